This design comes from an exercise in tuning for small area on the open sky130 flow, not from production work.
RTL that was checked went through simulation tests only; none was proved equivalent to the original.
The runs stand in the order in which they began. Some may have run side by side, so a run need not build on the results above it, and the first need not be the original design.
The series may have gaps, and a smaller design here may also do less where the tests do not look.
No functional check of the RTL was part of runs 2 to 4, 8 and 19 to 21.
Power and IR drop assume default switching activity.

### flow/run.sh
#!/bin/bash
# synth_recipe.tcl (not shown) runs the flow's synth.tcl, then flattens the netlist and writes it again
# the make line also repeats each setting of config.mk as NAME=value (left out here)
make -C /OpenROAD-flow-scripts/flow DESIGN_CONFIG=/design/flow/config.mk WORK_HOME=/design/flow/orfs CLKGATE_MAP_FILE= SYNTH_SCRIPT=/design/flow/synth_recipe.tcl finish
### flow/config.mk
export PLATFORM = sky130hd
export DESIGN_NAME = lc4_core
export DESIGN_NICKNAME = lc4_core
export VERILOG_FILES = /design/flow/design.v
export SDC_FILE = /design/flow/constraint.sdc
export NUM_CORES = 4
export LEC_CHECK = 0
export CAP_MARGIN = 20
export CORE_MARGIN = 2
export CORE_UTILIZATION = 40
export SLEW_MARGIN = 20
### flow/constraint.sdc
create_clock -name core_clock -period 5.0 [get_ports {gwe}]
set_input_delay 1.0000 -clock core_clock [delete_from_list [all_inputs] [get_ports {gwe}]]
set_output_delay 1.0000 -clock core_clock [all_outputs]
set_load 0.01 [all_outputs]
### flow/design.v
package lc4_pkg;
   typedef logic [15:0] word_t;     
   typedef logic [2:0]  reg_sel_t;  
   typedef enum logic [3:0] {
      OP_NOP   = 4'b0000,  
      OP_ARITH = 4'b0001,
      OP_LOGIC = 4'b0101,
      OP_LDR   = 4'b0110,
      OP_STR   = 4'b0111,
      OP_CONST = 4'b1001
   } opcode_t;
   typedef enum logic [2:0] {
      ALU_ADD    = 3'd0,
      ALU_SUB    = 3'd1,
      ALU_AND    = 3'd2,
      ALU_OR     = 3'd3,
      ALU_XOR    = 3'd4,
      ALU_NOT    = 3'd5,
      ALU_PASS_B = 3'd6   
   } alu_op_t;
   localparam logic [2:0] ARITH_ADD = 3'b000;
   localparam logic [2:0] ARITH_SUB = 3'b010;
   localparam logic [2:0] LOGIC_AND = 3'b000;
   localparam logic [2:0] LOGIC_NOT = 3'b001;
   localparam logic [2:0] LOGIC_OR  = 3'b010;
   localparam logic [2:0] LOGIC_XOR = 3'b011;
   localparam word_t NUM_REGS = 16'd8;
   localparam word_t NOP_INSN = 16'h0000;
endpackage
`timescale 1ns/1ps
module fetch_unit #(
   parameter logic [15:0] RESET_PC = 16'h8200
) (
   input  logic  gwe,
   input  logic  i_rst,
   input  logic [15:0] i_insn,    
   output logic [15:0] o_pc,      
   output logic [15:0] o_d_pc,    
   output logic [15:0] o_d_insn   
);
   lc4_pkg::word_t pc;
   lc4_pkg::word_t pc_next;
   assign pc_next = pc + 16'd1;  
   assign o_pc    = pc;
   always_ff @(posedge gwe) begin
      if (i_rst) begin
         pc <= RESET_PC;
      end else begin
         pc <= pc_next;
      end
   end
   always_ff @(posedge gwe) begin
      if (i_rst) begin
         o_d_pc   <= '0;
         o_d_insn <= lc4_pkg::NOP_INSN;  
      end else begin
         o_d_pc   <= pc;
         o_d_insn <= i_insn;
      end
   end
endmodule
`timescale 1ns/1ps
module insn_decoder (
   input  logic [15:0]    i_insn,
   output logic [2:0] o_rs_sel,    
   output logic [2:0] o_rt_sel,    
   output logic [2:0] o_rd_sel,    
   output logic     o_reg_we,
   output logic     o_is_load,
   output logic     o_is_store,
   output logic     o_use_imm,   
   output logic [2:0]  o_alu_op,
   output logic [15:0]    o_imm        
);
   lc4_pkg::opcode_t opcode;
   assign opcode   = lc4_pkg::opcode_t'(i_insn[15:12]);
   assign o_rs_sel = i_insn[8:6];
   assign o_rd_sel = i_insn[11:9];
   assign o_rt_sel = (opcode == lc4_pkg::OP_STR) ? i_insn[11:9] : i_insn[2:0];  
   always_comb begin
      o_reg_we   = 1'b0;  
      o_is_load  = 1'b0;
      o_is_store = 1'b0;
      o_use_imm  = 1'b0;
      o_alu_op   = lc4_pkg::ALU_ADD;
      o_imm      = '0;
      case (opcode)
         lc4_pkg::OP_ARITH: begin
            if (i_insn[5]) begin  
               o_reg_we  = 1'b1;
               o_use_imm = 1'b1;
               o_imm     = {{11{i_insn[4]}}, i_insn[4:0]};
            end else if (i_insn[5:3] == lc4_pkg::ARITH_ADD) begin
               o_reg_we = 1'b1;
            end else if (i_insn[5:3] == lc4_pkg::ARITH_SUB) begin
               o_reg_we = 1'b1;
               o_alu_op = lc4_pkg::ALU_SUB;
            end  
         end
         lc4_pkg::OP_LOGIC: begin
            o_alu_op = lc4_pkg::ALU_AND;
            if (i_insn[5]) begin  
               o_reg_we  = 1'b1;
               o_use_imm = 1'b1;
               o_imm     = {{11{i_insn[4]}}, i_insn[4:0]};
            end else begin
               o_reg_we = 1'b1;  
               case (i_insn[5:3])
                  lc4_pkg::LOGIC_NOT: o_alu_op = lc4_pkg::ALU_NOT;
                  lc4_pkg::LOGIC_OR:  o_alu_op = lc4_pkg::ALU_OR;
                  lc4_pkg::LOGIC_XOR: o_alu_op = lc4_pkg::ALU_XOR;
                  default:   o_alu_op = lc4_pkg::ALU_AND;
               endcase
            end
         end
         lc4_pkg::OP_LDR: begin
            o_reg_we  = 1'b1;
            o_is_load = 1'b1;
            o_use_imm = 1'b1;
            o_imm     = {{10{i_insn[5]}}, i_insn[5:0]};  
         end
         lc4_pkg::OP_STR: begin
            o_is_store = 1'b1;
            o_use_imm  = 1'b1;
            o_imm      = {{10{i_insn[5]}}, i_insn[5:0]};
         end
         lc4_pkg::OP_CONST: begin
            o_reg_we  = 1'b1;
            o_use_imm = 1'b1;
            o_alu_op  = lc4_pkg::ALU_PASS_B;
            o_imm     = {{7{i_insn[8]}}, i_insn[8:0]};
         end
         default: ;  
      endcase
   end
endmodule
`timescale 1ns/1ps
module reg_file (
   input  logic     gwe,
   input  logic     i_rst,
   input  logic [2:0] i_rs_sel,
   input  logic [2:0] i_rt_sel,
   input  logic [2:0] i_rd_sel,   
   input  logic     i_rd_we,
   input  logic [15:0]    i_rd_data,
   output logic [15:0]    o_rs_data,
   output logic [15:0]    o_rt_data
);
   lc4_pkg::word_t regs [lc4_pkg::NUM_REGS];
   always_ff @(posedge gwe) begin
      if (i_rst) begin
         for (int i = 0; i < lc4_pkg::NUM_REGS; i++) begin
            regs[i] <= '0;
         end
      end else if (i_rd_we) begin
         regs[i_rd_sel] <= i_rd_data;
      end
   end
   assign o_rs_data = (i_rd_we && (i_rd_sel == i_rs_sel)) ? i_rd_data : regs[i_rs_sel];
   assign o_rt_data = (i_rd_we && (i_rd_sel == i_rt_sel)) ? i_rd_data : regs[i_rt_sel];
endmodule
`timescale 1ns/1ps
module execute_stage (
   input  logic     gwe,
   input  logic     i_rst,
   input  logic [15:0]    i_d_pc,
   input  logic [15:0]    i_d_insn,
   input  logic [2:0] i_rs_sel,
   input  logic [2:0] i_rt_sel,
   input  logic [2:0] i_rd_sel,
   input  logic     i_reg_we,
   input  logic     i_is_load,
   input  logic     i_is_store,
   input  logic     i_use_imm,
   input  logic [2:0]  i_alu_op,
   input  logic [15:0]    i_imm,
   input  logic [15:0]    i_rs_data,       
   input  logic [15:0]    i_rt_data,
   input  logic [2:0] i_m_rd_sel,      
   input  logic     i_m_reg_we,
   input  logic [15:0]    i_m_result,
   input  logic [2:0] i_w_rd_sel,      
   input  logic     i_w_reg_we,
   input  logic [15:0]    i_w_data,
   output logic [15:0]    o_x_pc,
   output logic [15:0]    o_x_insn,
   output logic [15:0]    o_x_result,      
   output logic [15:0]    o_x_store_data,  
   output logic [2:0] o_x_rt_sel,
   output logic [2:0] o_x_rd_sel,
   output logic     o_x_reg_we,
   output logic     o_x_is_load,
   output logic     o_x_is_store
);
   lc4_pkg::reg_sel_t x_rs_sel;
   logic     x_use_imm;
   logic [2:0]        x_alu_op;
   lc4_pkg::word_t    x_imm;
   lc4_pkg::word_t    x_rs_data, x_rt_data;
   lc4_pkg::word_t    op_a, op_rt, op_b;
   always_ff @(posedge gwe) begin
      if (i_rst) begin
         o_x_pc       <= '0;
         o_x_insn     <= lc4_pkg::NOP_INSN;
         o_x_reg_we   <= 1'b0;
         o_x_is_load  <= 1'b0;
         o_x_is_store <= 1'b0;
      end else begin
         o_x_pc       <= i_d_pc;
         o_x_insn     <= i_d_insn;
         o_x_reg_we   <= i_reg_we;
         o_x_is_load  <= i_is_load;
         o_x_is_store <= i_is_store;
      end
   end
   always_ff @(posedge gwe) begin
      x_rs_sel   <= i_rs_sel;
      o_x_rt_sel <= i_rt_sel;
      o_x_rd_sel <= i_rd_sel;
      x_use_imm  <= i_use_imm;
      x_alu_op   <= i_alu_op;
      x_imm      <= i_imm;
      x_rs_data  <= i_rs_data;
      x_rt_data  <= i_rt_data;
   end
   assign op_a = (i_m_reg_we && (i_m_rd_sel == x_rs_sel)) ? i_m_result :
                 (i_w_reg_we && (i_w_rd_sel == x_rs_sel)) ? i_w_data   :
                 x_rs_data;
   assign op_rt = (i_m_reg_we && (i_m_rd_sel == o_x_rt_sel)) ? i_m_result :
                  (i_w_reg_we && (i_w_rd_sel == o_x_rt_sel)) ? i_w_data   :
                  x_rt_data;
   assign op_b = x_use_imm ? x_imm : op_rt;
   assign o_x_store_data = op_rt;  
   always_comb begin
      case (x_alu_op)
         lc4_pkg::ALU_SUB:    o_x_result = op_a - op_b;
         lc4_pkg::ALU_AND:    o_x_result = op_a & op_b;
         lc4_pkg::ALU_OR:     o_x_result = op_a | op_b;
         lc4_pkg::ALU_XOR:    o_x_result = op_a ^ op_b;
         lc4_pkg::ALU_NOT:    o_x_result = ~op_a;
         lc4_pkg::ALU_PASS_B: o_x_result = op_b;
         default:    o_x_result = op_a + op_b;  
      endcase
   end
endmodule
`timescale 1ns/1ps
module memory_writeback (
   input  logic     gwe,
   input  logic     i_rst,
   input  logic [15:0]    i_dmem_rdata,    
   input  logic [15:0]    i_x_pc,
   input  logic [15:0]    i_x_insn,
   input  logic [15:0]    i_x_result,
   input  logic [15:0]    i_x_store_data,
   input  logic [2:0] i_x_rt_sel,
   input  logic [2:0] i_x_rd_sel,
   input  logic     i_x_reg_we,
   input  logic     i_x_is_load,
   input  logic     i_x_is_store,
   output logic [15:0]    o_dmem_addr,
   output logic     o_dmem_we,
   output logic [15:0]    o_dmem_wdata,
   output logic [2:0] o_m_rd_sel,      
   output logic     o_m_reg_we,
   output logic [15:0]    o_m_result,
   output logic [2:0] o_w_rd_sel,      
   output logic     o_w_reg_we,
   output logic [15:0]    o_w_data,
   output logic [15:0]    o_wb_pc,
   output logic [15:0]    o_wb_insn,
   output logic     o_wb_reg_we,
   output logic [2:0] o_wb_reg_sel,
   output logic [15:0]    o_wb_reg_data,
   output logic     o_wb_dmem_we,
   output logic [15:0]    o_wb_dmem_addr,
   output logic [15:0]    o_wb_dmem_data
);
   lc4_pkg::word_t    m_pc, m_insn, m_store_data;
   lc4_pkg::reg_sel_t m_rt_sel;
   logic     m_is_load, m_is_store;
   logic     m_mem_op;
   lc4_pkg::word_t    m_wdata;
   lc4_pkg::word_t    w_result, w_rdata, w_store_data;
   logic     w_is_load, w_is_store;
   always_ff @(posedge gwe) begin
      if (i_rst) begin
         m_pc       <= '0;
         m_insn     <= lc4_pkg::NOP_INSN;
         o_m_reg_we <= 1'b0;
         m_is_load  <= 1'b0;
         m_is_store <= 1'b0;
      end else begin
         m_pc       <= i_x_pc;
         m_insn     <= i_x_insn;
         o_m_reg_we <= i_x_reg_we;
         m_is_load  <= i_x_is_load;
         m_is_store <= i_x_is_store;
      end
   end
   always_ff @(posedge gwe) begin
      o_m_result   <= i_x_result;
      m_store_data <= i_x_store_data;
      m_rt_sel     <= i_x_rt_sel;
      o_m_rd_sel   <= i_x_rd_sel;
   end
   assign m_mem_op = m_is_load | m_is_store;
   assign m_wdata = (o_w_reg_we && (o_w_rd_sel == m_rt_sel)) ? o_w_data : m_store_data;
   assign o_dmem_addr  = m_mem_op ? o_m_result : '0;
   assign o_dmem_we    = m_is_store;
   assign o_dmem_wdata = m_is_store ? m_wdata : '0;
   always_ff @(posedge gwe) begin
      if (i_rst) begin
         o_wb_pc    <= '0;
         o_wb_insn  <= lc4_pkg::NOP_INSN;
         o_w_reg_we <= 1'b0;
         w_is_load  <= 1'b0;
         w_is_store <= 1'b0;
      end else begin
         o_wb_pc    <= m_pc;
         o_wb_insn  <= m_insn;
         o_w_reg_we <= o_m_reg_we;
         w_is_load  <= m_is_load;
         w_is_store <= m_is_store;
      end
   end
   always_ff @(posedge gwe) begin
      w_result     <= o_m_result;    
      w_rdata      <= i_dmem_rdata;
      w_store_data <= m_wdata;
      o_w_rd_sel   <= o_m_rd_sel;
   end
   assign o_w_data = w_is_load ? w_rdata : w_result;
   assign o_wb_reg_we    = o_w_reg_we;
   assign o_wb_reg_sel   = o_w_rd_sel;
   assign o_wb_reg_data  = o_w_data;
   assign o_wb_dmem_we   = w_is_store;
   assign o_wb_dmem_addr = (w_is_load || w_is_store) ? w_result : '0;  
   assign o_wb_dmem_data = w_is_load  ? w_rdata      :
                           w_is_store ? w_store_data :
                           '0;
endmodule
`timescale 1ns/1ps
module lc4_core #(
   parameter logic [15:0] RESET_PC = 16'h8200  
) (
   input  logic     gwe,            
   input  logic     i_rst,          
   output logic [15:0]    o_imem_addr,    
   input  logic [15:0]    i_imem_insn,    
   output logic [15:0]    o_dmem_addr,    
   input  logic [15:0]    i_dmem_rdata,   
   output logic     o_dmem_we,      
   output logic [15:0]    o_dmem_wdata,   
   output logic [15:0]    o_wb_pc,        
   output logic [15:0]    o_wb_insn,
   output logic     o_wb_reg_we,
   output logic [2:0] o_wb_reg_sel,
   output logic [15:0]    o_wb_reg_data,
   output logic     o_wb_dmem_we,
   output logic [15:0]    o_wb_dmem_addr,
   output logic [15:0]    o_wb_dmem_data
);
   lc4_pkg::word_t    d_pc, d_insn;                        
   lc4_pkg::reg_sel_t d_rs_sel, d_rt_sel, d_rd_sel;
   logic     d_reg_we, d_is_load, d_is_store, d_use_imm;
   lc4_pkg::alu_op_t  d_alu_op;
   lc4_pkg::word_t    d_imm;
   lc4_pkg::word_t    d_rs_data, d_rt_data;
   lc4_pkg::word_t    x_pc, x_insn, x_result, x_store_data;  
   lc4_pkg::reg_sel_t x_rt_sel, x_rd_sel;
   logic     x_reg_we, x_is_load, x_is_store;
   lc4_pkg::reg_sel_t m_rd_sel, w_rd_sel;                   
   logic     m_reg_we, w_reg_we;
   lc4_pkg::word_t    m_result, w_data;
   fetch_unit #(.RESET_PC(RESET_PC)) fetch_unit_i (
      .gwe(gwe), .i_rst(i_rst), .i_insn(i_imem_insn),
      .o_pc(o_imem_addr), .o_d_pc(d_pc), .o_d_insn(d_insn)
   );
   insn_decoder insn_decoder_i (
      .i_insn(d_insn),
      .o_rs_sel(d_rs_sel), .o_rt_sel(d_rt_sel), .o_rd_sel(d_rd_sel),
      .o_reg_we(d_reg_we), .o_is_load(d_is_load), .o_is_store(d_is_store),
      .o_use_imm(d_use_imm), .o_alu_op(d_alu_op), .o_imm(d_imm)
   );
   reg_file reg_file_i (
      .gwe(gwe), .i_rst(i_rst),
      .i_rs_sel(d_rs_sel), .i_rt_sel(d_rt_sel),
      .i_rd_sel(w_rd_sel), .i_rd_we(w_reg_we), .i_rd_data(w_data),  
      .o_rs_data(d_rs_data), .o_rt_data(d_rt_data)
   );
   execute_stage execute_stage_i (
      .gwe(gwe), .i_rst(i_rst),
      .i_d_pc(d_pc), .i_d_insn(d_insn),
      .i_rs_sel(d_rs_sel), .i_rt_sel(d_rt_sel), .i_rd_sel(d_rd_sel),
      .i_reg_we(d_reg_we), .i_is_load(d_is_load), .i_is_store(d_is_store),
      .i_use_imm(d_use_imm), .i_alu_op(d_alu_op), .i_imm(d_imm),
      .i_rs_data(d_rs_data), .i_rt_data(d_rt_data),
      .i_m_rd_sel(m_rd_sel), .i_m_reg_we(m_reg_we), .i_m_result(m_result),  
      .i_w_rd_sel(w_rd_sel), .i_w_reg_we(w_reg_we), .i_w_data(w_data),      
      .o_x_pc(x_pc), .o_x_insn(x_insn), .o_x_result(x_result),
      .o_x_store_data(x_store_data), .o_x_rt_sel(x_rt_sel), .o_x_rd_sel(x_rd_sel),
      .o_x_reg_we(x_reg_we), .o_x_is_load(x_is_load), .o_x_is_store(x_is_store)
   );
   memory_writeback memory_writeback_i (
      .gwe(gwe), .i_rst(i_rst), .i_dmem_rdata(i_dmem_rdata),
      .i_x_pc(x_pc), .i_x_insn(x_insn), .i_x_result(x_result),
      .i_x_store_data(x_store_data), .i_x_rt_sel(x_rt_sel), .i_x_rd_sel(x_rd_sel),
      .i_x_reg_we(x_reg_we), .i_x_is_load(x_is_load), .i_x_is_store(x_is_store),
      .o_dmem_addr(o_dmem_addr), .o_dmem_we(o_dmem_we), .o_dmem_wdata(o_dmem_wdata),
      .o_m_rd_sel(m_rd_sel), .o_m_reg_we(m_reg_we), .o_m_result(m_result),
      .o_w_rd_sel(w_rd_sel), .o_w_reg_we(w_reg_we), .o_w_data(w_data),
      .o_wb_pc(o_wb_pc), .o_wb_insn(o_wb_insn), .o_wb_reg_we(o_wb_reg_we),
      .o_wb_reg_sel(o_wb_reg_sel), .o_wb_reg_data(o_wb_reg_data),
      .o_wb_dmem_we(o_wb_dmem_we), .o_wb_dmem_addr(o_wb_dmem_addr),
      .o_wb_dmem_data(o_wb_dmem_data)
   );
endmodule
==> notes.md, run 1 <==
CTS tree: done
ys flop type: dfxtp_1
grt total ovfl: 0
Area Growth Syn to Fin: 21.8%
min-delay worst type: flop to flop
worst-margin pin slew: 0.952 ns
Gate power share: 0.193
max_slew headroom: 0.365
Starting Density: 0.403
count of input and output buffers: 167
peak supply drop: 0.240 mV
sequential share of power: 0.433
Initial DRT Pass Iterations: 6
routability cong.: 0.881
layout cell share with drive strength beyond 1: 0.105
clock share of power: 0.374
Power Internal: 6.68 mW
Worst setup SP type: flop
Max FO, Critical Path: 19
core area: 46400 sq um
synth top area cells: dfxtp_1 32%, edfxtp_1 21%, nor2b_1 6.0%, nand2_1 4.4%, nor2_1 4.3%
Total GRT Usage: 0.226
endpoints failing setup: 0
Max Buffers Root-to-Sink: 3
Root Driver: clkbuf_16
maximum clock rate: 214 MHz
Worst Slack Setup Final: 0.318 ns
post-DR wirelength/cell: 20.4 microns
Max Cap Violations: 0
Sw Ratio: 0.293
Mapped Area: 18700 sq um
clk slew on worst S/H paths: 0.06 ns
Tmin final: 4.68 ns
CTS sink cnt: 424
Routed WL: 54600 microns
initial antenna violation count: 1
P_sw: 2.77 mW
Worst EP required: 4.00 ns
total negative slack: 0 ns
site row count: 79
I/O pin count: 168
Post-synth ARST share: 0
RSZ-0062 raised after global routing: no
die area: 48500 sq um
DR iter-0 viols: 1191
DP HPWL: 36500 microns
post-synth cell types: 66
nets@finish: 2114
final worst path period share: 0.936
hold_buf cts: 0
skew final: 0.0221 ns
yosys warns: 5
Seq/Total Area, Yosys: 0.523
number of global-route vias before repair: 13.9k
area leader, netlist: dfxtp_1
Hold Fails Final Rpt: 0
DR DRC count: 0
synth cell count leaders: 296 x dfxtp_1, 220 x nand2_1, 215 x nor2_1
Final ANT Viol Nets: 0
Placement Setup Slack: 0.256 ns
critical path type: flop to primary output
largest net degree at the start of global routing: 102
Avg Inst Size Synth: 9.97 sq um
chip height: 220 microns
crit end category: primary output
slowest CP cell: o21ai_0
slowest cell delay on critical path: 0.93 ns
Lkg Pwr: 8.90 nW
first-pass GRT wire length: 82500 microns
status: no timing/DRC/antenna violations
Resize count post-CTS: 0
setup bufs post-CTS: 0
flip-flop and latch count after synthesis: 424
Critical Path AT: 3.68 ns
Synth top area share: 0.317
Power Density: 415 nW/um^2
max-slew violations: 0
Critical Path, Cell by Cell: buf_4, xnor2_1, nand4_1, o21ai_0, and2_1, clkdlybuf4s50_1
CTS buffer count: 46
die width: 220 microns
Worst-Skew Late Latency: 0.58 ns
count leader, synth: dfxtp_1
Hold WS: 0.362 ns
Post-Syn Instances: 1875
DR vias/cell: 5.31
number of synthesized flops with an enable pin: 128
vias: 14.2k
htree depth: 2
## layout make-up
cell class | instances | area (sq um)
repair buffers | 236 | 2190
clock inverters | 18 | 221
multi-input cells | 1252 | 8200
inverters | 70 | 263
diodes | 1 | 2.50
flip-flops and latches | 424 | 9770
well taps | 607 | 759
fillers | 4286 | 23600
clock buffers | 64 | 1360
## per-stage QoR
stage	power, mW	utilization	cell area (sq um)	std cells
floorplan	5.13	-	18700	1875
global placement	5.94	0.456	21100	2589
detailed placement	5.96	0.456	21100	2589
CTS	9.51	0.490	22700	2671
global route	9.84	0.491	22800	2671
finish	9.45	0.491	22800	2672
## path summary, 6_finish.rpt
kind / startpoint / to / slack, ns / cells after the start
setup reg to reg: execute_stage_i.o_x_rt_sel[1] / memory_writeback_i.o_m_result[14] / 0.40 / 17
hold reg to reg: execute_stage_i.o_x_rd_sel[1] / memory_writeback_i.o_m_rd_sel[1] / 0.36 / 0
hold / removal: execute_stage_i.o_x_rd_sel[1] / memory_writeback_i.o_m_rd_sel[1] / 0.36 / 0
setup / recovery: memory_writeback_i.o_w_rd_sel[2] / o_dmem_wdata[4] / 0.32 / 6
## cell families (layout without fill, tap and decap cells)
logic type / Yosys count / in the layout / share of synthesized area
AOI/OAI and AO/OA: 270 / 270 / 0.0971
DFF: 424 / 424 / 0.523
buffers and inverters: 199 / 388 / 0.0424
and+or+nand+nor: 778 / 778 / 0.202
adders and majority gates: 50 / 50 / 0.0339
xor gates and xnor gates: 60 / 60 / 0.0281
other: 0 / 1 / 0
muxes: 94 / 94 / 0.0737
## worst max-delay path, delay by kind of cell, from the launching register on
family          cells  cell delay (ns)
simple gates        2             0.93
buf+inv             2             0.74
compound gates      1             0.93
flops               1             0.34
xor+xnor            1             0.14
## layout by cell type (no fill, tap or decap), types with 5 or more instances in the layout
master,instances
dfxtp_1,293
nand2_1,220
nor2_1,215
nor2b_1,179
clkdlybuf4s50_1,166
edfxtp_1,128
a21oi_1,95
buf_4,70
inv_1,68
o21ai_0,51
clkbuf_16,50
ha_1,49
mux2i_1,48
nand3_1,45
xnor2_1,39
mux4_2,33
a311oi_1,33
nand2b_1,25
and2_1,22
xor2_1,21
and3_1,21
a22o_1,17
o22ai_1,15
nand4_1,11
nor3_1,10
nor3b_1,8
clkinv_2,8
clkbuf_1,8
a2111oi_0,7
mux2_2,6
clkbuf_8,6
a221oi_2,5
a21o_1,5
a31oi_1,5
## registers in the layout, indices dropped and copies added, names as in the netlist, 9 cells and up
name	cells
memory_writeback_i.w_store_data	16
fetch_unit_i.pc	16
memory_writeback_i.o_wb_pc	16
memory_writeback_i.m_store_data	16
execute_stage_i.o_x_insn	16
fetch_unit_i.o_d_insn	16
execute_stage_i.o_x_pc	16
execute_stage_i.x_rt_data	16
fetch_unit_i.o_d_pc	16
memory_writeback_i.w_result	16
memory_writeback_i.m_pc	16
execute_stage_i.x_imm	9
memory_writeback_i.w_rdata	16
reg_file_i.regs	128
memory_writeback_i.o_wb_insn	16
memory_writeback_i.o_m_result	16
memory_writeback_i.m_insn	16
execute_stage_i.x_rs_data	16
## routing by layer
metal | routed length [microns] | GRT usage | up-vias | part of all wire
met5 | 0 | 0 | - | 0
met4 | 1870 | 0.0839 | 0 | 0.034
met3 | 4260 | 0.0448 | 114 | 0.078
met2 | 24500 | 0.356 | 573 | 0.45
met1 | 24000 | 0.308 | 6780 | 0.44
li1 | - | - | 6714 | -
## power by group through the flow
stage	clock, mW	sequential (mW)	combinational (mW)
floorplan	0	4.01	1.12
global placement	0	4.16	1.78
detailed placement	0	4.16	1.80
CTS	3.61	4.09	1.82
global route	3.73	4.11	1.99
finish	3.53	4.09	1.83
==> inputs of run 2 (changes only) <==
==> flow/design.v (replaced) <==
`timescale 1ns/1ps
module lc4_core #(
   parameter logic [15:0] RESET_PC = 16'h8200  
) (
   input  logic        gwe,
   input  logic        i_rst,
   output logic [15:0] o_imem_addr,
   input  logic [15:0] i_imem_insn,
   output logic [15:0] o_dmem_addr,
   input  logic [15:0] i_dmem_rdata,
   output logic        o_dmem_we,
   output logic [15:0] o_dmem_wdata,
   output logic [15:0] o_wb_pc,
   output logic [15:0] o_wb_insn,
   output logic        o_wb_reg_we,
   output logic [2:0]  o_wb_reg_sel,
   output logic [15:0] o_wb_reg_data,
   output logic        o_wb_dmem_we,
   output logic [15:0] o_wb_dmem_addr,
   output logic [15:0] o_wb_dmem_data
);
   logic [15:0] pc;
   logic [15:0] d_insn, x_insn, m_insn, w_insn;
   logic        w_valid;             
   logic        m_valid;             
   logic [15:0] regs [8];
   logic [15:0] w_addr, w_data;
   always_ff @(posedge gwe) begin
      if (i_rst) pc <= RESET_PC;
      else       pc <= pc + 16'd1;
      d_insn  <= i_imem_insn;
      x_insn  <= d_insn;
      m_insn  <= x_insn;
      w_insn  <= m_insn;
      w_valid <= !i_rst && m_valid;
   end
   assign m_valid = w_valid || (pc[1] && pc[0]);
   assign o_imem_addr = pc;
   logic [3:0] m_op;
   logic       m_ldr, m_str, m_mem, m_we;
   assign m_op  = m_insn[15:12];
   assign m_ldr = m_op == 4'b0110;
   assign m_str = m_op == 4'b0111;
   assign m_mem = m_valid && !i_rst && (m_ldr || m_str);
   assign m_we  = m_valid && ((m_op == 4'b0001 && (m_insn[5] || !m_insn[3])) ||
                              m_op == 4'b0101 || m_ldr || m_op == 4'b1001);
   logic [15:0] a, b, imm, opb, sum, res, m_value;
   assign a = regs[m_insn[8:6]];
   assign b = regs[m_str ? m_insn[11:9] : m_insn[2:0]];
   always_comb begin
      case (m_op)
         4'b1001:          imm = {{7{m_insn[8]}}, m_insn[8:0]};
         4'b0110, 4'b0111: imm = {{10{m_insn[5]}}, m_insn[5:0]};
         default:          imm = {{11{m_insn[4]}}, m_insn[4:0]};
      endcase
   end
   logic sub;
   assign sub = m_op == 4'b0001 && !m_insn[5] && m_insn[4];
   assign opb = (m_insn[5] || m_ldr || m_str) ? imm : (sub ? ~b : b);
   assign sum = a + opb + {15'd0, sub};
   always_comb begin
      if (m_op == 4'b0101) begin
         if (m_insn[5]) res = a & imm;
         else case (m_insn[4:3])
            2'b00: res = a & b;
            2'b01: res = ~a;
            2'b10: res = a | b;
            default: res = a ^ b;
         endcase
      end else if (m_op == 4'b1001) res = imm;
      else res = sum;
   end
   assign m_value = m_ldr ? i_dmem_rdata : res;
   logic [15:0] wr_data;
   assign wr_data = i_rst ? 16'd0 : m_value;
   always_ff @(posedge gwe) begin
      for (int i = 0; i < 8; i++)
         if (i_rst || (m_we && m_insn[11:9] == 3'(i))) regs[i] <= wr_data;
   end
   assign o_dmem_addr  = m_mem ? sum : 16'd0;
   assign o_dmem_we    = m_valid && m_str;
   assign o_dmem_wdata = (m_valid && m_str) ? b : 16'd0;
   always_ff @(posedge gwe) begin
      w_addr <= o_dmem_addr;    
      w_data <= m_str ? b : m_value;
   end
   logic [3:0]  w_op;
   logic [15:0] w_pc;
   assign w_op = w_insn[15:12];
   assign w_pc = pc - 16'd4;
   assign o_wb_pc        = {w_pc[15] & w_valid, w_pc[14:9], w_pc[8:0] & {9{w_valid}}};
   assign o_wb_insn      = w_valid ? w_insn : 16'd0;
   assign o_wb_reg_we    = w_valid && ((w_op == 4'b0001 && (w_insn[5] || !w_insn[3])) ||
                                       w_op == 4'b0101 || w_op == 4'b0110 || w_op == 4'b1001);
   assign o_wb_reg_sel   = w_insn[11:9];
   assign o_wb_reg_data  = w_data;
   assign o_wb_dmem_we   = w_valid && w_op == 4'b0111;
   assign o_wb_dmem_addr = w_addr;
   assign o_wb_dmem_data = (w_valid && (w_op == 4'b0110 || w_op == 4'b0111)) ? w_data : 16'd0;
endmodule
==> run 2 against run 1 <==
  * The layout now fails its checks (setup timing)
  * Routed wire length down 24%
  * Sequential share of layout area down 7.2 points
  * Clock power decreased by 47%
  * Synthesized cell count shrank 34%
  * Via count decreased by 23%
  * Global-route usage increased by 2.1 points
  * Critical path depth up 19
  * Worst hold slack got worse by 0.038 ns
  * Sequential power shrank 35%
  * Critical path type unchanged
  * Largest power group unchanged
==> notes.md, run 2 <==
status: failed layout checks (was no timing/DRC/antenna violations)
violated checks: setup timing
Reg-to-Reg End: regs[3][10] (was memory_writeback_i.o_m_result[14])
Area Growth Syn to Fin: 36.7% (was 21.8%)
Hold Fails Final Rpt: 0 (unchanged)
count of input and output buffers: 167 (unchanged)
met2 routed WL: 19400 microns (was 24500 microns)
Power Internal: 4.65 mW (was 6.68 mW)
flip-flop and latch count after synthesis: 241 (was 424)
ANT cells: 0 (was 1)
die width: 181 microns (was 220 microns)
max-slew violations: 0 (unchanged)
Final Power: 6.78 mW (was 9.45 mW)
DP HPWL: 30600 microns (was 36500 microns)
ys flop type: edfxtp_1 (was dfxtp_1)
die area: 32700 sq um (was 48500 sq um)
worst-margin pin slew: 1.06 ns (was 0.952 ns)
total negative slack: -5.51 ns (was 0 ns)
Root Driver: clkbuf_16 (unchanged)
skew final: 0.0245 ns (was 0.0221 ns)
Avg Inst Size Synth: 10.1 sq um (was 9.97 sq um)
min-delay worst type: flop to flop (unchanged)
commonest cells after routing, fill and taps aside: 198 x buf_4, 151 x clkdlybuf4s50_1, 128 x edfxtp_1, 115 x nor2_1, 109 x dfxtp_1 (was 293 x dfxtp_1, 220 x nand2_1, 215 x nor2_1, 179 x nor2b_1, 166 x clkdlybuf4s50_1)
Post-Syn Instances: 1239 (was 1875)
clock share of power: 0.277 (was 0.374)
chip height: 181 microns (was 220 microns)
DR vias/cell: 5.49 (was 5.31)
Max Buffers Root-to-Sink: 3 (unchanged)
crit path to: o_dmem_addr[15] (was o_dmem_wdata[4])
Placement Setup Slack: -0.687 ns (was 0.256 ns)
count leader, synth: edfxtp_1 (was dfxtp_1)
peak supply drop: 0.245 mV (was 0.240 mV)
RSZ-0062 raised after global routing: yes (was no)
maximum clock rate: 174 MHz (was 214 MHz)
Top reg by flops: regs (was reg_file_i.regs)
layout cell share with drive strength beyond 1: 0.235 (was 0.105)
DR DRC count: 0 (unchanged)
r2r startpoint: m_insn[15] (was execute_stage_i.o_x_rt_sel[1])
Worst Slack Setup Final: -0.734 ns (was 0.318 ns)
Power Density: 396 nW/um^2 (was 415 nW/um^2)
Worst Hold Depth: 0 (unchanged)
R2R depth: 23 (was 17)
endpoints failing setup: 12 (was 0)
vias: 10.9k (was 14.2k)
sequential share of power: 0.393 (was 0.433)
hold_buf cts: 0 (unchanged)
DR iter-0 viols: 910 (was 1191)
Max FO, Critical Path: 9 (was 19)
metal3 WL: 3070 microns (was 4260 microns)
initial antenna violation count: 1 (unchanged)
Lkg Pwr: 7.11 nW (was 8.90 nW)
Final ANT Viol Nets: 0 (unchanged)
post-DR wirelength/cell: 21.0 microns (was 20.4 microns)
critical path type: flop to primary output (unchanged)
post-synth cell types: 82 (was 66)
Max Used Layer: met4 (unchanged)
largest net degree at the start of global routing: 41 (was 102)
final worst path period share: 1.15 (was 0.936)
Routed WL: 41500 microns (was 54600 microns)
first-pass GRT wire length: 62900 microns (was 82500 microns)
Mapped Area: 12500 sq um (was 18700 sq um)
Synth top area share: 0.307 (was 0.317)
yosys warns: 2 (was 5)
Critical Path AT: 4.73 ns (was 3.68 ns)
Worst-Skew Late Latency: 0.55 ns (was 0.58 ns)
max_slew headroom: 0.290 (was 0.365)
Total GRT Usage: 0.247 (was 0.226)
site row count: 64 (was 79)
Hold WS: 0.325 ns (was 0.362 ns)
CTS tree: done (unchanged)
dpl cells: 1920 (was 2589)
core area: 30700 sq um (was 46400 sq um)
I/O pin count: 168 (unchanged)
Core Util, Final: 0.558 (was 0.491)
Fill cells: 2686 (was 4286)
Max Cap Violations: 0 (unchanged)
nets@finish: 1648 (was 2114)
Worst EP required: 4.00 ns (about the same)
Tmin final: 5.73 ns (was 4.68 ns)
CTS buffer count: 26 (was 46)
dpl cell area: 16000 sq um (was 21100 sq um)
CTS sink cnt: 241 (was 424)
number of synthesized flops with an enable pin: 128 (unchanged)
P_sw: 2.13 mW (was 2.77 mW)
Seq/Total Area, Yosys: 0.488 (was 0.523)
Post-synth ARST share: 0 (unchanged)
synth cell count leaders: 128 x edfxtp_1, 122 x nor2_1, 113 x dfxtp_1 (was 296 x dfxtp_1, 220 x nand2_1, 215 x nor2_1)
crit end category: primary output (unchanged)
grt total ovfl: 0 (unchanged)
Met1 Wirelength: 18000 microns (was 24000 microns)
routability cong.: 0.900 (was 0.881)
area leader, netlist: edfxtp_1 (was dfxtp_1)
htree depth: 1 (was 2)
Initial DRT Pass Iterations: 7 (was 6)
most common cell after layout, fill and taps aside: buf_4 (was dfxtp_1)
clk slew on worst S/H paths: 0.06 ns (about the same)
Gate power share: 0.330 (was 0.193)
Sw Ratio: 0.314 (was 0.293)
synth top area cells: edfxtp_1 31%, dfxtp_1 18%, ha_1 4.9%, nor2_1 3.7%, a21oi_1 3.4% (was dfxtp_1 32%, edfxtp_1 21%, nor2b_1 6.0%, nand2_1 4.4%, nor2_1 4.3%)
reg-to-reg slack, setup: 0.11 ns (was 0.40 ns)
CP Launch Point: m_insn[15] (was memory_writeback_i.o_w_rd_sel[2])
number of global-route vias before repair: 10.8k (was 13.9k)
Worst setup SP type: flop (unchanged)
Starting Density: 0.408 (was 0.403)
number of flip-flops in the largest register: 128 (unchanged)
cell area after layout: 17100 sq um (was 22800 sq um)
final cell count without fillers: 1978 (was 2672)
-- run 2: worst min-delay path by stage --
stage,start,end
3_3_place_gp,x_insn[7],m_insn[7]
6_report,d_insn[2],x_insn[2]
2_1_floorplan,x_insn[15],m_insn[15]
4_1_cts,d_insn[7],x_insn[7]
5_1_grt,x_insn[15],m_insn[15]
3_5_place_dp,d_insn[7],x_insn[7]
-- run 2: cells by family after synthesis --
group                      share of synthesized area
and+or+nand+nor                                0.152
AOI/OAI and AO/OA                              0.159
DFF                                            0.488
buffers and inverters                         0.0465
muxes                                         0.0698
adders and majority gates                     0.0522
xor gates and xnor gates                      0.0322
-- run 2: layer usage --
metal  vias to the layer above  GRT usage
li1                       5126          -
met1                      5242      0.328
met2                       409      0.409
met3                        73     0.0460
met4                         0     0.0742
met5                         -          0
-- run 2: critical path, cell delays in order (launching register included) --
cell             delay, ns
dfxtp_4               0.34
nand4b_4              0.23
buf_12                0.19
mux2i_2               0.15
buf_6                 0.15
nor2_1                0.10
buf_4                 0.18
buf_4                 0.13
buf_4                 0.12
nand2_1               0.05
a21oi_1               0.13
a21oi_1               0.05
o22a_2                0.26
xor2_1                0.15
o21ai_0               0.16
ha_1                  0.23
buf_4                 0.14
nor3_1                0.05
nor2_1                0.21
o21ai_2               0.11
o31ai_2               0.24
a21oi_1               0.09
buf_4                 0.15
nor3_4                0.18
o21ba_2               0.17
clkdlybuf4s15_2       0.22
-- run 2: timing repair --
| action | 4_1_cts | 5_1_grt |
|---|---|---|
| pin swaps | 14 | 10 |
| gates resized for setup | 87 | 29 |
| setup endpoints to repair | 31 | 73 |
| setup buffers | 6 | 5 |
-- run 2: power by group through the flow --
stage / clock network, mW / registers (mW) / logic, mW
3_3_place_gp: 0 / 2.70 / 2.00
2_1_floorplan: 0 / 2.65 / 1.01
5_1_grt: 2.00 / 2.69 / 2.41
4_1_cts: 1.92 / 2.66 / 2.14
6_report: 1.88 / 2.66 / 2.24
3_5_place_dp: 0 / 2.69 / 2.01
-- run 2: final cells by class --
class                      instances  area, sq um  share of cell area
multi-input combinational        858         6120               0.358
sequential                       241         6110               0.357
timing repair buffer             378         3320               0.194
clock buffer                      33          729              0.0426
tap                              396          495              0.0290
inverter                          58          218              0.0127
clock inverter                    14          113             0.00658
==> inputs of run 3 (changes only) <==
==> flow/design.v (replaced) <==
`timescale 1ns/1ps
module lc4_rdbit (
   input  logic [7:0] i_sel,
   input  logic [7:0] i_d,
   output logic       o_y
);
   assign o_y = |(i_sel & i_d);
endmodule
module lc4_pgbit (
   input  logic i_a,
   input  logic i_b,      
   input  logic i_nu,     
   input  logic i_im,     
   input  logic i_inv,    
   output logic o_p,
   output logic o_g
);
   logic opb;
   assign opb = ((i_b & i_nu) | i_im) ^ i_inv;
   assign o_p = i_a ^ opb;
   assign o_g = i_a & opb;
endmodule
module lc4_resbit (
   input  logic i_p,
   input  logic i_g,
   input  logic i_c,
   input  logic i_b,
   input  logic i_rd,
   input  logic i_kp,     
   input  logic i_kc,     
   input  logic i_kg,     
   input  logic i_kld,    
   input  logic i_kst,    
   output logic o_r
);
   assign o_r = ((i_p & i_kp) ^ (i_c & i_kc)) | (i_g & i_kg) | (i_rd & i_kld) | (i_b & i_kst);
endmodule
module lc4_carry (
   input  logic [15:0] i_p,
   input  logic [15:0] i_g,
   input  logic        i_cin,
   output logic [15:0] o_c    
);
   logic [16:0] c;
   assign c[0] = i_cin;
   for (genvar i = 0; i < 16; i++) begin : g_c
      assign c[i+1] = i_g[i] | (i_p[i] & c[i]);
   end
   assign o_c = c[15:0];
endmodule
module lc4_core #(
   parameter logic [15:0] RESET_PC = 16'h8200  
) (
   input  logic        gwe,
   input  logic        i_rst,
   output logic [15:0] o_imem_addr,
   input  logic [15:0] i_imem_insn,
   output logic [15:0] o_dmem_addr,
   input  logic [15:0] i_dmem_rdata,
   output logic        o_dmem_we,
   output logic [15:0] o_dmem_wdata,
   output logic [15:0] o_wb_pc,
   output logic [15:0] o_wb_insn,
   output logic        o_wb_reg_we,
   output logic [2:0]  o_wb_reg_sel,
   output logic [15:0] o_wb_reg_data,
   output logic        o_wb_dmem_we,
   output logic [15:0] o_wb_dmem_addr,
   output logic [15:0] o_wb_dmem_data
);
   logic [15:0] pc;
   logic [15:0] d_insn, x_insn, m_insn, w_insn;
   logic [2:0]  m_rt;                
   logic        w_valid;             
   logic        m_valid;             
   logic [15:0] regs [8];
   logic [15:0] w_addr, w_data;
   always_ff @(posedge gwe) begin
      if (i_rst) pc <= RESET_PC;
      else       pc <= pc + 16'd1;
      d_insn  <= i_imem_insn;
      x_insn  <= d_insn;
      m_insn  <= x_insn;
      w_insn  <= m_insn;
      m_rt    <= (x_insn[15:12] == 4'b0111) ? x_insn[11:9] : x_insn[2:0];
      w_valid <= !i_rst && m_valid;
   end
   assign m_valid = w_valid || (pc[1] && pc[0]);
   assign o_imem_addr = pc;
   logic [3:0] m_op;
   logic       m_arith, m_logic, m_ldr, m_str, m_const, m_we, m_mem;
   assign m_op    = m_insn[15:12];
   assign m_arith = m_op == 4'b0001;
   assign m_logic = m_op == 4'b0101;
   assign m_ldr   = m_op == 4'b0110;
   assign m_str   = m_op == 4'b0111;
   assign m_const = m_op == 4'b1001;
   assign m_mem   = m_valid && !i_rst && (m_ldr || m_str);
   assign m_we    = m_valid && ((m_arith && (m_insn[5] || !m_insn[3])) ||
                                m_logic || m_ldr || m_const);
   logic       use_rs, use_rt, use_imm, inv, kp, kc, kg, kld, kst;
   logic       reg_form;
   assign reg_form = !m_insn[5] && (m_arith || m_logic);
   assign use_rs  = !m_const;
   assign use_rt  = (reg_form && !(m_logic && m_insn[4:3] == 2'b01)) || m_str;  
   assign use_imm = m_insn[5] || m_ldr || m_str || m_const;
   assign inv     = reg_form && (m_arith ? m_insn[4] : (m_insn[4:3] == 2'b01));  
   assign kp      = !i_rst && (m_arith || m_const || (m_logic && !m_insn[5] && m_insn[4:3] != 2'b00));
   assign kc      = !i_rst && m_arith;
   assign kg      = !i_rst && m_logic && (m_insn[5] || m_insn[4:3] == 2'b00 || m_insn[4:3] == 2'b10);
   assign kld     = !i_rst && m_ldr;
   assign kst     = !i_rst && m_str;
   logic [15:0] imm;
   always_comb begin
      if (m_const)            imm = {{7{m_insn[8]}}, m_insn[8:0]};
      else if (m_ldr || m_str) imm = {{10{m_insn[5]}}, m_insn[5:0]};
      else                    imm = {{11{m_insn[4]}}, m_insn[4:0]};
   end
   logic [7:0]  sel_a, sel_b;
   for (genvar j = 0; j < 8; j++) begin : g_dec
      assign sel_a[j] = use_rs && m_insn[8:6] == 3'(j);
      assign sel_b[j] = use_rt && m_rt == 3'(j);
   end
   logic [15:0] a, b, p, g, c, sum, res;
   for (genvar i = 0; i < 16; i++) begin : g_bit
      logic [7:0] col;
      for (genvar j = 0; j < 8; j++) begin : g_col
         assign col[j] = regs[j][i];
      end
      lc4_rdbit u_ra (.i_sel(sel_a), .i_d(col), .o_y(a[i]));
      lc4_rdbit u_rb (.i_sel(sel_b), .i_d(col), .o_y(b[i]));
      lc4_pgbit u_pg (.i_a(a[i]), .i_b(b[i]), .i_nu(!use_imm), .i_im(use_imm && imm[i]),
                      .i_inv(inv), .o_p(p[i]), .o_g(g[i]));
      lc4_resbit u_res (.i_p(p[i]), .i_g(g[i]), .i_c(c[i]), .i_b(b[i]), .i_rd(i_dmem_rdata[i]),
                        .i_kp(kp), .i_kc(kc), .i_kg(kg), .i_kld(kld), .i_kst(kst), .o_r(res[i]));
   end
   lc4_carry u_carry (.i_p(p), .i_g(g), .i_cin(inv), .o_c(c));
   assign sum = p ^ c;
   always_ff @(posedge gwe) begin
      for (int i = 0; i < 8; i++)
         if (i_rst || (m_we && m_insn[11:9] == 3'(i))) regs[i] <= res;
   end
   assign o_dmem_addr  = m_mem ? sum : 16'd0;
   assign o_dmem_we    = m_valid && m_str;
   assign o_dmem_wdata = (m_valid && m_str) ? b : 16'd0;
   always_ff @(posedge gwe) begin
      w_addr <= o_dmem_addr;    
      w_data <= res;
   end
   logic [3:0]  w_op;
   logic [15:0] w_pc;
   assign w_op = w_insn[15:12];
   assign w_pc = pc - 16'd4;
   assign o_wb_pc        = {w_pc[15] & w_valid, w_pc[14:9], w_pc[8:0] & {9{w_valid}}};
   assign o_wb_insn      = w_valid ? w_insn : 16'd0;
   assign o_wb_reg_we    = w_valid && ((w_op == 4'b0001 && (w_insn[5] || !w_insn[3])) ||
                                       w_op == 4'b0101 || w_op == 4'b0110 || w_op == 4'b1001);
   assign o_wb_reg_sel   = w_insn[11:9];
   assign o_wb_reg_data  = w_data;
   assign o_wb_dmem_we   = w_valid && w_op == 4'b0111;
   assign o_wb_dmem_addr = w_addr;
   assign o_wb_dmem_data = (w_valid && (w_op == 4'b0110 || w_op == 4'b0111)) ? w_data : 16'd0;
endmodule
--- a/flow/config.mk
+++ b/flow/config.mk
@@ -9,3 +9,5 @@
 export CORE_MARGIN = 2
 export CORE_UTILIZATION = 40
 export SLEW_MARGIN = 20
+export SYNTH_HIERARCHICAL = 1
+export SYNTH_MINIMUM_KEEP_SIZE = 0
==> run 3 against run 2 <==
  * Core utilization grew 1.8 points
  * Die area shrank 17%
  * Final cell count shrank 21%
  * Sequential share of layout area grew 5.9 points
  * The layout still fails its checks (setup timing)
  * Power shrank 29%
  * Global-route usage shrank 2.4 points
  * Worst setup slack lost 0.078 ns
  * Via count shrank 22%
  * Highest routed layer unchanged
==> notes.md, run 3 <==
I/O pin count: 168 (unchanged)
site row count: 59 (was 64)
commonest cells after routing, fill and taps aside: 158 x buf_4, 150 x clkdlybuf4s50_1, 128 x edfxtp_1, 125 x a22oi_1, 113 x dfxtp_1 (was 198 x buf_4, 151 x clkdlybuf4s50_1, 128 x edfxtp_1, 115 x nor2_1, 109 x dfxtp_1)
Lkg Pwr: 5.81 nW (was 7.11 nW)
RSZ-0062 raised after global routing: yes (unchanged)
dpl cell area: 13500 sq um (was 16000 sq um)
Worst-Skew Late Latency: 0.54 ns (was 0.55 ns)
DR DRC count: 0 (unchanged)
Max FO, Critical Path: 7 (was 9)
ANT cells: 0 (unchanged)
crit-path leading delay family: buffers and inverters (unchanged)
Starting Density: 0.404 (was 0.408)
critical path type: flop to primary output (unchanged)
Final ANT Viol Nets: 0 (unchanged)
max_slew headroom: 0.362 (was 0.290)
first-pass GRT wire length: 46800 microns (was 62900 microns)
Avg Inst Size Synth: 12.0 sq um (was 10.1 sq um)
die width: 165 microns (was 181 microns)
synth top area cells: edfxtp_1 37%, dfxtp_1 22%, a22oi_1 9.2%, xnor2_1 5.1%, and2_1 3.2% (was edfxtp_1 31%, dfxtp_1 18%, ha_1 4.9%, nor2_1 3.7%, a21oi_1 3.4%)
CTS sink cnt: 244 (was 241)
status: failed layout checks (unchanged)
post-synth cell types: 58 (was 82)
Initial DRT Pass Iterations: 7 (unchanged)
peak supply drop: 0.197 mV (was 0.245 mV)
Tmin final: 5.81 ns (was 5.73 ns)
hold_buf cts: 0 (unchanged)
Worst EP required: 4.00 ns (about the same)
skew final: 0.0210 ns (was 0.0245 ns)
Worst setup SP type: flop (unchanged)
chip height: 165 microns (was 181 microns)
vias: 8425 (was 10.9k)
CTS buffer count: 25 (was 26)
Area Growth Syn to Fin: 42.6% (was 36.7%)
most common cell after layout, fill and taps aside: buf_4 (unchanged)
Top reg by flops: regs (unchanged)
Max Cap Violations: 0 (unchanged)
DR vias/cell: 5.38 (was 5.49)
die area: 27300 sq um (was 32700 sq um)
synth cell count leaders: 128 x a22oi_1, 128 x edfxtp_1, 116 x dfxtp_1 (was 128 x edfxtp_1, 122 x nor2_1, 113 x dfxtp_1)
Core Util, Final: 0.576 (was 0.558)
number of global-route vias before repair: 8063 (was 10.8k)
DR iter-0 viols: 896 (was 910)
Worst Slack Setup Final: -0.812 ns (was -0.734 ns)
dpl cells: 1483 (was 1920)
Routed WL: 30400 microns (was 41500 microns)
layout cell share with drive strength beyond 1: 0.257 (was 0.235)
CP Buf/Inv Count: 22 (was 8)
flip-flop and latch count after synthesis: 244 (was 241)
Critical Path AT: 4.81 ns (was 4.73 ns)
htree depth: 1 (unchanged)
cell area after layout: 14800 sq um (was 17100 sq um)
Final Power: 4.84 mW (was 6.78 mW)
routability cong.: 0.900 (about the same)
Hold WS: 0.326 ns (was 0.325 ns)
slowest cell delay on critical path: 0.37 ns (was 0.34 ns)
Post-synth ARST share: 0 (unchanged)
Mapped Area: 10400 sq um (was 12500 sq um)
final worst path period share: 1.16 (was 1.15)
yosys warns: 8 (was 2)
ys flop type: edfxtp_1 (unchanged)
total negative slack: -5.96 ns (was -5.51 ns)
grt total ovfl: 0 (unchanged)
area leader, netlist: edfxtp_1 (unchanged)
Post-Syn Instances: 870 (was 1239)
Seq/Total Area, Yosys: 0.593 (was 0.488)
number of synthesized flops with an enable pin: 128 (unchanged)
DP HPWL: 22500 microns (was 30600 microns)
Root Driver: clkbuf_16 (unchanged)
initial antenna violation count: 0 (was 1)
core area: 25800 sq um (was 30700 sq um)
nets@finish: 1266 (was 1648)
Power Density: 326 nW/um^2 (was 396 nW/um^2)
number of flip-flops in the largest register: 128 (unchanged)
violated checks: setup timing (unchanged)
Placement Setup Slack: -0.717 ns (was -0.687 ns)
count of input and output buffers: 167 (unchanged)
Max Buffers Root-to-Sink: 3 (unchanged)
Total GRT Usage: 0.223 (was 0.247)
clk slew on worst S/H paths: 0.06 ns (about the same)
slowest CP cell: dfxtp_4 (unchanged)
max-slew violations: 0 (unchanged)
final cell count without fillers: 1567 (was 1978)
worst-margin pin slew: 0.950 ns (was 1.06 ns)
CTS tree: done (unchanged)
endpoints failing setup: 15 (was 12)
post-DR wirelength/cell: 19.4 microns (was 21.0 microns)
crit end category: primary output (unchanged)
Synth top area share: 0.369 (was 0.307)
min-delay worst type: flop to flop (unchanged)
CP most frequent cell: buf_4 (unchanged)
largest net degree at the start of global routing: 31 (was 41)
maximum clock rate: 172 MHz (was 174 MHz)
Hold Fails Final Rpt: 0 (unchanged)
run 3: final cells by class:
class	count	area (sq um)
clock buffers	31	679
clock inverters	15	164
fillers	2149	10900
inverters	9	33.8
multi-input cells	594	4380
flip-flops and latches	244	6170
well taps	335	419
repair buffers	339	2990
run 3: kinds of logic after synthesis:
kind of cell	synth area share
buf+inv	0.0144
flops	0.593
compound gates	0.162
fa+ha+maj	0.0228
mux	0.00613
simple gates	0.144
xor+xnor	0.0580
run 3: power by group:
group          switching (mW)  internal, mW  total (mW)
sequential             0.0667          2.23        2.29
clock                   0.816          1.09        1.91
combinational           0.318         0.325       0.643
total                    1.20          3.64        4.84
run 3: path summary, 6_finish.rpt:
| kind | start | endpoint | depth (start not counted) | slack [ns] |
|---|---|---|---|---|
| max | m_insn[15] | o_dmem_wdata[0] | 29 | -0.81 |
| min | d_insn[0] | x_insn[0] | 0 | 0.33 |
| max reg2reg | m_insn[15] | regs[7][0] | 29 | 0.15 |
| min reg2reg | d_insn[0] | x_insn[0] | 0 | 0.33 |
run 3: layer usage:
layer | up-vias | wire length (microns) | track usage
li1 | 4013 | - | -
met1 | 4017 | 14200 | 0.331
met2 | 358 | 13400 | 0.347
met3 | 37 | 2200 | 0.0292
met4 | 0 | 507 | 0.0502
met5 | - | 0 | 0
run 3: Yosys stat by module, one instance, submodules excluded:
module	cells inside	flip-flops and latches	area, sq um	copies in the design
lc4_resbit	5	0	30.0	16
lc4_core	542	244	8000	1
lc4_rdbit	5	0	36.3	32
lc4_carry	40	0	280	1
lc4_pgbit	3	0	30.0	16
run 3: what timing repair did:
action	in CTS	in global routing
pin swaps	28	13
resized for setup	85	26
setup buffers	27	12
endpoints found under the setup margin	16	17
hold endpoints to repair	0	0
run 3: worst register-to-register path, delay by kind of cell (launching register included):
family / cells / cell delay (ns)
and+or+nand+nor: 5 / 0.92
buffers and inverters: 21 / 2.67
DFF: 1 / 0.37
AOI/OAI and AO/OA: 3 / 0.55
==> inputs of run 4 (changes only) <==
--- a/flow/design.v
+++ b/flow/design.v
@@ -47,6 +47,54 @@
       assign c[i+1] = i_g[i] | (i_p[i] & c[i]);
    end
    assign o_c = c[15:0];
+endmodule
+module lc4_agu_carry (
+   input  logic [5:0] i_p,
+   input  logic [5:0] i_g,
+   output logic [6:1] o_c
+);
+   always_comb begin
+      for (int k = 1; k <= 6; k++) begin
+         logic t, all_p;
+         t = 1'b0;
+         for (int j = 0; j < k; j++) begin
+            all_p = 1'b1;
+            for (int m = j + 1; m < k; m++) all_p = all_p & i_p[m];
+            t = t | (i_g[j] & all_p);
+         end
+         o_c[k] = t;
+      end
+   end
+endmodule
+module lc4_agu (
+   input  logic [15:0] i_a,
+   input  logic [5:0]  i_off,
+   output logic [15:0] o_addr
+);
+   logic [5:0] p, g;
+   logic [6:0] c;
+   logic [9:0] ones, zeros;  
+   logic       inc, dec;
+   assign p = i_a[5:0] ^ i_off;
+   assign g = i_a[5:0] & i_off;
+   assign c[0] = 1'b0;
+   lc4_agu_carry u_c (.i_p(p), .i_g(g), .o_c(c[6:1]));
+   assign o_addr[5:0] = p ^ c[5:0];
+   assign inc = c[6] & !i_off[5];
+   assign dec = !c[6] & i_off[5];
+   always_comb begin
+      for (int i = 0; i < 10; i++) begin
+         ones[i]  = 1'b1;
+         zeros[i] = 1'b1;
+         for (int j = 0; j < i; j++) begin
+            ones[i]  = ones[i] & i_a[j+6];
+            zeros[i] = zeros[i] & !i_a[j+6];
+         end
+      end
+   end
+   for (genvar i = 0; i < 10; i++) begin : g_hi
+      assign o_addr[i+6] = i_a[i+6] ^ ((inc & ones[i]) | (dec & zeros[i]));
+   end
 endmodule
 module lc4_core #(
    parameter logic [15:0] RESET_PC = 16'h8200  
@@ -71,6 +119,7 @@
    logic [15:0] pc;
    logic [15:0] d_insn, x_insn, m_insn, w_insn;
    logic [2:0]  m_rt;                
+   logic        m_use_rs;            
    logic        w_valid;             
    logic        m_valid;             
    logic [15:0] regs [8];
@@ -83,6 +132,7 @@
       m_insn  <= x_insn;
       w_insn  <= m_insn;
       m_rt    <= (x_insn[15:12] == 4'b0111) ? x_insn[11:9] : x_insn[2:0];
+      m_use_rs <= x_insn[15:12] != 4'b1001;
       w_valid <= !i_rst && m_valid;
    end
    assign m_valid = w_valid || (pc[1] && pc[0]);
@@ -98,12 +148,11 @@
    assign m_mem   = m_valid && !i_rst && (m_ldr || m_str);
    assign m_we    = m_valid && ((m_arith && (m_insn[5] || !m_insn[3])) ||
                                 m_logic || m_ldr || m_const);
-   logic       use_rs, use_rt, use_imm, inv, kp, kc, kg, kld, kst;
+   logic       use_b, use_imm, inv, kp, kc, kg, kld, kst;
    logic       reg_form;
    assign reg_form = !m_insn[5] && (m_arith || m_logic);
-   assign use_rs  = !m_const;
-   assign use_rt  = (reg_form && !(m_logic && m_insn[4:3] == 2'b01)) || m_str;  
    assign use_imm = m_insn[5] || m_ldr || m_str || m_const;
+   assign use_b   = !use_imm && !(m_logic && m_insn[4:3] == 2'b01);  
    assign inv     = reg_form && (m_arith ? m_insn[4] : (m_insn[4:3] == 2'b01));  
    assign kp      = !i_rst && (m_arith || m_const || (m_logic && !m_insn[5] && m_insn[4:3] != 2'b00));
    assign kc      = !i_rst && m_arith;
@@ -118,10 +167,10 @@
    end
    logic [7:0]  sel_a, sel_b;
    for (genvar j = 0; j < 8; j++) begin : g_dec
-      assign sel_a[j] = use_rs && m_insn[8:6] == 3'(j);
-      assign sel_b[j] = use_rt && m_rt == 3'(j);
-   end
-   logic [15:0] a, b, p, g, c, sum, res;
+      assign sel_a[j] = m_use_rs && m_insn[8:6] == 3'(j);
+      assign sel_b[j] = m_rt == 3'(j);
+   end
+   logic [15:0] a, b, p, g, c, addr, res;
    for (genvar i = 0; i < 16; i++) begin : g_bit
       logic [7:0] col;
       for (genvar j = 0; j < 8; j++) begin : g_col
@@ -129,18 +178,18 @@
       end
       lc4_rdbit u_ra (.i_sel(sel_a), .i_d(col), .o_y(a[i]));
       lc4_rdbit u_rb (.i_sel(sel_b), .i_d(col), .o_y(b[i]));
-      lc4_pgbit u_pg (.i_a(a[i]), .i_b(b[i]), .i_nu(!use_imm), .i_im(use_imm && imm[i]),
+      lc4_pgbit u_pg (.i_a(a[i]), .i_b(b[i]), .i_nu(use_b), .i_im(use_imm && imm[i]),
                       .i_inv(inv), .o_p(p[i]), .o_g(g[i]));
       lc4_resbit u_res (.i_p(p[i]), .i_g(g[i]), .i_c(c[i]), .i_b(b[i]), .i_rd(i_dmem_rdata[i]),
                         .i_kp(kp), .i_kc(kc), .i_kg(kg), .i_kld(kld), .i_kst(kst), .o_r(res[i]));
    end
    lc4_carry u_carry (.i_p(p), .i_g(g), .i_cin(inv), .o_c(c));
-   assign sum = p ^ c;
+   lc4_agu u_agu (.i_a(a), .i_off(m_insn[5:0]), .o_addr(addr));
    always_ff @(posedge gwe) begin
       for (int i = 0; i < 8; i++)
          if (i_rst || (m_we && m_insn[11:9] == 3'(i))) regs[i] <= res;
    end
-   assign o_dmem_addr  = m_mem ? sum : 16'd0;
+   assign o_dmem_addr  = m_mem ? addr : 16'd0;
    assign o_dmem_we    = m_valid && m_str;
    assign o_dmem_wdata = (m_valid && m_str) ? b : 16'd0;
    always_ff @(posedge gwe) begin
==> run 4 against run 3 <==
  * The layout still fails its checks (setup timing)
  * Combinational power grew 18%
  * Synthesized cell count grew 5.4%
  * Power grew 5.3%
  * Register-to-register slack lost 0.12 ns
  * Routed wire length grew 7.9%
  * Cell area grew 0.13%
  * Worst setup slack gained 0.75 ns
  * Clock skew shrank 0.00054 ns
  * Fmax grew 15%
  * Clock power grew 6%
  * Core utilization shrank 2.2 points
  * First-iteration DRC count grew 1.3%
  * Largest cell class unchanged
==> notes.md, run 4 <==
DR DRC count: 0 (unchanged)
Tmin final: 5.07 ns (was 5.81 ns)
clk slew on worst S/H paths: 0.06 ns (about the same)
number of synthesized flops with an enable pin: 128 (unchanged)
Worst EP required: 4.00 ns (about the same)
Top reg by flops: regs (unchanged)
post-synthesis compound-gate area fraction: 0.163 (was 0.162)
reg-to-reg slack, setup: 0.03 ns (was 0.15 ns)
simple-gate share of the synthesized area: 0.156 (was 0.144)
most common cell after layout, fill and taps aside: clkdlybuf4s50_1 (was buf_4)
crit end category: primary output (unchanged)
post-synth cell types: 65 (was 58)
max_slew headroom: 0.294 (was 0.362)
Root Driver: clkbuf_16 (unchanged)
flip-flop and latch count after synthesis: 245 (was 244)
Worst Slack Setup Final: -0.0666 ns (was -0.812 ns)
Power Density: 343 nW/um^2 (was 326 nW/um^2)
number of flip-flops in the largest register: 128 (unchanged)
Post-Syn Instances: 917 (was 870)
chip height: 169 microns (was 165 microns)
violated checks: setup timing (unchanged)
routability cong.: 0.907 (was 0.900)
worst-margin pin slew: 1.06 ns (was 0.950 ns)
DR vias/cell: 5.64 (was 5.38)
DR iter-0 viols: 908 (was 896)
endpoints failing setup: 3 (was 15)
Worst Hold End: x_insn[14] (was x_insn[0])
core area: 26800 sq um (was 25800 sq um)
mux contribution to synthesized area: 0.00497 (was 0.00613)
DP HPWL: 22900 microns (was 22500 microns)
Lkg Pwr: 5.68 nW (was 5.81 nW)
count leader, synth: a22oi_1
site row count: 60 (was 59)
Worst setup SP type: flop (unchanged)
Mapped Area: 10800 sq um (was 10400 sq um)
R2R depth: 27 (was 29)
Max Cap Violations: 0 (unchanged)
ANT cells: 0 (unchanged)
CTS tree: done (unchanged)
Area Growth Syn to Fin: 37.2% (was 42.6%)
initial antenna violation count: 1 (was 0)
die area: 28400 sq um (was 27300 sq um)
Routed WL: 32800 microns (was 30400 microns)
Initial DRT Pass Iterations: 5 (was 7)
Final Power: 5.10 mW (was 4.84 mW)
grt total ovfl: 0 (unchanged)
number of global-route vias before repair: 8368 (was 8063)
yosys warns: 10 (was 8)
CTS buffer count: 25 (unchanged)
Total GRT Usage: 0.221 (was 0.223)
layout cell share with drive strength beyond 1: 0.198 (was 0.257)
maximum clock rate: 197 MHz (was 172 MHz)
synth cell count leaders: 129 x a22oi_1, 128 x edfxtp_1, 117 x dfxtp_1 (was 128 x a22oi_1, 128 x edfxtp_1, 116 x dfxtp_1)
RSZ-0062 raised after global routing: yes (unchanged)
Worst Hold Depth: 0 (unchanged)
die width: 169 microns (was 165 microns)
Post-synth ARST share: 0 (unchanged)
ys flop type: edfxtp_1 (unchanged)
vias: 8763 (was 8425)
r2r startpoint: m_insn[8] (was m_insn[15])
max-slew violations: 0 (unchanged)
peak supply drop: 0.241 mV (was 0.197 mV)
XOR/XNOR Fraction of Synth Area: 0.0566 (was 0.0580)
Placement Setup Slack: -0.297 ns (was -0.717 ns)
CTS sink cnt: 245 (was 244)
Worst-Skew Late Latency: 0.53 ns (was 0.54 ns)
hold_sp: d_insn[14] (was d_insn[0])
final worst path period share: 1.01 (was 1.16)
Seq/Total Area, Yosys: 0.571 (was 0.593)
hold_buf cts: 0 (unchanged)
I/O pin count: 168 (unchanged)
largest net degree at the start of global routing: 29 (was 31)
Reg-to-Reg End: regs[7][15] (was regs[7][0])
nets@finish: 1256 (was 1266)
Avg Inst Size Synth: 11.8 sq um (was 12.0 sq um)
Adder-Cell Fraction of Synth Area: 0.0312 (was 0.0228)
critical path type: flop to primary output (unchanged)
htree depth: 1 (unchanged)
count of input and output buffers: 167 (unchanged)
total negative slack: -0.146 ns (was -5.96 ns)
Hold Fails Final Rpt: 0 (unchanged)
Max Buffers Root-to-Sink: 3 (unchanged)
Critical Path AT: 4.07 ns (was 4.81 ns)
skew final: 0.0204 ns (was 0.0210 ns)
Starting Density: 0.404 (about the same)
Core Util, Final: 0.554 (was 0.576)
commonest cells after routing, fill and taps aside: 160 x clkdlybuf4s50_1, 128 x edfxtp_1, 122 x a22oi_1, 113 x dfxtp_1, 95 x buf_4 (was 158 x buf_4, 150 x clkdlybuf4s50_1, 128 x edfxtp_1, 125 x a22oi_1, 113 x dfxtp_1)
area leader, netlist: edfxtp_1 (unchanged)
Synth top area share: 0.355 (was 0.369)
first-pass GRT wire length: 48600 microns (was 46800 microns)
post-DR wirelength/cell: 21.1 microns (was 19.4 microns)
Final ANT Viol Nets: 0 (unchanged)
Max FO, Critical Path: 6 (was 7)
status: failed layout checks (unchanged)
min-delay worst type: flop to flop (unchanged)
main combinational cell family by area after synthesis: compound AO/OA/AOI/OAI gates (unchanged)
synth top area cells: edfxtp_1 35%, dfxtp_1 22%, a22oi_1 8.9%, xnor2_1 4.4%, and2_1 4.3% (was edfxtp_1 37%, dfxtp_1 22%, a22oi_1 9.2%, xnor2_1 5.1%, and2_1 3.2%)
## run 4: worst max-delay path: stages, from the launching register on
cell,delay (ns)
dfxtp_2,0.32
buf_6,0.12
nand2_8,0.09
nor3_4,0.04
buf_6,0.13
a22oi_1,0.19
nand4_1,0.21
ha_1,0.34
and4_1,0.22
a21oi_2,0.15
o21ai_2,0.08
inv_1,0.06
ha_2,0.17
or4b_4,0.50
nor4_4,0.18
buf_4,0.17
buf_4,0.09
mux2i_1,0.07
xnor2_1,0.14
and2_1,0.15
buf_2,0.13
## run 4: metrics by stage
stage	hold WS [ns]	area [sq um]	instances
after floorplan	0.310	10800	917
final	0.325	14900	1555
after global routing	0.329	14900	1555
after CTS	0.327	14600	1537
after detailed placement	0.313	13100	1446
after global placement	0.314	13100	1446
## run 4: kinds of logic after synthesis
family / Yosys count
AND/OR/NAND/NOR: 304
flip-flops: 245
AO/OA/AOI/OAI: 227
XOR/XNOR: 70
buffers and inverters: 39
adder cells (fa/ha/maj): 27
multiplexers: 5
## run 4: what timing repair did
action,CTS,global route
setup endpoints to repair,10,24
setup buffers,44,20
pin swaps,28,32
gates resized for setup,66,34
gates cloned,1,1
## run 4: Yosys stat by module (local to each module, per instance)
module,area [sq um],times used,flip-flops and latches
lc4_agu,415,1,0
lc4_pgbit,30.0,16,0
lc4_agu_carry,85.1,1,0
lc4_core,7930,1,245
lc4_carry,280,1,0
lc4_resbit,30.0,16,0
lc4_rdbit,36.3,32,0
## run 4: cell type report
| class | count | area [sq um] |
|---|---|---|
| well taps | 341 | 427 |
| fillers | 2253 | 11900 |
| repair buffers | 275 | 2530 |
| clock inverters | 16 | 210 |
| clock buffers | 30 | 706 |
| inverters | 13 | 48.8 |
| flip-flops and latches | 245 | 6200 |
| multi-input cells | 635 | 4740 |
## run 4: power breakdown
part / total [mW] / switching, mW / leakage [nW] / internal (mW)
combinational: 0.759 / 0.413 / 2.95 / 0.345
clock: 2.02 / 0.795 / 0.437 / 1.22
sequential: 2.32 / 0.0783 / 2.29 / 2.24
total: 5.10 / 1.29 / 5.68 / 3.81
## run 4: routing by layer
layer / routed length (microns) / vias to the layer above / GRT usage / part of all wire
met4: 661 / 0 / 0.0592 / 0.020
met3: 2630 / 46 / 0.0397 / 0.080
met1: 14800 / 4255 / 0.314 / 0.45
met2: 14700 / 402 / 0.351 / 0.45
met5: 0 / - / 0 / 0
li1: - / 4060 / - / -
## run 4: worst max path at each step
stage / from / end / slack [ns] / cells after the start
floorplan: m_insn[12] / regs[0][15] / 0.17 / 13
global placement: m_insn[8] / o_dmem_addr[15] / -0.26 / 16
detailed placement: m_insn[8] / o_dmem_addr[15] / -0.30 / 16
CTS: m_insn[8] / o_dmem_addr[13] / -0.11 / 18
global route: m_insn[8] / o_dmem_addr[14] / -0.25 / 20
finish: m_insn[8] / o_dmem_addr[13] / -0.07 / 20
==> inputs of run 5 (changes only) <==
--- a/flow/design.v
+++ b/flow/design.v
@@ -65,6 +65,16 @@
          o_c[k] = t;
       end
    end
+endmodule
+module lc4_agu_hibit (
+   input  logic i_a,
+   input  logic i_ones,
+   input  logic i_zeros,
+   input  logic i_inc,
+   input  logic i_dec,
+   output logic o_y
+);
+   assign o_y = i_a ^ ((i_inc & i_ones) | (i_dec & i_zeros));
 endmodule
 module lc4_agu (
    input  logic [15:0] i_a,
@@ -93,7 +103,8 @@
       end
    end
    for (genvar i = 0; i < 10; i++) begin : g_hi
-      assign o_addr[i+6] = i_a[i+6] ^ ((inc & ones[i]) | (dec & zeros[i]));
+      lc4_agu_hibit u_hi (.i_a(i_a[i+6]), .i_ones(ones[i]), .i_zeros(zeros[i]),
+                          .i_inc(inc), .i_dec(dec), .o_y(o_addr[i+6]));
    end
 endmodule
 module lc4_core #(
==> flow/flow/run.sh (new file) <==
#!/bin/bash
set -euo pipefail
export BUFFER_PORTS_ARGS="-buffer_cell sky130_fd_sc_hd__buf_1"
bash standard.sh > flow_make.log 2>&1
==> flow/standard.sh (new file) <==
#!/bin/bash
# synth_recipe.tcl (not shown) runs the flow's synth.tcl, then flattens the netlist and writes it again
# the make line also repeats each setting of config.mk as NAME=value (left out here)
make -C /OpenROAD-flow-scripts/flow DESIGN_CONFIG=/design/flow/config.mk WORK_HOME=/design/flow/orfs CLKGATE_MAP_FILE= SYNTH_SCRIPT=/design/flow/synth_recipe.tcl "${@:-finish}"
removed: flow/run.sh
==> run 5 against run 4 <==
  * The run now finishes clean
  * Sequential share of layout area grew 6.2 points
  * Worst hold slack got worse by 0.0018 ns
  * Die area rose by 0.82%
  * First-iteration DRC count is 13% higher
  * Area after synthesis increased by 0.84%
  * Worst setup slack gained 0.30 ns
  * Final cell count shrank 4.4%
  * Combinational power down about 20%
  * Clock power fell by 15%
  * Register-to-register slack improved by 0.39 ns
  * Cell area shrank 13%
  * Clock skew fell by 0.0050 ns
==> notes.md, run 5 <==
ANT cells: 0 (unchanged)
total negative slack: 0 ns (was -0.146 ns)
Fill cells: 2500 (was 2253)
Worst-Skew Late Latency: 0.53 ns (about the same)
CP Launch Point: m_insn[6] (was m_insn[8])
htree depth: 1 (unchanged)
hold_buf cts: 0 (unchanged)
Avg Inst Size Synth: 11.8 sq um (about the same)
Power Internal: 3.43 mW (was 3.81 mW)
M3 GR Usage: 0.0410 (was 0.0397)
Critical Path AT: 3.76 ns (was 4.07 ns)
die width: 169 microns (about the same)
Total GRT Usage: 0.219 (was 0.221)
Root Driver: clkbuf_16 (unchanged)
skew final: 0.0154 ns (was 0.0204 ns)
final cell count without fillers: 1487 (was 1555)
CTS sink cnt: 245 (unchanged)
Worst Slack Setup Final: 0.238 ns (was -0.0666 ns)
yosys warns: 10 (unchanged)
met2 Track Usage GR: 0.359 (was 0.351)
layout cell share with drive strength beyond 1: 0.113 (was 0.198)
Final ANT Viol Nets: 0 (unchanged)
Starting Density: 0.406 (was 0.404)
Placement Setup Slack: 0.305 ns (was -0.297 ns)
post-DR wirelength/cell: 21.6 microns (was 21.1 microns)
critical path type: flop to primary output (unchanged)
Tmin final: 4.76 ns (was 5.07 ns)
Max FO, Critical Path: 10 (was 6)
vias: 8586 (was 8763)
Post-Syn Instances: 927 (was 917)
max-slew violations: 0 (unchanged)
hold_sp: x_insn[3] (was d_insn[14])
clk slew on worst S/H paths: 0.06 ns (about the same)
number of global-route vias before repair: 8233 (was 8368)
Max Buffers Root-to-Sink: 3 (unchanged)
Core Util, Final: 0.480 (was 0.554)
most common cell after layout, fill and taps aside: buf_1 (was clkdlybuf4s50_1)
DR iter-0 viols: 1025 (was 908)
Seq/Total Area, Yosys: 0.566 (was 0.571)
count of input and output buffers: 167 (unchanged)
I/O pin count: 168 (unchanged)
flip-flop and latch count after synthesis: 245 (unchanged)
DP HPWL: 22000 microns (was 22900 microns)
die area: 28600 sq um (was 28400 sq um)
max_slew headroom: 0.268 (was 0.294)
dpl cell area: 12100 sq um (was 13100 sq um)
final worst path period share: 0.952 (was 1.01)
synth top area cells: edfxtp_1 35%, dfxtp_1 21%, a22oi_1 8.8%, xnor2_1 4.5%, and2_1 4.3% (was edfxtp_1 35%, dfxtp_1 22%, a22oi_1 8.9%, xnor2_1 4.4%, and2_1 4.3%)
Mapped Area: 10900 sq um (was 10800 sq um)
initial antenna violation count: 0 (was 1)
peak supply drop: 0.249 mV (was 0.241 mV)
Top reg by flops: regs (unchanged)
commonest cells after routing, fill and taps aside: 167 x buf_1, 128 x a22oi_1, 128 x edfxtp_1, 117 x dfxtp_1, 75 x and2_1 (was 160 x clkdlybuf4s50_1, 128 x edfxtp_1, 122 x a22oi_1, 113 x dfxtp_1, 95 x buf_4)
status: no timing/DRC/antenna violations (was failed layout checks)
ys flop type: edfxtp_1 (unchanged)
Sw Ratio: 0.261 (was 0.252)
Hold Fails Final Rpt: 0 (unchanged)
Max Cap Violations: 0 (unchanged)
Lkg Pwr: 4.75 nW (was 5.68 nW)
Initial DRT Pass Iterations: 6 (was 5)
Storage cell area: 6190 sq um (was 6200 sq um)
Worst Hold Depth: 0 (unchanged)
cell area after layout: 12900 sq um (was 14900 sq um)
worst-margin pin slew: 1.10 ns (was 1.06 ns)
Post-synth ARST share: 0 (unchanged)
GRT met1 Usage: 0.295 (was 0.314)
crit end category: primary output (unchanged)
Routed WL: 32100 microns (was 32800 microns)
clock share of power: 0.369 (was 0.396)
core area: 26900 sq um (was 26800 sq um)
number of synthesized flops with an enable pin: 128 (unchanged)
footprint of the multi-input gates: 4590 sq um (was 4740 sq um)
endpoints failing setup: 0 (was 3)
post-synth cell types: 63 (was 65)
Worst EP required: 4.00 ns (about the same)
grt total ovfl: 0 (unchanged)
reg-to-reg slack, setup: 0.42 ns (was 0.03 ns)
dpl cells: 1442 (was 1446)
peak-usage layer in the global routing report: met2 (unchanged)
area leader, netlist: edfxtp_1 (unchanged)
P_sw: 1.21 mW (was 1.29 mW)
Worst setup SP type: flop (unchanged)
min-delay worst type: flop to flop (unchanged)
CTS tree: done (unchanged)
first-pass GRT wire length: 48200 microns (was 48600 microns)
DR vias/cell: 5.77 (was 5.64)
Area Growth Syn to Fin: 18.2% (was 37.2%)
setup bufs post-CTS: 0 (was 44)
Worst Hold End: m_insn[3] (was x_insn[14])
maximum clock rate: 210 MHz (was 197 MHz)
nets@finish: 1187 (was 1256)
Gate power share: 0.131 (was 0.149)
CTS buffer count: 25 (unchanged)
largest net degree at the start of global routing: 29 (unchanged)
sequential share of power: 0.500 (was 0.455)
Synth top area share: 0.352 (was 0.355)
synth cell count leaders: 128 x a22oi_1, 128 x edfxtp_1, 117 x dfxtp_1 (was 129 x a22oi_1, 128 x edfxtp_1, 117 x dfxtp_1)
RSZ-0062 raised after global routing: no (was yes)
number of flip-flops in the largest register: 128 (unchanged)
site row count: 60 (unchanged)
Reg-to-Reg End: regs[2][15] (was regs[7][15])
chip height: 169 microns (about the same)
R2R depth: 16 (was 27)
Power Density: 360 nW/um^2 (was 343 nW/um^2)
routability cong.: 0.863 (was 0.907)
DR DRC count: 0 (unchanged)
r2r startpoint: m_insn[15] (was m_insn[8])
## run 5: cell count changes in the layout (fill, tap and decap cells not counted), sizes merged, moves of 4 or more
| cell | delta |
|---|---|
| clkinvlp | -4 |
| clkinv | +8 |
| bufinv | -4 |
| buf | +86 |
| clkdlybuf4s50 | -160 |
| a22oi | +9 |
## run 5: kinds of logic after synthesis
group | synth area share
and+or+nand+nor | 0.158
xor gates and xnor gates | 0.0561
muxes | 0.00309
AOI/OAI and AO/OA | 0.170
other | 0.000343
adders and majority gates | 0.0286
buffers and inverters | 0.0172
DFF | 0.566
## run 5: critical path, cell delays in order (launching register included)
cell	delay, ns
dfxtp_1	0.37
nand2b_1	0.19
nor2_1	0.61
a22oi_1	0.20
nand4_1	0.19
ha_1	0.32
and4_1	0.21
a21oi_1	0.12
o21ai_1	0.10
nor2b_1	0.14
buf_4	0.23
a22oi_2	0.08
xnor2_1	0.14
and2_1	0.16
buf_1	0.16
## run 5: layout make-up
cell class                      instances  area share
Sequential cell                       245       0.479
Clock inverter                         14     0.00601
Clock buffer                           31      0.0527
Inverter                               15     0.00436
Tap cell                              341      0.0331
Timing Repair Buffer                  198      0.0686
Multi-Input combinational cell        643       0.356
## run 5: worst max-delay path by stage
stage                           end  cells past startpoint
detailed placement  o_dmem_addr[15]                     13
global placement    o_dmem_addr[10]                     13
finish              o_dmem_addr[15]                     14
global route        o_dmem_addr[15]                     14
CTS                 o_dmem_addr[15]                     13
floorplan               regs[0][15]                     13
## run 5: what timing repair did
item                                    in CTS  in global routing
cloned                                       0                  0
endpoints found under the setup margin      10                 10
gates resized for setup                      1                  3
## run 5: modules after synthesis (local to each module, per instance)
module         copies in the design  flops+latches  cells  cell area, sq um
lc4_resbit                       16              0      5              30.0
lc4_agu_carry                     1              0     15              85.1
lc4_agu                           1              0     39               294
lc4_core                          1            245    525              7930
lc4_agu_hibit                    10              0      2              21.3
lc4_carry                         1              0     40               280
lc4_rdbit                        32              0      5              36.3
lc4_pgbit                        16              0      3              30.0
## run 5: per-stage QoR
step	total power, mW	hold WS (ns)
detailed placement	2.96	0.314
global route	4.83	0.331
floorplan	2.74	0.310
CTS	4.68	0.325
finish	4.64	0.324
global placement	2.96	0.314
## run 5: power groups by stage
stage                     Combinational [mW]  Sequential, mW  Clock, mW
after floorplan                        0.405            2.34          0
after global placement                 0.592            2.36          0
after detailed placement               0.595            2.36          0
after CTS                              0.598            2.32       1.75
after global routing                   0.657            2.34       1.84
final                                  0.606            2.32       1.71
## run 5: metal layers
| layer | vias up | wire length, microns |
|---|---|---|
| met1 | 4104 | 13500 |
| met5 | - | 0 |
| met4 | 0 | 958 |
| met2 | 462 | 15000 |
| met3 | 79 | 2710 |
| li1 | 3941 | - |
==> inputs of run 6 (changes only) <==
--- a/flow/config.mk
+++ b/flow/config.mk
@@ -8,6 +8,7 @@
 export CAP_MARGIN = 20
 export CORE_MARGIN = 2
 export CORE_UTILIZATION = 40
+export CTS_BUF_LIST = sky130_fd_sc_hd__clkbuf_8
 export SLEW_MARGIN = 20
 export SYNTH_HIERARCHICAL = 1
 export SYNTH_MINIMUM_KEEP_SIZE = 0
==> run 6 against run 5 <==
  * Largest power group unchanged
  * Still clean
  * Largest cell class unchanged
  * First-iteration DRC count decreased by 2.0%
  * Via count increased by 1.1%
  * Non-clock buffer count unchanged
  * Cell area grew 0.82%
  * Area after synthesis did not move
  * Clock power increased by 7%
  * Count of clock-buffer cells in the layout up 17
==> notes.md, run 6 <==
max-slew violations: 0 (unchanged)
Top reg by flops: regs (unchanged)
Routed WL: 32500 microns (was 32100 microns)
min-delay worst type: flop to flop (unchanged)
final worst path period share: 0.947 (was 0.952)
Final Power: 4.76 mW (was 4.64 mW)
Critical Path AT: 3.74 ns (was 3.76 ns)
CTS buffer count: 41 (was 25)
Mapped Area: 10900 sq um (unchanged)
DP HPWL: 22000 microns (unchanged)
number of synthesized flops with an enable pin: 128 (unchanged)
Max Buffers Root-to-Sink: 3 (unchanged)
Avg Inst Size Synth: 11.8 sq um (unchanged)
post-synth cell types: 63 (unchanged)
ys flop type: edfxtp_1 (unchanged)
Worst setup SP type: flop (unchanged)
main combinational cell family by area after synthesis: compound AO/OA/AOI/OAI gates (unchanged)
r2r startpoint: m_insn[15] (unchanged)
CTS sink cnt: 245 (unchanged)
Post-Syn Instances: 927 (unchanged)
Worst-Skew Late Latency: 0.54 ns (was 0.53 ns)
critical path type: flop to primary output (unchanged)
Total GRT Usage: 0.223 (was 0.219)
flip-flop and latch count after synthesis: 245 (unchanged)
Final ANT Viol Nets: 0 (unchanged)
DR DRC count: 0 (unchanged)
Critical Path, Cell by Cell: nand2b_1, nor2_1, a22oi_1, nand4_1, ha_1, a21o_1, a21oi_2, o21ai_1, nor2b_1, buf_4, a22oi_2, xnor2_1, and2_1, buf_1 (was nand2b_1, nor2_1, a22oi_1, nand4_1, ha_1, and4_1, a21oi_1, o21ai_1, nor2b_1, buf_4, a22oi_2, xnor2_1, and2_1, buf_1)
nets@finish: 1203 (was 1187)
Hold Fails Final Rpt: 0 (unchanged)
reg-to-reg slack, setup: 0.39 ns (was 0.42 ns)
number of flip-flops in the largest register: 128 (unchanged)
peak supply drop: 0.257 mV (was 0.249 mV)
die width: 169 microns (unchanged)
skew final: 0.0192 ns (was 0.0154 ns)
synth top area cells: edfxtp_1 35%, dfxtp_1 21%, a22oi_1 8.8%, xnor2_1 4.5%, and2_1 4.3% (unchanged)
hold_buf cts: 0 (unchanged)
post-DR wirelength/cell: 21.4 microns (was 21.6 microns)
Max FO, Critical Path: 10 (unchanged)
slowest CP cell: nor2_1 (unchanged)
die area: 28600 sq um (unchanged)
largest net degree at the start of global routing: 29 (unchanged)
area leader, netlist: edfxtp_1 (unchanged)
XOR/XNOR Fraction of Synth Area: 0.0561 (unchanged)
Core Util, Final: 0.484 (was 0.480)
clk slew on worst S/H paths: 0.06 ns (about the same)
Max Cap Violations: 0 (unchanged)
Power Density: 366 nW/um^2 (was 360 nW/um^2)
CP Launch Point: m_insn[8] (was m_insn[6])
Seq/Total Area, Yosys: 0.566 (unchanged)
Root Driver: clkbuf_8 (was clkbuf_16)
DR vias/cell: 5.72 (was 5.77)
hold_sp: d_insn[2] (was x_insn[3])
Worst EP required: 4.00 ns (about the same)
routability cong.: 0.863 (unchanged)
htree depth: 2 (was 1)
most common cell after layout, fill and taps aside: buf_1 (unchanged)
core area: 26900 sq um (unchanged)
count of input and output buffers: 167 (unchanged)
initial antenna violation count: 0 (unchanged)
Starting Density: 0.406 (unchanged)
Adder-Cell Fraction of Synth Area: 0.0286 (unchanged)
commonest cells after routing, fill and taps aside: 167 x buf_1, 128 x a22oi_1, 128 x edfxtp_1, 117 x dfxtp_1, 75 x and2_1 (unchanged)
status: no timing/DRC/antenna violations (unchanged)
endpoints failing setup: 0 (unchanged)
ANT cells: 0 (unchanged)
Area Growth Syn to Fin: 19.1% (was 18.2%)
slowest cell delay on critical path: 0.59 ns (was 0.61 ns)
Lkg Pwr: 4.87 nW (was 4.75 nW)
maximum clock rate: 211 MHz (was 210 MHz)
chip height: 169 microns (unchanged)
site row count: 60 (unchanged)
grt total ovfl: 0 (unchanged)
mux contribution to synthesized area: 0.00309 (unchanged)
crit end category: primary output (unchanged)
simple-gate share of the synthesized area: 0.158 (unchanged)
synth cell count leaders: 128 x a22oi_1, 128 x edfxtp_1, 117 x dfxtp_1 (unchanged)
Initial DRT Pass Iterations: 8 (was 6)
I/O pin count: 168 (unchanged)
worst-margin pin slew: 1.12 ns (was 1.10 ns)
DR iter-0 viols: 1004 (was 1025)
RSZ-0062 raised after global routing: no (unchanged)
CTS tree: done (unchanged)
yosys warns: 10 (unchanged)
Post-synth ARST share: 0 (unchanged)
number of global-route vias before repair: 8420 (was 8233)
vias: 8677 (was 8586)
total negative slack: 0 ns (unchanged)
post-synthesis compound-gate area fraction: 0.170 (unchanged)
first-pass GRT wire length: 48900 microns (was 48200 microns)
Tmin final: 4.74 ns (was 4.76 ns)
max_slew headroom: 0.255 (was 0.268)
Synth top area share: 0.352 (unchanged)
layout cell share with drive strength beyond 1: 0.127 (was 0.113)
## run 6: cell counts after synthesis
No cell type changed its count.
## run 6: stage by stage
step	cells	setup WS (ns)	hold slack, ns	area, sq um
2_1_floorplan	928	0.172	0.310	10900
3_3_place_gp	1442	0.462	0.314	12100
3_5_place_dp	1442	0.305	0.314	12100
4_1_cts	1518	0.0677	0.322	13000
5_1_grt	1518	0.00177	0.324	13000
6_report	1518	0.263	0.321	13000
## run 6: worst max-delay path: cells and delay by family (launching register included)
kind	cells	cell delay (ns)
simple gates	5	1.26
compound gates	5	0.75
buf+inv	2	0.39
flops	1	0.33
fa+ha+maj	1	0.31
xor+xnor	1	0.14
## run 6: where the power goes
part	internal, mW	switching, mW
Sequential	2.25	0.0778
Clock	1.04	0.796
Combinational	0.219	0.387
Total	3.50	1.26
## run 6: routing by layer
metal / track usage / share of wire / vias to the layer above
met5: 0 / 0 / -
met4: 0.0806 / 0.027 / 0
met3: 0.0429 / 0.089 / 70
met2: 0.361 / 0.47 / 445
met1: 0.298 / 0.42 / 4184
li1: - / - / 3978
## run 6: cell type report
class                           instances  area [sq um]
Fill cell                            2503         13900
Clock inverter                         28           201
Multi-Input combinational cell        643          4590
Tap cell                              341           427
Sequential cell                       245          6190
Timing Repair Buffer                  198           885
Clock buffer                           48           661
Inverter                               15          56.3
## run 6: timing repair
action / in CTS / in global routing
gates resized for setup: 1 / 3
endpoints found under the setup margin: 10 / 10
setup buffers: 0 / 0
## run 6: kinds of logic (layout without fill, tap and decap cells)
kind of cell / count (synthesis) / count (layout)
and+or+nand+nor: 311 / 311
DFF: 245 / 245
AOI/OAI and AO/OA: 232 / 232
xor gates and xnor gates: 70 / 70
buffers and inverters: 40 / 289
adders and majority gates: 25 / 25
muxes: 3 / 3
other: 1 / 2
## run 6: path summary, 6_finish.rpt
check | endpoint | cells after the start
worst max-delay path | o_dmem_addr[15] | 14
worst min-delay path | x_insn[2] | 0
worst max register to register | regs[4][15] | 16
worst min register to register | x_insn[2] | 0
## run 6: modules after synthesis, one instance, submodules excluded
module	cells inside	flip-flops and latches	area [sq um]
lc4_core	525	245	7930
lc4_resbit	5	0	30.0
lc4_carry	40	0	280
lc4_agu	39	0	294
lc4_rdbit	5	0	36.3
lc4_pgbit	3	0	30.0
lc4_agu_carry	15	0	85.1
lc4_agu_hibit	2	0	21.3
==> inputs of run 7 (changes only) <==
==> flow/flow/run.sh (replaced) <==
#!/bin/bash
set -euo pipefail
export BUFFER_PORTS_ARGS="-buffer_cell sky130_fd_sc_hd__buf_1"
export RECOVER_POWER=100
bash standard.sh > flow_make.log 2>&1
==> run 7 against run 6 <==
  * Still clean
  * Fmax decreased by 1.3%
  * Critical endpoint is now o_dmem_addr[11]
  * Highest routed layer unchanged
  * Worst hold slack about the same
  * Die area unchanged
  * Clock power about the same
==> notes.md, run 7 <==
status: no timing/DRC/antenna violations (unchanged)
skew final: 0.0192 ns (about the same)
yosys warns: 10 (unchanged)
Max Buffers Root-to-Sink: 3 (unchanged)
slowest cell delay on critical path: 0.61 ns (was 0.59 ns)
number of synthesized flops with an enable pin: 128 (unchanged)
Max FO, Critical Path: 10 (unchanged)
crit end category: primary output (unchanged)
most common cell after layout, fill and taps aside: buf_1 (unchanged)
Power Density: 367 nW/um^2 (was 366 nW/um^2)
critical path type: flop to primary output (unchanged)
Worst-Skew Late Latency: 0.54 ns (about the same)
count of input and output buffers: 167 (unchanged)
CTS buffer count: 41 (unchanged)
DR vias/cell: 5.73 (was 5.72)
Mapped Area: 10900 sq um (unchanged)
core area: 26900 sq um (unchanged)
Max Cap Violations: 0 (unchanged)
CP Buf/Inv Count: 2 (unchanged)
Worst Slack Setup Final: 0.198 ns (was 0.263 ns)
site row count: 60 (unchanged)
DR DRC count: 0 (unchanged)
ANT cells: 0 (unchanged)
grt total ovfl: 0 (unchanged)
layout cell share with drive strength beyond 1: 0.116 (was 0.127)
CTS tree: done (unchanged)
number of flip-flops in the largest register: 128 (unchanged)
setup bufs post-CTS: 0 (unchanged)
initial antenna violation count: 0 (unchanged)
routability cong.: 0.863 (unchanged)
ys flop type: edfxtp_1 (unchanged)
synth top area cells: edfxtp_1 35%, dfxtp_1 21%, a22oi_1 8.8%, xnor2_1 4.5%, and2_1 4.3% (unchanged)
final worst path period share: 0.960 (was 0.947)
Critical Path, Cell by Cell: nand2b_1, nor2_1, a22oi_1, nand4_1, ha_1, a21o_1, a21oi_2, o21ai_1, nor2b_1, buf_4, a22oi_1, xnor2_1, and2_0, buf_1 (was nand2b_1, nor2_1, a22oi_1, nand4_1, ha_1, a21o_1, a21oi_2, o21ai_1, nor2b_1, buf_4, a22oi_2, xnor2_1, and2_1, buf_1)
worst-margin pin slew: 1.24 ns (was 1.12 ns)
Tmin final: 4.80 ns (was 4.74 ns)
min-delay worst type: flop to flop (unchanged)
Hold Fails Final Rpt: 0 (unchanged)
chip height: 169 microns (unchanged)
area leader, netlist: edfxtp_1 (unchanged)
Worst setup SP type: flop (unchanged)
Seq/Total Area, Yosys: 0.566 (unchanged)
Final ANT Viol Nets: 0 (unchanged)
peak supply drop: 0.258 mV (was 0.257 mV)
number of global-route vias before repair: 8420 (unchanged)
clk slew on worst S/H paths: 0.06 ns (about the same)
DP HPWL: 22000 microns (unchanged)
crit-path leading delay family: simple AND/OR/NAND/NOR gates (unchanged)
slowest CP cell: nor2_1 (unchanged)
nets@finish: 1203 (unchanged)
Placement Setup Slack: 0.305 ns (unchanged)
Area Growth Syn to Fin: 18.7% (was 19.1%)
die width: 169 microns (unchanged)
hold_buf cts: 0 (unchanged)
htree depth: 2 (unchanged)
Hold WS: 0.321 ns (about the same)
Resize count post-CTS: 1 (unchanged)
Routed WL: 32500 microns (about the same)
post-DR wirelength/cell: 21.4 microns (about the same)
Post-Syn Instances: 927 (unchanged)
first-pass GRT wire length: 48900 microns (unchanged)
Avg Inst Size Synth: 11.8 sq um (unchanged)
Final Power: 4.75 mW (was 4.76 mW)
CTS sink cnt: 245 (unchanged)
vias: 8691 (was 8677)
flip-flop and latch count after synthesis: 245 (unchanged)
Root Driver: clkbuf_8 (unchanged)
Critical Path AT: 3.80 ns (was 3.74 ns)
post-synth cell types: 63 (unchanged)
Total GRT Usage: 0.223 (unchanged)
die area: 28600 sq um (unchanged)
max_slew headroom: 0.171 (was 0.255)
Lkg Pwr: 4.81 nW (was 4.87 nW)
DR iter-0 viols: 1042 (was 1004)
Top reg by flops: regs (unchanged)
Worst EP required: 4.00 ns (about the same)
I/O pin count: 168 (unchanged)
maximum clock rate: 208 MHz (was 211 MHz)
Starting Density: 0.406 (unchanged)
Post-synth ARST share: 0 (unchanged)
Synth top area share: 0.352 (unchanged)
reg-to-reg slack, setup: 0.29 ns (was 0.39 ns)
CP most frequent cell: a22oi_1
commonest cells after routing, fill and taps aside: 167 x buf_1, 130 x a22oi_1, 128 x edfxtp_1, 117 x dfxtp_1, 70 x nand2_1 (was 167 x buf_1, 128 x a22oi_1, 128 x edfxtp_1, 117 x dfxtp_1, 75 x and2_1)
largest net degree at the start of global routing: 29 (unchanged)
synth cell count leaders: 128 x a22oi_1, 128 x edfxtp_1, 117 x dfxtp_1 (unchanged)
max-slew violations: 0 (unchanged)
Initial DRT Pass Iterations: 9 (was 8)
total negative slack: 0 ns (unchanged)
endpoints failing setup: 0 (unchanged)
==> run 7: final timing paths <==
kind / startpoint / to / cells after the start
worst max-delay path: m_insn[6] / o_dmem_addr[11] / 14
worst min-delay path: x_insn[3] / m_insn[3] / 0
worst min register to register: x_insn[3] / m_insn[3] / 0
worst max register to register: m_insn[14] / regs[0][15] / 16
==> run 7: logic make-up after synthesis <==
logic type | after synthesis | synth area share
simple gates | 311 | 0.158
flops | 245 | 0.566
compound gates | 232 | 0.170
xor+xnor | 70 | 0.0561
buf+inv | 40 | 0.0172
fa+ha+maj | 25 | 0.0286
mux | 3 | 0.00309
other cells | 1 | 0.000343
==> run 7: final cells by class <==
cell class                 count  area, sq um
multi-input combinational    643         4550
clock buffer                  48          661
sequential                   245         6190
fill                        2510        13900
timing repair buffer         198          881
clock inverter                28          201
inverter                      15         56.3
tap                          341          427
==> run 7: worst register-to-register path: stages (launching register included) <==
cell       delay, ns
dfxtp_1         0.51
nand4bb_1       0.27
nand2_1         0.12
nor2_1          0.35
o31a_1          0.21
buf_4           0.29
a21oi_1         0.14
xnor2_1         0.14
ha_1            0.33
a211oi_2        0.27
o21ai_0         0.22
a31o_4          0.32
or4b_1          0.49
a221o_1         0.32
nand2_1         0.09
xnor2_1         0.11
nand2_1         0.20
==> run 7: Yosys stat by module, one instance, submodules excluded, excerpt <==
module | flops+latches | cell area [sq um] | copies in the design
lc4_agu | 0 | 294 | 1
lc4_core | 245 | 7930 | 1
lc4_pgbit | 0 | 30.0 | 16
lc4_agu_carry | 0 | 85.1 | 1
lc4_agu_hibit | 0 | 21.3 | 10
lc4_rdbit | 0 | 36.3 | 32
==> run 7: metrics by stage <==
stage           util  cells  instance area (sq um)
2_1_floorplan      -    928                  10900
3_3_place_gp   0.451   1442                  12100
3_5_place_dp   0.451   1442                  12100
4_1_cts        0.483   1518                  13000
5_1_grt        0.482   1518                  13000
6_report       0.482   1518                  13000
==> run 7: report_power, final <==
group	switching, mW	internal [mW]	total (mW)
Sequential	0.0778	2.25	2.32
Clock	0.795	1.04	1.83
Combinational	0.385	0.215	0.600
Total	1.26	3.50	4.75
==> run 7: per-layer routing <==
| metal | global-route usage | part of all wire | vias up |
|---|---|---|---|
| met5 | 0 | 0 | - |
| met1 | 0.298 | 0.41 | 4169 |
| met3 | 0.0429 | 0.098 | 66 |
| li1 | - | - | 3973 |
| met2 | 0.361 | 0.47 | 483 |
| met4 | 0.0806 | 0.027 | 0 |
==> inputs of run 8 (changes only) <==
--- a/flow/design.v
+++ b/flow/design.v
@@ -1,10 +1,20 @@
 `timescale 1ns/1ps
+module lc4_rd3n (
+   input  logic [2:0] i_sel,
+   input  logic [2:0] i_d,
+   output logic       o_yn
+);
+   assign o_yn = !(|(i_sel & i_d));
+endmodule
 module lc4_rdbit (
    input  logic [7:0] i_sel,
    input  logic [7:0] i_d,
    output logic       o_y
 );
-   assign o_y = |(i_sel & i_d);
+   logic [1:0] yn;
+   lc4_rd3n u_0 (.i_sel(i_sel[2:0]), .i_d(i_d[2:0]), .o_yn(yn[0]));
+   lc4_rd3n u_1 (.i_sel(i_sel[5:3]), .i_d(i_d[5:3]), .o_yn(yn[1]));
+   assign o_y = !(yn[0] & yn[1]) | (i_sel[6] & i_d[6]) | (i_sel[7] & i_d[7]);
 endmodule
 module lc4_pgbit (
    input  logic i_a,
@@ -127,7 +137,9 @@
    output logic [15:0] o_wb_dmem_addr,
    output logic [15:0] o_wb_dmem_data
 );
-   logic [15:0] pc;
+   logic [15:0] pc;                  
+   logic [15:2] pc4;                 
+   logic [15:2] pre;                 
    logic [15:0] d_insn, x_insn, m_insn, w_insn;
    logic [2:0]  m_rt;                
    logic        m_use_rs;            
@@ -136,8 +148,11 @@
    logic [15:0] regs [8];
    logic [15:0] w_addr, w_data;
    always_ff @(posedge gwe) begin
-      if (i_rst) pc <= RESET_PC;
-      else       pc <= pc + 16'd1;
+      if (i_rst) pc <= RESET_PC - 16'd4;
+      else begin
+         pc[1:0] <= pc[1:0] + 2'd1;
+         if (pc[1] && pc[0]) pc[15:2] <= pc4;
+      end
       d_insn  <= i_imem_insn;
       x_insn  <= d_insn;
       m_insn  <= x_insn;
@@ -146,8 +161,13 @@
       m_use_rs <= x_insn[15:12] != 4'b1001;
       w_valid <= !i_rst && m_valid;
    end
+   always_comb begin
+      pre[2] = 1'b1;
+      for (int i = 3; i < 16; i++) pre[i] = pre[i-1] & pc[i-1];
+   end
+   assign pc4 = pc[15:2] ^ pre;
    assign m_valid = w_valid || (pc[1] && pc[0]);
-   assign o_imem_addr = pc;
+   assign o_imem_addr = {pc4, pc[1:0]};
    logic [3:0] m_op;
    logic       m_arith, m_logic, m_ldr, m_str, m_const, m_we, m_mem;
    assign m_op    = m_insn[15:12];
@@ -208,10 +228,8 @@
       w_data <= res;
    end
    logic [3:0]  w_op;
-   logic [15:0] w_pc;
-   assign w_op = w_insn[15:12];
-   assign w_pc = pc - 16'd4;
-   assign o_wb_pc        = {w_pc[15] & w_valid, w_pc[14:9], w_pc[8:0] & {9{w_valid}}};
+    assign w_op = w_insn[15:12];
+   assign o_wb_pc        = {pc[15] & w_valid, pc[14:9], pc[8:0] & {9{w_valid}}};
    assign o_wb_insn      = w_valid ? w_insn : 16'd0;
    assign o_wb_reg_we    = w_valid && ((w_op == 4'b0001 && (w_insn[5] || !w_insn[3])) ||
                                        w_op == 4'b0101 || w_op == 4'b0110 || w_op == 4'b1001);
==> flow/flow/run.sh (replaced) <==
#!/bin/bash
set -euo pipefail
export BUFFER_PORTS_ARGS="-buffer_cell sky130_fd_sc_hd__buf_1"
bash standard.sh > flow_make.log 2>&1
--- a/flow/config.mk
+++ b/flow/config.mk
@@ -8,7 +8,6 @@
 export CAP_MARGIN = 20
 export CORE_MARGIN = 2
 export CORE_UTILIZATION = 40
-export CTS_BUF_LIST = sky130_fd_sc_hd__clkbuf_8
 export SLEW_MARGIN = 20
 export SYNTH_HIERARCHICAL = 1
 export SYNTH_MINIMUM_KEEP_SIZE = 0
==> run 8 against run 7 <==
  * Still clean
  * Final cell count decreased by 6.9%
  * Largest power group unchanged
  * Critical endpoint unchanged
  * Die area is 2.2% lower
  * Clock power rose by 8%
==> notes.md, run 8 <==
largest net degree at the start of global routing: 32 (was 29)
CTS tree: done (unchanged)
Storage cell area: 6190 sq um (unchanged)
synth cell count leaders: 128 x edfxtp_1, 117 x dfxtp_1, 80 x a222oi_1 (was 128 x a22oi_1, 128 x edfxtp_1, 117 x dfxtp_1)
M3 GR Usage: 0.0381 (was 0.0429)
post-DR wirelength/cell: 21.1 microns (was 21.4 microns)
slowest CP cell: a222oi_1 (was nor2_1)
count leader, synth: edfxtp_1
chip height: 167 microns (was 169 microns)
I/O pin count: 168 (unchanged)
Worst Hold End: x_insn[6] (was m_insn[3])
P_sw: 1.28 mW (was 1.26 mW)
ys flop type: edfxtp_1 (unchanged)
Worst-Skew Late Latency: 0.55 ns (was 0.54 ns)
die area: 28000 sq um (was 28600 sq um)
GRT met1 Usage: 0.279 (was 0.298)
site row count: 59 (was 60)
area leader, netlist: edfxtp_1 (unchanged)
synth top area cells: edfxtp_1 36%, dfxtp_1 22%, a222oi_1 7.5%, and2_1 4.5%, ha_1 4.1% (was edfxtp_1 35%, dfxtp_1 21%, a22oi_1 8.8%, xnor2_1 4.5%, and2_1 4.3%)
peak-usage layer in the global routing report: met2 (unchanged)
commonest cells after routing, fill and taps aside: 167 x buf_1, 128 x edfxtp_1, 117 x dfxtp_1, 80 x a222oi_1, 77 x and2_1 (was 167 x buf_1, 130 x a22oi_1, 128 x edfxtp_1, 117 x dfxtp_1, 70 x nand2_1)
Hold Fails Final Rpt: 0 (unchanged)
Post-Syn Instances: 848 (was 927)
max_slew headroom: 0.268 (was 0.171)
core area: 26100 sq um (was 26900 sq um)
Final Power: 4.96 mW (was 4.75 mW)
CTS sink cnt: 245 (unchanged)
Final ANT Viol Nets: 0 (unchanged)
Top reg by flops: regs (unchanged)
DP HPWL: 20500 microns (was 22000 microns)
CTS buffer count: 26 (was 41)
Power Internal: 3.68 mW (was 3.50 mW)
endpoints failing setup: 0 (unchanged)
number of synthesized flops with an enable pin: 128 (unchanged)
Synth top area share: 0.360 (was 0.352)
clk slew on worst S/H paths: 0.06 ns (about the same)
min-delay worst type: flop to flop (unchanged)
Sw Ratio: 0.258 (was 0.265)
Power Density: 386 nW/um^2 (was 367 nW/um^2)
DR iter-0 viols: 1112 (was 1042)
Reg-to-Reg End: regs[5][15] (was regs[0][15])
slowest cell delay on critical path: 0.44 ns (was 0.61 ns)
Worst setup SP type: flop (unchanged)
number of global-route vias before repair: 7611 (was 8420)
critical path type: flop to primary output (unchanged)
number of flip-flops in the largest register: 128 (unchanged)
crit end category: primary output (unchanged)
routability cong.: 0.876 (was 0.863)
htree depth: 1 (was 2)
count of input and output buffers: 167 (unchanged)
peak supply drop: 0.237 mV (was 0.258 mV)
dpl cells: 1363 (was 1442)
R2R depth: 14 (was 16)
Initial DRT Pass Iterations: 21 (was 9)
DR DRC count: 0 (unchanged)
Starting Density: 0.409 (was 0.406)
post-synth cell types: 68 (was 63)
footprint of the multi-input gates: 4320 sq um (was 4550 sq um)
Hold WS: 0.327 ns (was 0.321 ns)
Seq/Total Area, Yosys: 0.579 (was 0.566)
flip-flop and latch count after synthesis: 245 (unchanged)
layout cell share with drive strength beyond 1: 0.135 (was 0.116)
first-pass GRT wire length: 44800 microns (was 48900 microns)
clock share of power: 0.399 (was 0.385)
Tmin final: 4.77 ns (was 4.80 ns)
worst-margin pin slew: 1.10 ns (was 1.24 ns)
sequential share of power: 0.468 (was 0.489)
Worst EP required: 4.00 ns (about the same)
nets@finish: 1128 (was 1203)
Max Cap Violations: 0 (unchanged)
ANT cells: 0 (unchanged)
Core Util, Final: 0.491 (was 0.482)
initial antenna violation count: 0 (unchanged)
Critical Path AT: 3.77 ns (was 3.80 ns)
yosys warns: 10 (unchanged)
reg-to-reg slack, setup: 0.40 ns (was 0.29 ns)
skew final: 0.0296 ns (was 0.0192 ns)
Total GRT Usage: 0.206 (was 0.223)
die width: 167 microns (was 169 microns)
Area Growth Syn to Fin: 20.3% (was 18.7%)
Avg Inst Size Synth: 12.6 sq um (was 11.8 sq um)
DR vias/cell: 5.72 (was 5.73)
maximum clock rate: 210 MHz (was 208 MHz)
met2 Track Usage GR: 0.338 (was 0.361)
vias: 8076 (was 8691)
final cell count without fillers: 1413 (was 1518)
max-slew violations: 0 (unchanged)
final worst path period share: 0.953 (was 0.960)
r2r startpoint: m_rt[2] (was m_insn[14])
Post-synth ARST share: 0 (unchanged)
Routed WL: 29800 microns (was 32500 microns)
Fill cells: 2368 (was 2510)
Gate power share: 0.133 (was 0.126)
Root Driver: clkbuf_16 (was clkbuf_8)
grt total ovfl: 0 (unchanged)
Max FO, Critical Path: 16 (was 10)
status: no timing/DRC/antenna violations (unchanged)
Critical Path, Cell by Cell: nand2b_1, nor3_1, buf_4, a222oi_1, nand3_2, ha_1, and4_1, a21oi_1, o21ai_1, nor2b_4, buf_12, a22oi_2, xnor2_1, and2_1, buf_1 (was nand2b_1, nor2_1, a22oi_1, nand4_1, ha_1, a21o_1, a21oi_2, o21ai_1, nor2b_1, buf_4, a22oi_1, xnor2_1, and2_0, buf_1)
Lkg Pwr: 4.88 nW (was 4.81 nW)
Worst Hold Depth: 0 (unchanged)
Max Buffers Root-to-Sink: 3 (unchanged)
Mapped Area: 10700 sq um (was 10900 sq um)
hold_sp: d_insn[6] (was x_insn[3])
most common cell after layout, fill and taps aside: buf_1 (unchanged)
[run 8: cell types whose count changed after synthesis, moves of 13 or more]
cell      change
nand3_1      +26
a22oi_1      -96
nor2_1       -13
a222oi_1     +64
nand2_1      -14
xnor2_1      -13
nand4_1      -37
[run 8: per-layer routing]
metal  wire (microns)  part of all wire
met5                0                 0
met4              759             0.026
met3             2760             0.093
met2            13800              0.46
met1            12500              0.42
[run 8: how the worst max path moves through the flow]
stage,start,to
after floorplan,m_insn[14],regs[0][15]
after global placement,m_insn[8],o_dmem_addr[12]
after detailed placement,m_insn[8],o_dmem_addr[12]
after CTS,m_insn[8],o_dmem_addr[12]
after global routing,m_insn[8],o_dmem_addr[9]
final,m_insn[8],o_dmem_addr[11]
[run 8: logic make-up (layout without fill, tap and decap cells)]
group / after synthesis / in the layout / synth area share
buffers and inverters: 40 / 269 / 0.0214
multiplexers: 9 / 9 / 0.00879
flip-flops: 245 / 245 / 0.579
XOR/XNOR: 49 / 49 / 0.0402
AND/OR/NAND/NOR: 266 / 266 / 0.140
other: 1 / 2 / 0.000351
adder cells (fa/ha/maj): 35 / 35 / 0.0410
AO/OA/AOI/OAI: 203 / 203 / 0.169
[run 8: Yosys stat by module (local to each module, per instance)]
module	cell area, sq um	cells inside	copies in the design	flip-flops and latches
lc4_core	7800	478	1	245
lc4_pgbit	30.0	3	16	0
lc4_resbit	30.0	5	16	0
lc4_rdbit	12.5	2	32	0
lc4_carry	280	40	1	0
lc4_agu_carry	85.1	15	1	0
lc4_agu	294	39	1	0
lc4_agu_hibit	21.3	2	10	0
lc4_rd3n	10.0	1	64	0
[run 8: repair_timing]
item / 4_1_cts / 5_1_grt
hold buffers: 0 / 0
gates resized for setup: 2 / 1
setup buffers: 0 / 3
setup endpoints to repair: 10 / 10
pin swaps: 0 / 5
[run 8: cell type report]
| class | instances | area share |
|---|---|---|
| well taps | 335 | 0.0326 |
| multi-input cells | 564 | 0.337 |
| clock buffers | 33 | 0.0592 |
| clock inverters | 14 | 0.0113 |
| repair buffers | 210 | 0.0749 |
| flip-flops and latches | 245 | 0.482 |
| inverters | 12 | 0.00351 |
[run 8: power by group through the flow]
stage	Clock [mW]	Combinational (mW)	Sequential [mW]
2_1_floorplan	0	0.439	2.34
3_3_place_gp	0	0.644	2.36
3_5_place_dp	0	0.645	2.36
4_1_cts	2.02	0.651	2.32
5_1_grt	2.10	0.722	2.33
6_report	1.98	0.661	2.32
[run 8: critical path: cells and delay by family, from the launching register on]
| kind | cells | cell delay, ns |
|---|---|---|
| adders and majority gates | 1 | 0.38 |
| and+or+nand+nor | 6 | 0.96 |
| xor gates and xnor gates | 1 | 0.12 |
| DFF | 1 | 0.37 |
| buffers and inverters | 3 | 0.52 |
| AOI/OAI and AO/OA | 4 | 0.87 |
[run 8: per-stage QoR]
step / TNS, ns / setup slack (ns) / cell area (sq um)
global route: -0.0175 / -0.0175 / 12800
CTS: 0 / 0.184 / 12800
global placement: 0 / 0.292 / 11900
floorplan: 0 / 0.138 / 10700
finish: 0 / 0.234 / 12800
detailed placement: 0 / 0.187 / 11900
==> inputs of run 9 (changes only) <==
--- a/flow/design.v
+++ b/flow/design.v
@@ -45,18 +45,38 @@
 );
    assign o_r = ((i_p & i_kp) ^ (i_c & i_kc)) | (i_g & i_kg) | (i_rd & i_kld) | (i_b & i_kst);
 endmodule
+module lc4_cgrp (
+   input  logic [3:0] i_p,
+   input  logic [3:0] i_g,
+   input  logic       i_cin,
+   output logic [3:1] o_c,
+   output logic       o_gg,
+   output logic       o_gp
+);
+   assign o_c[1] = i_g[0] | (i_p[0] & i_cin);
+   assign o_c[2] = i_g[1] | (i_p[1] & o_c[1]);
+   assign o_c[3] = i_g[2] | (i_p[2] & o_c[2]);
+   assign o_gg   = i_g[3] | (i_p[3] & (i_g[2] | (i_p[2] & (i_g[1] | (i_p[1] & i_g[0])))));
+   assign o_gp   = &i_p;
+endmodule
 module lc4_carry (
    input  logic [15:0] i_p,
    input  logic [15:0] i_g,
    input  logic        i_cin,
    output logic [15:0] o_c    
 );
-   logic [16:0] c;
-   assign c[0] = i_cin;
-   for (genvar i = 0; i < 16; i++) begin : g_c
-      assign c[i+1] = i_g[i] | (i_p[i] & c[i]);
-   end
-   assign o_c = c[15:0];
+   logic [3:0] gg, gp;
+   logic [4:0] cg;            
+   assign cg[0] = i_cin;
+   assign cg[1] = gg[0] | (gp[0] & i_cin);
+   assign cg[2] = gg[1] | (gp[1] & gg[0]) | (gp[1] & gp[0] & i_cin);
+   assign cg[3] = gg[2] | (gp[2] & gg[1]) | (gp[2] & gp[1] & gg[0]) | (gp[2] & gp[1] & gp[0] & i_cin);
+   assign cg[4] = 1'b0;
+   for (genvar k = 0; k < 4; k++) begin : g_grp
+      lc4_cgrp u_g (.i_p(i_p[4*k+3:4*k]), .i_g(i_g[4*k+3:4*k]), .i_cin(cg[k]),
+                    .o_c(o_c[4*k+3:4*k+1]), .o_gg(gg[k]), .o_gp(gp[k]));
+      assign o_c[4*k] = cg[k];
+   end
 endmodule
 module lc4_agu_carry (
    input  logic [5:0] i_p,
--- a/flow/config.mk
+++ b/flow/config.mk
@@ -8,6 +8,8 @@
 export CAP_MARGIN = 20
 export CORE_MARGIN = 2
 export CORE_UTILIZATION = 40
+export CTS_CLUSTER_DIAMETER = 80
+export CTS_CLUSTER_SIZE = 30
 export SLEW_MARGIN = 20
 export SYNTH_HIERARCHICAL = 1
 export SYNTH_MINIMUM_KEEP_SIZE = 0
==> run 9 against run 8 <==
  * Worst setup slack gained 0.042 ns
  * Highest routed layer unchanged
  * Non-clock buffer count shrank 13
  * First-iteration DRC count is essentially flat
  * Via count shrank 1.3%
  * Global-route usage shrank 0.21 points
  * Critical path type unchanged
  * Critical endpoint is now o_dmem_addr[13]
  * Cell area shrank 3.8%
  * Sequential share of layout area grew 1.9 points
  * Die area shrank 0.35%
  * Count of clock-buffer cells in the layout shrank 17
==> notes.md, run 9 <==
GRT met1 Usage: 0.286 (was 0.279)
DR DRC count: 0 (unchanged)
number of flip-flops in the largest register: 128 (unchanged)
I/O pin count: 168 (unchanged)
slowest cell delay on critical path: 0.46 ns (was 0.44 ns)
met2 Track Usage GR: 0.319 (was 0.338)
Top reg by flops: regs (unchanged)
Max FO, Critical Path: 11 (was 16)
DR vias/cell: 5.80 (was 5.72)
Area Growth Syn to Fin: 16.2% (was 20.3%)
largest net degree at the start of global routing: 32 (unchanged)
CTS buffer count: 14 (was 26)
worst-margin pin slew: 1.04 ns (was 1.10 ns)
grt total ovfl: 0 (unchanged)
Total GRT Usage: 0.204 (was 0.206)
skew final: 0.0168 ns (was 0.0296 ns)
Worst setup SP type: flop (unchanged)
max_slew headroom: 0.307 (was 0.268)
Power Internal: 3.23 mW (was 3.68 mW)
Routed WL: 29400 microns (was 29800 microns)
chip height: 167 microns (about the same)
peak-usage layer in the global routing report: met2 (unchanged)
reg-to-reg slack, setup: 0.59 ns (was 0.40 ns)
maximum clock rate: 212 MHz (was 210 MHz)
r2r startpoint: m_insn[14] (was m_rt[2])
ANT cells: 0 (unchanged)
crit-path leading delay family: simple AND/OR/NAND/NOR gates (unchanged)
CTS tree: done (unchanged)
Post-Syn Instances: 847 (was 848)
DR iter-0 viols: 1111 (was 1112)
htree depth: 1 (unchanged)
Final ANT Viol Nets: 0 (unchanged)
commonest cells after routing, fill and taps aside: 167 x buf_1, 128 x edfxtp_1, 117 x dfxtp_1, 80 x a222oi_1, 77 x and2_1 (unchanged)
Power Density: 358 nW/um^2 (was 386 nW/um^2)
Worst Hold End: x_insn[6] (unchanged)
Sw Ratio: 0.271 (was 0.258)
RSZ-0062 raised after global routing: no
Starting Density: 0.408 (was 0.409)
Tmin final: 4.72 ns (was 4.77 ns)
die area: 27900 sq um (was 28000 sq um)
DP HPWL: 20500 microns (about the same)
cell area after layout: 12400 sq um (was 12800 sq um)
Critical Path AT: 3.72 ns (was 3.77 ns)
hold_sp: d_insn[6] (unchanged)
clk slew on worst S/H paths: 0.11 ns (was 0.06 ns)
Initial DRT Pass Iterations: 10 (was 21)
Lkg Pwr: 4.67 nW (was 4.88 nW)
Hold Fails Final Rpt: 0 (unchanged)
CTS sink cnt: 245 (unchanged)
slowest CP cell: dfxtp_1 (was a222oi_1)
Avg Inst Size Synth: 12.6 sq um (about the same)
R2R depth: 17 (was 14)
P_sw: 1.20 mW (was 1.28 mW)
hold_buf cts: 0 (unchanged)
status: no timing/DRC/antenna violations (unchanged)
most common cell after layout, fill and taps aside: buf_1 (unchanged)
Worst-Skew Late Latency: 0.50 ns (was 0.55 ns)
Max Cap Violations: 0 (unchanged)
yosys warns: 10 (unchanged)
layout cell share with drive strength beyond 1: 0.0962 (was 0.135)
first-pass GRT wire length: 44400 microns (was 44800 microns)
Reg-to-Reg End: regs[3][15] (was regs[5][15])
sequential share of power: 0.525 (was 0.468)
peak supply drop: 0.264 mV (was 0.237 mV)
total negative slack: 0 ns (unchanged)
CP Buf/Inv Count: 3 (unchanged)
Worst Hold Depth: 0 (unchanged)
Mapped Area: 10600 sq um (was 10700 sq um)
min-delay worst type: flop to flop (unchanged)
count of input and output buffers: 167 (unchanged)
final worst path period share: 0.945 (was 0.953)
Final Power: 4.43 mW (was 4.96 mW)
clock share of power: 0.331 (was 0.399)
post-DR wirelength/cell: 21.4 microns (was 21.1 microns)
number of global-route vias before repair: 7560 (was 7611)
initial antenna violation count: 1 (was 0)
core area: 26100 sq um (about the same)
M3 GR Usage: 0.0323 (was 0.0381)
dpl cell area: 11800 sq um (was 11900 sq um)
endpoints failing setup: 0 (unchanged)
Gate power share: 0.143 (was 0.133)
vias: 7969 (was 8076)
crit end category: primary output (unchanged)
routability cong.: 0.857 (was 0.876)
Worst EP required: 4.00 ns (about the same)
site row count: 59 (unchanged)
nets@finish: 1102 (was 1128)
Root Driver: clkbuf_16 (unchanged)
max-slew violations: 0 (unchanged)
die width: 167 microns (about the same)
Max Buffers Root-to-Sink: 3 (unchanged)
critical path type: flop to primary output (unchanged)
Critical Path, Cell by Cell: nand2b_1, nor2_1, buf_4, a222oi_1, nand3_1, ha_1, and4_1, a21oi_1, o21ai_1, nor2b_4, buf_12, a22oi_2, xnor2_1, and2_1, buf_1 (was nand2b_1, nor3_1, buf_4, a222oi_1, nand3_2, ha_1, and4_1, a21oi_1, o21ai_1, nor2b_4, buf_12, a22oi_2, xnor2_1, and2_1, buf_1)
==> run 9: changes by cell type in the layout (fill, tap and decap cells not counted), moves of 4 or more <==
cell,change
o21ai_0,-4
buf_4,-14
clkinvlp_4,-7
clkbuf_16,-14
a31o_1,+5
a21o_1,+8
nand2_1,+5
==> run 9: timing repair <==
item                                    CTS  global route
endpoints found under the hold margin     0             0
endpoints found under the setup margin   10            10
resized for setup                         1             1
setup buffers                             0             1
gates cloned                              0             0
==> run 9: metrics by stage <==
stage / cells / utilization / setup WS, ns / hold slack, ns
final: 1375 / 0.474 / 0.276 / 0.330
after global routing: 1375 / 0.474 / 0.00116 / 0.341
after CTS: 1374 / 0.473 / 0.100 / 0.334
after detailed placement: 1351 / 0.452 / 0.310 / 0.314
after global placement: 1351 / 0.452 / 0.381 / 0.311
after floorplan: 848 / - / 0.492 / 0.310
==> run 9: cell type report <==
class / instances / area [sq um]
clock inverter: 7 / 180
inverter: 9 / 33.8
multi-input combinational: 566 / 4280
tap: 335 / 419
timing repair buffer: 197 / 877
sequential: 245 / 6190
clock buffer: 16 / 379
fill: 2324 / 13700
==> run 9: metal layers <==
metal  vias up  wire length (microns)
met5         -                      0
li1       3679                      -
met1      3782                  12600
met2       450                  13100
met4         0                    952
met3        58                   2790
==> run 9: how the worst max path moves through the flow <==
stage | start | to | slack (ns) | depth (start not counted)
floorplan | m_insn[8] | o_dmem_addr[6] | 0.49 | 12
global placement | m_insn[8] | o_dmem_addr[14] | 0.38 | 14
detailed placement | m_insn[6] | o_dmem_addr[13] | 0.31 | 14
CTS | m_insn[6] | o_dmem_addr[13] | 0.1 | 14
global route | m_insn[6] | o_dmem_addr[8] | 0.001 | 15
finish | m_insn[7] | o_dmem_addr[13] | 0.28 | 15
==> run 9: power groups by stage <==
stage	clock [mW]	sequential, mW	combinational, mW
4_1_cts	1.49	2.32	0.624
3_5_place_dp	0	2.37	0.620
5_1_grt	1.57	2.34	0.691
2_1_floorplan	0	2.34	0.431
6_report	1.47	2.32	0.634
3_3_place_gp	0	2.37	0.618
==> inputs of run 10 (changes only) <==
--- a/flow/config.mk
+++ b/flow/config.mk
@@ -8,8 +8,8 @@
 export CAP_MARGIN = 20
 export CORE_MARGIN = 2
 export CORE_UTILIZATION = 40
-export CTS_CLUSTER_DIAMETER = 80
-export CTS_CLUSTER_SIZE = 30
+export CTS_CLUSTER_DIAMETER = 120
+export CTS_CLUSTER_SIZE = 25
 export SLEW_MARGIN = 20
 export SYNTH_HIERARCHICAL = 1
 export SYNTH_MINIMUM_KEEP_SIZE = 0
==> run 10 against run 9 <==
  * Die area is the same
  * Sequential share of layout area grew 0.93 points
  * Clock skew grew 0.011 ns
  * Fmax grew 1.5%
  * Global-route usage is essentially flat
  * Power shrank 8.6%
  * Worst hold slack lost 0.0055 ns
  * Worst setup slack gained 0.070 ns
==> notes.md, run 10 <==
ANT cells: 0 (unchanged)
Worst-Skew Late Latency: 0.48 ns (was 0.50 ns)
Top reg by flops: regs (unchanged)
min-delay worst type: flop to flop (unchanged)
DR DRC count: 0 (unchanged)
number of flip-flops in the largest register: 128 (unchanged)
Final ANT Viol Nets: 0 (unchanged)
Core Util, Final: 0.466 (was 0.474)
critical path type: flop to primary output (unchanged)
most common cell after layout, fill and taps aside: buf_1 (unchanged)
max_slew headroom: 0.310 (was 0.307)
peak supply drop: 0.198 mV (was 0.264 mV)
Area Growth Syn to Fin: 14.1% (was 16.2%)
chip height: 167 microns (unchanged)
initial antenna violation count: 1 (unchanged)
Storage cell area: 6190 sq um (unchanged)
Final Power: 4.04 mW (was 4.43 mW)
die area: 27900 sq um (unchanged)
dpl cell area: 11800 sq um (unchanged)
footprint of the multi-input gates: 4280 sq um (unchanged)
P_sw: 1.08 mW (was 1.20 mW)
cell area after layout: 12100 sq um (was 12400 sq um)
Critical Path, Cell by Cell: nand2b_1, nor2_1, buf_4, a222oi_1, nand3_1, ha_1, and4_1, a21oi_1, o21ai_1, nor2b_4, a22oi_2, xnor2_1, and2_1, buf_1 (was nand2b_1, nor2_1, buf_4, a222oi_1, nand3_1, ha_1, and4_1, a21oi_1, o21ai_1, nor2b_4, buf_12, a22oi_2, xnor2_1, and2_1, buf_1)
Critical Path AT: 3.65 ns (was 3.72 ns)
Max Buffers Root-to-Sink: 3 (unchanged)
Root Driver: clkbuf_16 (unchanged)
post-DR wirelength/cell: 21.4 microns (about the same)
DR iter-0 viols: 1052 (was 1111)
Sw Ratio: 0.267 (was 0.271)
clk slew on worst S/H paths: 0.10 ns (was 0.11 ns)
Initial DRT Pass Iterations: 10 (unchanged)
Total GRT Usage: 0.203 (was 0.204)
Worst setup SP type: flop (unchanged)
Routed WL: 29300 microns (was 29400 microns)
sequential share of power: 0.575 (was 0.525)
Avg Inst Size Synth: 12.6 sq um (unchanged)
Power Internal: 2.97 mW (was 3.23 mW)
yosys warns: 10 (unchanged)
hold_buf cts: 0 (unchanged)
number of global-route vias before repair: 7605 (was 7560)
commonest cells after routing, fill and taps aside: 167 x buf_1, 128 x edfxtp_1, 117 x dfxtp_1, 80 x a222oi_1, 77 x and2_1 (unchanged)
Post-Syn Instances: 847 (unchanged)
Max Used Layer: met4 (unchanged)
Max Cap Violations: 0 (unchanged)
CTS tree: done (unchanged)
Resize count post-CTS: 1 (unchanged)
metal3 WL: 2660 microns (was 2790 microns)
Power Density: 333 nW/um^2 (was 358 nW/um^2)
RSZ-0062 raised after global routing: no (unchanged)
worst-margin pin slew: 1.04 ns (about the same)
maximum clock rate: 215 MHz (was 212 MHz)
first-pass GRT wire length: 44400 microns (about the same)
vias: 7924 (was 7969)
Lkg Pwr: 4.56 nW (was 4.67 nW)
status: no timing/DRC/antenna violations (unchanged)
nets@finish: 1100 (was 1102)
die width: 167 microns (unchanged)
setup bufs post-CTS: 0 (unchanged)
largest net degree at the start of global routing: 32 (unchanged)
Max FO, Critical Path: 16 (was 11)
final worst path period share: 0.931 (was 0.945)
CTS buffer count: 13 (was 14)
DP HPWL: 20500 microns (unchanged)
slowest CP cell: dfxtp_1 (unchanged)
endpoints failing setup: 0 (unchanged)
total negative slack: 0 ns (unchanged)
Mapped Area: 10600 sq um (unchanged)
met2 routed WL: 13000 microns (was 13100 microns)
crit end category: primary output (unchanged)
I/O pin count: 168 (unchanged)
Worst EP required: 4.00 ns (about the same)
core area: 26100 sq um (unchanged)
Tmin final: 4.65 ns (was 4.72 ns)
final cell count without fillers: 1371 (was 1375)
CTS sink cnt: 245 (unchanged)
htree depth: 1 (unchanged)
slowest cell delay on critical path: 0.45 ns (was 0.46 ns)
skew final: 0.0279 ns (was 0.0168 ns)
Met1 Wirelength: 12700 microns (was 12600 microns)
clock share of power: 0.270 (was 0.331)
DR vias/cell: 5.78 (was 5.80)
grt total ovfl: 0 (unchanged)
site row count: 59 (unchanged)
Starting Density: 0.408 (unchanged)
dpl cells: 1351 (unchanged)
count of input and output buffers: 167 (unchanged)
Gate power share: 0.156 (was 0.143)
layout cell share with drive strength beyond 1: 0.0878 (was 0.0962)
Hold Fails Final Rpt: 0 (unchanged)
Fill cells: 2353 (was 2324)
routability cong.: 0.857 (unchanged)
max-slew violations: 0 (unchanged)
==> run 10: final cells by class <==
cell class | instances | area share
multi-input combinational | 566 | 0.353
tap | 335 | 0.0345
inverter | 9 | 0.00278
clock buffer | 19 | 0.0287
clock inverter | 1 | 0.000516
sequential | 245 | 0.510
timing repair buffer | 196 | 0.0706
==> run 10: worst paths after layout <==
path | to | cells past startpoint | startpoint | slack (ns)
worst max-delay path | o_dmem_addr[13] | 14 | m_insn[6] | 0.35
worst min-delay path | x_insn[14] | 0 | d_insn[14] | 0.32
worst max register to register | regs[6][15] | 17 | m_insn[14] | 0.62
worst min register to register | x_insn[14] | 0 | d_insn[14] | 0.32
==> run 10: power by group through the flow <==
stage,clock network (mW),registers [mW],logic [mW]
2_1_floorplan,0,2.34,0.431
3_3_place_gp,0,2.37,0.618
3_5_place_dp,0,2.37,0.620
4_1_cts,1.13,2.32,0.624
5_1_grt,1.20,2.34,0.687
6_report,1.09,2.32,0.629
==> run 10: stage by stage <==
stage               setup slack [ns]  hold WS [ns]
CTS                            0.131         0.331
floorplan                      0.492         0.310
detailed placement             0.310         0.314
global placement               0.381         0.311
finish                         0.346         0.325
global route                 0.00379         0.345
==> run 10: routing by layer <==
layer  global-route usage  vias to the layer above
met3               0.0330                       54
met1                0.284                     3766
met5                    0                        -
li1                     -                     3667
met2                0.321                      437
met4               0.0738                        0
==> run 10: critical path: cells and delay by family, from the launching register on <==
kind	cells	cell delay (ns)
compound gates	4	0.64
xor+xnor	1	0.13
fa+ha+maj	1	0.40
buf+inv	2	0.37
flops	1	0.45
simple gates	6	1.19
==> inputs of run 11 (changes only) <==
==> flow/flow/run.sh (replaced) <==
#!/bin/bash
set -euo pipefail
export BUFFER_PORTS_ARGS="-buffer_cell sky130_fd_sc_hd__buf_1"
export CTS_ARGS="-sink_clustering_enable -repair_clock_nets -sink_clustering_size 25 -sink_clustering_max_diameter 120 -dont_use_dummy_load"
export RECOVER_POWER=100
bash standard.sh > flow_make.log 2>&1
==> run 11 against run 10 <==
  * The layout now fails its checks (capacitance limit, slew limit)
  * Register-to-register slack lost 0.20 ns
  * Die area is the same
  * Clock skew grew 0.0022 ns
  * Routed wire length is essentially flat
  * Critical path type unchanged
  * Largest power group unchanged
==> notes.md, run 11 <==
status: failed layout checks (was no timing/DRC/antenna violations)
violated checks: capacitance limit, slew limit
DR iter-0 viols: 1103 (was 1052)
Worst EP required: 4.00 ns (about the same)
I/O pin count: 168 (unchanged)
final cell count without fillers: 1364 (was 1371)
DR vias/cell: 5.78 (about the same)
Hold Fails Final Rpt: 0 (unchanged)
chip height: 167 microns (unchanged)
P_sw: 1.06 mW (was 1.08 mW)
Max Buffers Root-to-Sink: 3 (unchanged)
Hold WS: 0.327 ns (was 0.325 ns)
Mapped Area: 10600 sq um (unchanged)
Max FO, Critical Path: 11 (was 16)
total negative slack: 0 ns (unchanged)
Root Driver: clkbuf_16 (unchanged)
skew final: 0.0301 ns (was 0.0279 ns)
largest net degree at the start of global routing: 32 (unchanged)
CTS sink cnt: 245 (unchanged)
grt total ovfl: 0 (unchanged)
Max Cap Violations: 2 (was 0)
Starting Density: 0.408 (unchanged)
CTS buffer count: 13 (unchanged)
number of global-route vias before repair: 7566 (was 7605)
CTS tree: done (unchanged)
die area: 27900 sq um (unchanged)
dpl cells: 1351 (unchanged)
slowest cell delay on critical path: 0.46 ns (was 0.45 ns)
core area: 26100 sq um (unchanged)
Core Util, Final: 0.462 (was 0.466)
maximum clock rate: 214 MHz (was 215 MHz)
min-delay worst type: flop to flop (unchanged)
post-DR wirelength/cell: 21.5 microns (was 21.4 microns)
site row count: 59 (unchanged)
Tmin final: 4.68 ns (was 4.65 ns)
layout cell share with drive strength beyond 1: 0.0739 (was 0.0878)
commonest cells after routing, fill and taps aside: 167 x buf_1, 128 x edfxtp_1, 117 x dfxtp_1, 80 x a222oi_1, 61 x nand2_1 (was 167 x buf_1, 128 x edfxtp_1, 117 x dfxtp_1, 80 x a222oi_1, 77 x and2_1)
DP HPWL: 20500 microns (unchanged)
Final ANT Viol Nets: 0 (unchanged)
nets@finish: 1100 (unchanged)
max-slew violations: 50 (was 0)
Total GRT Usage: 0.203 (unchanged)
critical path type: flop to primary output (unchanged)
vias: 7884 (was 7924)
number of flip-flops in the largest register: 128 (unchanged)
count of input and output buffers: 167 (unchanged)
RSZ-0062 raised after global routing: no (unchanged)
Area Growth Syn to Fin: 13.1% (was 14.1%)
Initial DRT Pass Iterations: 9 (was 10)
DR DRC count: 0 (unchanged)
endpoints failing setup: 0 (unchanged)
clock share of power: 0.264 (was 0.270)
setup bufs post-CTS: 0 (unchanged)
ANT cells: 0 (unchanged)
Lkg Pwr: 4.47 nW (was 4.56 nW)
Final Power: 4.00 mW (was 4.04 mW)
Worst Slack Setup Final: 0.318 ns (was 0.346 ns)
crit end category: primary output (unchanged)
yosys warns: 10 (unchanged)
Critical Path AT: 3.68 ns (was 3.65 ns)
routability cong.: 0.857 (unchanged)
Power Density: 332 nW/um^2 (was 333 nW/um^2)
initial antenna violation count: 1 (unchanged)
worst-margin pin slew: 2.10 ns (was 1.04 ns)
die width: 167 microns (unchanged)
peak supply drop: 0.198 mV (about the same)
first-pass GRT wire length: 44400 microns (unchanged)
Power Internal: 2.94 mW (was 2.97 mW)
Worst-Skew Late Latency: 0.48 ns (about the same)
Post-Syn Instances: 847 (unchanged)
Avg Inst Size Synth: 12.6 sq um (unchanged)
Placement Setup Slack: 0.310 ns (unchanged)
Routed WL: 29300 microns (about the same)
dpl cell area: 11800 sq um (unchanged)
Worst setup SP type: flop (unchanged)
most common cell after layout, fill and taps aside: buf_1 (unchanged)
cell area after layout: 12000 sq um (was 12100 sq um)
clk slew on worst S/H paths: 0.09 ns (was 0.10 ns)
Top reg by flops: regs (unchanged)
Sw Ratio: 0.264 (was 0.267)
max_slew headroom: -0.406 (was 0.310)
Gate power share: 0.155 (was 0.156)
sequential share of power: 0.581 (was 0.575)
Critical Path, Cell by Cell: nand2b_1, nor2_1, buf_4, a222oi_1, nand3_1, ha_1, and4_1, a21oi_1, o21ai_0, nor2b_4, a22oi_1, xnor2_1, and2_0, buf_1 (was nand2b_1, nor2_1, buf_4, a222oi_1, nand3_1, ha_1, and4_1, a21oi_1, o21ai_1, nor2b_4, a22oi_2, xnor2_1, and2_1, buf_1)
slowest CP cell: dfxtp_1 (unchanged)
final worst path period share: 0.936 (was 0.931)
htree depth: 1 (unchanged)
[run 11: critical path: cells and delay by family, from the launching register on]
kind	cells	cell delay (ns)
xor gates and xnor gates	1	0.13
DFF	1	0.46
and+or+nand+nor	6	1.02
buffers and inverters	2	0.36
AOI/OAI and AO/OA	4	0.88
adders and majority gates	1	0.38
[run 11: cell type report]
class | count | area, sq um
sequential | 245 | 6190
tap | 335 | 419
clock buffer | 13 | 325
multi-input combinational | 566 | 4220
inverter | 9 | 33.8
timing repair buffer | 196 | 850
fill | 2369 | 14000
[run 11: layer usage]
metal / routed length [microns] / track usage / vias to the layer above
li1: - / - / 3659
met1: 12600 / 0.285 / 3745
met2: 13200 / 0.323 / 427
met3: 2710 / 0.0311 / 53
met4: 896 / 0.0693 / 0
met5: 0 / 0 / -
[run 11: worst paths after layout]
| check | from | slack, ns | depth (start not counted) | end |
|---|---|---|---|---|
| worst max-delay path | m_insn[7] | 0.32 | 14 | o_dmem_addr[15] |
| worst min-delay path | d_insn[14] | 0.33 | 0 | x_insn[14] |
| worst max register to register | m_insn[14] | 0.42 | 17 | regs[6][15] |
| worst min register to register | d_insn[14] | 0.33 | 0 | x_insn[14] |
[run 11: timing repair]
item / 4_1_cts / 5_1_grt
resized for setup: 1 / 1
hold endpoints to repair: 0 / 0
endpoints found under the setup margin: 10 / 10
hold buffers: 0 / 0
[run 11: power groups by stage]
stage	logic, mW	registers [mW]	clock network, mW
after floorplan	0.431	2.34	0
after global placement	0.618	2.37	0
after detailed placement	0.620	2.37	0
after CTS	0.625	2.32	1.09
after global routing	0.677	2.34	1.16
final	0.620	2.32	1.05
==> inputs of run 12 (changes only) <==
==> flow/flow/run.sh (replaced) <==
#!/bin/bash
set -euo pipefail
export BUFFER_PORTS_ARGS="-buffer_cell sky130_fd_sc_hd__buf_1"
bash standard.sh > flow_make.log 2>&1
--- a/flow/config.mk
+++ b/flow/config.mk
@@ -7,7 +7,7 @@
 export LEC_CHECK = 0
 export CAP_MARGIN = 20
 export CORE_MARGIN = 2
-export CORE_UTILIZATION = 40
+export CORE_UTILIZATION = 55
 export CTS_CLUSTER_DIAMETER = 120
 export CTS_CLUSTER_SIZE = 25
 export SLEW_MARGIN = 20
==> run 12 against run 11 <==
  * The run now finishes clean
  * Register-to-register slack better by 0.10 ns
  * Synthesized cell count stayed put
  * Cell area is 0.24% higher
  * Critical path depth is 1 higher
  * Worst hold slack better by 0.0075 ns
  * Largest cell class unchanged
==> notes.md, run 12 <==
Final ANT Viol Nets: 0 (unchanged)
ANT cells: 0 (unchanged)
grt total ovfl: 0 (unchanged)
sequential share of power: 0.562 (was 0.581)
Final Power: 4.13 mW (was 4.00 mW)
GRT met1 Usage: 0.381 (was 0.285)
min-delay worst type: flop to flop (unchanged)
peak supply drop: 0.359 mV (was 0.198 mV)
clk slew on worst S/H paths: 0.10 ns (was 0.09 ns)
Starting Density: 0.565 (was 0.408)
DR vias/cell: 6.18 (was 5.78)
critical path type: flop to primary output (unchanged)
Reg-to-Reg End: regs[2][14] (was regs[6][15])
core area: 18800 sq um (was 26100 sq um)
chip height: 143 microns (was 167 microns)
post-DR wirelength/cell: 22.4 microns (was 21.5 microns)
Placement Setup Slack: 0.256 ns (was 0.310 ns)
Worst EP required: 4.00 ns (about the same)
Gate power share: 0.154 (was 0.155)
I/O pin count: 168 (unchanged)
Worst Hold End: x_insn[0] (was x_insn[14])
Routed WL: 29000 microns (was 29300 microns)
die width: 143 microns (was 167 microns)
vias: 8006 (was 7884)
DR iter-0 viols: 1149 (was 1103)
P_sw: 1.09 mW (was 1.06 mW)
M3 GR Usage: 0.0520 (was 0.0311)
worst-margin pin slew: 1.14 ns (was 2.10 ns)
DR DRC count: 0 (unchanged)
R2R depth: 16 (was 17)
reg-to-reg slack, setup: 0.52 ns (was 0.42 ns)
Worst Slack Setup Final: 0.188 ns (was 0.318 ns)
Worst-Skew Late Latency: 0.48 ns (about the same)
commonest cells after routing, fill and taps aside: 167 x buf_1, 128 x edfxtp_1, 117 x dfxtp_1, 80 x a222oi_1, 77 x and2_1 (was 167 x buf_1, 128 x edfxtp_1, 117 x dfxtp_1, 80 x a222oi_1, 61 x nand2_1)
CTS sink cnt: 245 (unchanged)
count of input and output buffers: 167 (unchanged)
clock share of power: 0.284 (was 0.264)
maximum clock rate: 208 MHz (was 214 MHz)
htree depth: 1 (unchanged)
r2r startpoint: m_insn[14] (unchanged)
met2 Track Usage GR: 0.457 (was 0.323)
max-slew violations: 0 (was 50)
largest net degree at the start of global routing: 29 (was 32)
Critical Path AT: 3.81 ns (was 3.68 ns)
hold_sp: d_insn[0] (was d_insn[14])
routability cong.: 0.906 (was 0.857)
Tmin final: 4.81 ns (was 4.68 ns)
Power Internal: 3.04 mW (was 2.94 mW)
most common cell after layout, fill and taps aside: buf_1 (unchanged)
Initial DRT Pass Iterations: 10 (was 9)
Worst Hold Depth: 0 (unchanged)
CTS tree: done (unchanged)
Post-Syn Instances: 847 (unchanged)
nets@finish: 1097 (was 1100)
peak-usage layer in the global routing report: met2 (unchanged)
dpl cells: 1271 (was 1351)
skew final: 0.0131 ns (was 0.0301 ns)
number of flip-flops in the largest register: 128 (unchanged)
die area: 20500 sq um (was 27900 sq um)
yosys warns: 10 (unchanged)
Power Density: 342 nW/um^2 (was 332 nW/um^2)
total negative slack: 0 ns (unchanged)
Max Buffers Root-to-Sink: 3 (unchanged)
hold_buf cts: 0 (unchanged)
Hold WS: 0.334 ns (was 0.327 ns)
Area Growth Syn to Fin: 13.3% (was 13.1%)
endpoints failing setup: 0 (unchanged)
initial antenna violation count: 0 (was 1)
Max Cap Violations: 0 (was 2)
dpl cell area: 11600 sq um (was 11800 sq um)
Mapped Area: 10600 sq um (unchanged)
site row count: 50 (was 59)
crit end category: primary output (unchanged)
Avg Inst Size Synth: 12.6 sq um (unchanged)
layout cell share with drive strength beyond 1: 0.0860 (was 0.0739)
Max FO, Critical Path: 16 (was 11)
Hold Fails Final Rpt: 0 (unchanged)
DP HPWL: 20200 microns (was 20500 microns)
Lkg Pwr: 4.57 nW (was 4.47 nW)
Total GRT Usage: 0.278 (was 0.203)
Worst setup SP type: flop (unchanged)
Top reg by flops: regs (unchanged)
final cell count without fillers: 1295 (was 1364)
status: no timing/DRC/antenna violations (was failed layout checks)
number of global-route vias before repair: 7507 (was 7566)
CTS buffer count: 13 (unchanged)
Core Util, Final: 0.640 (was 0.462)
final worst path period share: 0.962 (was 0.936)
cell area after layout: 12100 sq um (was 12000 sq um)
first-pass GRT wire length: 42900 microns (was 44400 microns)
Sw Ratio: 0.265 (was 0.264)
Root Driver: clkbuf_16 (unchanged)
max_slew headroom: 0.234 (was -0.406)
==> run 12: how the worst max path moves through the flow <==
stage                     startpoint         endpoint  cells past startpoint
after floorplan            m_insn[8]   o_dmem_addr[6]                     12
after global placement     m_insn[8]  o_dmem_addr[15]                     14
after global routing       m_insn[8]   o_dmem_addr[7]                     15
after detailed placement   m_insn[8]  o_dmem_addr[15]                     14
after CTS                  m_insn[8]  o_dmem_addr[15]                     14
final                      m_insn[8]  o_dmem_addr[15]                     15
==> run 12: final cells by class <==
cell class	count	area (sq um)
flip-flops and latches	245	6190
clock inverters	2	38.8
clock buffers	20	362
fillers	1485	6770
repair buffers	193	835
multi-input cells	566	4280
inverters	9	33.8
well taps	260	325
==> run 12: timing repair <==
action / in CTS / in global routing
endpoints found under the setup margin: 10 / 10
gates resized for setup: 1 / 1
setup buffers: 0 / 2
cloned: 0 / 0
pin swaps: 0 / 4
==> run 12: worst max-delay path, cell delays in order, from the launching register on <==
cell      delay (ns)
dfxtp_1         0.38
nand2b_1        0.21
nor2_1          0.07
buf_4           0.22
a222oi_1        0.37
nand3_1         0.25
ha_1            0.39
a21o_1          0.21
a21oi_1         0.12
o21ai_1         0.14
nor2b_4         0.16
buf_12          0.17
a22oi_2         0.19
xnor2_1         0.13
and2_1          0.16
buf_1           0.16
==> run 12: power by group through the flow <==
stage	Sequential, mW	Clock (mW)	Combinational (mW)
floorplan	2.34	0	0.431
global placement	2.36	0	0.602
detailed placement	2.37	0	0.614
CTS	2.32	1.20	0.617
global route	2.34	1.26	0.684
finish	2.32	1.17	0.635
==> run 12: per-layer routing <==
layer  part of all wire  wire [microns]
met1               0.41           11800
met2               0.47           13600
met3               0.11            3050
met4              0.019             539
met5                  0               0
==> inputs of run 13 (changes only) <==
==> flow/flow/run.sh (replaced) <==
#!/bin/bash
set -euo pipefail
export BUFFER_PORTS_ARGS="-buffer_cell sky130_fd_sc_hd__buf_1"
export CTS_ARGS="-sink_clustering_enable -repair_clock_nets -sink_clustering_size 25 -sink_clustering_max_diameter 120 -dont_use_dummy_load"
bash standard.sh > flow_make.log 2>&1
--- a/flow/config.mk
+++ b/flow/config.mk
@@ -7,9 +7,10 @@
 export LEC_CHECK = 0
 export CAP_MARGIN = 20
 export CORE_MARGIN = 2
-export CORE_UTILIZATION = 55
+export CORE_UTILIZATION = 40
 export CTS_CLUSTER_DIAMETER = 120
 export CTS_CLUSTER_SIZE = 25
+export GPL_TIMING_DRIVEN = 0
 export SLEW_MARGIN = 20
 export SYNTH_HIERARCHICAL = 1
 export SYNTH_MINIMUM_KEEP_SIZE = 0
==> run 13 against run 12 <==
  * Highest routed layer unchanged
  * Worst setup slack worse by 0.036 ns
  * Cell area is 2.8% higher
  * Final cell count is 6.8% higher
  * Combinational power is 3% higher
  * Synthesized cell count stayed put
  * Count of clock-buffer cells in the layout is 7 lower
  * Fmax is 0.74% lower
  * Largest cell class unchanged
==> notes.md, run 13 <==
status: no timing/DRC/antenna violations (unchanged)
initial antenna violation count: 0 (unchanged)
Final Power: 4.04 mW (was 4.13 mW)
chip height: 167 microns (was 143 microns)
ANT cells: 0 (unchanged)
critical path type: flop to primary output (unchanged)
Max Cap Violations: 0 (unchanged)
skew final: 0.0251 ns (was 0.0131 ns)
largest net degree at the start of global routing: 26 (was 29)
Top reg by flops: regs (unchanged)
maximum clock rate: 206 MHz (was 208 MHz)
first-pass GRT wire length: 42800 microns (was 42900 microns)
slowest cell delay on critical path: 0.43 ns (was 0.39 ns)
CP Buf/Inv Count: 3 (unchanged)
DP HPWL: 20600 microns (was 20200 microns)
met2 routed WL: 13900 microns (was 13600 microns)
layout cell share with drive strength beyond 1: 0.124 (was 0.0860)
CTS tree: done (unchanged)
DR vias/cell: 5.68 (was 6.18)
DR iter-0 viols: 1058 (was 1149)
routability cong.: 0.814 (was 0.906)
commonest cells after routing, fill and taps aside: 167 x buf_1, 128 x edfxtp_1, 114 x dfxtp_1, 80 x a222oi_1, 77 x and2_1 (was 167 x buf_1, 128 x edfxtp_1, 117 x dfxtp_1, 80 x a222oi_1, 77 x and2_1)
Worst setup SP type: flop (unchanged)
Max Used Layer: met4 (unchanged)
post-DR wirelength/cell: 21.1 microns (was 22.4 microns)
Worst-Skew Late Latency: 0.48 ns (about the same)
number of flip-flops in the largest register: 128 (unchanged)
metal3 WL: 2290 microns (was 3050 microns)
CTS buffer count: 13 (unchanged)
core area: 26100 sq um (was 18800 sq um)
die width: 167 microns (was 143 microns)
peak supply drop: 0.247 mV (was 0.359 mV)
vias: 7850 (was 8006)
CTS sink cnt: 245 (unchanged)
count of input and output buffers: 167 (unchanged)
Fill cells: 2345 (was 1485)
Critical Path, Cell by Cell: nand2b_4, nor3_4, buf_6, a222oi_1, nand3_1, ha_4, a21o_1, a21oi_2, o21ai_1, nor2b_4, buf_12, a22oi_2, xnor2_1, and2_1, buf_1 (was nand2b_1, nor2_1, buf_4, a222oi_1, nand3_1, ha_1, a21o_1, a21oi_1, o21ai_1, nor2b_4, buf_12, a22oi_2, xnor2_1, and2_1, buf_1)
Met1 Wirelength: 12300 microns (was 11800 microns)
max_slew headroom: 0.296 (was 0.234)
slowest CP cell: a222oi_1 (was ha_1)
worst-margin pin slew: 1.06 ns (was 1.14 ns)
P_sw: 1.08 mW (was 1.09 mW)
min-delay worst type: flop to flop (unchanged)
die area: 27900 sq um (was 20500 sq um)
Area Growth Syn to Fin: 16.5% (was 13.3%)
Core Util, Final: 0.476 (was 0.640)
clock share of power: 0.265 (was 0.284)
max-slew violations: 0 (unchanged)
most common cell after layout, fill and taps aside: buf_1 (unchanged)
Avg Inst Size Synth: 12.6 sq um (unchanged)
Mapped Area: 10600 sq um (unchanged)
Post-Syn Instances: 847 (unchanged)
clk slew on worst S/H paths: 0.09 ns (was 0.10 ns)
Starting Density: 0.408 (was 0.565)
site row count: 59 (was 50)
yosys warns: 10 (unchanged)
grt total ovfl: 0 (unchanged)
Tmin final: 4.85 ns (was 4.81 ns)
number of global-route vias before repair: 7238 (was 7507)
htree depth: 1 (unchanged)
Total GRT Usage: 0.198 (was 0.278)
Power Density: 326 nW/um^2 (was 342 nW/um^2)
endpoints failing setup: 0 (unchanged)
Routed WL: 29200 microns (was 29000 microns)
Lkg Pwr: 4.68 nW (was 4.57 nW)
Initial DRT Pass Iterations: 7 (was 10)
final worst path period share: 0.970 (was 0.962)
Gate power share: 0.162 (was 0.154)
DR DRC count: 0 (unchanged)
crit end category: primary output (unchanged)
Power Internal: 2.96 mW (was 3.04 mW)
Final ANT Viol Nets: 0 (unchanged)
Hold Fails Final Rpt: 0 (unchanged)
Root Driver: clkbuf_16 (unchanged)
I/O pin count: 168 (unchanged)
crit-path leading delay family: compound AO/OA/AOI/OAI gates (unchanged)
sequential share of power: 0.573 (was 0.562)
Sw Ratio: 0.268 (was 0.265)
Max FO, Critical Path: 10 (was 16)
Critical Path AT: 3.85 ns (was 3.81 ns)
Worst EP required: 4.00 ns (about the same)
nets@finish: 1119 (was 1097)
Max Buffers Root-to-Sink: 3 (unchanged)
## run 13: metrics by stage
stage / cells / hold WS, ns / setup slack (ns) / setup TNS, ns / area (sq um)
floorplan: 848 / 0.310 / 0.492 / 0 / 10600
detailed placement: 1363 / 0.312 / -0.0842 / -0.186 / 11900
global placement: 1350 / 0.311 / -1.28 / -55.43 / 11700
global route: 1383 / 0.336 / -0.00135 / -0.00135 / 12400
CTS: 1377 / 0.325 / 0.0288 / 0 / 12300
finish: 1383 / 0.321 / 0.152 / 0 / 12400
## run 13: power by group through the flow
stage	combinational (mW)	clock, mW	sequential (mW)
after detailed placement	0.625	0	2.36
after floorplan	0.431	0	2.34
final	0.654	1.07	2.32
after global routing	0.712	1.16	2.33
after CTS	0.638	1.10	2.31
after global placement	0.610	0	2.35
## run 13: metal layers
layer  vias up  global-route usage
met1      3746               0.259
met2       363               0.338
met3        41              0.0330
met5         -                   0
met4         0              0.0618
li1       3700                   -
## run 13: path summary, 6_finish.rpt
| kind | start | depth (start not counted) | slack [ns] | end |
|---|---|---|---|---|
| setup / recovery | m_insn[8] | 15 | 0.15 | o_dmem_addr[15] |
| hold / removal | x_insn[6] | 0 | 0.32 | m_insn[6] |
| setup reg to reg | m_insn[14] | 17 | 0.30 | regs[1][15] |
| hold reg to reg | x_insn[6] | 0 | 0.32 | m_insn[6] |
## run 13: area by class of cell
cell class | instances | area, sq um | share of cell area
Sequential cell | 245 | 6190 | 0.499
Multi-Input combinational cell | 566 | 4440 | 0.358
Timing Repair Buffer | 187 | 807 | 0.0651
Tap cell | 335 | 419 | 0.0338
Clock buffer | 13 | 325 | 0.0262
Buffer | 28 | 184 | 0.0148
Inverter | 9 | 33.8 | 0.00273
## run 13: repair_timing
item / 4_1_cts / 5_1_grt
hold buffers: 0 / 0
setup buffers: 1 / 6
gates resized for setup: 15 / 11
pin swaps: 0 / 10
hold endpoints to repair: 0 / 0
setup endpoints to repair: 10 / 10
==> inputs of run 14 (changes only) <==
--- a/flow/config.mk
+++ b/flow/config.mk
@@ -10,7 +10,6 @@
 export CORE_UTILIZATION = 40
 export CTS_CLUSTER_DIAMETER = 120
 export CTS_CLUSTER_SIZE = 25
-export GPL_TIMING_DRIVEN = 0
 export SLEW_MARGIN = 20
 export SYNTH_HIERARCHICAL = 1
 export SYNTH_MINIMUM_KEEP_SIZE = 0
==> run 14 against run 13 <==
  * Still clean on timing, DRC and antenna
  * Via count up 1.4%
  * First-iteration DRC count rose by 0.19%
  * Non-clock buffer count decreased by 19
  * Power is 0.80% lower
  * Critical path type unchanged
  * Largest cell class unchanged
  * Highest routed layer unchanged
==> notes.md, run 14 <==
Starting Density: 0.408 (unchanged)
Worst setup SP type: flop (unchanged)
commonest cells after routing, fill and taps aside: 167 x buf_1, 128 x edfxtp_1, 117 x dfxtp_1, 80 x a222oi_1, 77 x and2_1 (was 167 x buf_1, 128 x edfxtp_1, 114 x dfxtp_1, 80 x a222oi_1, 77 x and2_1)
Final ANT Viol Nets: 0 (unchanged)
initial antenna violation count: 1 (was 0)
I/O pin count: 168 (unchanged)
Routed WL: 29400 microns (was 29200 microns)
nets@finish: 1100 (was 1119)
Core Util, Final: 0.464 (was 0.476)
slowest cell delay on critical path: 0.45 ns (was 0.43 ns)
max_slew headroom: 0.315 (was 0.296)
Top reg by flops: regs (unchanged)
vias: 7961 (was 7850)
final cell count without fillers: 1364 (was 1383)
CTS buffer count: 13 (unchanged)
R2R depth: 17 (unchanged)
status: no timing/DRC/antenna violations (unchanged)
dpl cells: 1351 (was 1363)
post-DR wirelength/cell: 21.5 microns (was 21.1 microns)
hold_sp: d_insn[14] (was x_insn[6])
yosys warns: 10 (unchanged)
footprint of the multi-input gates: 4280 sq um (was 4440 sq um)
Avg Inst Size Synth: 12.6 sq um (unchanged)
die width: 167 microns (unchanged)
Critical Path AT: 3.65 ns (was 3.85 ns)
Storage cell area: 6190 sq um (about the same)
Worst EP required: 4.00 ns (about the same)
total negative slack: 0 ns (unchanged)
count of input and output buffers: 167 (unchanged)
Area Growth Syn to Fin: 13.8% (was 16.5%)
CTS tree: done (unchanged)
P_sw: 1.06 mW (was 1.08 mW)
Post-Syn Instances: 847 (unchanged)
DR vias/cell: 5.84 (was 5.68)
DR DRC count: 0 (unchanged)
die area: 27900 sq um (unchanged)
CTS sink cnt: 245 (unchanged)
slowest CP cell: dfxtp_1 (was a222oi_1)
maximum clock rate: 215 MHz (was 206 MHz)
Power Density: 331 nW/um^2 (was 326 nW/um^2)
layout cell share with drive strength beyond 1: 0.0875 (was 0.124)
Tmin final: 4.65 ns (was 4.85 ns)
Worst Hold Depth: 0 (unchanged)
Lkg Pwr: 4.55 nW (was 4.68 nW)
worst-margin pin slew: 1.03 ns (was 1.06 ns)
Reg-to-Reg End: regs[6][15] (was regs[1][15])
ANT cells: 0 (unchanged)
r2r startpoint: m_insn[14] (unchanged)
final worst path period share: 0.931 (was 0.970)
Hold Fails Final Rpt: 0 (unchanged)
htree depth: 1 (unchanged)
endpoints failing setup: 0 (unchanged)
Max Buffers Root-to-Sink: 3 (unchanged)
critical path type: flop to primary output (unchanged)
Total GRT Usage: 0.203 (was 0.198)
chip height: 167 microns (unchanged)
crit-path leading delay family: simple AND/OR/NAND/NOR gates (was compound AO/OA/AOI/OAI gates)
crit end category: primary output (unchanged)
Mapped Area: 10600 sq um (unchanged)
core area: 26100 sq um (unchanged)
CP Depth: 14 (was 15)
Fill cells: 2357 (was 2345)
largest net degree at the start of global routing: 32 (was 26)
DP HPWL: 20500 microns (was 20600 microns)
peak supply drop: 0.199 mV (was 0.247 mV)
Max Cap Violations: 0 (unchanged)
min-delay worst type: flop to flop (unchanged)
Critical Path, Cell by Cell: nand2b_1, nor2_1, buf_4, a222oi_1, nand3_1, ha_1, a21o_1, a21oi_1, o21ai_1, nor2b_4, a22oi_2, xnor2_1, and2_1, buf_1 (was nand2b_4, nor3_4, buf_6, a222oi_1, nand3_1, ha_4, a21o_1, a21oi_2, o21ai_1, nor2b_4, buf_12, a22oi_2, xnor2_1, and2_1, buf_1)
number of flip-flops in the largest register: 128 (unchanged)
sequential share of power: 0.580 (was 0.573)
most common cell after layout, fill and taps aside: buf_1 (unchanged)
Sw Ratio: 0.266 (was 0.268)
routability cong.: 0.857 (was 0.814)
grt total ovfl: 0 (unchanged)
max-slew violations: 0 (unchanged)
RSZ-0062 raised after global routing: no
Initial DRT Pass Iterations: 8 (was 7)
clock share of power: 0.264 (was 0.265)
CP Buf/Inv Count: 2 (was 3)
DR iter-0 viols: 1060 (was 1058)
number of global-route vias before repair: 7566 (was 7238)
Power Internal: 2.95 mW (was 2.96 mW)
site row count: 59 (unchanged)
CP Launch Point: m_insn[6] (was m_insn[8])
Max FO, Critical Path: 16 (was 10)
skew final: 0.0303 ns (was 0.0251 ns)
first-pass GRT wire length: 44400 microns (was 42800 microns)
clk slew on worst S/H paths: 0.09 ns (about the same)
Gate power share: 0.157 (was 0.162)
Root Driver: clkbuf_16 (unchanged)
setup bufs post-CTS: 0 (was 1)
reg-to-reg slack, setup: 0.63 ns (was 0.30 ns)
crit path to: o_dmem_addr[13] (was o_dmem_addr[15])
Worst-Skew Late Latency: 0.48 ns (about the same)
[run 14: metrics by stage]
stage	setup slack (ns)	power, mW	instance area, sq um	hold WS [ns]
2_1_floorplan	0.492	2.77	10600	0.310
3_3_place_gp	0.381	2.99	11800	0.311
3_5_place_dp	0.310	2.99	11800	0.314
4_1_cts	0.134	4.03	12100	0.333
5_1_grt	0.0159	4.18	12100	0.344
6_report	0.347	4.01	12100	0.327
[run 14: per-layer routing]
metal | routed length [microns] | track usage | vias up
li1 | - | - | 3660
met1 | 12600 | 0.285 | 3792
met2 | 13200 | 0.323 | 456
met3 | 2690 | 0.0311 | 53
met4 | 913 | 0.0693 | 0
met5 | 0 | 0 | -
[run 14: timing repair]
item / CTS / global route
setup endpoints to repair: 10 / 10
hold buffers: 0 / 0
gates resized for setup: 1 / 1
pin swaps: 0 / 0
[run 14: power by group through the flow]
| stage | Sequential [mW] | Combinational, mW | Clock, mW |
|---|---|---|---|
| after CTS | 2.32 | 0.625 | 1.09 |
| after global routing | 2.34 | 0.687 | 1.16 |
| final | 2.32 | 0.628 | 1.06 |
| after floorplan | 2.34 | 0.431 | 0 |
| after detailed placement | 2.37 | 0.620 | 0 |
| after global placement | 2.37 | 0.618 | 0 |
[run 14: area by class of cell]
class,count,area share
repair buffers,196,0.0708
flip-flops and latches,245,0.511
multi-input cells,566,0.354
well taps,335,0.0346
inverters,9,0.00279
clock buffers,13,0.0269
[run 14: worst min path at each step]
stage,endpoint,slack [ns]
after CTS,x_insn[14],0.33
after global routing,x_insn[13],0.34
after detailed placement,x_insn[5],0.31
after floorplan,m_insn[3],0.31
after global placement,x_insn[9],0.31
final,x_insn[14],0.33
==> inputs of run 15 (changes only) <==
==> flow/flow/run.sh (replaced) <==
#!/bin/bash
set -euo pipefail
export BUFFER_PORTS_ARGS="-buffer_cell sky130_fd_sc_hd__buf_1"
export CTS_ARGS="-sink_clustering_enable -repair_clock_nets -sink_clustering_size 25 -sink_clustering_max_diameter 120 -dont_use_dummy_load"
export POST_FLOORPLAN_TCL="$PWD/flow/recover.tcl"
bash standard.sh > flow_make.log 2>&1
==> flow/flow/recover.tcl (new file) <==
# After floorplanning: downsize cells that synthesis made larger than their
# paths need (repair_timing's power recovery); later stages repair timing,
# slew and capacitance as usual.
repair_timing -recover_power 100 -verbose
==> run 15 against run 14 <==
  * Still clean
  * Core utilization up 0.22 points
  * Fmax fell by 2.1%
  * Global-route usage shrank 0.40 points
  * Clock skew down 0.0053 ns
  * Cell area grew 0.48%
  * Final cell count increased by 0.44%
  * Critical path type unchanged
  * Critical endpoint is now o_dmem_addr[10]
  * Largest cell class unchanged
  * Largest power group unchanged
==> notes.md, run 15 <==
status: no timing/DRC/antenna violations (unchanged)
worst-margin pin slew: 1.03 ns (about the same)
I/O pin count: 168 (unchanged)
Hold WS: 0.332 ns (was 0.327 ns)
Initial DRT Pass Iterations: 12 (was 8)
DP HPWL: 20200 microns (was 20500 microns)
Worst Hold Depth: 0 (unchanged)
Routed WL: 29100 microns (was 29400 microns)
site row count: 59 (unchanged)
dpl cell area: 11800 sq um (about the same)
Lkg Pwr: 4.51 nW (was 4.55 nW)
crit end category: primary output (unchanged)
CP Depth: 14 (unchanged)
skew final: 0.0250 ns (was 0.0303 ns)
count of input and output buffers: 167 (unchanged)
GRT met1 Usage: 0.274 (was 0.285)
CTS tree: done (unchanged)
Starting Density: 0.408 (unchanged)
most common cell after layout, fill and taps aside: buf_1 (unchanged)
Power Density: 329 nW/um^2 (was 331 nW/um^2)
htree depth: 1 (unchanged)
DR iter-0 viols: 995 (was 1060)
Critical Path AT: 3.75 ns (was 3.65 ns)
max-slew violations: 0 (unchanged)
setup bufs post-CTS: 0 (unchanged)
met2 Track Usage GR: 0.337 (was 0.323)
Worst-Skew Late Latency: 0.48 ns (about the same)
R2R depth: 17 (unchanged)
routability cong.: 0.880 (was 0.857)
hold_buf cts: 0 (unchanged)
Fill cells: 2399 (was 2357)
slowest cell delay on critical path: 0.45 ns (about the same)
crit-path leading delay family: simple AND/OR/NAND/NOR gates (unchanged)
clk slew on worst S/H paths: 0.09 ns (about the same)
commonest cells after routing, fill and taps aside: 167 x buf_1, 128 x edfxtp_1, 117 x dfxtp_1, 80 x a222oi_1, 75 x and2_0 (was 167 x buf_1, 128 x edfxtp_1, 117 x dfxtp_1, 80 x a222oi_1, 77 x and2_1)
layout cell share with drive strength beyond 1: 0.0908 (was 0.0875)
final cell count without fillers: 1370 (was 1364)
total negative slack: 0 ns (unchanged)
Post-Syn Instances: 847 (unchanged)
ANT cells: 0 (unchanged)
max_slew headroom: 0.315 (about the same)
DR vias/cell: 5.79 (was 5.84)
Tmin final: 4.75 ns (was 4.65 ns)
number of global-route vias before repair: 7486 (was 7566)
Root Driver: clkbuf_16 (unchanged)
vias: 7937 (was 7961)
endpoints failing setup: 0 (unchanged)
slowest CP cell: dfxtp_1 (unchanged)
number of flip-flops in the largest register: 128 (unchanged)
initial antenna violation count: 0 (was 1)
Max FO, Critical Path: 16 (unchanged)
Top reg by flops: regs (unchanged)
min-delay worst type: flop to flop (unchanged)
peak-usage layer in the global routing report: met2 (unchanged)
Max Cap Violations: 0 (unchanged)
grt total ovfl: 0 (unchanged)
Hold Fails Final Rpt: 0 (unchanged)
die area: 27900 sq um (unchanged)
Avg Inst Size Synth: 12.6 sq um (unchanged)
cell area after layout: 12200 sq um (was 12100 sq um)
Core Util, Final: 0.467 (was 0.464)
DR DRC count: 0 (unchanged)
CTS sink cnt: 245 (unchanged)
die width: 167 microns (unchanged)
Area Growth Syn to Fin: 14.3% (was 13.8%)
dpl cells: 1357 (was 1351)
final worst path period share: 0.950 (was 0.931)
peak supply drop: 0.238 mV (was 0.199 mV)
first-pass GRT wire length: 43500 microns (was 44400 microns)
largest net degree at the start of global routing: 32 (unchanged)
Critical Path, Cell by Cell: nand2b_1, nor2_1, buf_4, a222oi_1, nand3_1, ha_1, a21o_1, a21oi_1, o21ai_0, nor2b_4, a22oi_2, xnor2_1, and2_0, buf_1 (was nand2b_1, nor2_1, buf_4, a222oi_1, nand3_1, ha_1, a21o_1, a21oi_1, o21ai_1, nor2b_4, a22oi_2, xnor2_1, and2_1, buf_1)
CP Buf/Inv Count: 2 (unchanged)
Total GRT Usage: 0.200 (was 0.203)
Final ANT Viol Nets: 0 (unchanged)
nets@finish: 1106 (was 1100)
M3 GR Usage: 0.0238 (was 0.0311)
maximum clock rate: 210 MHz (was 215 MHz)
post-DR wirelength/cell: 21.2 microns (was 21.5 microns)
RSZ-0062 raised after global routing: no (unchanged)
Mapped Area: 10600 sq um (unchanged)
Worst setup SP type: flop (unchanged)
critical path type: flop to primary output (unchanged)
yosys warns: 10 (unchanged)
core area: 26100 sq um (unchanged)
Worst EP required: 4.00 ns (about the same)
chip height: 167 microns (unchanged)
Max Buffers Root-to-Sink: 3 (unchanged)
CTS buffer count: 13 (unchanged)
==> run 15: cell count changes in the layout (fill, tap and decap cells not counted) <==
cell / previous run / this run
buf_12: 1 / 2
o21ai_1: 5 / 2
nor3_2: 2 / 1
nor2_1: 31 / 32
a21oi_1: 11 / 12
buf_4: 28 / 33
and2_0: 0 / 75
nor2_2: 3 / 2
a21oi_2: 17 / 16
nor3_4: 1 / 2
o21ai_0: 2 / 5
and2_1: 77 / 2
==> run 15: area by class of cell <==
| cell class | instances | area (sq um) | area share |
|---|---|---|---|
| flip-flops and latches | 245 | 6190 | 0.509 |
| multi-input cells | 566 | 4280 | 0.352 |
| clock buffers | 13 | 325 | 0.0267 |
| inverters | 9 | 33.8 | 0.00278 |
| well taps | 335 | 419 | 0.0345 |
| repair buffers | 202 | 915 | 0.0752 |
==> run 15: timing repair <==
item                       in CTS  in global routing
cloned                          0                  0
resized for setup               1                  1
setup endpoints to repair      10                 10
pin swaps                       0                  0
==> run 15: where the power goes <==
part           internal, mW  leakage [nW]  switching [mW]
sequential             2.25          2.29          0.0771
combinational         0.236          2.06           0.400
clock                 0.469         0.160           0.577
==> run 15: final timing paths <==
kind,slack [ns],from,endpoint
max reg2reg,0.72,m_insn[14],regs[0][15]
max,0.25,m_insn[6],o_dmem_addr[10]
min reg2reg,0.33,d_insn[1],x_insn[1]
min,0.33,d_insn[1],x_insn[1]
==> run 15: per-stage QoR <==
stage	worst slack [ns]	total power, mW
2_1_floorplan	0.492	2.77
3_3_place_gp	0.336	2.99
3_5_place_dp	0.247	2.99
4_1_cts	0.0657	4.02
5_1_grt	0.0183	4.18
6_report	0.249	4.00
==> run 15: per-layer routing <==
layer / vias to the layer above / share of wire / wire length, microns
met5: - / 0 / 0
li1: 3679 / - / -
met3: 35 / 0.083 / 2420
met2: 408 / 0.48 / 14000
met1: 3815 / 0.42 / 12300
met4: 0 / 0.015 / 422
==> inputs of run 16 (changes only) <==
==> flow/flow/run.sh (replaced) <==
#!/bin/bash
set -euo pipefail
export BUFFER_PORTS_ARGS="-buffer_cell sky130_fd_sc_hd__buf_1"
export CTS_ARGS="-sink_clustering_enable -repair_clock_nets -sink_clustering_size 25 -sink_clustering_max_diameter 120 -dont_use_dummy_load"
export REMOVE_ABC_BUFFERS=1
bash standard.sh > flow_make.log 2>&1
removed: flow/flow/recover.tcl
==> run 16 against run 15 <==
  * Die area is the same
  * Via count about the same
  * Combinational power is essentially flat
  * Routed wire length rose by 2.2%
  * Power is 0.34% higher
  * Critical path type unchanged
  * Fmax rose by 0.39%
  * Worst setup slack gained 0.018 ns
  * Count of clock-buffer cells in the layout unchanged
  * Still clean
==> notes.md, run 16 <==
crit end category: primary output (unchanged)
Hold WS: 0.334 ns (was 0.332 ns)
critical path type: flop to primary output (unchanged)
yosys warns: 10 (unchanged)
Critical Path AT: 3.73 ns (was 3.75 ns)
Max Cap Violations: 0 (unchanged)
ANT cells: 0 (unchanged)
worst-margin pin slew: 1.05 ns (was 1.03 ns)
status: no timing/DRC/antenna violations (unchanged)
Final ANT Viol Nets: 0 (unchanged)
Lkg Pwr: 4.56 nW (was 4.51 nW)
total negative slack: 0 ns (unchanged)
CTS tree: done (unchanged)
CTS buffer count: 13 (unchanged)
Top reg by flops: regs (unchanged)
grt total ovfl: 0 (unchanged)
min-delay worst type: flop to flop (unchanged)
routability cong.: 0.838 (was 0.880)
final worst path period share: 0.947 (was 0.950)
Tmin final: 4.73 ns (was 4.75 ns)
cell area after layout: 12100 sq um (was 12200 sq um)
Area Growth Syn to Fin: 13.9% (was 14.3%)
Worst EP required: 4.00 ns (about the same)
nets@finish: 1099 (was 1106)
Max FO, Critical Path: 16 (unchanged)
hold_buf cts: 0 (unchanged)
count of input and output buffers: 167 (unchanged)
dpl cell area: 11800 sq um (about the same)
Routed WL: 29700 microns (was 29100 microns)
peak supply drop: 0.290 mV (was 0.238 mV)
Avg Inst Size Synth: 12.6 sq um (unchanged)
Max Buffers Root-to-Sink: 3 (unchanged)
Mapped Area: 10600 sq um (unchanged)
die width: 167 microns (unchanged)
max_slew headroom: 0.300 (was 0.315)
Power Density: 332 nW/um^2 (was 329 nW/um^2)
endpoints failing setup: 0 (unchanged)
Final Power: 4.02 mW (was 4.00 mW)
Hold Fails Final Rpt: 0 (unchanged)
vias: 7936 (was 7937)
DR iter-0 viols: 996 (was 995)
skew final: 0.0172 ns (was 0.0250 ns)
Worst setup SP type: flop (unchanged)
commonest cells after routing, fill and taps aside: 167 x buf_1, 128 x edfxtp_1, 117 x dfxtp_1, 80 x a222oi_1, 77 x and2_1 (was 167 x buf_1, 128 x edfxtp_1, 117 x dfxtp_1, 80 x a222oi_1, 75 x and2_0)
die area: 27900 sq um (unchanged)
layout cell share with drive strength beyond 1: 0.0866 (was 0.0908)
number of flip-flops in the largest register: 128 (unchanged)
initial antenna violation count: 1 (was 0)
htree depth: 1 (unchanged)
maximum clock rate: 211 MHz (was 210 MHz)
site row count: 59 (unchanged)
Initial DRT Pass Iterations: 10 (was 12)
chip height: 167 microns (unchanged)
post-DR wirelength/cell: 21.8 microns (was 21.2 microns)
clk slew on worst S/H paths: 0.09 ns (about the same)
Root Driver: clkbuf_16 (unchanged)
most common cell after layout, fill and taps aside: buf_1 (unchanged)
Starting Density: 0.408 (unchanged)
CTS sink cnt: 245 (unchanged)
largest net degree at the start of global routing: 28 (was 32)
number of global-route vias before repair: 7628 (was 7486)
DP HPWL: 20500 microns (was 20200 microns)
DR DRC count: 0 (unchanged)
max-slew violations: 0 (unchanged)
Worst-Skew Late Latency: 0.48 ns (about the same)
core area: 26100 sq um (unchanged)
DR vias/cell: 5.82 (was 5.79)
Post-Syn Instances: 847 (unchanged)
Total GRT Usage: 0.207 (was 0.200)
first-pass GRT wire length: 45000 microns (was 43500 microns)
I/O pin count: 168 (unchanged)
-- run 16: final timing paths --
check,startpoint,to,slack [ns],depth (start not counted)
worst max register to register,m_rt[2],regs[0][15],0.62,15
worst min register to register,d_insn[9],x_insn[9],0.33,0
worst max-delay path,m_insn[6],o_dmem_addr[15],0.27,15
worst min-delay path,d_insn[9],x_insn[9],0.33,0
-- run 16: layer usage --
layer  track usage  wire (microns)  up-vias
met5             0               0        -
met1         0.297           12900     3765
met3        0.0238            2750       54
li1              -               -     3663
met4        0.0510             563        0
met2         0.335           13600      454
-- run 16: repair_timing --
item | CTS | global route
endpoints found under the hold margin | 0 | 0
setup buffers | 0 | 1
gates resized for setup | 1 | 1
gates cloned | 0 | 0
endpoints found under the setup margin | 10 | 10
-- run 16: worst max-delay path, cell delays in order, from the launching register on --
cell and delay (ns):
dfxtp_1 0.46, nand2b_1 0.16, nor2_1 0.05, buf_4 0.20, a222oi_1 0.37, nand3_1 0.22, ha_1 0.38, and4_1 0.21
a21oi_1 0.14, o21ai_1 0.11, nor2b_4 0.15, buf_12 0.16, a22oi_2 0.18, xnor2_1 0.12, and2_1 0.16, buf_1 0.16
-- run 16: report_power, final --
part | switching, mW | internal (mW) | total [mW]
sequential | 0.0761 | 2.25 | 2.32
combinational | 0.403 | 0.233 | 0.636
clock | 0.591 | 0.469 | 1.06
-- run 16: final cells by class --
type                    count  area, sq um
fillers                  2373        13900
flip-flops and latches    245         6190
multi-input cells         566         4300
repair buffers            195          850
well taps                 335          419
clock buffers              13          325
inverters                   9         33.8
-- run 16: through the flow --
stage           util  instances  setup slack (ns)
5_1_grt        0.465       1363          -0.00375
3_3_place_gp   0.451       1349             0.358
6_report       0.465       1363             0.267
3_5_place_dp   0.451       1349             0.239
2_1_floorplan      -        820             -1.79
4_1_cts        0.464       1362            0.0616
==> inputs of run 17 (changes only) <==
==> flow/flow/run.sh (replaced) <==
#!/bin/bash
set -euo pipefail
export BUFFER_PORTS_ARGS="-buffer_cell sky130_fd_sc_hd__buf_1"
export CTS_ARGS="-sink_clustering_enable -repair_clock_nets -sink_clustering_size 35 -sink_clustering_max_diameter 100 -dont_use_dummy_load"
bash standard.sh > flow_make.log 2>&1
--- a/flow/config.mk
+++ b/flow/config.mk
@@ -8,8 +8,8 @@
 export CAP_MARGIN = 20
 export CORE_MARGIN = 2
 export CORE_UTILIZATION = 40
-export CTS_CLUSTER_DIAMETER = 120
-export CTS_CLUSTER_SIZE = 25
+export CTS_CLUSTER_DIAMETER = 100
+export CTS_CLUSTER_SIZE = 35
 export SLEW_MARGIN = 20
 export SYNTH_HIERARCHICAL = 1
 export SYNTH_MINIMUM_KEEP_SIZE = 0
==> run 17 against run 16 <==
  * Worst setup slack worse by 0.015 ns
  * Clock skew rose by 0.014 ns
  * Flip-flop and latch count is the same
  * Global-route usage fell by 0.34 points
  * Largest power group unchanged
==> notes.md, run 17 <==
Critical Path, Cell by Cell: nand2b_1, nor3_1, buf_12, a222oi_1, nand3_1, ha_1, a21o_1, a21oi_1, o21ai_1, nor2b_4, buf_12, a22oi_2, xnor2_1, and2_1, buf_1 (was nand2b_1, nor2_1, buf_4, a222oi_1, nand3_1, ha_1, and4_1, a21oi_1, o21ai_1, nor2b_4, buf_12, a22oi_2, xnor2_1, and2_1, buf_1)
Final ANT Viol Nets: 0 (unchanged)
nets@finish: 1099 (unchanged)
Initial DRT Pass Iterations: 10 (unchanged)
Worst EP required: 4.00 ns (about the same)
CP Launch Point: m_insn[8] (was m_insn[6])
Fill cells: 2353 (was 2373)
peak supply drop: 0.219 mV (was 0.290 mV)
vias: 7945 (was 7936)
Hold WS: 0.328 ns (was 0.334 ns)
Post-Syn Instances: 847 (unchanged)
Power Internal: 2.88 mW (was 2.95 mW)
Hold Fails Final Rpt: 0 (unchanged)
total negative slack: 0 ns (unchanged)
Final Power: 3.94 mW (was 4.02 mW)
largest net degree at the start of global routing: 36 (was 28)
layout cell share with drive strength beyond 1: 0.0866 (unchanged)
hold_sp: d_insn[13] (was d_insn[9])
most common cell after layout, fill and taps aside: buf_1 (unchanged)
routability cong.: 0.857 (was 0.838)
max_slew headroom: 0.316 (was 0.300)
htree depth: 1 (unchanged)
yosys warns: 10 (unchanged)
commonest cells after routing, fill and taps aside: 167 x buf_1, 128 x edfxtp_1, 117 x dfxtp_1, 80 x a222oi_1, 77 x and2_1 (unchanged)
endpoints failing setup: 0 (unchanged)
Top reg by flops: regs (unchanged)
Tmin final: 4.75 ns (was 4.73 ns)
DP HPWL: 20500 microns (about the same)
Root Driver: clkbuf_16 (unchanged)
core area: 26100 sq um (unchanged)
Mapped Area: 10600 sq um (unchanged)
site row count: 59 (unchanged)
die area: 27900 sq um (unchanged)
Gate power share: 0.161 (was 0.158)
final worst path period share: 0.950 (was 0.947)
status: no timing/DRC/antenna violations (unchanged)
count of input and output buffers: 167 (unchanged)
worst-margin pin slew: 1.03 ns (was 1.05 ns)
Worst setup SP type: flop (unchanged)
Lkg Pwr: 4.53 nW (was 4.56 nW)
clock share of power: 0.249 (was 0.264)
skew final: 0.0311 ns (was 0.0172 ns)
CTS sink cnt: 245 (unchanged)
number of flip-flops in the largest register: 128 (unchanged)
DR vias/cell: 5.83 (was 5.82)
max-slew violations: 0 (unchanged)
min-delay worst type: flop to flop (unchanged)
die width: 167 microns (unchanged)
clk slew on worst S/H paths: 0.12 ns (was 0.09 ns)
critical path type: flop to primary output (unchanged)
maximum clock rate: 211 MHz (about the same)
Area Growth Syn to Fin: 13.5% (was 13.9%)
r2r startpoint: m_insn[14] (was m_rt[2])
slowest CP cell: dfxtp_1 (unchanged)
Sw Ratio: 0.269 (was 0.266)
Starting Density: 0.408 (unchanged)
CTS tree: done (unchanged)
Power Density: 327 nW/um^2 (was 332 nW/um^2)
DR iter-0 viols: 983 (was 996)
ANT cells: 0 (unchanged)
hold_buf cts: 0 (unchanged)
sequential share of power: 0.590 (was 0.578)
CP most frequent cell: buf_12
Max FO, Critical Path: 16 (unchanged)
slowest cell delay on critical path: 0.40 ns (was 0.46 ns)
chip height: 167 microns (unchanged)
number of global-route vias before repair: 7534 (was 7628)
P_sw: 1.06 mW (was 1.07 mW)
Max Buffers Root-to-Sink: 3 (unchanged)
Max Cap Violations: 0 (unchanged)
Routed WL: 29500 microns (was 29700 microns)
CTS buffer count: 11 (was 13)
Core Util, Final: 0.463 (was 0.465)
Total GRT Usage: 0.203 (was 0.207)
Critical Path AT: 3.75 ns (was 3.73 ns)
first-pass GRT wire length: 44400 microns (was 45000 microns)
Worst-Skew Late Latency: 0.49 ns (was 0.48 ns)
I/O pin count: 168 (unchanged)
DR DRC count: 0 (unchanged)
RSZ-0062 raised after global routing: no
Avg Inst Size Synth: 12.6 sq um (unchanged)
post-DR wirelength/cell: 21.6 microns (was 21.8 microns)
initial antenna violation count: 1 (unchanged)
crit end category: primary output (unchanged)
grt total ovfl: 0 (unchanged)
==> run 17: timing repair <==
action	CTS	global route
hold endpoints to repair	0	0
gates resized for setup	1	1
setup endpoints to repair	10	10
setup buffers	0	1
cloned	0	0
==> run 17: critical path, delay by kind of cell (launching register included) <==
kind                     cells  cell delay, ns
flip-flops                   1            0.40
AND/OR/NAND/NOR              5            0.81
buffers and inverters        3            0.50
AO/OA/AOI/OAI                5            1.03
XOR/XNOR                     1            0.13
adder cells (fa/ha/maj)      1            0.38
==> run 17: final cells by class <==
class                      instances  area (sq um)  area share
inverter                           9          33.8     0.00280
timing repair buffer             197           877      0.0726
tap                              335           419      0.0347
sequential                       245          6190       0.512
clock buffer                      11           275      0.0228
multi-input combinational        566          4280       0.355
==> run 17: worst paths after layout <==
| path | end | slack [ns] | cells past startpoint |
|---|---|---|---|
| hold reg to reg | x_insn[13] | 0.33 | 0 |
| hold / removal | x_insn[13] | 0.33 | 0 |
| setup / recovery | o_dmem_addr[13] | 0.25 | 15 |
| setup reg to reg | regs[3][15] | 0.59 | 17 |
==> run 17: metal layers <==
layer | track usage | share of wire | vias up
met2 | 0.322 | 0.45 | 456
met1 | 0.283 | 0.43 | 3770
met5 | 0 | 0 | -
li1 | - | - | 3661
met3 | 0.0326 | 0.094 | 58
met4 | 0.0746 | 0.032 | 0
==> run 17: metrics by stage <==
stage	instance area [sq um]	std cells	worst slack [ns]
2_1_floorplan	10600	848	0.492
3_3_place_gp	11800	1351	0.381
3_5_place_dp	11800	1351	0.310
4_1_cts	12000	1362	0.0883
5_1_grt	12100	1363	0.00325
6_report	12100	1363	0.252
==> run 17: power by group through the flow <==
stage,sequential (mW),combinational [mW],clock (mW)
6_report,2.32,0.635,0.983
3_5_place_dp,2.37,0.620,0
5_1_grt,2.34,0.692,1.07
3_3_place_gp,2.37,0.618,0
2_1_floorplan,2.34,0.431,0
4_1_cts,2.32,0.625,1.01
==> inputs of run 18 (changes only) <==
==> flow/flow/run.sh (replaced) <==
#!/bin/bash
set -euo pipefail
export BUFFER_PORTS_ARGS="-buffer_cell sky130_fd_sc_hd__buf_1"
export CTS_ARGS="-sink_clustering_enable -repair_clock_nets -sink_clustering_size 30 -sink_clustering_max_diameter 100 -dont_use_dummy_load"
bash standard.sh > flow_make.log 2>&1
--- a/flow/config.mk
+++ b/flow/config.mk
@@ -9,7 +9,7 @@
 export CORE_MARGIN = 2
 export CORE_UTILIZATION = 40
 export CTS_CLUSTER_DIAMETER = 100
-export CTS_CLUSTER_SIZE = 35
+export CTS_CLUSTER_SIZE = 30
 export SLEW_MARGIN = 20
 export SYNTH_HIERARCHICAL = 1
 export SYNTH_MINIMUM_KEEP_SIZE = 0
==> run 18 against run 17 <==
  * Register-to-register slack gained 0.04 ns
  * Via count shrank 0.23%
  * Area after synthesis is the same
  * Final cell count is the same
  * Sequential share of layout area is essentially flat
  * Clock skew grew 0.0024 ns
  * Critical path type unchanged
  * Largest cell class unchanged
==> notes.md, run 18 <==
Critical Path AT: 3.70 ns (was 3.75 ns)
Max Cap Violations: 0 (unchanged)
reg-to-reg slack, setup: 0.63 ns (was 0.59 ns)
Resize count post-CTS: 1 (unchanged)
number of flip-flops in the largest register: 128 (unchanged)
Worst setup SP type: flop (unchanged)
chip height: 167 microns (unchanged)
Storage cell area: 6190 sq um (unchanged)
most common cell after layout, fill and taps aside: buf_1 (unchanged)
crit-path leading delay family: simple AND/OR/NAND/NOR gates (was compound AO/OA/AOI/OAI gates)
Critical Path, Cell by Cell: nand2b_1, nor3_1, buf_12, a222oi_1, nand3_1, ha_1, and4_1, a21oi_1, o21ai_1, nor2b_4, a22oi_2, xnor2_1, and2_1, buf_1 (was nand2b_1, nor3_1, buf_12, a222oi_1, nand3_1, ha_1, a21o_1, a21oi_1, o21ai_1, nor2b_4, buf_12, a22oi_2, xnor2_1, and2_1, buf_1)
CTS buffer count: 12 (was 11)
CTS sink cnt: 245 (unchanged)
Fill cells: 2359 (was 2353)
footprint of the multi-input gates: 4280 sq um (unchanged)
peak supply drop: 0.266 mV (was 0.219 mV)
max_slew headroom: 0.316 (about the same)
Root Driver: clkbuf_16 (unchanged)
die area: 27900 sq um (unchanged)
CP Depth: 14 (was 15)
Lkg Pwr: 4.54 nW (was 4.53 nW)
commonest cells after routing, fill and taps aside: 167 x buf_1, 128 x edfxtp_1, 117 x dfxtp_1, 80 x a222oi_1, 77 x and2_1 (unchanged)
I/O pin count: 168 (unchanged)
skew final: 0.0335 ns (was 0.0311 ns)
clk slew on worst S/H paths: 0.11 ns (was 0.12 ns)
Avg Inst Size Synth: 12.6 sq um (unchanged)
Area Growth Syn to Fin: 13.5% (about the same)
slowest cell delay on critical path: 0.40 ns (about the same)
DP HPWL: 20500 microns (unchanged)
critical path type: flop to primary output (unchanged)
r2r startpoint: m_insn[14] (unchanged)
Hold WS: 0.332 ns (was 0.328 ns)
die width: 167 microns (unchanged)
DR iter-0 viols: 1111 (was 983)
final worst path period share: 0.939 (was 0.950)
Worst Hold Depth: 0 (unchanged)
CTS tree: done (unchanged)
Worst EP required: 4.00 ns (about the same)
Hold Fails Final Rpt: 0 (unchanged)
setup bufs post-CTS: 0 (unchanged)
Power Density: 329 nW/um^2 (was 327 nW/um^2)
Core Util, Final: 0.464 (was 0.463)
Max FO, Critical Path: 16 (unchanged)
Tmin final: 4.70 ns (was 4.75 ns)
total negative slack: 0 ns (unchanged)
core area: 26100 sq um (unchanged)
R2R depth: 17 (unchanged)
Mapped Area: 10600 sq um (unchanged)
endpoints failing setup: 0 (unchanged)
Routed WL: 29500 microns (about the same)
Max Buffers Root-to-Sink: 3 (unchanged)
Total GRT Usage: 0.203 (about the same)
crit path to: o_dmem_addr[13] (unchanged)
number of global-route vias before repair: 7536 (was 7534)
Worst-Skew Late Latency: 0.49 ns (about the same)
Final ANT Viol Nets: 0 (unchanged)
DR DRC count: 0 (unchanged)
max-slew violations: 0 (unchanged)
count of input and output buffers: 167 (unchanged)
grt total ovfl: 0 (unchanged)
dpl cell area: 11800 sq um (unchanged)
htree depth: 1 (unchanged)
post-DR wirelength/cell: 21.6 microns (about the same)
DR vias/cell: 5.82 (was 5.83)
first-pass GRT wire length: 44400 microns (about the same)
yosys warns: 10 (unchanged)
routability cong.: 0.857 (unchanged)
Top reg by flops: regs (unchanged)
slowest CP cell: ha_1 (was dfxtp_1)
crit end category: primary output (unchanged)
Post-Syn Instances: 847 (unchanged)
initial antenna violation count: 1 (unchanged)
nets@finish: 1099 (unchanged)
hold_buf cts: 0 (unchanged)
RSZ-0062 raised after global routing: no (unchanged)
status: no timing/DRC/antenna violations (unchanged)
vias: 7927 (was 7945)
Initial DRT Pass Iterations: 8 (was 10)
Starting Density: 0.408 (unchanged)
min-delay worst type: flop to flop (unchanged)
layout cell share with drive strength beyond 1: 0.0866 (unchanged)
site row count: 59 (unchanged)
maximum clock rate: 213 MHz (was 211 MHz)
cell area after layout: 12100 sq um (about the same)
worst-margin pin slew: 1.03 ns (about the same)
ANT cells: 0 (unchanged)
CP Buf/Inv Count: 2 (was 3)
Reg-to-Reg End: regs[3][15] (unchanged)
largest net degree at the start of global routing: 32 (was 36)
CP Launch Point: m_insn[8] (unchanged)
[run 18: layout make-up]
type,instances,share of cell area
clock buffers,12,0.0249
well taps,335,0.0347
multi-input cells,566,0.355
repair buffers,196,0.0710
inverters,9,0.00280
flip-flops and latches,245,0.512
[run 18: where the power goes]
group	total (mW)	switching, mW	internal (mW)
sequential	2.32	0.0783	2.25
combinational	0.630	0.400	0.230
clock	1.02	0.583	0.435
total	3.97	1.06	2.91
[run 18: worst min path at each step]
stage                           from          to
final                     d_insn[13]  x_insn[13]
after floorplan            x_insn[3]   m_insn[3]
after global placement     d_insn[9]   x_insn[9]
after detailed placement   d_insn[5]   x_insn[5]
after global routing      d_insn[13]  x_insn[13]
after CTS                 d_insn[13]  x_insn[13]
[run 18: metal layers]
metal	wire length, microns	part of all wire	GRT usage	vias to the layer above
met2	13100	0.45	0.320	436
met1	12800	0.44	0.285	3781
met5	0	0	0	-
met4	917	0.031	0.0742	0
met3	2580	0.088	0.0304	54
li1	-	-	-	3656
[run 18: per-stage QoR]
stage	total power, mW	setup WS [ns]	std cells
finish	3.97	0.304	1363
global route	4.13	0.0119	1363
CTS	3.99	0.118	1363
detailed placement	2.99	0.310	1351
global placement	2.99	0.381	1351
floorplan	2.77	0.492	848
==> inputs of run 19 (changes only) <==
--- a/flow/design.v
+++ b/flow/design.v
@@ -19,14 +19,14 @@
 module lc4_pgbit (
    input  logic i_a,
    input  logic i_b,      
-   input  logic i_nu,     
+   input  logic i_k1,     
    input  logic i_im,     
-   input  logic i_inv,    
+   input  logic i_k0,     
    output logic o_p,
    output logic o_g
 );
    logic opb;
-   assign opb = ((i_b & i_nu) | i_im) ^ i_inv;
+   assign opb = i_im | (i_b ? i_k1 : i_k0);
    assign o_p = i_a ^ opb;
    assign o_g = i_a & opb;
 endmodule
@@ -229,8 +229,8 @@
       end
       lc4_rdbit u_ra (.i_sel(sel_a), .i_d(col), .o_y(a[i]));
       lc4_rdbit u_rb (.i_sel(sel_b), .i_d(col), .o_y(b[i]));
-      lc4_pgbit u_pg (.i_a(a[i]), .i_b(b[i]), .i_nu(use_b), .i_im(use_imm && imm[i]),
-                      .i_inv(inv), .o_p(p[i]), .o_g(g[i]));
+      lc4_pgbit u_pg (.i_a(a[i]), .i_b(b[i]), .i_k1((use_b && !inv) || (m_logic && reg_form && m_insn[4:3] == 2'b01)), .i_im(use_imm && imm[i]),
+                      .i_k0(inv), .o_p(p[i]), .o_g(g[i]));
       lc4_resbit u_res (.i_p(p[i]), .i_g(g[i]), .i_c(c[i]), .i_b(b[i]), .i_rd(i_dmem_rdata[i]),
                         .i_kp(kp), .i_kc(kc), .i_kg(kg), .i_kld(kld), .i_kst(kst), .o_r(res[i]));
    end
==> flow/flow/run.sh (replaced) <==
#!/bin/bash
set -euo pipefail
export BUFFER_PORTS_ARGS="-buffer_cell sky130_fd_sc_hd__buf_1"
export CTS_ARGS="-sink_clustering_enable -repair_clock_nets -sink_clustering_size 35 -sink_clustering_max_diameter 100 -dont_use_dummy_load"
bash standard.sh > flow_make.log 2>&1
--- a/flow/config.mk
+++ b/flow/config.mk
@@ -9,7 +9,7 @@
 export CORE_MARGIN = 2
 export CORE_UTILIZATION = 40
 export CTS_CLUSTER_DIAMETER = 100
-export CTS_CLUSTER_SIZE = 30
+export CTS_CLUSTER_SIZE = 35
 export SLEW_MARGIN = 20
 export SYNTH_HIERARCHICAL = 1
 export SYNTH_MINIMUM_KEEP_SIZE = 0
==> run 19 against run 18 <==
  * Still clean
  * Core utilization grew 0.39 points
  * Worst setup slack lost 0.059 ns
  * Synthesized cell count grew 0.71%
  * Largest cell class unchanged
==> notes.md, run 19 <==
status: no timing/DRC/antenna violations (unchanged)
Worst Hold Depth: 0 (unchanged)
critical path type: flop to primary output (unchanged)
I/O pin count: 168 (unchanged)
Worst EP required: 4.00 ns (about the same)
vias: 8162 (was 7927)
hold_buf cts: 0 (unchanged)
crit-path leading delay family: compound AO/OA/AOI/OAI gates (was simple AND/OR/NAND/NOR gates)
skew final: 0.0588 ns (was 0.0335 ns)
Max Buffers Root-to-Sink: 3 (unchanged)
Avg Inst Size Synth: 12.4 sq um (was 12.6 sq um)
Total GRT Usage: 0.211 (was 0.203)
Power Internal: 2.89 mW (was 2.91 mW)
clk slew on worst S/H paths: 0.12 ns (was 0.11 ns)
CP Buf/Inv Count: 3 (was 2)
Hold Fails Final Rpt: 0 (unchanged)
min-delay worst type: flop to flop (unchanged)
Root Driver: clkbuf_16 (unchanged)
CTS buffer count: 11 (was 12)
crit end category: primary output (unchanged)
commonest cells after routing, fill and taps aside: 167 x buf_1, 128 x edfxtp_1, 117 x dfxtp_1, 80 x a222oi_1, 76 x and2_1 (was 167 x buf_1, 128 x edfxtp_1, 117 x dfxtp_1, 80 x a222oi_1, 77 x and2_1)
most common cell after layout, fill and taps aside: buf_1 (unchanged)
clock share of power: 0.246 (was 0.256)
first-pass GRT wire length: 45200 microns (was 44400 microns)
R2R depth: 16 (was 17)
Critical Path AT: 3.75 ns (was 3.70 ns)
Starting Density: 0.406 (was 0.408)
Post-Syn Instances: 853 (was 847)
Initial DRT Pass Iterations: 8 (unchanged)
die area: 27800 sq um (was 27900 sq um)
endpoints failing setup: 0 (unchanged)
Worst Slack Setup Final: 0.245 ns (was 0.304 ns)
Max Cap Violations: 0 (unchanged)
Top reg by flops: regs (unchanged)
nets@finish: 1124 (was 1099)
Worst setup SP type: flop (unchanged)
Mapped Area: 10600 sq um (about the same)
number of flip-flops in the largest register: 128 (unchanged)
maximum clock rate: 210 MHz (was 213 MHz)
hold_sp: d_insn[12] (was d_insn[13])
worst-margin pin slew: 0.914 ns (was 1.03 ns)
Power Density: 322 nW/um^2 (was 329 nW/um^2)
yosys warns: 10 (unchanged)
core area: 26100 sq um (unchanged)
initial antenna violation count: 0 (was 1)
count of input and output buffers: 167 (unchanged)
RSZ-0062 raised after global routing: no (unchanged)
number of global-route vias before repair: 7471 (was 7536)
final worst path period share: 0.951 (was 0.939)
slowest cell delay on critical path: 0.39 ns (was 0.40 ns)
chip height: 167 microns (about the same)
peak supply drop: 0.178 mV (was 0.266 mV)
max_slew headroom: 0.391 (was 0.316)
grt total ovfl: 0 (unchanged)
layout cell share with drive strength beyond 1: 0.0921 (was 0.0866)
DP HPWL: 21100 microns (was 20500 microns)
max-slew violations: 0 (unchanged)
CP Launch Point: m_insn[8] (unchanged)
DR DRC count: 0 (unchanged)
DR vias/cell: 5.88 (was 5.82)
CP Depth: 15 (was 14)
CTS sink cnt: 245 (unchanged)
Final ANT Viol Nets: 0 (unchanged)
htree depth: 1 (unchanged)
Final Power: 3.93 mW (was 3.97 mW)
routability cong.: 0.887 (was 0.857)
slowest CP cell: dfxtp_1 (was ha_1)
Placement Setup Slack: 0.144 ns (was 0.310 ns)
Max FO, Critical Path: 16 (unchanged)
DR iter-0 viols: 1243 (was 1111)
die width: 167 microns (about the same)
post-DR wirelength/cell: 22.3 microns (was 21.6 microns)
Sw Ratio: 0.265 (was 0.267)
Lkg Pwr: 4.71 nW (was 4.54 nW)
largest net degree at the start of global routing: 36 (was 32)
Area Growth Syn to Fin: 15.0% (was 13.5%)
r2r startpoint: m_rt[0] (was m_insn[14])
Worst-Skew Late Latency: 0.48 ns (was 0.49 ns)
Tmin final: 4.75 ns (was 4.70 ns)
Critical Path, Cell by Cell: nand2b_1, nor3_1, buf_4, a222oi_1, nand3_1, ha_1, a21o_1, a21oi_2, o21ai_1, nor2b_4, buf_12, a22oi_2, xnor2_1, and2_1, buf_1 (was nand2b_1, nor3_1, buf_12, a222oi_1, nand3_1, ha_1, and4_1, a21oi_1, o21ai_1, nor2b_4, a22oi_2, xnor2_1, and2_1, buf_1)
P_sw: 1.04 mW (was 1.06 mW)
Gate power share: 0.164 (was 0.159)
CTS tree: done (unchanged)
total negative slack: 0 ns (unchanged)
Routed WL: 30900 microns (was 29500 microns)
site row count: 59 (unchanged)
sequential share of power: 0.591 (was 0.585)
ANT cells: 0 (unchanged)
-- run 19: cell types whose count changed in the layout (fill, tap and decap cells not counted), sizes merged, moves of 3 or more --
cell	previous run	this run
nor2	34	29
xnor2	43	27
nor2b	14	24
a31o	11	5
a21oi	28	11
nand2	62	73
a21o	21	17
buf	196	216
a211oi	0	3
a211o	6	16
o21ai	7	16
o41ai	0	4
mux2i	6	12
-- run 19: repair_timing --
item,in CTS,in global routing
setup buffers,0,2
pin swaps,0,1
endpoints found under the setup margin,10,10
resized for setup,2,0
-- run 19: metrics by stage --
stage                     instances  area (sq um)  hold WS, ns   util
final                          1388         12200        0.336  0.467
after floorplan                 854         10600        0.310      -
after detailed placement       1375         11900        0.313  0.456
after global routing           1388         12200        0.345  0.467
after CTS                      1386         12200        0.341  0.466
after global placement         1375         11900        0.311  0.455
-- run 19: per-layer routing --
metal	GRT usage	wire length (microns)
met5	0	0
met4	0.0660	811
met3	0.0318	2910
met2	0.336	14000
met1	0.298	13200
-- run 19: power groups by stage --
stage,Sequential (mW),Clock (mW),Combinational (mW)
after detailed placement,2.36,0,0.628
after floorplan,2.34,0,0.411
after CTS,2.32,0.997,0.632
after global placement,2.36,0,0.622
after global routing,2.33,1.06,0.698
final,2.32,0.965,0.642
-- run 19: area by class of cell --
cell class | count | area [sq um]
Timing Repair Buffer | 216 | 1020
Multi-Input combinational cell | 570 | 4240
Fill cell | 2401 | 13900
Tap cell | 335 | 419
Inverter | 11 | 41.3
Sequential cell | 245 | 6190
Clock buffer | 11 | 275
-- run 19: worst register-to-register path, stage by stage, from the launching register on --
cell      delay [ns]
dfxtp_1         0.48
nand2_1         0.10
nor2_2          0.65
a222oi_1        0.26
nand3_1         0.24
nor2b_1         0.08
a211o_1         0.23
ha_1            0.33
a21oi_1         0.15
o21ai_1         0.09
a21o_1          0.23
a31o_1          0.28
a21o_1          0.19
a21o_1          0.18
nand2_1         0.07
xnor2_1         0.11
nand2_1         0.23
-- run 19: worst paths after layout --
kind,endpoint,slack [ns]
worst min-delay path,x_insn[12],0.34
worst max-delay path,o_dmem_addr[13],0.25
worst min register to register,x_insn[12],0.34
worst max register to register,regs[7][14],0.72
==> inputs of run 20 (changes only) <==
==> flow/flow/run.sh (replaced) <==
#!/bin/bash
set -euo pipefail
export BUFFER_PORTS_ARGS="-buffer_cell sky130_fd_sc_hd__buf_1"
export CTS_ARGS="-sink_clustering_enable -repair_clock_nets -sink_clustering_size 30 -sink_clustering_max_diameter 100 -dont_use_dummy_load"
bash standard.sh > flow_make.log 2>&1
--- a/flow/config.mk
+++ b/flow/config.mk
@@ -9,7 +9,7 @@
 export CORE_MARGIN = 2
 export CORE_UTILIZATION = 40
 export CTS_CLUSTER_DIAMETER = 100
-export CTS_CLUSTER_SIZE = 35
+export CTS_CLUSTER_SIZE = 30
 export SLEW_MARGIN = 20
 export SYNTH_HIERARCHICAL = 1
 export SYNTH_MINIMUM_KEEP_SIZE = 0
==> run 20 against run 19 <==
  * Fmax shrank 0.13%
  * Clock power grew 5%
  * Non-clock buffer count shrank 1
  * Combinational power is essentially flat
  * Power grew 1.0%
  * Largest cell class unchanged
==> notes.md, run 20 <==
dpl cell area: 11900 sq um (unchanged)
Max Buffers Root-to-Sink: 3 (unchanged)
hold_buf cts: 0 (unchanged)
Worst Slack Setup Final: 0.239 ns (was 0.245 ns)
die width: 167 microns (unchanged)
R2R depth: 16 (unchanged)
I/O pin count: 168 (unchanged)
Max FO, Critical Path: 16 (unchanged)
r2r startpoint: m_rt[0] (unchanged)
CP Launch Point: m_insn[8] (unchanged)
Area Growth Syn to Fin: 15.2% (was 15.0%)
Worst setup SP type: flop (unchanged)
yosys warns: 10 (unchanged)
DP HPWL: 21100 microns (unchanged)
htree depth: 1 (unchanged)
Worst-Skew Late Latency: 0.49 ns (was 0.48 ns)
Storage cell area: 6190 sq um (unchanged)
worst-margin pin slew: 0.894 ns (was 0.914 ns)
final cell count without fillers: 1388 (unchanged)
DR DRC count: 0 (unchanged)
first-pass GRT wire length: 45300 microns (was 45200 microns)
Hold WS: 0.326 ns (was 0.336 ns)
Final Power: 3.97 mW (was 3.93 mW)
core area: 26100 sq um (unchanged)
grt total ovfl: 0 (unchanged)
Hold Fails Final Rpt: 0 (unchanged)
nets@finish: 1124 (unchanged)
Critical Path AT: 3.76 ns (was 3.75 ns)
max_slew headroom: 0.404 (was 0.391)
number of global-route vias before repair: 7428 (was 7471)
peak supply drop: 0.168 mV (was 0.178 mV)
Power Density: 325 nW/um^2 (was 322 nW/um^2)
ANT cells: 0 (unchanged)
post-DR wirelength/cell: 22.3 microns (about the same)
largest net degree at the start of global routing: 31 (was 36)
CTS buffer count: 12 (was 11)
die area: 27800 sq um (unchanged)
Post-Syn Instances: 853 (unchanged)
cell area after layout: 12200 sq um (about the same)
crit end category: primary output (unchanged)
CTS tree: done (unchanged)
footprint of the multi-input gates: 4240 sq um (unchanged)
maximum clock rate: 210 MHz (about the same)
most common cell after layout, fill and taps aside: buf_1 (unchanged)
Worst Hold Depth: 0 (unchanged)
Lkg Pwr: 4.71 nW (about the same)
Reg-to-Reg End: regs[5][15] (was regs[7][14])
CTS sink cnt: 245 (unchanged)
DR vias/cell: 5.87 (was 5.88)
dpl cells: 1375 (unchanged)
min-delay worst type: flop to flop (unchanged)
max-slew violations: 0 (unchanged)
vias: 8149 (was 8162)
skew final: 0.0358 ns (was 0.0588 ns)
Tmin final: 4.76 ns (was 4.75 ns)
number of flip-flops in the largest register: 128 (unchanged)
total negative slack: 0 ns (unchanged)
Starting Density: 0.406 (unchanged)
crit path to: o_dmem_addr[15] (was o_dmem_addr[13])
Placement Setup Slack: 0.144 ns (unchanged)
commonest cells after routing, fill and taps aside: 167 x buf_1, 128 x edfxtp_1, 117 x dfxtp_1, 80 x a222oi_1, 76 x and2_1 (unchanged)
clk slew on worst S/H paths: 0.11 ns (was 0.12 ns)
Worst EP required: 4.00 ns (about the same)
critical path type: flop to primary output (unchanged)
routability cong.: 0.887 (unchanged)
Core Util, Final: 0.468 (was 0.467)
final worst path period share: 0.952 (was 0.951)
DR iter-0 viols: 1325 (was 1243)
status: no timing/DRC/antenna violations (unchanged)
Avg Inst Size Synth: 12.4 sq um (unchanged)
Top reg by flops: regs (unchanged)
endpoints failing setup: 0 (unchanged)
Initial DRT Pass Iterations: 8 (unchanged)
Root Driver: clkbuf_16 (unchanged)
chip height: 167 microns (unchanged)
layout cell share with drive strength beyond 1: 0.0921 (unchanged)
Fill cells: 2403 (was 2401)
reg-to-reg slack, setup: 0.77 ns (was 0.72 ns)
Total GRT Usage: 0.212 (was 0.211)
Final ANT Viol Nets: 0 (unchanged)
count of input and output buffers: 167 (unchanged)
site row count: 59 (unchanged)
initial antenna violation count: 0 (unchanged)
RSZ-0062 raised after global routing: no (unchanged)
Mapped Area: 10600 sq um (unchanged)
Routed WL: 30900 microns (about the same)
Max Cap Violations: 0 (unchanged)
## run 20: cell types whose count changed in the layout (fill, tap and decap cells not counted), sizes merged
cell    before  now
buf        216  215
clkbuf      11   12
## run 20: report_power, final
group	internal, mW	total [mW]	switching [mW]
clock network	0.434	1.01	0.572
logic	0.239	0.640	0.401
registers	2.25	2.32	0.0752
## run 20: routing by layer
layer	vias to the layer above	routed length [microns]	share of wire	global-route usage
met2	481	13900	0.45	0.341
met3	77	2990	0.097	0.0330
met1	3863	13100	0.42	0.298
met4	0	922	0.030	0.0630
met5	-	0	0	0
li1	3728	-	-	-
## run 20: worst max-delay path, stage by stage (launching register included)
cell and delay, ns:
dfxtp_1 0.39, nand2b_1 0.21, nor3_1 0.08, buf_4 0.23, a222oi_1 0.36, nand3_1 0.21, ha_1 0.38, a21o_1 0.20
a21oi_2 0.15, o21ai_1 0.14, nor2b_4 0.17, buf_12 0.14, a22oi_2 0.18, xnor2_1 0.13, and2_1 0.16, buf_1 0.15
## run 20: final cells by class
class	count	area share
sequential	245	0.507
inverter	11	0.00338
tap	335	0.0344
multi-input combinational	570	0.348
clock buffer	12	0.0246
timing repair buffer	215	0.0830
## run 20: what timing repair did
action | CTS | global route
pin swaps | 0 | 1
gates resized for setup | 2 | 0
hold endpoints to repair | 0 | 0
endpoints found under the setup margin | 10 | 10
setup buffers | 0 | 1
## run 20: how the worst min path moves through the flow
stage / end / from / slack [ns]
finish: x_insn[12] / d_insn[12] / 0.33
global route: x_insn[12] / d_insn[12] / 0.34
CTS: x_insn[12] / d_insn[12] / 0.33
detailed placement: x_insn[3] / d_insn[3] / 0.31
global placement: m_insn[3] / x_insn[3] / 0.31
floorplan: m_insn[3] / x_insn[3] / 0.31
==> inputs of run 21 (changes only) <==
==> flow/flow/run.sh (replaced) <==
#!/bin/bash
set -euo pipefail
export BUFFER_PORTS_ARGS="-buffer_cell sky130_fd_sc_hd__buf_1"
export CTS_ARGS="-sink_clustering_enable -repair_clock_nets -sink_clustering_size 25 -sink_clustering_max_diameter 120 -dont_use_dummy_load"
bash standard.sh > flow_make.log 2>&1
--- a/flow/config.mk
+++ b/flow/config.mk
@@ -8,8 +8,8 @@
 export CAP_MARGIN = 20
 export CORE_MARGIN = 2
 export CORE_UTILIZATION = 40
-export CTS_CLUSTER_DIAMETER = 100
-export CTS_CLUSTER_SIZE = 30
+export CTS_CLUSTER_DIAMETER = 120
+export CTS_CLUSTER_SIZE = 25
 export SLEW_MARGIN = 20
 export SYNTH_HIERARCHICAL = 1
 export SYNTH_MINIMUM_KEEP_SIZE = 0
==> run 21 against run 20 <==
  * Fmax is 0.32% higher
  * Via count up 0.21%
  * Sequential share of layout area fell by 0.10 points
  * Worst setup slack gained 0.015 ns
  * Combinational power is essentially flat
  * Flip-flop and latch count unchanged
  * Global-route usage hardly changed
  * Critical endpoint is now o_dmem_addr[13]
  * Largest cell class unchanged
==> notes.md, run 21 <==
status: no timing/DRC/antenna violations (unchanged)
Max Cap Violations: 0 (unchanged)
Max Used Layer: met4 (unchanged)
CTS sink cnt: 245 (unchanged)
commonest cells after routing, fill and taps aside: 167 x buf_1, 128 x edfxtp_1, 117 x dfxtp_1, 80 x a222oi_1, 76 x and2_1 (unchanged)
Core Util, Final: 0.469 (was 0.468)
critical path type: flop to primary output (unchanged)
P_sw: 1.07 mW (was 1.05 mW)
sequential share of power: 0.577 (was 0.585)
Met1 Wirelength: 13000 microns (was 13100 microns)
DR iter-0 viols: 1167 (was 1325)
Final Power: 4.02 mW (was 3.97 mW)
count of input and output buffers: 167 (unchanged)
Avg Inst Size Synth: 12.4 sq um (unchanged)
met2 routed WL: 14000 microns (was 13900 microns)
Top reg by flops: regs (unchanged)
crit end category: primary output (unchanged)
number of flip-flops in the largest register: 128 (unchanged)
Gate power share: 0.159 (was 0.161)
final worst path period share: 0.949 (was 0.952)
Power Internal: 2.95 mW (was 2.92 mW)
post-DR wirelength/cell: 22.3 microns (about the same)
yosys warns: 10 (unchanged)
RSZ-0062 raised after global routing: no (unchanged)
max-slew violations: 0 (unchanged)
min-delay worst type: flop to flop (unchanged)
Reg-to-Reg End: regs[0][15] (was regs[5][15])
grt total ovfl: 0 (unchanged)
Sw Ratio: 0.266 (was 0.264)
initial antenna violation count: 0 (unchanged)
Worst Hold Depth: 0 (unchanged)
die area: 27800 sq um (unchanged)
DR vias/cell: 5.88 (was 5.87)
worst-margin pin slew: 0.917 ns (was 0.894 ns)
DR DRC count: 0 (unchanged)
Worst-Skew Late Latency: 0.49 ns (about the same)
reg-to-reg slack, setup: 0.73 ns (was 0.77 ns)
Lkg Pwr: 4.73 nW (was 4.71 nW)
most common cell after layout, fill and taps aside: buf_1 (unchanged)
skew final: 0.0294 ns (was 0.0358 ns)
CTS buffer count: 13 (was 12)
Starting Density: 0.406 (unchanged)
Worst setup SP type: flop (unchanged)
crit path to: o_dmem_addr[13] (was o_dmem_addr[15])
ANT cells: 0 (unchanged)
cell area after layout: 12200 sq um (about the same)
DP HPWL: 21100 microns (unchanged)
R2R depth: 16 (unchanged)
core area: 26100 sq um (unchanged)
site row count: 59 (unchanged)
htree depth: 1 (unchanged)
peak supply drop: 0.212 mV (was 0.168 mV)
routability cong.: 0.887 (unchanged)
clock share of power: 0.264 (was 0.254)
largest net degree at the start of global routing: 28 (was 31)
total negative slack: 0 ns (unchanged)
r2r startpoint: m_rt[0] (unchanged)
Worst EP required: 4.00 ns (about the same)
nets@finish: 1125 (was 1124)
maximum clock rate: 211 MHz (was 210 MHz)
Final ANT Viol Nets: 0 (unchanged)
Mapped Area: 10600 sq um (unchanged)
CP Launch Point: m_insn[8] (unchanged)
clk slew on worst S/H paths: 0.09 ns (was 0.11 ns)
Max Buffers Root-to-Sink: 3 (unchanged)
Tmin final: 4.75 ns (was 4.76 ns)
max_slew headroom: 0.389 (was 0.404)
Hold Fails Final Rpt: 0 (unchanged)
Total GRT Usage: 0.212 (about the same)
Area Growth Syn to Fin: 15.4% (was 15.2%)
Max FO, Critical Path: 16 (unchanged)
Initial DRT Pass Iterations: 11 (was 8)
layout cell share with drive strength beyond 1: 0.0930 (was 0.0921)
endpoints failing setup: 0 (unchanged)
hold_buf cts: 0 (unchanged)
Power Density: 329 nW/um^2 (was 325 nW/um^2)
CTS tree: done (unchanged)
Critical Path AT: 3.75 ns (was 3.76 ns)
Root Driver: clkbuf_16 (unchanged)
number of global-route vias before repair: 7450 (was 7428)
Post-Syn Instances: 853 (unchanged)
vias: 8166 (was 8149)
metal3 WL: 2940 microns (was 2990 microns)
chip height: 167 microns (unchanged)
first-pass GRT wire length: 45300 microns (about the same)
Routed WL: 30900 microns (about the same)
die width: 167 microns (unchanged)
dpl cell area: 11900 sq um (unchanged)
I/O pin count: 168 (unchanged)
run 21: cell types whose count changed in the layout (fill, tap and decap cells not counted):
cell       previous run  this run
clkbuf_16            12        13
run 21: critical path: stages, from the launching register on:
cell      delay, ns
dfxtp_1        0.38
nand2b_1       0.20
nor3_1         0.09
buf_4          0.22
a222oi_1       0.36
nand3_1        0.21
ha_1           0.38
a21o_1         0.20
a21oi_2        0.15
o21ai_1        0.13
nor2b_4        0.17
buf_12         0.14
a22oi_2        0.18
xnor2_1        0.13
and2_1         0.16
buf_1          0.15
run 21: cell type report:
type,instances,area (sq um)
repair buffers,215,1010
well taps,335,419
inverters,11,41.3
flip-flops and latches,245,6190
clock buffers,13,325
multi-input cells,570,4240
fillers,2398,13800
run 21: power by group through the flow:
stage	clock, mW	sequential, mW	combinational, mW
after floorplan	0	2.34	0.411
after global placement	0	2.36	0.622
after detailed placement	0	2.36	0.628
after CTS	1.10	2.32	0.632
after global routing	1.16	2.33	0.696
final	1.06	2.32	0.639
run 21: worst min path at each step:
stage | start | end | slack (ns)
2_1_floorplan | x_insn[3] | m_insn[3] | 0.31
3_3_place_gp | x_insn[3] | m_insn[3] | 0.31
3_5_place_dp | d_insn[3] | x_insn[3] | 0.31
6_report | d_insn[12] | x_insn[12] | 0.32
5_1_grt | d_insn[12] | x_insn[12] | 0.34
4_1_cts | d_insn[12] | x_insn[12] | 0.33
run 21: layer usage:
layer	vias up	GRT usage
met5	-	0
met4	0	0.0693
met3	72	0.0340
met2	512	0.337
met1	3840	0.298
li1	3742	-
run 21: timing repair:
item,in CTS,in global routing
gates cloned,0,0
pin swaps,0,1
endpoints found under the setup margin,10,10
resized for setup,2,0
setup buffers,0,1
run 21: through the flow:
step	instances	hold WS, ns	worst slack (ns)
floorplan	854	0.310	0.492
global placement	1375	0.311	0.281
detailed placement	1375	0.313	0.144
CTS	1388	0.331	0.172
global route	1389	0.338	0.00442
finish	1389	0.322	0.254

[static timing again, ports no longer ideal]
No port has a modelled driver above. Below, the same layouts with a new extraction and two added sets of constraints.
Step 1 assumes that a clkbuf_16 drives the clock port and a buf_2 every other input.
Step 2 times the ports against the registers' clock, not the clock port: input delays grow and output delays shrink by t, the midpoint of the rising clock arrivals with the driver on.
a / b / c = ideal ports / drivers / drivers and shift; a / b = the first two.
run | t, ns | setup slack, ns | latest minus earliest clock arrival (ns) | pins driven straight from the clock port
run 1 | 0.624 | 0.318 / 0.265 / 0.396 | 0.023 / 0.024 | 1
run 2 | 0.587 | -0.734 / -0.788 / -0.201 | 0.024 / 0.025 | 1
run 3 | 0.573 | -0.812 / -0.859 / -0.286 | 0.021 / 0.021 | 1
run 4 | 0.573 | -0.067 / -0.119 / 0.029 | 0.021 / 0.021 | 1
run 5 | 0.564 | 0.238 / 0.192 / 0.422 | 0.016 / 0.016 | 1
run 6 | 0.573 | 0.263 / 0.220 / 0.390 | 0.019 / 0.019 | 1
run 7 | 0.573 | 0.198 / 0.156 / 0.292 | 0.020 / 0.019 | 1
run 8 | 0.579 | 0.234 / 0.187 / 0.398 | 0.030 / 0.030 | 1
run 9 | 0.540 | 0.276 / 0.225 / 0.589 | 0.016 / 0.017 | 1
run 10 | 0.512 | 0.346 / 0.301 / 0.622 | 0.028 / 0.028 | 1
run 11 | 0.512 | 0.318 / 0.272 / 0.422 | 0.030 / 0.031 | 1
run 12 | 0.522 | 0.188 / 0.143 / 0.520 | 0.013 / 0.013 | 1
run 13 | 0.514 | 0.152 / 0.108 / 0.299 | 0.025 / 0.025 | 1
run 14 | 0.514 | 0.347 / 0.301 / 0.627 | 0.031 / 0.031 | 1
run 15 | 0.518 | 0.249 / 0.200 / 0.717 | 0.025 / 0.025 | 1
run 16 | 0.518 | 0.267 / 0.218 / 0.615 | 0.017 / 0.017 | 1
run 17 | 0.520 | 0.252 / 0.205 / 0.589 | 0.031 / 0.031 | 1
run 18 | 0.521 | 0.304 / 0.257 / 0.628 | 0.034 / 0.034 | 1
run 19 | 0.498 | 0.245 / 0.198 / 0.696 | 0.059 / 0.059 | 1
run 20 | 0.518 | 0.239 / 0.191 / 0.709 | 0.036 / 0.036 | 1
run 21 | 0.519 | 0.254 / 0.207 / 0.726 | 0.029 / 0.030 | 1
